Source: an optimization exercise on an open RTL-to-GDS flow (aim: small area, a short achievable clock period and few clock cycles). Production flows keep margins and buffers that such runs may drop.
At most, simulation tests tie the RTL to the original design; equivalence was not proved.
The runs stand in the order in which they began. Some may have run side by side, so a run need not build on the results above it, and the first need not be the original design.
Not every run is shown, and edits may drop behaviour that the tests do not exercise.
Function not checked in runs 2 to 6 and 13: the RTL went through the layout flow alone.
Power figures rest on the tool's default switching activity, not on a simulated workload.

===== config.mk =====
export PLATFORM = sky130hd
export DESIGN_NAME = cmac_ctrl
export DESIGN_NICKNAME = cmac_ctrl
export VERILOG_FILES = /design/flow/design.v
export SDC_FILE = /design/flow/constraint.sdc
export NUM_CORES = 4
export LEC_CHECK = 0
export CAP_MARGIN = 20
export CORE_MARGIN = 2
export CORE_UTILIZATION = 40
export SLEW_MARGIN = 20

===== constraint.sdc =====
create_clock -name core_clock -period 4.5 [get_ports {CLK}]
set_input_delay 0.9000 -clock core_clock [delete_from_list [all_inputs] [get_ports {CLK}]]
set_output_delay 0.9000 -clock core_clock [all_outputs]
set_load 0.01 [all_outputs]

===== design.v =====
package cmac_pkg;
  typedef enum logic [2:0] {
    StIdle, StSkLd, StSkWait, StMsg, StBlkLd, StBlkWait, StFin
  } state_e;
  localparam logic [127:0] RB = 128'h87;
  function automatic logic [127:0] dbl(input logic [127:0] v);
    dbl = {v[126:0], 1'b0} ^ (v[127] ? RB : 128'h0);
  endfunction
  function automatic logic [127:0] pad_block(input logic [127:0] data, input logic [4:0] nbytes);
    logic [127:0] res;
    res = '0;
    for (int i = 0; i < 16; i++) begin
      if (5'(i) < nbytes) res[127-8*i -: 8] = data[127-8*i -: 8];
      else if (5'(i) == nbytes) res[127-8*i -: 8] = 8'h80;
    end
    pad_block = res;
  endfunction
endpackage
module cmac_subkey_gen #(
  parameter int unsigned KEY_REUSE = 1
) (
  input  logic         CLK,
  input  logic         Rst_n,
  input  logic         l_strobe,
  input  logic [127:0] l,
  input  logic         clear,
  input  logic [127:0] key_held,
  input  logic [127:0] key_new,
  output logic [127:0] k1,
  output logic [127:0] k2,
  output logic         subkey_valid,
  output logic         reuse
);
  logic [127:0] k1_d;
  always_comb begin
    k1_d  = cmac_pkg::dbl(l);
    reuse = (KEY_REUSE != 0) && subkey_valid && (key_new == key_held);
  end
  always_ff @(posedge CLK) begin
    if (!Rst_n) begin
      k1           <= '0;
      k2           <= '0;
      subkey_valid <= 1'b0;
    end else if (l_strobe) begin
      k1           <= k1_d;
      k2           <= cmac_pkg::dbl(k1_d);
      subkey_valid <= 1'b1;
    end else if (clear) begin
      subkey_valid <= 1'b0;
    end
  end
endmodule
module cmac_ctrl #(
  parameter int unsigned TIMEOUT_CYCLES = 64,
  parameter int unsigned KEY_REUSE      = 1
) (
  input  logic         CLK,
  input  logic         Rst_n,
  input  logic         start,
  input  logic [127:0] key,
  input  logic         msg_valid,
  output logic         msg_ready,
  input  logic [127:0] msg_data,
  input  logic         msg_last,
  input  logic [4:0]   msg_bytes,
  output logic [127:0] mac,
  output logic         mac_valid,
  output logic         busy,
  output logic         error,
  output logic         aes_ld,
  output logic [127:0] aes_key,
  output logic [127:0] aes_text_in,
  input  logic [127:0] aes_text_out,
  input  logic         aes_done
);
  localparam int unsigned CNT_W = $clog2(TIMEOUT_CYCLES + 1);
  localparam logic [CNT_W-1:0] CNT_LAST = CNT_W'(TIMEOUT_CYCLES - 2);
  cmac_pkg::state_e       state_r;
  logic [127:0] key_r;
  logic [127:0] x_r;
  logic         last_r;
  logic [CNT_W-1:0] cnt_r;
  logic [127:0] k1, k2, blk;
  logic         subkey_valid, reuse, l_strobe, timeout;
  assign aes_key = key_r;
  always_comb begin
    l_strobe = (state_r == cmac_pkg::StSkWait) && aes_done;
    timeout  = ((state_r == cmac_pkg::StSkWait) || (state_r == cmac_pkg::StBlkWait)) && !aes_done &&
               (cnt_r == CNT_LAST);
    if (!msg_last)                blk = x_r ^ msg_data;
    else if (msg_bytes >= 5'd16)  blk = x_r ^ msg_data ^ k1;
    else                          blk = x_r ^ cmac_pkg::pad_block(msg_data, msg_bytes) ^ k2;
  end
  cmac_subkey_gen #(
    .KEY_REUSE(KEY_REUSE)
  ) u_subkey (
    .CLK          (CLK),
    .Rst_n        (Rst_n),
    .l_strobe     (l_strobe),
    .l            (aes_text_out),
    .clear        (timeout),
    .key_held     (key_r),
    .key_new      (key),
    .k1           (k1),
    .k2           (k2),
    .subkey_valid (subkey_valid),
    .reuse        (reuse)
  );
  always_ff @(posedge CLK) begin
    if (!Rst_n) begin
      state_r     <= cmac_pkg::StIdle;
      key_r       <= '0;
      x_r         <= '0;
      last_r      <= 1'b0;
      cnt_r       <= '0;
      msg_ready   <= 1'b0;
      mac         <= '0;
      mac_valid   <= 1'b0;
      busy        <= 1'b0;
      error       <= 1'b0;
      aes_ld      <= 1'b0;
      aes_text_in <= '0;
    end else begin
      mac_valid <= 1'b0;
      error     <= 1'b0;
      aes_ld    <= 1'b0;
      case (state_r)
        cmac_pkg::StIdle: begin
          if (start) begin
            key_r <= key;
            busy  <= 1'b1;
            x_r   <= '0;
            if (reuse) begin
              state_r   <= cmac_pkg::StMsg;
              msg_ready <= 1'b1;
            end else begin
              state_r     <= cmac_pkg::StSkLd;
              aes_ld      <= 1'b1;
              aes_text_in <= '0;
            end
          end
        end
        cmac_pkg::StSkLd, cmac_pkg::StBlkLd: begin
          cnt_r   <= '0;
          state_r <= (state_r == cmac_pkg::StSkLd) ? cmac_pkg::StSkWait : cmac_pkg::StBlkWait;
        end
        cmac_pkg::StSkWait, cmac_pkg::StBlkWait: begin
          if (aes_done) begin
            if (state_r == cmac_pkg::StBlkWait) x_r <= aes_text_out;
            if ((state_r == cmac_pkg::StBlkWait) && last_r) begin
              state_r <= cmac_pkg::StFin;
            end else begin
              state_r   <= cmac_pkg::StMsg;
              msg_ready <= 1'b1;
            end
          end else if (timeout) begin
            error   <= 1'b1;
            busy    <= 1'b0;
            state_r <= cmac_pkg::StIdle;
          end else begin
            cnt_r <= cnt_r + CNT_W'(1);
          end
        end
        cmac_pkg::StMsg: begin
          if (msg_valid && msg_ready) begin
            msg_ready   <= 1'b0;
            aes_text_in <= blk;
            last_r      <= msg_last;
            aes_ld      <= 1'b1;
            state_r     <= cmac_pkg::StBlkLd;
          end
        end
        cmac_pkg::StFin: begin
          mac       <= x_r;
          mac_valid <= 1'b1;
          busy      <= 1'b0;
          state_r   <= cmac_pkg::StIdle;
        end
        default: state_r <= cmac_pkg::StIdle;
      endcase
    end
  end
endmodule

===== run.sh =====
#!/bin/bash
# synth_recipe.tcl (not shown) runs the flow's synth.tcl, then flattens the netlist and writes it again
# the make line also repeats each setting of config.mk as NAME=value (left out here)
make -C /OpenROAD-flow-scripts/flow DESIGN_CONFIG=/design/flow/config.mk WORK_HOME=/design/flow/orfs CLKGATE_MAP_FILE= SYNTH_SCRIPT=/design/flow/synth_recipe.tcl finish

==> results of run 1 <==
-- layout make-up --
cell class                      instances  area, µm²  share of cell area
Inverter                               59        229             0.00530
Tap cell                             1050       1310              0.0304
Antenna cell                           26       65.1             0.00150
Sequential cell                       660      13200               0.306
Clock buffer                          108       2210              0.0512
Multi-Input combinational cell       3048      17400               0.402
Timing Repair Buffer                  832       8500               0.197
Clock inverter                         29        312             0.00721
-- per-stage QoR --
step | cell area, µm² | worst slack (ns) | util | instances | hold slack, ns
detailed placement | 40600 | 0.127 | 0.513 | 5649 | 0.446
CTS | 43200 | 0.734 | 0.545 | 5786 | 0.454
global route | 43200 | 0.451 | 0.545 | 5805 | 0.469
global placement | 40600 | 0.143 | 0.513 | 5649 | 0.443
floorplan | 32100 | 1.59 | - | 4077 | 0.444
finish | 43200 | 0.546 | 0.545 | 5812 | 0.452
-- cell usage after synthesis (all sizes together), types with 4 or more instances --
cell / count
xor2: 188
a221oi: 7
buf: 36
a31o: 37
or4: 4
o21ai: 150
a22o: 4
nor4: 52
clkbuf: 274
o22ai: 84
nor2b: 26
o221ai: 17
dfxtp: 660
nand2b: 47
o2bb2ai: 6
inv: 58
and3: 4
a221o: 65
a22oi: 129
nor2: 177
nand2: 1070
a21oi: 471
nor3: 9
a2111oi: 8
a211oi: 7
a211o: 31
nand4: 13
xnor2: 229
mux2i: 109
nand3: 70
-- logic make-up after synthesis --
group,after synthesis,share of synthesized area
AND/OR/NAND/NOR,1489,0.191
AO/OA/AOI/OAI,1031,0.200
flip-flops,660,0.412
XOR/XNOR,417,0.114
buffers and inverters,369,0.0490
multiplexers,109,0.0340
adder cells (fa/ha/maj),2,0.000779
-- worst register-to-register path, cell delays in order (launching register included) --
cell,delay (ns)
dfxtp_1,0.39
nor2b_1,0.07
a2111oi_0,0.80
buf_4,0.23
nand4_1,0.08
nor4_1,0.33
nand4_1,0.24
o31ai_4,0.40
a21o_4,0.20
buf_12,0.20
buf_12,0.24
mux2i_1,0.21
-- state kept, by name, summed over array words and instances (netlist names) --
register / flops
aes_text_in: 128
key_r: 128
mac_valid: 1
cnt_r: 7
u_subkey.subkey_valid: 1
error: 1
state_r: 3
x_r: 128
u_subkey.k2: 4
mac: 128
aes_ld: 1
busy: 1
u_subkey.k1: 127
last_r: 1
msg_ready: 1
-- report_power, final --
group | switching [mW] | internal, mW
logic | 2.11 | 1.58
registers | 0.310 | 6.12
clock network | 2.64 | 3.73
total | 5.06 | 11.4
-- metal layers --
metal	vias to the layer above	part of all wire	GRT usage
met4	24	0.029	0.0924
met5	-	0.0012	0
met1	15187	0.42	0.393
li1	15182	-	-
met3	198	0.075	0.0694
met2	1103	0.47	0.503
-- path summary, 6_finish.rpt --
| path | startpoint | endpoint | slack (ns) | cells after the start |
|---|---|---|---|---|
| max | key[117] | aes_text_in[72] | 0.55 | 12 |
| max reg2reg | key_r[117] | aes_text_in[72] | 1.01 | 11 |
| min | mac[76] | mac[76] | 0.45 | 2 |
| min reg2reg | mac[76] | mac[76] | 0.45 | 2 |
==> run notes, run 1 <==
slew at the pin closest to its max-slew limit=1.06 ns; PostCTS Resize Cnt=0; Post-synth EDFFs=0; gr ovfl total=0; TritonCTS Buffers=76; Die W=287 µm; Initial Utilization=0.405; 1st-iter DRT viols=2478; cell taking the most area after synthesis=dfxtp_1; IO Pins=784; Synth Cell Area=32100 µm²; most common cell after layout, fill and taps aside=nand2_1; status=finished clean; setup TNS=0 ns; most frequent cells in the layout=nand2_1, clkdlybuf4s50_1, dfxtp_1; ys async rst share=0; Pwr per Cell Area=381 nW/µm²; max cap viols=0; fillers=7564; cell family with most CP delay=compound AO/OA/AOI/OAI gates; Critical Path Fanout Max=21; GP Congestion=0.918; I/O Buffers=783; Highest Clock Rate=253 MHz; CTS tree=built; Tcrit/Tclk final=0.879; worst path bufs/invs=4; overall power=16.5 mW; Hold Fails Final Rpt=0; WP data arrival=4.49 ns; Synth Warn #=2; Pleak=15.6 nW; Synth cell types=64; CP Launch Type=input pin; postcts setup bufs=0; Critical Path End Type=flip-flop; vias in the first global route=29170; gr usage total=0.304; area delta synth->final=34.7%; Synth Register Bits=660; post-route ant nets=0; Synth Flop Type=dfxtp_1; Max H-tree Level=3; share of cells above drive strength 1=0.0454; unrepaired setup endpoints after global routing=false; Worst EP required=5.03 ns; clk sinks=660; Post-Synthesis Net Count=4474; core area=79300 µm²; # rows=103; Remaining DRCs=0; Setup Skew=0.0293 ns; die area=82500 µm²; clock root buffer=clkbuf_16; sequential share of the synthesized area=0.412; dpl hpwl=93300 µm; Post-CTS Hold Buffers=0; fin nets=5074; Slew Viols, Final=0; CP max stage delay=0.80 ns; Synth Area per Inst=7.87 µm²; TritonRoute pass-1 iters=6; HP Class=reg -> reg; synthesized instance count=4077; largest net degree at the start of global routing=204; Worst-path clk slew=0.06 ns; CTS Buffer Depth=3; relative slew slack=0.292; WS Path Type=in -> reg; top cells by area, synth=dfxtp_1, nand2_1, a21oi_1; vias=31694; worst path cell trace=clkdlybuf4s50_1 -> nor2b_1 -> a2111oi_0 -> buf_4 -> nand4_1 -> nor4_1 -> nand4_1 -> o31ai_4 -> a21o_4 -> buf_12 -> buf_12 -> mux2i_1; post-synth top area share=0.412; initial antenna violation count=39; die span in y=287 µm; clk latency of the worst-skew pair=0.63 ns; wire per inst=22.6 µm; CP max-delay cell=a2111oi_0; final WL=132000 µm; worst vdd ir=0.306 mV; fin crit period=3.95 ns; final setup vio count=0; Vias/cell=5.45; global-route wire length before repair=192000 µm
Testbench counts, summed over its fixed seeds: cycles 13,556.
==> inputs of run 2 (changes only) <==
==> design.v (replaced) <==
package cmac_pkg;
  localparam int S_IDLE = 0;   
  localparam int S_W0   = 1;   
  localparam int S_W    = 2;   
  localparam int S_LDB  = 3;   
  localparam int S_OP   = 4;   
  localparam int S_OPP  = 5;   
  localparam int S_OPPL = 6;   
  localparam int S_LDL  = 7;   
  localparam int S_LOP  = 8;   
  localparam int S_LDF  = 9;   
  localparam int S_FOP  = 10;  
  localparam int NST    = 11;
  localparam logic [127:0] RB = 128'h87;
  function automatic logic [127:0] dbl(input logic [127:0] v);
    dbl = {v[126:0], 1'b0} ^ (v[127] ? RB : 128'h0);
  endfunction
endpackage
module cmac_subkey_gen (
  input  logic [127:0] l,
  output logic [127:0] k1,
  output logic [127:0] k2
);
  always_comb begin
    k1 = cmac_pkg::dbl(l);
    k2 = cmac_pkg::dbl(k1);
  end
endmodule
module cmac_ctrl #(
  parameter int unsigned TIMEOUT_CYCLES = 64
) (
  input  logic         CLK,
  input  logic         Rst_n,
  input  logic         start,
  input  logic [127:0] key,
  input  logic         msg_valid,
  output logic         msg_ready,
  input  logic [127:0] msg_data,
  input  logic         msg_last,
  input  logic [4:0]   msg_bytes,
  output logic [127:0] mac,
  output logic         mac_valid,
  output logic         busy,
  output logic         error,
  output logic         aes_ld,
  output logic [127:0] aes_key,
  output logic [127:0] aes_text_in,
  input  logic [127:0] aes_text_out,
  input  logic         aes_done
);
  localparam int unsigned CNT_W = $clog2(TIMEOUT_CYCLES);
  localparam logic [CNT_W-1:0] CNT_LAST = CNT_W'(TIMEOUT_CYCLES - 2);
  logic [cmac_pkg::NST-1:0] st_r, st_d;
  logic [127:0] key_r;
  logic [127:0] acc_r, acc_d;
  logic         full_r;
  logic [CNT_W-1:0] cnt_r;
  logic         ld_r, rdy_r, busy_r, mv_r, err_r, txt_r;
  logic         ld_d, rdy_d, txt_d;
  logic         waiting, timeout, take, start_ok, full, padded;
  logic [127:0] k1, k2;
  logic [15:0]  keep_b, pad_b;
  logic [127:0] msk_m, pad_m;
  logic         acc_a, acc_t, acc_k1, acc_k2;
  assign aes_key     = key_r;
  assign aes_text_in = acc_r & {128{txt_r}};
  assign aes_ld      = ld_r;
  assign mac         = acc_r;
  assign mac_valid   = mv_r;
  assign busy        = busy_r;
  assign error       = err_r;
  assign msg_ready   = rdy_r;
  cmac_subkey_gen u_subkey (
    .l  (aes_text_out),
    .k1 (k1),
    .k2 (k2)
  );
  always_comb begin
    full   = msg_bytes[4];
    padded = msg_last && !full;
    for (int i = 0; i < 16; i++) begin
      keep_b[i] = !padded || (4'(i) < msg_bytes[3:0]);
      pad_b[i]  = padded && (4'(i) == msg_bytes[3:0]);
      msk_m[127-8*i -: 8] = {8{keep_b[i]}};
      pad_m[127-8*i -: 8] = {pad_b[i], 7'b0};
    end
  end
  always_comb begin
    waiting  = st_r[cmac_pkg::S_OP] || st_r[cmac_pkg::S_OPP] || st_r[cmac_pkg::S_OPPL] ||
               st_r[cmac_pkg::S_LOP] || st_r[cmac_pkg::S_FOP];
    timeout  = waiting && !aes_done && (cnt_r == CNT_LAST);
    take     = msg_valid && rdy_r;
    start_ok = start && st_r[cmac_pkg::S_IDLE];
    acc_a  = st_r[cmac_pkg::S_W] || st_r[cmac_pkg::S_OPP] || st_r[cmac_pkg::S_OPPL] ||
             st_r[cmac_pkg::S_LDL] || st_r[cmac_pkg::S_LOP] || st_r[cmac_pkg::S_IDLE];
    acc_t  = aes_done && (st_r[cmac_pkg::S_OP] || st_r[cmac_pkg::S_OPP] ||
                          st_r[cmac_pkg::S_OPPL] || st_r[cmac_pkg::S_FOP]);
    acc_k1 = aes_done && st_r[cmac_pkg::S_LOP] && full_r;
    acc_k2 = aes_done && st_r[cmac_pkg::S_LOP] && !full_r;
    acc_d  = (acc_r & {128{acc_a}}) ^
             ((((msg_data & msk_m) | pad_m) & {128{take}}) |
              (aes_text_out & {128{acc_t}}) |
              (k1 & {128{acc_k1}}) | (k2 & {128{acc_k2}}));
    st_d = '0;
    if (st_r[cmac_pkg::S_IDLE]) st_d[cmac_pkg::S_IDLE] = 1'b1;
    if (st_r[cmac_pkg::S_W0] || st_r[cmac_pkg::S_W]) begin
      if (!take)         st_d[cmac_pkg::S_W]   = 1'b1;
      else if (msg_last) st_d[cmac_pkg::S_LDL] = 1'b1;
      else               st_d[cmac_pkg::S_LDB] = 1'b1;
    end
    if (st_r[cmac_pkg::S_LDB]) begin
      if (!take)         st_d[cmac_pkg::S_OP]   = 1'b1;
      else if (msg_last) st_d[cmac_pkg::S_OPPL] = 1'b1;
      else               st_d[cmac_pkg::S_OPP]  = 1'b1;
    end
    if (st_r[cmac_pkg::S_OP])   st_d[aes_done ? cmac_pkg::S_W   : cmac_pkg::S_OP]   = 1'b1;
    if (st_r[cmac_pkg::S_OPP])  st_d[aes_done ? cmac_pkg::S_LDB : cmac_pkg::S_OPP]  = 1'b1;
    if (st_r[cmac_pkg::S_OPPL]) st_d[aes_done ? cmac_pkg::S_LDL : cmac_pkg::S_OPPL] = 1'b1;
    if (st_r[cmac_pkg::S_LDL])  st_d[cmac_pkg::S_LOP] = 1'b1;
    if (st_r[cmac_pkg::S_LOP])  st_d[aes_done ? cmac_pkg::S_LDF : cmac_pkg::S_LOP]  = 1'b1;
    if (st_r[cmac_pkg::S_LDF])  st_d[cmac_pkg::S_FOP] = 1'b1;
    if (st_r[cmac_pkg::S_FOP])  st_d[aes_done ? cmac_pkg::S_IDLE : cmac_pkg::S_FOP] = 1'b1;
    if (timeout) begin
      st_d = '0;
      st_d[cmac_pkg::S_IDLE] = 1'b1;
    end
    if (start_ok) begin
      st_d = '0;
      st_d[cmac_pkg::S_W0] = 1'b1;
    end
    ld_d  = st_d[cmac_pkg::S_LDB] || st_d[cmac_pkg::S_LDL] || st_d[cmac_pkg::S_LDF];
    txt_d = st_d[cmac_pkg::S_LDB] || st_d[cmac_pkg::S_LDF];
    rdy_d = st_d[cmac_pkg::S_W0] || st_d[cmac_pkg::S_W] || st_d[cmac_pkg::S_LDB];
  end
  always_ff @(posedge CLK) begin
    acc_r <= acc_d;
    if (start_ok) key_r <= key;
    if (take && msg_last) full_r <= full;
    cnt_r <= ld_r ? '0 : cnt_r + CNT_W'(1);
  end
  always_ff @(posedge CLK) begin
    if (!Rst_n) begin
      st_r   <= cmac_pkg::NST'(1) << cmac_pkg::S_IDLE;
      ld_r   <= 1'b0;
      txt_r  <= 1'b0;
      rdy_r  <= 1'b0;
      busy_r <= 1'b0;
      mv_r   <= 1'b0;
      err_r  <= 1'b0;
    end else begin
      st_r   <= st_d;
      ld_r   <= ld_d;
      txt_r  <= txt_d;
      rdy_r  <= rdy_d;
      busy_r <= !st_d[cmac_pkg::S_IDLE];
      mv_r   <= st_r[cmac_pkg::S_FOP] && aes_done;
      err_r  <= timeout;
    end
  end
endmodule
==> flow/run.sh (new file) <==
#!/bin/bash
# Standard ORFS layout, but with the smallest buffer on each port instead of
# the delay cell buffer_ports picks by default.
set -euo pipefail
export BUFFER_PORTS_ARGS="-buffer_cell sky130_fd_sc_hd__buf_1"
bash standard.sh > standard.log 2>&1
==> standard.sh (new file) <==
#!/bin/bash
# synth_recipe.tcl (not shown) runs the flow's synth.tcl, then flattens the netlist and writes it again
# the make line also repeats each setting of config.mk as NAME=value (left out here)
make -C /OpenROAD-flow-scripts/flow DESIGN_CONFIG=/design/flow/config.mk WORK_HOME=/design/flow/orfs CLKGATE_MAP_FILE= SYNTH_SCRIPT=/design/flow/synth_recipe.tcl "${@:-finish}"
removed: run.sh
==> run 2 against run 1 <==
  * The flow now stops in I/O pin placement
  * Area after synthesis down 59%
  * Synthesized cell count decreased by 71%
==> run notes, run 2 <==
Initial Utilization=0.407 (+0.00158); status=did not finish; # rows=66 (-36%); Synth Flop Type=dfxtp_1; synthesized instance count=1168 (-71%); Post-Synthesis Net Count=1565 (-65%); Synth cell types=47 (-27%); synth cell count leaders=nand2_1, dfxtp_1, and2_1, edfxtp_1, xor2_1; Synth Cell Area=13300 µm² (-59%); post-synth top area share=0.292 (-0.120); ys async rst share=0 (unchanged); cell with the most instances after synthesis=nand2_1; cell taking the most area after synthesis=edfxtp_1; Error=[ERROR PPL-0024] Number of IO pins (784) exceeds maximum number of available positions (666). Increase the die perimeter from 744.36um to 1066.24um.; die span in y=186 µm (-35%); sequential share of the synthesized area=0.520 (+0.108); Die W=186 µm (-35%); top cells by area, synth=edfxtp_1, dfxtp_1, mux2_2; Synth Register Bits=280 (-58%); Synth Area per Inst=11.4 µm² (+44%); Post-synth EDFFs=129 (+129); Stopped at=I/O pin placement; Synth Warn #=2 (unchanged)
## run 2: logic make-up after synthesis
group,share of synthesized area
AND/OR/NAND/NOR,0.131
XOR/XNOR,0.0911
flip-flops,0.520
adder cells (fa/ha/maj),0.00189
multiplexers,0.104
buffers and inverters,0.0331
AO/OA/AOI/OAI,0.120
==> inputs of run 3 (changes only) <==
==> design.v (replaced) <==
package cmac_pkg;
  typedef enum logic [3:0] {
    StIdle,      
    StFirst,     
    StWait,      
    StOp,        
    StOpP,       
    StOpPL,      
    StLdL,       
    StLOp,       
    StFOp        
  } state_e;
  localparam logic [127:0] RB = 128'h87;
  function automatic logic [127:0] dbl(input logic [127:0] v);
    dbl = {v[126:0], 1'b0} ^ (v[127] ? RB : 128'h0);
  endfunction
endpackage
module cmac_subkey_gen (
  input  logic [127:0] l,
  output logic [127:0] k1,
  output logic [127:0] k2
);
  always_comb begin
    k1 = cmac_pkg::dbl(l);
    k2 = cmac_pkg::dbl(k1);
  end
endmodule
module cmac_ctrl #(
  parameter int unsigned TIMEOUT_CYCLES = 64
) (
  input  logic         CLK,
  input  logic         Rst_n,
  input  logic         start,
  input  logic [127:0] key,
  input  logic         msg_valid,
  output logic         msg_ready,
  input  logic [127:0] msg_data,
  input  logic         msg_last,
  input  logic [4:0]   msg_bytes,
  output logic [127:0] mac,
  output logic         mac_valid,
  output logic         busy,
  output logic         error,
  output logic         aes_ld,
  output logic [127:0] aes_key,
  output logic [127:0] aes_text_in,
  input  logic [127:0] aes_text_out,
  input  logic         aes_done
);
  localparam int unsigned CNT_W = $clog2(TIMEOUT_CYCLES);
  localparam logic [CNT_W-1:0] CNT_LAST = CNT_W'(TIMEOUT_CYCLES - 2);
  cmac_pkg::state_e state_r, state_d;
  logic [127:0] key_r;
  logic [127:0] acc_r, acc_d;
  logic         full_r;
  logic [CNT_W-1:0] cnt_r;
  logic         err_r;
  logic         s_idle, s_first, s_wait, s_op, s_opp, s_oppl, s_ldl, s_lop, s_fop;
  logic         waiting, timeout, take, start_ok, full, padded;
  logic [127:0] k1, k2;
  logic [15:0]  keep_b, pad_b;
  logic [127:0] msk_m, pad_m;
  logic         sel_a, sel_m, sel_t, sel_k1, sel_k2;
  logic         acc_a, acc_t;
  assign aes_key = key_r;
  assign mac     = aes_text_out;
  assign error   = err_r;
  cmac_subkey_gen u_subkey (
    .l  (aes_text_out),
    .k1 (k1),
    .k2 (k2)
  );
  always_comb begin
    s_idle  = state_r == cmac_pkg::StIdle;
    s_first = state_r == cmac_pkg::StFirst;
    s_wait  = state_r == cmac_pkg::StWait;
    s_op    = state_r == cmac_pkg::StOp;
    s_opp   = state_r == cmac_pkg::StOpP;
    s_oppl  = state_r == cmac_pkg::StOpPL;
    s_ldl   = state_r == cmac_pkg::StLdL;
    s_lop   = state_r == cmac_pkg::StLOp;
    s_fop   = state_r == cmac_pkg::StFOp;
  end
  always_comb begin
    full   = msg_bytes[4];
    padded = msg_last && !full;
    for (int i = 0; i < 16; i++) begin
      keep_b[i] = !padded || (4'(i) < msg_bytes[3:0]);
      pad_b[i]  = padded && (4'(i) == msg_bytes[3:0]);
      msk_m[127-8*i -: 8] = {8{keep_b[i]}};
      pad_m[127-8*i -: 8] = {pad_b[i], 7'b0};
    end
  end
  always_comb begin
    waiting   = s_op || s_opp || s_oppl || s_lop || s_fop;
    timeout   = waiting && !aes_done && (cnt_r == CNT_LAST);
    msg_ready = s_first || s_wait || (s_op && !aes_done);
    take      = msg_valid && msg_ready;
    mac_valid = s_fop && aes_done;
    busy      = !s_idle && !mac_valid;
    start_ok  = start && !busy;
    aes_ld = ((s_first || s_wait) && msg_valid && !msg_last) || s_ldl ||
             ((s_opp || s_oppl || s_lop) && aes_done);
    sel_a  = s_wait || s_opp || s_lop;
    sel_m  = s_first || s_wait;
    sel_t  = s_opp;
    sel_k1 = s_lop && full_r;
    sel_k2 = s_lop && !full_r;
    aes_text_in = (acc_r & {128{sel_a}}) ^
                  ((msg_data & {128{sel_m}}) | (aes_text_out & {128{sel_t}}) |
                   (k1 & {128{sel_k1}}) | (k2 & {128{sel_k2}}));
    acc_a = !(s_idle || s_first || s_op);
    acc_t = aes_done && (s_op || s_oppl);
    acc_d = (acc_r & {128{acc_a}}) ^
            ((((msg_data & msk_m) | pad_m) & {128{take}}) |
             (aes_text_out & {128{acc_t}}));
    state_d = state_r;
    case (state_r)
      cmac_pkg::StIdle: ;
      cmac_pkg::StFirst, cmac_pkg::StWait:
        if (take) state_d = msg_last ? cmac_pkg::StLdL : cmac_pkg::StOp;
      cmac_pkg::StOp:
        if (aes_done)  state_d = cmac_pkg::StWait;
        else if (take) state_d = msg_last ? cmac_pkg::StOpPL : cmac_pkg::StOpP;
      cmac_pkg::StOpP:  if (aes_done) state_d = cmac_pkg::StOp;
      cmac_pkg::StOpPL: if (aes_done) state_d = cmac_pkg::StLOp;
      cmac_pkg::StLdL:  state_d = cmac_pkg::StLOp;
      cmac_pkg::StLOp:  if (aes_done) state_d = cmac_pkg::StFOp;
      cmac_pkg::StFOp:  if (aes_done) state_d = cmac_pkg::StIdle;
      default: state_d = cmac_pkg::StIdle;
    endcase
    if (timeout)  state_d = cmac_pkg::StIdle;
    if (start_ok) state_d = cmac_pkg::StFirst;
  end
  always_ff @(posedge CLK) begin
    acc_r <= acc_d;
    if (start_ok) key_r <= key;
    if (take && msg_last) full_r <= full;
    cnt_r <= aes_ld ? '0 : cnt_r + CNT_W'(1);
  end
  always_ff @(posedge CLK) begin
    if (!Rst_n) begin
      state_r <= cmac_pkg::StIdle;
      err_r   <= 1'b0;
    end else begin
      state_r <= state_d;
      err_r   <= timeout;
    end
  end
endmodule
==> run 3 against run 2 <==
  * The flow again stops in I/O pin placement
  * Area after synthesis is 19% higher
  * Synthesized cell count is 46% higher
==> run notes, run 3 <==
status=did not finish; Stopped at=I/O pin placement; Error=[ERROR PPL-0024] Number of IO pins (784) exceeds maximum number of available positions (728). Increase the die perimeter from 811.64um to 1066.24um.; Post-synth EDFFs=129 (unchanged); post-synthesis simple-gate area fraction=0.122 (-0.00845); post-synth top area share=0.245 (-0.0473); Initial Utilization=0.408 (+0.00101); compound-cell area share of the yosys netlist=0.205 (+0.0853); # rows=72 (+9.1%); cell with the most instances after synthesis=nand2_1; sequential share of the synthesized area=0.421 (-0.0994); fraction of synthesized area in multiplexers=0.00324 (-0.100); Die W=203 µm (+9.0%); Post-Synthesis Net Count=2102 (+34%); main combinational cell family by area after synthesis=compound AO/OA/AOI/OAI gates; cell taking the most area after synthesis=edfxtp_1; synthesized instance count=1705 (+46%); post-synthesis adder-cell area fraction=0.00158 (-0.000306); Synth Cell Area=15800 µm² (+19%); ys async rst share=0 (unchanged); die span in y=203 µm (+9.0%); synth cell count leaders=nand2_1, a22oi_1, xnor2_1, dfxtp_1, edfxtp_1; Synth Area per Inst=9.28 µm² (-18%); Synth cell types=54 (+15%); Synth Flop Type=dfxtp_1; top cells by area, synth=edfxtp_1, dfxtp_1, a22oi_1; xor/xnor share of the synthesized area=0.148 (+0.0572); Synth Warn #=2 (unchanged); Synth Register Bits=268 (-4.3%)
[run 3: cell count changes after synthesis, moves of 23 or more]
cell and delta:
nand2_1 +247, mux2_2 -97, a22oi_1 +291, buf_4 +125
xnor2_1 +186, a222oi_1 -96, buf_2 +30, mux2i_1 -23
and2_1 -128, a22o_1 +67, xor2_1 -56
[run 3: kinds of logic after synthesis]
logic type,count (synthesis)
AOI/OAI and AO/OA,427
adders and majority gates,2
xor gates and xnor gates,268
buffers and inverters,257
and+or+nand+nor,478
muxes,5
DFF,268
==> inputs of run 4 (changes only) <==
==> design.v: back to that of run 2 <==
==> flow/run.sh (replaced) <==
#!/bin/bash
# Standard ORFS layout, with two changes to what it is given:
#  - the smallest buffer on each port instead of the delay cell that
#    buffer_ports picks by default;
#  - I/O pins may sit on adjacent routing tracks, so a small die still has
#    room for all 784 pins.
set -euo pipefail
export BUFFER_PORTS_ARGS="-buffer_cell sky130_fd_sc_hd__buf_1"
export PLACE_PINS_ARGS="-min_distance 1 -min_distance_in_tracks"
bash standard.sh > standard.log 2>&1
==> run 4 against run 3 <==
  * Area after synthesis shrank 16%
  * Synthesized cell count fell by 31%
  * Now clean on timing, DRC and antenna
==> run notes, run 4 <==
status=finished clean; largest net degree at the start of global routing=129; Critical Path End Type=primary output; area delta synth->final=32.8%; GP Congestion=0.883; Tcrit/Tclk final=0.662; postcts setup bufs=0; max cap viols=0; Synth cell types=47 (-13%); top cells by area, synth=edfxtp_1, dfxtp_1, mux2_2; core area=32600 µm²; Hold Fails Final Rpt=0; gr usage total=0.270; synthesized instance count=1168 (-31%); WS Path Type=reg -> out; Remaining DRCs=0; Worst EP required=3.60 ns; initial antenna violation count=12; Die W=186 µm (-8.3%); cell taking the most area after synthesis=edfxtp_1; Setup Skew=0.0251 ns; Synth Area per Inst=11.4 µm² (+22%); dpl hpwl=39700 µm; Highest Clock Rate=336 MHz; cell with the most instances after synthesis=nand2_1; unrepaired setup endpoints after global routing=false; fin nets=2315; overall power=7.27 mW; die span in y=186 µm (-8.3%); Slew Viols, Final=0; Vias/cell=5.31; R2R cell count=5; IO Pins=784; Post-Synthesis Net Count=1565 (-26%); most frequent cells in the layout=buf_1, nand2_1, dfxtp_1; Initial Utilization=0.407 (-0.00101); fin crit period=2.98 ns; setup TNS=0 ns; 1st-iter DRT viols=1215; clk latency of the worst-skew pair=0.56 ns; CTS tree=built; r2r startpoint=rdy_r; final setup vio count=0; Worst-path clk slew=0.06 ns; Critical Path Fanout Max=128; I/O Buffers=783; final WL=51400 µm; Pleak=5.95 nW; CP Launch Type=flip-flop; gr ovfl total=0; Post-CTS Hold Buffers=0; vias=12725; TritonCTS Buffers=31; global-route wire length before repair=70800 µm; HP Class=reg -> reg; CTS Buffer Depth=3; crit path launch=txt_r; post-route ant nets=0; post-synth top area share=0.292 (+0.0473); share of cells above drive strength 1=0.0890; # rows=66 (-8.3%); Synth Cell Area=13300 µm² (-16%); WP data arrival=2.08 ns; PostCTS Resize Cnt=0; slew at the pin closest to its max-slew limit=1.02 ns; sequential share of the synthesized area=0.520 (+0.0994); reg-to-reg critical path endpoint=acc_r[85]; worst vdd ir=0.285 mV; Setup crit end=aes_text_in[97]; biggest regs=acc_r: 128 flops, key_r: 128 flops, st_r: 11 flops; Synth Warn #=2 (unchanged); wire per inst=21.5 µm; Synth Register Bits=280 (+4.5%); Synth Flop Type=dfxtp_1; relative slew slack=0.318; Max H-tree Level=1; clock root buffer=clkbuf_16; Post-synth EDFFs=129 (unchanged); vias in the first global route=11853; most common cell after layout, fill and taps aside=buf_1; Pwr per Cell Area=413 nW/µm²; die area=34600 µm²; TritonRoute pass-1 iters=8; ys async rst share=0 (unchanged); synth cell count leaders=nand2_1, dfxtp_1, and2_1, edfxtp_1, xor2_1; clk sinks=280; reg-to-reg slack, setup=2.13 ns
[run 4: changes by cell type after synthesis, sizes merged, moves of 8 or more]
cell,change
a221oi,+18
a222oi,+96
a22o,-67
a22oi,-291
and2,+127
buf,-159
clkbuf,-8
dfxtp,+12
mux2,+97
mux2i,+23
nand2,-247
nor2,+10
xnor2,-186
xor2,+56
[run 4: worst min path at each step]
| stage | slack [ns] | endpoint | depth (start not counted) | start |
|---|---|---|---|---|
| CTS | 0.47 | cnt_r[0] | 1 | cnt_r[0] |
| global route | 0.48 | key_r[8] | 1 | key[8] |
| floorplan | 0.41 | st_r[10] | 2 | st_r[9] |
| global placement | 0.42 | st_r[10] | 2 | st_r[9] |
| finish | 0.46 | cnt_r[0] | 1 | cnt_r[0] |
| detailed placement | 0.44 | st_r[10] | 2 | st_r[9] |
[run 4: critical path, cell delays in order, from the launching register on]
cell     delay (ns)
dfxtp_4        0.99
and2_1         0.23
buf_1          0.23
[run 4: metal layers]
layer  track usage  vias to the layer above  wire length, µm
met5             0                        -               92
met4        0.0920                       14             1460
met3         0.104                      117             6520
met2         0.448                      805            23800
met1         0.319                     5963            19500
li1              -                     5826                -
[run 4: layout make-up]
class | instances | area (µm²)
Fill cell | 3074 | 15000
Sequential cell | 280 | 6900
Multi-Input combinational cell | 801 | 5940
Timing Repair Buffer | 797 | 3120
Clock buffer | 43 | 862
Tap cell | 442 | 553
Clock inverter | 15 | 193
Inverter | 7 | 28.8
Antenna cell | 10 | 25.0
[run 4: cell families after synthesis]
family / synth area share
adder cells (fa/ha/maj): 0.00189
flip-flops: 0.520
XOR/XNOR: 0.0911
AND/OR/NAND/NOR: 0.131
buffers and inverters: 0.0331
multiplexers: 0.104
AO/OA/AOI/OAI: 0.120
[run 4: stage by stage]
step	hold WS (ns)	instances	setup WS (ns)	util	cell area (µm²)
after floorplan	0.413	1168	0.562	-	13300
after detailed placement	0.440	2326	1.40	0.506	16500
after CTS	0.468	2384	1.54	0.539	17600
after global routing	0.480	2386	1.38	0.539	17600
after global placement	0.423	2326	1.47	0.506	16500
final	0.462	2395	1.52	0.540	17600
[run 4: report_power, final]
| group | internal (mW) | total, mW | switching [mW] |
|---|---|---|---|
| Clock | 1.57 | 2.62 | 1.05 |
| Sequential | 3.07 | 3.39 | 0.327 |
| Combinational | 0.481 | 1.26 | 0.780 |
==> inputs of run 5 (changes only) <==
==> design.v: back to that of run 3 <==
==> run 5 against run 4 <==
  * Clock power decreased by 8.0%
  * Via count increased by 22%
  * Synthesized cell count increased by 46%
  * Largest power group unchanged
  * Highest routed layer unchanged
==> run notes, run 5 <==
status=finished clean; worst vdd ir=0.302 mV (+6.1%); Synth Warn #=2 (unchanged); Remaining DRCs=0 (unchanged); Post-Synthesis Net Count=2102 (+34%); 1st-iter DRT viols=1310 (+7.8%); Setup Skew=0.0104 ns (-0.0147 ns); Critical Path End Type=primary output; most frequent cells in the layout=buf_1, nand2_1, a22oi_1; Critical Path Fanout Max=51 (-60%); Synth cell types=54 (+15%); worst path cell trace=and4b_1 -> and2_4 -> buf_4 -> a22oi_1 -> nand2_1 -> xnor2_1 -> buf_1; Post-CTS Hold Buffers=0 (unchanged); fillers=3759 (+22%); Slew Viols, Final=0 (unchanged); GP Congestion=0.969 (+9.8%); synth cell count leaders=nand2_1, a22oi_1, xnor2_1, dfxtp_1, edfxtp_1; CP max-delay cell=dfxtp_1; Synth Cell Area=15800 µm² (+19%); vias in the first global route=14463 (+22%); post-synth top area share=0.245 (-0.0473); Die W=203 µm (+9.0%); CP Launch Type=flip-flop; global-route wire length before repair=85300 µm (+20%); CTS Buffer Depth=3 (unchanged); dpl hpwl=41800 µm (+5.2%); largest net degree at the start of global routing=129 (unchanged); PnR worst setup slack=0.273 ns (-1.25 ns); clock root buffer=clkbuf_16; clk latency of the worst-skew pair=0.57 ns (about the same); cell with the most instances after synthesis=nand2_1; Pleak=6.33 nW (+6.3%); I/O Buffers=783 (unchanged); fin crit period=4.23 ns (+1.25 ns); Hold Fails Final Rpt=0 (unchanged); wire per inst=20.3 µm (-5.6%); Post-synth EDFFs=129 (unchanged); synthesized instance count=1705 (+46%); CP max stage delay=0.70 ns (-0.29 ns); fin nets=2698 (+17%); die area=41200 µm² (+19%); gr usage total=0.261 (-0.00871); clk sinks=268 (-4.3%); max cap viols=0 (unchanged); gr ovfl total=0 (unchanged); setup TNS=0 ns (unchanged); Highest Clock Rate=237 MHz (-29%); ys async rst share=0 (unchanged); Worst-path clk slew=0.06 ns (about the same); CTS tree=built; die span in y=203 µm (+9.0%); Synth Register Bits=268 (-4.3%); PostCTS Resize Cnt=0 (unchanged); Initial Utilization=0.408 (+0.00101); slew at the pin closest to its max-slew limit=0.958 ns (-0.0660 ns); Synth Flop Type=dfxtp_1; relative slew slack=0.362 (+0.0440); WS Path Type=reg -> out; Worst EP required=3.60 ns (about the same); biggest regs=acc_r: 128 flops, key_r: 128 flops, cnt_r: 6 flops; most common cell after layout, fill and taps aside=buf_1; # rows=72 (+9.1%); Vias/cell=5.45 (+2.6%); area post-placement=18300 µm² (+11%); Tcrit/Tclk final=0.939 (+0.277); cell taking the most area after synthesis=edfxtp_1; final setup vio count=0 (unchanged); hold_sp=cnt_r[0]; final WL=57700 µm (+12%); area delta synth->final=21.8%; unrepaired setup endpoints after global routing=false; post-route ant nets=0 (unchanged); Post-Place Worst Slack=0.860 ns (-0.541 ns); TritonCTS Buffers=30 (-3.2%); share of cells above drive strength 1=0.0426 (-0.0465); r2r startpoint=state_r[3]; WP data arrival=3.33 ns (+1.25 ns); Max H-tree Level=1 (unchanged); initial antenna violation count=6 (-6); HP Class=reg -> reg; postcts setup bufs=0 (unchanged); crit path launch=state_r[1]; Pwr per Cell Area=375 nW/µm² (-9.2%); IO Pins=784 (unchanged); TritonRoute pass-1 iters=5 (-3); final cell area excluding filler cells=19300 µm² (+9.4%); core area=38800 µm² (+19%); top cells by area, synth=edfxtp_1, dfxtp_1, a22oi_1; Synth Area per Inst=9.28 µm² (-18%); sequential share of the synthesized area=0.421 (-0.0994); vias=15520 (+22%)
==> run 5: logic make-up after synthesis <==
kind of cell               synth area share
AOI/OAI and AO/OA                     0.205
xor gates and xnor gates              0.148
adders and majority gates           0.00158
buffers and inverters                0.0991
DFF                                   0.421
muxes                               0.00324
and+or+nand+nor                       0.122
==> run 5: worst max-delay path, delay by kind of cell (launching register included) <==
kind	cells	cell delay, ns
and+or+nand+nor	3	1.18
DFF	1	0.70
buffers and inverters	2	0.59
AOI/OAI and AO/OA	1	0.13
xor gates and xnor gates	1	0.13
==> run 5: power by group <==
part           switching [mW]  leakage (nW)  internal [mW]
Combinational            1.19          3.50          0.669
Clock                    1.05         0.469           1.36
Sequential              0.115          2.36           2.84
Total                    2.35          6.33           4.87
==> run 5: per-layer routing <==
metal / track usage / share of wire
met1: 0.331 / 0.39
met5: 0 / 0.00054
met2: 0.425 / 0.46
met4: 0.0813 / 0.027
met3: 0.0825 / 0.12
==> run 5: path summary, 6_finish.rpt <==
check	endpoint	slack (ns)	cells past startpoint
setup / recovery	aes_text_in[107]	0.27	7
setup reg to reg	key_r[43]	1.65	4
hold / removal	cnt_r[0]	0.46	1
hold reg to reg	cnt_r[0]	0.46	1
==> run 5: final cells by class <==
class | count | area, µm² | area share
antenna | 4 | 10.0 | 0.000519
clock buffer | 41 | 866 | 0.0449
clock inverter | 15 | 114 | 0.00591
inverter | 10 | 41.3 | 0.00214
multi-input combinational | 1180 | 7650 | 0.397
sequential | 268 | 6660 | 0.345
tap | 518 | 648 | 0.0336
timing repair buffer | 811 | 3290 | 0.171
==> run 5: stage by stage <==
stage | power (mW) | utilization | cells | hold WS, ns
floorplan | 4.14 | - | 1705 | 0.430
finish | 7.22 | 0.496 | 2847 | 0.465
global placement | 4.82 | 0.471 | 2787 | 0.443
global route | 7.54 | 0.496 | 2844 | 0.478
detailed placement | 4.84 | 0.471 | 2787 | 0.454
CTS | 7.27 | 0.496 | 2843 | 0.468
==> inputs of run 6 (changes only) <==
==> design.v: back to that of run 2 <==
--- a/config.mk
+++ b/config.mk
@@ -10,2 +10,3 @@
 export CORE_UTILIZATION = 40
+export SETUP_SLACK_MARGIN = 2.1
 export SLEW_MARGIN = 20
==> run 6 against run 5 <==
  * Critical path depth decreased by 4
  * Maximum frequency rose by 71%
  * Clock skew fell by 0.0040 ns
  * Synthesized cell count down 31%
  * Still clean on timing, DRC and antenna
  * Sequential cell count rose by 12
  * Clock-buffer cell count fell by 1
  * Combinational power is 31% lower
  * First-iteration DRC count down 12%
  * Core utilization increased by 4.6 points
  * Sequential power rose by 15%
  * Non-clock buffer count is 11 lower
  * Area after synthesis down 16%
==> run notes, run 6 <==
status=finished clean; Critical Path Fanout Max=6 (-88%); CTS Buffer Depth=3 (unchanged); CP max stage delay=0.43 ns (-0.27 ns); cell with the most instances after synthesis=nand2_1; CP Launch Type=flip-flop; share of cells above drive strength 1=0.0935 (+0.0509); gr usage total=0.282 (+0.0204); WP data arrival=1.57 ns (-1.76 ns); TritonRoute pass-1 iters=13 (+8); max cap viols=0 (unchanged); Initial Utilization=0.407 (-0.00101); most frequent cells in the layout=buf_1, nand2_1, dfxtp_1; vias in the first global route=12180 (-16%); Tcrit/Tclk final=0.548 (-0.391); worst vdd ir=0.273 mV (-9.6%); Synth Warn #=2 (unchanged); gr ovfl total=0 (unchanged); TritonCTS Buffers=31 (+3.3%); global-route wire length before repair=73400 µm (-14%); Worst EP required=3.60 ns (about the same); cell taking the most area after synthesis=edfxtp_1; IO Pins=784 (unchanged); Pwr per Cell Area=408 nW/µm² (+8.8%); clk sinks=280 (+4.5%); CP max-delay cell=dfxtp_4; Synth Cell Area=13300 µm² (-16%); top cells by area, synth=edfxtp_1, dfxtp_1, mux2_2; die span in y=186 µm (-8.3%); synthesized instance count=1168 (-31%); synth cell count leaders=nand2_1, dfxtp_1, and2_1, edfxtp_1, xor2_1; Synth Area per Inst=11.4 µm² (+22%); final WL=53600 µm (-7.0%); Hold Fails Final Rpt=0 (unchanged); Critical Path End Type=primary output; overall power=7.21 mW (-0.16%); biggest regs=acc_r: 128 flops, key_r: 128 flops, st_r: 11 flops; Vias/cell=5.37 (-1.5%); vias=12914 (-17%); HP Class=reg -> reg; Synth cell types=47 (-13%); area delta synth->final=33.3%; GP Congestion=0.894 (-7.7%); ys async rst share=0 (unchanged); die area=34600 µm² (-16%); largest net degree at the start of global routing=101 (-22%); wire per inst=22.3 µm (+10%); Worst-path clk slew=0.06 ns (about the same); Pleak=5.96 nW (-5.9%); worst path cell trace=buf_4 -> and2_1 -> buf_1; final setup vio count=0 (unchanged); Synth Flop Type=dfxtp_1; Setup Skew=0.00639 ns (-0.00401 ns); clock root buffer=clkbuf_16; Remaining DRCs=0 (unchanged); clk latency of the worst-skew pair=0.56 ns (about the same); WS Path Type=reg -> out; post-route ant nets=0 (unchanged); 1st-iter DRT viols=1159 (-12%); Post-Layout Cell Count=2404 (-16%); Die W=186 µm (-8.3%); Max H-tree Level=1 (unchanged); initial antenna violation count=19 (+13); Highest Clock Rate=406 MHz (+71%); PnR worst setup slack=2.03 ns (+1.76 ns); slew at the pin closest to its max-slew limit=0.922 ns (-0.0355 ns); dpl hpwl=39900 µm (-4.5%); # rows=66 (-8.3%); sequential share of the synthesized area=0.520 (+0.0994); Synth Register Bits=280 (+4.5%); fin crit period=2.47 ns (-1.76 ns); Post-synth EDFFs=129 (unchanged); Slew Viols, Final=0 (unchanged); unrepaired setup endpoints after global routing=true; setup TNS=0 ns (unchanged); DP Cell Count=2323 (-17%); Post-Place Worst Slack=1.53 ns (+0.669 ns); core area=32600 µm² (-16%); post-synth top area share=0.292 (+0.0473); I/O Buffers=783 (unchanged); most common cell after layout, fill and taps aside=buf_1; CTS tree=built; Post-Synthesis Net Count=1565 (-26%); relative slew slack=0.384 (+0.0224); fin nets=2318 (-14%)
-- run 6: cell types whose count changed in the layout (fill, tap and decap cells not counted), sizes merged, moves of 12 or more --
cell	before	now
xor2	66	122
mux2i	4	27
nand2	401	154
mux2	1	98
buf	811	798
xnor2	202	16
diode	4	16
and2	5	132
a222oi	4	100
a22oi	296	5
a22o	67	0
a221oi	0	18
dfxtp	139	151
-- run 6: area by class of cell --
class	count	area, µm²
Fill cell	2983	14900
Tap cell	442	553
Inverter	7	30.0
Antenna cell	16	40.0
Sequential cell	280	6900
Clock buffer	40	820
Timing Repair Buffer	800	3190
Clock inverter	18	181
Multi-Input combinational cell	801	5970
-- run 6: metrics by stage --
step,hold WS (ns),area (µm²),utilization
4_1_cts,0.441,17600,0.539
2_1_floorplan,0.413,13300,-
3_5_place_dp,0.427,16500,0.505
5_1_grt,0.478,17700,0.542
3_3_place_gp,0.421,16500,0.505
6_report,0.434,17700,0.542
-- run 6: critical path: cells and delay by family, from the launching register on --
kind	cells	cell delay, ns
buf+inv	2	0.40
flops	1	0.43
simple gates	1	0.18
-- run 6: logic make-up after synthesis --
kind of cell             after synthesis  synth area share
buffers and inverters                 87            0.0331
multiplexers                         125             0.104
XOR/XNOR                             138            0.0911
AND/OR/NAND/NOR                      352             0.131
AO/OA/AOI/OAI                        184             0.120
flip-flops                           280             0.520
adder cells (fa/ha/maj)                2           0.00189
-- run 6: path summary, 6_finish.rpt --
path                start                to  slack, ns  cells after the start
setup reg to reg  st_r[5]         acc_r[37]       2.34                      5
hold reg to reg   st_r[9]          st_r[10]       0.43                      2
hold / removal    st_r[9]          st_r[10]       0.43                      2
setup / recovery    txt_r  aes_text_in[111]       2.03                      3
-- run 6: what timing repair did --
item | 4_1_cts | 5_1_grt
endpoints found under the setup margin | 128 | 174
hold buffers | 0 | 0
cloned | 0 | 1
gates resized for setup | 1 | 12
setup buffers | 5 | 0
-- run 6: power breakdown --
part / switching, mW / internal (mW) / total (mW)
registers: 0.331 / 3.07 / 3.40
clock network: 1.08 / 1.46 / 2.53
logic: 0.791 / 0.488 / 1.28
-- run 6: layer usage --
layer	up-vias	share of wire	global-route usage
met2	810	0.46	0.462
met1	6102	0.38	0.327
li1	5849	-	-
met3	135	0.12	0.104
met5	-	0.0033	0.0207
met4	18	0.038	0.127
==> inputs of run 7 (changes only) <==
--- a/design.v
+++ b/design.v
@@ -57,4 +57,5 @@
   logic [CNT_W-1:0] cnt_r;
-  logic         ld_r, rdy_r, busy_r, mv_r, err_r, txt_r;
-  logic         ld_d, rdy_d, txt_d;
+  logic         ld_r, rdy_r, busy_r, mv_r, err_r;
+  logic         ld_d, rdy_d;
+  logic [7:0]   txt_r, txt_d;
   logic         waiting, timeout, take, start_ok, full, padded;
@@ -65,3 +66,2 @@
   assign aes_key     = key_r;
-  assign aes_text_in = acc_r & {128{txt_r}};
   assign aes_ld      = ld_r;
@@ -131,3 +131,12 @@
     ld_d  = st_d[cmac_pkg::S_LDB] || st_d[cmac_pkg::S_LDL] || st_d[cmac_pkg::S_LDF];
-    txt_d = st_d[cmac_pkg::S_LDB] || st_d[cmac_pkg::S_LDF];
+    txt_d[0] = !st_d[cmac_pkg::S_LDL] && !st_d[cmac_pkg::S_IDLE];
+    txt_d[1] = !st_d[cmac_pkg::S_LDL] && !st_d[cmac_pkg::S_W0];
+    txt_d[2] = !st_d[cmac_pkg::S_LDL] && !st_d[cmac_pkg::S_W];
+    txt_d[3] = !st_d[cmac_pkg::S_LDL] && !st_d[cmac_pkg::S_OP];
+    txt_d[4] = !st_d[cmac_pkg::S_LDL] && !st_d[cmac_pkg::S_OPP];
+    txt_d[5] = !st_d[cmac_pkg::S_LDL] && !st_d[cmac_pkg::S_OPPL];
+    txt_d[6] = !st_d[cmac_pkg::S_LDL] && !st_d[cmac_pkg::S_LOP];
+    txt_d[7] = !st_d[cmac_pkg::S_LDL] && !st_d[cmac_pkg::S_FOP];
+    for (int g = 0; g < 8; g++)
+      aes_text_in[16*g +: 16] = acc_r[16*g +: 16] & {16{txt_r[g]}};
     rdy_d = st_d[cmac_pkg::S_W0] || st_d[cmac_pkg::S_W] || st_d[cmac_pkg::S_LDB];
@@ -144,3 +153,3 @@
       ld_r   <= 1'b0;
-      txt_r  <= 1'b0;
+      txt_r  <= '0;
       rdy_r  <= 1'b0;
--- a/config.mk
+++ b/config.mk
@@ -10,3 +10,3 @@
 export CORE_UTILIZATION = 40
-export SETUP_SLACK_MARGIN = 2.1
+export SETUP_SLACK_MARGIN = 2.3
 export SLEW_MARGIN = 20
==> run 7 against run 6 <==
  * Still clean
  * First-iteration DRC count grew 24%
  * Critical path type unchanged
  * Worst setup slack improved by 0.19 ns
  * Synthesized cell count is 3.1% higher
  * Critical path depth is the same
  * Final area is 7.5% higher
  * Maximum frequency is 8.5% higher
==> run notes, run 7 <==
status=finished clean; WS Path Type=reg -> out; post-route ant nets=0 (unchanged); slew at the pin closest to its max-slew limit=0.716 ns (-0.206 ns); Synth Register Bits=287 (+2.5%); top cells by area, synth=edfxtp_1, dfxtp_1, xor2_1; GP Congestion=0.958 (+7.2%); Post-synth EDFFs=129 (unchanged); Synth Area per Inst=11.2 µm² (-1.6%); worst path bufs/invs=2 (unchanged); Critical Path End Type=primary output; Slew Viols, Final=0 (unchanged); die area=35100 µm² (+1.4%); die span in y=187 µm (+0.69%); core area=33400 µm² (+2.3%); # rows=67 (+1.5%); wire per inst=22.2 µm (-0.54%); gr ovfl total=0 (unchanged); DP Cell Count=2373 (+2.2%); 1st-iter DRT viols=1432 (+24%); CTS tree=built; global-route wire length before repair=77500 µm (+5.6%); Worst EP required=3.60 ns (about the same); dpl hpwl=40200 µm (+0.63%); Vias/cell=5.43 (+1.1%); unrepaired setup endpoints after global routing=true; Worst-path clk slew=0.06 ns (about the same); TritonRoute pass-1 iters=10 (-3); Post-Layout Cell Count=2464 (+2.5%); most frequent cells in the layout=buf_1, nand2_1, dfxtp_1; fin crit period=2.27 ns (-0.194 ns); clk sinks=287 (+2.5%); Pwr per Cell Area=407 nW/µm² (-0.17%); synth cell count leaders=dfxtp_1, nand2_1, and2_1, edfxtp_1, xor2_1; register area=7070 µm² (+2.5%); setup TNS=0 ns (unchanged); Die W=187 µm (+0.69%); final cell area excluding filler cells=19000 µm² (+7.5%); multi-input combinational cell area=6370 µm² (+6.6%); synthesized instance count=1204 (+3.1%); Highest Clock Rate=440 MHz (+8.5%); largest net degree at the start of global routing=68 (-33%); Remaining DRCs=0 (unchanged); most common cell after layout, fill and taps aside=buf_1; CP max stage delay=0.37 ns (-0.06 ns); gr usage total=0.284 (+0.00248); Synth Cell Area=13500 µm² (+1.4%); post-synth top area share=0.288 (-0.00410); relative slew slack=0.521 (+0.137); overall power=7.74 mW (+7.3%); max cap viols=0 (unchanged); Synth cell types=51 (+8.5%); Hold Fails Final Rpt=0 (unchanged); Setup Skew=0.0192 ns (+0.0128 ns); Pleak=6.72 nW (+13%); IO Pins=784 (unchanged); I/O Buffers=783 (unchanged); Initial Utilization=0.403 (-0.00343); Max H-tree Level=1 (unchanged); final setup vio count=0 (unchanged); worst vdd ir=0.266 mV (-2.8%); worst hold slack=0.459 ns (+0.0242 ns); Synth Flop Type=dfxtp_1; Post-Synthesis Net Count=1601 (+2.3%); cell family with most CP delay=flip-flops; final WL=54700 µm (+1.9%); Synth Warn #=2 (unchanged); CP Launch Type=flip-flop; Tcrit/Tclk final=0.505 (-0.0431); worst path cell trace=buf_12 -> and2_1 -> buf_1; area delta synth->final=41.3%; HP Class=reg -> reg; TritonCTS Buffers=31 (unchanged); sequential share of the synthesized area=0.523 (+0.00311); fillers=3007 (+0.80%); fin nets=2377 (+2.5%); CP max-delay cell=dfxtp_4; clock root buffer=clkbuf_16; area post-placement=16900 µm² (+2.3%); CTS Buffer Depth=3 (unchanged); cell taking the most area after synthesis=edfxtp_1; Post-CTS Hold Buffers=0 (unchanged); Critical Path Fanout Max=8 (+2); clk latency of the worst-skew pair=0.56 ns (about the same); WP data arrival=1.37 ns (-0.20 ns); ys async rst share=0 (unchanged); cell with the most instances after synthesis=dfxtp_1; biggest regs=acc_r: 128 flops, key_r: 128 flops, st_r: 11 flops; initial antenna violation count=15 (-4); vias in the first global route=12835 (+5.4%); share of cells above drive strength 1=0.174 (+0.0801); vias=13380 (+3.6%)
==> run 7: stage by stage <==
step	setup WS, ns	util
detailed placement	1.45	0.505
finish	2.23	0.570
floorplan	1.26	-
CTS	2.23	0.547
global route	2.20	0.569
global placement	1.49	0.505
==> run 7: where the power goes <==
group          switching [mW]  internal, mW
combinational           0.923         0.716
clock                    1.07          1.61
sequential              0.322          3.10
total                    2.31          5.42
==> run 7: worst reg2reg max path: stages, from the launching register on <==
cell	delay (ns)
dfxtp_1	0.42
o41a_4	0.66
buf_12	0.25
a222oi_1	0.38
o31ai_1	0.15
xnor2_1	0.14
==> run 7: what timing repair did <==
action / in CTS / in global routing
resized for setup: 85 / 218
pin swaps: 6 / 1
setup buffers: 9 / 10
cloned: 2 / 1
setup endpoints to repair: 244 / 251
==> run 7: final timing paths <==
check	from	end	slack, ns	depth (start not counted)
setup / recovery	txt_r[2]	aes_text_in[36]	2.23	3
hold / removal	st_r[9]	st_r[10]	0.46	2
setup reg to reg	st_r[6]	acc_r[2]	2.39	5
hold reg to reg	st_r[9]	st_r[10]	0.46	2
==> run 7: logic make-up after synthesis <==
group | Yosys count | synth area share
flip-flops | 287 | 0.523
XOR/XNOR | 138 | 0.0899
multiplexers | 126 | 0.103
AO/OA/AOI/OAI | 193 | 0.122
AND/OR/NAND/NOR | 373 | 0.135
buffers and inverters | 85 | 0.0258
adder cells (fa/ha/maj) | 2 | 0.00186
==> run 7: cell type report <==
class	instances	share of cell area
clock inverters	19	0.0133
repair buffers	818	0.205
multi-input cells	835	0.335
inverters	7	0.00158
clock buffers	38	0.0422
diodes	12	0.00158
flip-flops and latches	287	0.372
well taps	448	0.0295
==> run 7: layer usage <==
layer / vias to the layer above / part of all wire / GRT usage / wire length (µm)
li1: 6010 / - / - / -
met1: 6336 / 0.39 / 0.354 / 21300
met2: 869 / 0.45 / 0.456 / 24800
met3: 159 / 0.11 / 0.0891 / 6150
met4: 6 / 0.044 / 0.121 / 2390
met5: - / 0.00084 / 0 / 46
Testbench counts for the RTL of run 7, summed over its fixed seeds: cycles 13,792.
==> inputs of run 8 (changes only) <==
--- a/design.v
+++ b/design.v
@@ -64,3 +64,5 @@
   logic [127:0] msk_m, pad_m;
-  logic         acc_a, acc_t, acc_k1, acc_k2;
+  logic         acc_t, acc_k1, acc_k2;
+  logic         sel_a_r, sel_t_r, sel_k1_r, sel_k2_r;
+  logic         sel_a_d, sel_t_d, sel_k1_d, sel_k2_d;
   assign aes_key     = key_r;
@@ -93,9 +95,6 @@
     start_ok = start && st_r[cmac_pkg::S_IDLE];
-    acc_a  = st_r[cmac_pkg::S_W] || st_r[cmac_pkg::S_OPP] || st_r[cmac_pkg::S_OPPL] ||
-             st_r[cmac_pkg::S_LDL] || st_r[cmac_pkg::S_LOP] || st_r[cmac_pkg::S_IDLE];
-    acc_t  = aes_done && (st_r[cmac_pkg::S_OP] || st_r[cmac_pkg::S_OPP] ||
-                          st_r[cmac_pkg::S_OPPL] || st_r[cmac_pkg::S_FOP]);
-    acc_k1 = aes_done && st_r[cmac_pkg::S_LOP] && full_r;
-    acc_k2 = aes_done && st_r[cmac_pkg::S_LOP] && !full_r;
-    acc_d  = (acc_r & {128{acc_a}}) ^
+    acc_t  = aes_done && sel_t_r;
+    acc_k1 = aes_done && sel_k1_r;
+    acc_k2 = aes_done && sel_k2_r;
+    acc_d  = (acc_r & {128{sel_a_r}}) ^
              ((((msg_data & msk_m) | pad_m) & {128{take}}) |
@@ -130,2 +129,8 @@
     end
+    sel_a_d  = st_d[cmac_pkg::S_W] || st_d[cmac_pkg::S_OPP] || st_d[cmac_pkg::S_OPPL] ||
+               st_d[cmac_pkg::S_LDL] || st_d[cmac_pkg::S_LOP] || st_d[cmac_pkg::S_IDLE];
+    sel_t_d  = st_d[cmac_pkg::S_OP] || st_d[cmac_pkg::S_OPP] || st_d[cmac_pkg::S_OPPL] ||
+               st_d[cmac_pkg::S_FOP];
+    sel_k1_d = st_d[cmac_pkg::S_LOP] && full_r;
+    sel_k2_d = st_d[cmac_pkg::S_LOP] && !full_r;
     ld_d  = st_d[cmac_pkg::S_LDB] || st_d[cmac_pkg::S_LDL] || st_d[cmac_pkg::S_LDF];
@@ -154,2 +159,6 @@
       txt_r  <= '0;
+      sel_a_r  <= 1'b1;
+      sel_t_r  <= 1'b0;
+      sel_k1_r <= 1'b0;
+      sel_k2_r <= 1'b0;
       rdy_r  <= 1'b0;
@@ -162,2 +171,6 @@
       txt_r  <= txt_d;
+      sel_a_r  <= sel_a_d;
+      sel_t_r  <= sel_t_d;
+      sel_k1_r <= sel_k1_d;
+      sel_k2_r <= sel_k2_d;
       rdy_r  <= rdy_d;
==> run 8 against run 7 <==
  * Still clean on timing, DRC and antenna
  * Final cell count is 0.97% lower
  * Final area is 0.96% higher
  * Worst hold slack better by 0.0028 ns
  * Combinational power is 12% higher
  * Register-to-register slack better by 0.06 ns
  * Worst setup slack worse by 0.064 ns
  * Critical path type unchanged
  * Non-clock buffer count is 6 lower
==> run notes, run 8 <==
Post-CTS Hold Buffers=0 (unchanged); Synth Warn #=2 (unchanged); synthesized instance count=1195 (-0.75%); Pint=5.44 mW (+0.39%); Post-Synthesis Net Count=1592 (-0.56%); unrepaired setup endpoints after global routing=true; Vias/cell=5.57 (+2.5%); final WL=56600 µm (+3.5%); final setup vio count=0 (unchanged); clock share of power=0.318 (-0.028); clock root buffer=clkbuf_16; Worst EP required=3.60 ns (about the same); Slew Viols, Final=0 (unchanged); Synth Flop Type=dfxtp_1; fin nets=2359 (-0.76%); Post-synth EDFFs=129 (unchanged); Flop pwr share=0.450 (+0.008); multi-input combinational cell area=6210 µm² (-2.4%); TritonCTS Buffers=31 (unchanged); biggest regs=acc_r: 128 flops, key_r: 128 flops, st_r: 11 flops; Max H-tree Level=1 (unchanged); top cells by area, synth=edfxtp_1, dfxtp_1, xor2_1; Synth Register Bits=291 (+1.4%); gr ovfl total=0 (unchanged); WP data arrival=1.44 ns (+0.07 ns); gr usage total=0.299 (+0.0149); initial antenna violation count=17 (+2); CP max-delay cell=dfxtp_4; die span in y=186 µm (-0.55%); Hold Fails Final Rpt=0 (unchanged); Tcrit/Tclk final=0.519 (+0.0142); Initial Utilization=0.408 (+0.00461); vias in the first global route=12985 (+1.2%); cell taking the most area after synthesis=edfxtp_1; Synth Area per Inst=11.1 µm² (-0.37%); Switching Share=0.311 (+0.0117); fillers=2855 (-5.1%); area delta synth->final=44.3%; vias=13586 (+1.5%); CTS tree=built; TritonRoute pass-1 iters=5 (-5); most common cell after layout, fill and taps aside=buf_1; Worst-path clk slew=0.07 ns (about the same); crit path launch=txt_r[0]; HP Class=reg -> reg; Remaining DRCs=0 (unchanged); GP Congestion=0.957 (-0.14%); wire per inst=23.2 µm (+4.6%); Critical Path End Type=primary output; clk sinks=291 (+1.4%); max cap viols=0 (unchanged); CP Launch Type=flip-flop; sequential share of the synthesized area=0.535 (+0.0119); post-route ant nets=0 (unchanged); synth cell count leaders=dfxtp_1, nand2_1, and2_1, edfxtp_1, xor2_1; Final Util=0.588 (+0.0186); Pleak=6.82 nW (+1.4%); most used cell, CP=buf_12; Synth Cell Area=13300 µm² (-1.1%); dpl hpwl=40700 µm (+1.3%); Comb power frac=0.232 (+0.020); Die W=186 µm (-0.55%); Synth cell types=53 (+3.9%); fin crit period=2.34 ns (+0.0638 ns); register area=7150 µm² (+1.1%); global-route wire length before repair=80500 µm (+3.8%); most frequent cells in the layout=buf_1, dfxtp_1, nand2_1; ys async rst share=0 (unchanged); setup TNS=0 ns (unchanged); IO Pins=784 (unchanged); Critical Path Fanout Max=5 (-3); post-synth top area share=0.291 (+0.00325); worst vdd ir=0.260 mV (-2.2%); Highest Clock Rate=428 MHz (-2.7%); core area=32600 µm² (-2.2%); WS Path Type=reg -> out; cell family with most CP delay=flip-flops; worst path cell trace=buf_12 -> buf_12 -> and2_4 -> buf_6; CTS Buffer Depth=3 (unchanged); # rows=66 (-1.5%); clk latency of the worst-skew pair=0.56 ns (about the same); I/O Buffers=783 (unchanged); r2r startpoint=sel_k2_r; worst path bufs/invs=3 (+1); relative slew slack=0.487 (-0.0339); Net Switching=2.45 mW (+6.1%); largest net degree at the start of global routing=93 (+37%); cell with the most instances after synthesis=dfxtp_1; 1st-iter DRT viols=931 (-35%); status=finished clean; Pwr per Cell Area=412 nW/µm² (+1.1%); CP max stage delay=0.37 ns (about the same); slew at the pin closest to its max-slew limit=0.768 ns (+0.0518 ns); hold_sp=full_r; share of cells above drive strength 1=0.187 (+0.0136); Setup Skew=0.00873 ns (-0.0105 ns); die area=34700 µm² (-1.1%)
==> run 8: cell type report <==
cell class | instances | share of cell area
antenna | 11 | 0.00143
clock buffer | 35 | 0.0412
clock inverter | 23 | 0.0100
inverter | 9 | 0.00196
tap | 442 | 0.0288
timing repair buffer | 812 | 0.220
multi-input combinational | 817 | 0.324
sequential | 291 | 0.373
==> run 8: stage by stage <==
step	area (µm²)	instances	hold slack, ns	setup slack, ns	total power, mW
after floorplan	13300	1195	0.411	1.14	4.27
after global placement	16600	2349	0.424	1.36	5.01
after detailed placement	16600	2349	0.452	1.33	5.04
after CTS	18300	2423	0.464	2.11	7.68
after global routing	19200	2436	0.487	2.13	8.20
final	19200	2440	0.461	2.16	7.90
==> run 8: path summary, 6_finish.rpt <==
path | end | slack, ns | depth (start not counted)
worst max-delay path | aes_text_in[4] | 2.16 | 4
worst min-delay path | sel_k2_r | 0.46 | 1
worst max register to register | acc_r[65] | 2.45 | 5
worst min register to register | sel_k2_r | 0.46 | 1
==> run 8: cell families after synthesis <==
group,synth area share
flip-flops,0.535
AO/OA/AOI/OAI,0.210
XOR/XNOR,0.0889
buffers and inverters,0.0277
AND/OR/NAND/NOR,0.136
adder cells (fa/ha/maj),0.00188
==> run 8: timing repair <==
item,in CTS,in global routing
gates resized for setup,176,251
gates cloned,2,1
pin swaps,11,0
setup buffers,14,5
endpoints found under the setup margin,255,248
==> run 8: layer usage <==
layer  up-vias  routed length (µm)  share of wire  global-route usage
met5         -                 107         0.0019                   0
met4        16                2700          0.048               0.126
met3       179                7020           0.12               0.114
met2       915               25300           0.45               0.474
met1      6470               21500           0.38               0.364
li1       6006                   -              -                   -
==> run 8: power groups by stage <==
stage / registers (mW) / clock network (mW) / logic (mW)
6_report: 3.56 / 2.51 / 1.83
5_1_grt: 3.59 / 2.64 / 1.96
4_1_cts: 3.54 / 2.55 / 1.60
3_5_place_dp: 3.60 / 0 / 1.44
3_3_place_gp: 3.59 / 0 / 1.42
2_1_floorplan: 3.61 / 0 / 0.659
Testbench counts for the RTL of run 8, summed over its fixed seeds: cycles 13,792.
==> inputs of run 9 (changes only) <==
--- a/config.mk
+++ b/config.mk
@@ -10,2 +10,4 @@
 export CORE_UTILIZATION = 40
+export CTS_CLUSTER_DIAMETER = 60
+export CTS_CLUSTER_SIZE = 30
 export SETUP_SLACK_MARGIN = 2.3
==> run 9 against run 8 <==
  * Area after synthesis is the same
  * First-iteration DRC count rose by 12%
  * Die area unchanged
  * Worst hold slack better by 0.0037 ns
  * Final area fell by 2.6%
  * Non-clock buffer count rose by 1
  * Still clean on timing, DRC and antenna
  * Critical endpoint unchanged
  * Sequential power about the same
  * Clock-buffer cell count down 7
  * Routed wire length fell by 1.7%
  * Clock power down 11%
  * Largest power group unchanged
  * Clock skew rose by 0.025 ns
==> run notes, run 9 <==
Critical Path Fanout Max=5 (unchanged); unrepaired setup endpoints after global routing=true; die area=34700 µm² (unchanged); Post-Synthesis Net Count=1592 (unchanged); r2r startpoint=sel_k2_r; area delta synth->final=40.6%; fin nets=2353 (-0.25%); post-synthesis adder-cell area fraction=0.00188 (unchanged); Synth Register Bits=291 (unchanged); fraction of synthesized area in multiplexers=0 (unchanged); gr usage total=0.297 (-0.00236); CP max-delay cell=dfxtp_4; Critical Path End Type=primary output; crit path launch=txt_r[0]; Pleak=6.58 nW (-3.4%); hold_sp=full_r; final cell area excluding filler cells=18700 µm² (-2.6%); wire per inst=23.0 µm (-1.1%); Post-Place Worst Slack=1.33 ns (unchanged); TritonCTS Buffers=24 (-23%); 1st-iter DRT viols=1046 (+12%); biggest regs=acc_r: 128 flops, key_r: 128 flops, st_r: 11 flops; CP max stage delay=0.37 ns (about the same); TritonRoute pass-1 iters=5 (unchanged); Synth cell types=53 (unchanged); die span in y=186 µm (unchanged); CTS tree=built; clock root buffer=clkbuf_16; synth cell count leaders=dfxtp_1, nand2_1, and2_1, edfxtp_1, xor2_1; Pwr per Cell Area=402 nW/µm² (-2.3%); WP data arrival=1.40 ns (-0.04 ns); post-synth top area share=0.291 (unchanged); post-route ant nets=0 (unchanged); synthesized instance count=1195 (unchanged); status=finished clean; Die W=186 µm (unchanged); largest net degree at the start of global routing=93 (unchanged); Initial Utilization=0.408 (unchanged); Post-CTS Hold Buffers=0 (unchanged); most common cell after layout, fill and taps aside=buf_1; CP Launch Type=flip-flop; overall power=7.52 mW (-4.8%); Worst-path clk slew=0.09 ns (+0.02 ns); WS Path Type=reg -> out; share of cells above drive strength 1=0.162 (-0.0251); Tcrit/Tclk final=0.512 (-0.00703); clk sinks=291 (unchanged); GP Congestion=0.957 (unchanged); # rows=66 (unchanged); Synth Area per Inst=11.1 µm² (unchanged); vias in the first global route=12883 (-0.79%); Post-Layout Cell Count=2425 (-0.61%); compound-cell area share of the yosys netlist=0.210 (unchanged); fin crit period=2.30 ns (-0.0316 ns); I/O Buffers=783 (unchanged); R2R cell count=5 (unchanged); Remaining DRCs=0 (unchanged); ys async rst share=0 (unchanged); CTS Buffer Depth=3 (unchanged); vias=13376 (-1.5%); global-route wire length before repair=79800 µm (-0.77%); post-synthesis simple-gate area fraction=0.136 (unchanged); most frequent cells in the layout=buf_1, nand2_1, dfxtp_1; Synth Flop Type=dfxtp_1; cell with the most instances after synthesis=dfxtp_1; worst vdd ir=0.269 mV (+3.4%); IO Pins=784 (unchanged); Post-synth EDFFs=129 (unchanged); Vias/cell=5.52 (-0.94%); cell taking the most area after synthesis=edfxtp_1; Synth Cell Area=13300 µm² (unchanged); core area=32600 µm² (unchanged); main combinational cell family by area after synthesis=compound AO/OA/AOI/OAI gates; dpl hpwl=40700 µm (unchanged); Highest Clock Rate=434 MHz (+1.4%); relative slew slack=0.483 (-0.00352); area post-placement=16600 µm² (unchanged); xor/xnor share of the synthesized area=0.0889 (unchanged); Hold Fails Final Rpt=0 (unchanged); clk latency of the worst-skew pair=0.54 ns (-0.02 ns); final setup vio count=0 (unchanged); initial antenna violation count=16 (-1); HP Class=reg -> reg; sequential share of the synthesized area=0.535 (unchanged); Slew Viols, Final=0 (unchanged); DP Cell Count=2349 (unchanged); PnR worst setup slack=2.20 ns (+0.0316 ns); slew at the pin closest to its max-slew limit=0.773 ns (+0.00527 ns); gr ovfl total=0 (unchanged); Setup Skew=0.0334 ns (+0.0247 ns); top cells by area, synth=edfxtp_1, dfxtp_1, xor2_1; final WL=55700 µm (-1.7%); most used cell, CP=buf_12; worst path cell trace=buf_12 -> buf_12 -> and2_4 -> buf_6; Worst EP required=3.60 ns (about the same); setup TNS=0 ns (unchanged); max cap viols=0 (unchanged); Synth Warn #=2 (unchanged); Max H-tree Level=1 (unchanged); Hold Path Stages=1 (unchanged)
==> run 9: cell count changes in the layout (fill, tap and decap cells not counted), moves of 3 or more <==
cell        delta
and2_4        -32
and2_1        +32
clkinvlp_2     -3
clkbuf_16      -5
bufinv_16      -3
inv_12         +3
buf_1         +21
clkbuf_2       +5
buf_6         -31
buf_2          +7
clkinv_1       -9
clkbuf_1       -3
==> run 9: worst paths after layout <==
check                                      end  slack [ns]
worst max-delay path            aes_text_in[4]        2.20
worst min-delay path                  sel_k2_r        0.47
worst max register to register       acc_r[65]        2.44
worst min register to register        sel_k2_r        0.47
==> run 9: report_power, final <==
group,switching (mW),internal [mW]
Sequential,0.383,3.17
Combinational,0.965,0.776
Clock,1.10,1.13
==> run 9: logic make-up after synthesis <==
kind of cell | after synthesis
xor gates and xnor gates | 135
DFF | 291
adders and majority gates | 2
buffers and inverters | 89
AOI/OAI and AO/OA | 315
and+or+nand+nor | 363
==> run 9: what timing repair did <==
action | 4_1_cts | 5_1_grt
gates cloned | 2 | 1
pin swaps | 14 | 0
setup endpoints to repair | 256 | 206
gates resized for setup | 168 | 148
setup buffers | 13 | 7
==> run 9: layout make-up <==
type	instances	area (µm²)
inverters	9	37.5
flip-flops and latches	291	7150
clock inverters	16	165
repair buffers	813	3980
clock buffers	28	668
well taps	442	553
fillers	2926	13900
diodes	9	22.5
multi-input cells	817	6110
==> run 9: per-stage QoR <==
stage	utilization	hold WS, ns
global route	0.573	0.492
CTS	0.556	0.468
detailed placement	0.509	0.452
floorplan	-	0.411
finish	0.573	0.465
global placement	0.509	0.424
==> run 9: layer usage <==
metal	global-route usage	part of all wire	up-vias
li1	-	-	5980
met5	0	0.0019	-
met1	0.362	0.38	6395
met3	0.109	0.13	145
met4	0.123	0.041	16
met2	0.474	0.45	840
==> run 9: worst max-delay path, delay by kind of cell (launching register included) <==
| family | cells | cell delay (ns) |
|---|---|---|
| buffers and inverters | 3 | 0.36 |
| DFF | 1 | 0.37 |
| and+or+nand+nor | 1 | 0.14 |
==> inputs of run 10 (changes only) <==
--- a/config.mk
+++ b/config.mk
@@ -10,4 +10,4 @@
 export CORE_UTILIZATION = 40
-export CTS_CLUSTER_DIAMETER = 60
-export CTS_CLUSTER_SIZE = 30
+export CTS_CLUSTER_DIAMETER = 100
+export CTS_CLUSTER_SIZE = 24
 export SETUP_SLACK_MARGIN = 2.3
==> run 10 against run 9 <==
  * First-iteration DRC count shrank 13%
  * Synthesized cell count is the same
  * Maximum frequency up 3.6%
  * Non-clock buffer count fell by 5
  * Critical path depth down 1
  * Power down 9.1%
  * Clock power is 27% lower
  * Final cell count fell by 0.91%
  * Global-route usage fell by 0.67 points
  * Still clean on timing, DRC and antenna
  * Sequential power barely moved
  * Clock skew decreased by 0.014 ns
==> run notes, run 10 <==
WS Path Type=reg -> out; Synth Warn #=2 (unchanged); gr ovfl total=0 (unchanged); Max H-tree Level=1 (unchanged); WP data arrival=1.32 ns (-0.08 ns); post-route ant nets=0 (unchanged); IO Pins=784 (unchanged); Synth Area per Inst=11.1 µm² (unchanged); synth cell count leaders=dfxtp_1, nand2_1, and2_1, edfxtp_1, xor2_1; Initial Utilization=0.408 (unchanged); vias=13223 (-1.1%); Highest Clock Rate=450 MHz (+3.6%); CP max stage delay=0.38 ns (about the same); Hold Fails Final Rpt=0 (unchanged); CTS tree=built; ys async rst share=0 (unchanged); cell with the most instances after synthesis=dfxtp_1; global-route wire length before repair=78100 µm (-2.2%); final WL=55200 µm (-0.80%); cell family with most CP delay=flip-flops; Synth Flop Type=dfxtp_1; sequential share of the synthesized area=0.535 (unchanged); CP max-delay cell=dfxtp_4; max cap viols=0 (unchanged); worst vdd ir=0.190 mV (-29%); TritonRoute pass-1 iters=9 (+4); cell taking the most area after synthesis=edfxtp_1; DP Cell Count=2349 (unchanged); HP Class=reg -> reg; core area=32600 µm² (unchanged); Synth Register Bits=291 (unchanged); TritonCTS Buffers=16 (-33%); Critical Path End Type=primary output; share of cells above drive strength 1=0.121 (-0.0408); post-synth top area share=0.291 (unchanged); Remaining DRCs=0 (unchanged); biggest regs=acc_r: 128 flops, key_r: 128 flops, st_r: 11 flops; GP Congestion=0.957 (unchanged); fillers=3017 (+3.1%); Synth cell types=53 (unchanged); fin nets=2340 (-0.55%); Die W=186 µm (unchanged); CP Launch Type=flip-flop; multi-input combinational cell area=6040 µm² (-1.1%); Pleak=6.21 nW (-5.7%); status=finished clean; clk sinks=291 (unchanged); synthesized instance count=1195 (unchanged); die span in y=186 µm (unchanged); most frequent cells in the layout=buf_1, dfxtp_1, nand2_1; Pwr per Cell Area=380 nW/µm² (-5.5%); fin crit period=2.22 ns (-0.0805 ns); vias in the first global route=12598 (-2.2%); most common cell after layout, fill and taps aside=buf_1; Worst EP required=3.60 ns (about the same); Post-CTS Hold Buffers=0 (unchanged); 1st-iter DRT viols=913 (-13%); Tcrit/Tclk final=0.494 (-0.0179); area delta synth->final=35.2%; die area=34700 µm² (unchanged); Post-Layout Cell Count=2403 (-0.91%); slew at the pin closest to its max-slew limit=0.760 ns (-0.0134 ns); Post-synth EDFFs=129 (unchanged); worst path cell trace=buf_12 -> and2_1 -> buf_2; # rows=66 (unchanged); I/O Buffers=783 (unchanged); Setup Skew=0.0199 ns (-0.0135 ns); unrepaired setup endpoints after global routing=true; Slew Viols, Final=0 (unchanged); clk latency of the worst-skew pair=0.51 ns (-0.03 ns); CTS Buffer Depth=3 (unchanged); dpl hpwl=40700 µm (unchanged); clock root buffer=clkbuf_16; Worst-path clk slew=0.10 ns (about the same); Post-Synthesis Net Count=1592 (unchanged); gr usage total=0.290 (-0.00671); wire per inst=23.0 µm (+0.11%); relative slew slack=0.492 (+0.00895); register area=7150 µm² (about the same); Vias/cell=5.50 (-0.24%); initial antenna violation count=15 (-1); final setup vio count=0 (unchanged); worst path bufs/invs=2 (-1); Critical Path Fanout Max=9 (+4); top cells by area, synth=edfxtp_1, dfxtp_1, xor2_1; setup TNS=0 ns (unchanged); Synth Cell Area=13300 µm² (unchanged); largest net degree at the start of global routing=93 (unchanged)
run 10: cell families after synthesis:
logic type	after synthesis	share of synthesized area
adders and majority gates	2	0.00188
and+or+nand+nor	363	0.136
xor gates and xnor gates	135	0.0889
DFF	291	0.535
buffers and inverters	89	0.0277
AOI/OAI and AO/OA	315	0.210
run 10: area by class of cell:
class                      count  area share
sequential                   291       0.398
clock buffer                  26      0.0261
inverter                       9     0.00209
antenna                        8     0.00111
tap                          442      0.0307
clock inverter                 2     0.00139
timing repair buffer         808       0.205
multi-input combinational    817       0.336
run 10: final timing paths:
kind | from | to | slack, ns | cells past startpoint
max | txt_r[0] | aes_text_in[0] | 2.28 | 3
min | full_r | sel_k2_r | 0.46 | 1
max reg2reg | rdy_r | acc_r[63] | 2.46 | 5
min reg2reg | full_r | sel_k2_r | 0.46 | 1
run 10: stage by stage:
stage / worst slack [ns] / hold WS [ns] / utilization / area, µm² / total power [mW]
floorplan: 1.14 / 0.411 / - / 13300 / 4.27
global placement: 1.36 / 0.424 / 0.509 / 16600 / 5.01
detailed placement: 1.33 / 0.452 / 0.509 / 16600 / 5.04
CTS: 2.27 / 0.469 / 0.531 / 17300 / 6.69
global route: 2.23 / 0.494 / 0.551 / 18000 / 7.12
finish: 2.28 / 0.464 / 0.551 / 18000 / 6.83
run 10: layer usage:
layer | track usage | vias to the layer above | share of wire
met4 | 0.107 | 18 | 0.039
li1 | - | 5932 | -
met2 | 0.469 | 826 | 0.45
met1 | 0.354 | 6302 | 0.39
met5 | 0 | - | 0.0023
met3 | 0.107 | 145 | 0.12
run 10: what timing repair did:
item                                    CTS  global route
endpoints found under the setup margin  256           205
pin swaps                                 3             2
setup buffers                             4            12
gates resized for setup                  65           173
cloned                                    2             0
run 10: power by group:
group / switching (mW) / internal, mW
registers: 0.378 / 3.17
logic: 0.956 / 0.703
clock network: 0.895 / 0.735
==> inputs of run 11 (changes only) <==
--- a/config.mk
+++ b/config.mk
@@ -12,3 +12,3 @@
 export CTS_CLUSTER_SIZE = 24
-export SETUP_SLACK_MARGIN = 2.3
+export SETUP_SLACK_MARGIN = 2.5
 export SLEW_MARGIN = 20
==> run 11 against run 10 <==
  * Still clean on timing, DRC and antenna
  * Synthesized cell count unchanged
  * Clock-buffer cell count unchanged
  * Via count decreased by 0.60%
  * Combinational power increased by 16%
  * Sequential share of layout area decreased by 3.0 points
  * Worst hold slack got worse by 0.025 ns
  * Global-route usage decreased by 0.22 points
  * Sequential cell count unchanged
  * Critical path type unchanged
==> run notes, run 11 <==
area delta synth->final=47.9%; max cap viols=0 (unchanged); CP Launch Type=flip-flop; Synth Cell Area=13300 µm² (unchanged); cell taking the most area after synthesis=edfxtp_1; CP max-delay cell=dfxtp_4; Die W=186 µm (unchanged); fillers=2804 (-7.1%); ys async rst share=0 (unchanged); WP data arrival=1.33 ns (about the same); worst vdd ir=0.213 mV (+12%); GRT busiest layer=met2; I/O Buffers=783 (unchanged); largest net degree at the start of global routing=77 (-17%); Vias/cell=5.43 (-1.3%); fin crit period=2.23 ns (+0.0103 ns); CTS Buffer Depth=3 (unchanged); Synth Register Bits=291 (unchanged); HP Class=reg -> reg; post-route ant nets=0 (unchanged); met2 global-route usage=0.483 (+0.0144); Post-Place Worst Slack=1.37 ns (+0.0403 ns); Final Util=0.603 (+0.0518); initial antenna violation count=14 (-1); crit path launch=txt_r[4]; gr usage total=0.288 (-0.00221); sequential share of the synthesized area=0.535 (unchanged); unrepaired setup endpoints after global routing=true; M3 GR Usage=0.0899 (-0.0167); status=finished clean; clock root buffer=clkbuf_16; Synth Area per Inst=11.1 µm² (unchanged); final cell area excluding filler cells=19700 µm² (+9.4%); r2r startpoint=sel_k2_r; worst path bufs/invs=2 (unchanged); cell with the most instances after synthesis=dfxtp_1; clk sinks=291 (unchanged); Post-Layout Cell Count=2419 (+0.67%); CP max stage delay=0.42 ns (+0.04 ns); synth cell count leaders=dfxtp_1, nand2_1, and2_1, edfxtp_1, xor2_1; Post-Synthesis Net Count=1592 (unchanged); Synth Warn #=2 (unchanged); gr ovfl total=0 (unchanged); IO Pins=784 (unchanged); GP Congestion=0.976 (+2.0%); TritonRoute pass-1 iters=5 (-4); Pwr per Cell Area=360 nW/µm² (-5.2%); PnR worst setup slack=2.27 ns (-0.0103 ns); Remaining DRCs=0 (unchanged); Hold Fails Final Rpt=0 (unchanged); Critical Path End Type=primary output; CTS tree=built; top cells by area, synth=edfxtp_1, dfxtp_1, xor2_1; synthesized instance count=1195 (unchanged); # rows=66 (unchanged); final setup vio count=0 (unchanged); slew at the pin closest to its max-slew limit=0.794 ns (+0.0338 ns); Synth cell types=53 (unchanged); share of cells above drive strength 1=0.289 (+0.168); clk latency of the worst-skew pair=0.51 ns (about the same); Slew Viols, Final=0 (unchanged); 1st-iter DRT viols=802 (-12%); most common cell after layout, fill and taps aside=buf_1; Highest Clock Rate=448 MHz (-0.46%); Worst EP required=3.60 ns (about the same); die span in y=186 µm (unchanged); Post-synth EDFFs=129 (unchanged); global-route wire length before repair=78000 µm (about the same); fin nets=2355 (+0.64%); Worst-path clk slew=0.11 ns (about the same); overall power=7.08 mW (+3.7%); Setup Skew=0.0232 ns (+0.00336 ns); Post-CTS Hold Buffers=0 (unchanged); Critical Path Fanout Max=8 (-1); Initial Utilization=0.408 (unchanged); post-synth top area share=0.291 (unchanged); most frequent cells in the layout=buf_1, nand2_1, buf_6; Pleak=7.08 nW (+14%); final WL=54300 µm (-1.7%); setup TNS=0 ns (unchanged); Max H-tree Level=1 (unchanged); Synth Flop Type=dfxtp_1; die area=34700 µm² (unchanged); WS Path Type=reg -> out; biggest regs=acc_r: 128 flops, key_r: 128 flops, st_r: 11 flops; dpl hpwl=38200 µm (-6.1%); wire per inst=22.4 µm (-2.4%); met1 Resource Use GR=0.351 (-0.00343); area post-placement=17300 µm² (+3.9%); worst path cell trace=buf_8 -> and2_4 -> buf_6; TritonCTS Buffers=16 (unchanged); Tcrit/Tclk final=0.496 (+0.00229); core area=32600 µm² (unchanged); DP Cell Count=2347 (-0.085%); vias in the first global route=12833 (+1.9%); relative slew slack=0.471 (-0.0215); cell family with most CP delay=flip-flops; hold_sp=full_r; vias=13144 (-0.60%); worst hold slack=0.440 ns (-0.0246 ns)
## run 11: cells by family after synthesis
group / count (synthesis) / share of synthesized area
and+or+nand+nor: 363 / 0.136
AOI/OAI and AO/OA: 315 / 0.210
DFF: 291 / 0.535
xor gates and xnor gates: 135 / 0.0889
buffers and inverters: 89 / 0.0277
adders and majority gates: 2 / 0.00188
## run 11: worst paths after layout
kind | end | depth (start not counted) | slack, ns
worst min register to register | sel_k2_r | 1 | 0.44
worst max-delay path | aes_text_in[67] | 3 | 2.27
worst min-delay path | sel_k2_r | 1 | 0.44
worst max register to register | acc_r[82] | 5 | 2.54
## run 11: area by class of cell
cell class                 instances  area [µm²]  share of cell area
sequential                       291        7240               0.368
multi-input combinational        821        6900               0.351
timing repair buffer             818        4430               0.225
tap                              442         553              0.0281
clock buffer                      26         459              0.0233
inverter                           9        37.5             0.00191
clock inverter                     2        25.0             0.00127
antenna                            9        22.5             0.00114
timing repair inverter             1        7.51            0.000382
## run 11: layer usage
metal / routed length, µm / vias to the layer above / share of wire
met2: 25700 / 737 / 0.47
met5: 52 / - / 0.00096
met3: 5630 / 123 / 0.10
met4: 2000 / 8 / 0.037
met1: 20900 / 6302 / 0.38
li1: - / 5974 / -
## run 11: where the power goes
group | total (mW) | internal [mW] | switching [mW]
clock | 1.60 | 0.723 | 0.882
sequential | 3.56 | 3.20 | 0.362
combinational | 1.92 | 0.903 | 1.02
total | 7.08 | 4.82 | 2.26
## run 11: what timing repair did
| action | 4_1_cts | 5_1_grt |
|---|---|---|
| endpoints found under the setup margin | 381 | 272 |
| setup buffers | 20 | 8 |
| cloned | 7 | 0 |
| gates resized for setup | 234 | 360 |
| pin swaps | 19 | 6 |
| hold endpoints to repair | 0 | 0 |
==> inputs of run 12 (changes only) <==
--- a/config.mk
+++ b/config.mk
@@ -9,6 +9,6 @@
 export CORE_MARGIN = 2
-export CORE_UTILIZATION = 40
+export CORE_UTILIZATION = 55
 export CTS_CLUSTER_DIAMETER = 100
 export CTS_CLUSTER_SIZE = 24
-export SETUP_SLACK_MARGIN = 2.5
+export SETUP_SLACK_MARGIN = 2.3
 export SLEW_MARGIN = 20
==> run 12 against run 11 <==
  * Largest power group unchanged
  * Clock skew up 0.022 ns
  * Clock-buffer cell count is 1 higher
  * Die area decreased by 27%
  * Power is 5.8% lower
  * Area after synthesis did not move
  * Critical path depth unchanged
  * Largest cell class unchanged
  * Still clean on timing, DRC and antenna
  * First-iteration DRC count up 77%
  * Sequential share of layout area grew 4.3 points
  * Via count up 1.8%
  * Routed wire length down 4.6%
==> run notes, run 12 <==
status=finished clean; Comb power frac=0.231 (-0.040); Initial Utilization=0.563 (+0.156); CTS Buffer Depth=3 (unchanged); Hold Path Stages=1 (unchanged); synthesized instance count=1195 (unchanged); dpl hpwl=38600 µm (+0.88%); core area=23600 µm² (-28%); gr usage total=0.373 (+0.0853); share of cells above drive strength 1=0.0853 (-0.204); # rows=56 (-15%); area delta synth->final=30.9%; slew at the pin closest to its max-slew limit=1.10 ns (+0.309 ns); CTS tree=built; overall power=6.67 mW (-5.8%); biggest regs=acc_r: 128 flops, key_r: 128 flops, st_r: 11 flops; WP data arrival=1.35 ns (+0.02 ns); Synth Warn #=2 (unchanged); r2r startpoint=sel_a_r; fin nets=2333 (-0.93%); post-route ant nets=0 (unchanged); Hold Fails Final Rpt=0 (unchanged); relative slew slack=0.265 (-0.206); GP Congestion=0.972 (-0.47%); Post-Synthesis Net Count=1592 (unchanged); Pwr per Cell Area=383 nW/µm² (+6.5%); final WL=51800 µm (-4.6%); Synth Cell Area=13300 µm² (unchanged); Post-synth EDFFs=129 (unchanged); final setup vio count=0 (unchanged); die span in y=160 µm (-14%); most frequent cells in the layout=buf_1, dfxtp_1, nand2_1; multi-input combinational cell area=5980 µm² (-13%); Critical Path End Type=primary output; hold endpoint=sel_k2_r; unrepaired setup endpoints after global routing=true; WS Path Type=reg -> out; wire per inst=22.6 µm (+0.78%); HP Class=reg -> reg; Pint=4.50 mW (-6.8%); vias=13384 (+1.8%); reg-to-reg slack, setup=2.41 ns (-0.13 ns); Synth Register Bits=291 (unchanged); Highest Clock Rate=445 MHz (-0.66%); ys async rst share=0 (unchanged); most common cell after layout, fill and taps aside=buf_1; TritonCTS Buffers=16 (unchanged); Remaining DRCs=0 (unchanged); setup TNS=0 ns (unchanged); vias in the first global route=12371 (-3.6%); I/O Buffers=783 (unchanged); Worst EP required=3.60 ns (about the same); sequential share of the synthesized area=0.535 (unchanged); TritonRoute pass-1 iters=7 (+2); clock share of power=0.238 (+0.011); clk sinks=291 (unchanged); CP Launch Type=flip-flop; worst vdd ir=0.297 mV (+40%); gr ovfl total=0 (unchanged); Die W=160 µm (-14%); largest net degree at the start of global routing=108 (+40%); hold_sp=full_r; Net Switching=2.18 mW (-3.8%); synth cell count leaders=dfxtp_1, nand2_1, and2_1, edfxtp_1, xor2_1; Flop pwr share=0.531 (+0.029); fin crit period=2.25 ns (+0.0148 ns); Max H-tree Level=1 (unchanged); reg-to-reg critical path endpoint=acc_r[98]; Tcrit/Tclk final=0.500 (+0.00328); die area=25400 µm² (-27%); R2R cell count=3 (-2); max cap viols=0 (unchanged); Critical Path Fanout Max=8 (unchanged); Setup Skew=0.0453 ns (+0.0220 ns); top cells by area, synth=edfxtp_1, dfxtp_1, xor2_1; global-route wire length before repair=73700 µm (-5.5%); clock root buffer=clkbuf_16; Synth Flop Type=dfxtp_1; Synth Area per Inst=11.1 µm² (unchanged); Slew Viols, Final=0 (unchanged); clk latency of the worst-skew pair=0.51 ns (about the same); IO Pins=784 (unchanged); Switching Share=0.326 (+0.00694); register area=7150 µm² (-1.2%); fillers=1832 (-35%); Pleak=5.94 nW (-16%); cell with the most instances after synthesis=dfxtp_1; Worst-path clk slew=0.10 ns (about the same); Vias/cell=5.85 (+7.6%); initial antenna violation count=20 (+6); cell taking the most area after synthesis=edfxtp_1; 1st-iter DRT viols=1416 (+77%); Synth cell types=53 (unchanged); post-synth top area share=0.291 (unchanged)
-- run 12: cell counts after synthesis --
No cell type changed its count.
-- run 12: timing repair --
item	4_1_cts	5_1_grt
gates resized for setup	38	80
hold buffers	0	0
pin swaps	3	1
setup buffers	0	8
endpoints found under the setup margin	254	166
endpoints found under the hold margin	0	0
gates cloned	3	2
-- run 12: worst max-delay path, cell delays in order, from the launching register on --
cell	delay (ns)
dfxtp_4	0.38
buf_12	0.13
and2_1	0.14
buf_1	0.19
-- run 12: how the worst max path moves through the flow --
stage                     startpoint               to  cells after the start
after floorplan                start             ld_r                      4
after global placement      aes_done         acc_r[9]                      6
after detailed placement    aes_done         acc_r[1]                      6
after CTS                   txt_r[4]  aes_text_in[67]                      2
after global routing        txt_r[2]  aes_text_in[35]                      3
final                       txt_r[2]  aes_text_in[40]                      3
-- run 12: cell families after synthesis --
kind of cell               share of synthesized area
and+or+nand+nor                                0.136
AOI/OAI and AO/OA                              0.210
DFF                                            0.535
xor gates and xnor gates                      0.0889
buffers and inverters                         0.0277
adders and majority gates                    0.00188
-- run 12: layout make-up --
cell class	count	area share
sequential	291	0.411
multi-input combinational	820	0.343
timing repair buffer	798	0.189
clock buffer	27	0.0266
tap	319	0.0229
antenna	24	0.00345
inverter	9	0.00216
clock inverter	1	0.00173
-- run 12: power by group through the flow --
stage	combinational (mW)	sequential, mW	clock, mW
floorplan	0.659	3.61	0
global placement	1.41	3.58	0
detailed placement	1.45	3.58	0
CTS	1.46	3.53	1.61
global route	1.65	3.57	1.69
finish	1.54	3.54	1.59
-- run 12: layer usage --
layer  global-route usage  up-vias  routed length [µm]
li1                     -     5941                   -
met1                0.423     6303               17900
met2                0.607      906               24400
met3                0.122      232                5840
met4                0.242        2                3560
met5                    0        -                  13
-- run 12: per-stage QoR --
step           utilization  instances  worst slack [ns]  area, µm²  hold WS (ns)
2_1_floorplan            -       1195              1.14      13300         0.411
3_3_place_gp         0.696       2224              1.48      16400         0.421
3_5_place_dp         0.696       2224              1.44      16400         0.426
4_1_cts              0.722       2255              2.25      17000         0.439
5_1_grt              0.736       2276              2.21      17400         0.486
6_report             0.737       2289              2.25      17400         0.439
==> inputs of run 13 (changes only) <==
--- a/design.v
+++ b/design.v
@@ -57,3 +57,3 @@
   logic [CNT_W-1:0] cnt_r;
-  logic         ld_r, rdy_r, busy_r, mv_r, err_r;
+  logic         ld_r, rdy_r, busy_r, err_r;
   logic         ld_d, rdy_d;
@@ -69,5 +69,3 @@
   assign aes_ld      = ld_r;
-  assign mac         = acc_r;
-  assign mac_valid   = mv_r;
-  assign busy        = busy_r;
+  assign mac         = aes_text_out;
   assign error       = err_r;
@@ -94,3 +92,5 @@
     take     = msg_valid && rdy_r;
-    start_ok = start && st_r[cmac_pkg::S_IDLE];
+    mac_valid = st_r[cmac_pkg::S_FOP] && aes_done;
+    busy      = busy_r && !mac_valid;
+    start_ok  = start && (st_r[cmac_pkg::S_IDLE] || mac_valid);
     acc_t  = aes_done && sel_t_r;
@@ -131,4 +131,3 @@
                st_d[cmac_pkg::S_LDL] || st_d[cmac_pkg::S_LOP] || st_d[cmac_pkg::S_IDLE];
-    sel_t_d  = st_d[cmac_pkg::S_OP] || st_d[cmac_pkg::S_OPP] || st_d[cmac_pkg::S_OPPL] ||
-               st_d[cmac_pkg::S_FOP];
+    sel_t_d  = st_d[cmac_pkg::S_OP] || st_d[cmac_pkg::S_OPP] || st_d[cmac_pkg::S_OPPL];
     sel_k1_d = st_d[cmac_pkg::S_LOP] && full_r;
@@ -165,3 +164,2 @@
       busy_r <= 1'b0;
-      mv_r   <= 1'b0;
       err_r  <= 1'b0;
@@ -177,3 +175,2 @@
       busy_r <= !st_d[cmac_pkg::S_IDLE];
-      mv_r   <= st_r[cmac_pkg::S_FOP] && aes_done;
       err_r  <= timeout;
--- a/config.mk
+++ b/config.mk
@@ -9,3 +9,3 @@
 export CORE_MARGIN = 2
-export CORE_UTILIZATION = 55
+export CORE_UTILIZATION = 40
 export CTS_CLUSTER_DIAMETER = 100
==> run 13 against run 12 <==
  * Still clean on timing, DRC and antenna
  * Sequential power fell by 9.3%
  * First-iteration DRC count fell by 44%
  * Synthesized cell count rose by 10%
  * Sequential cell count fell by 1
  * Critical path type is now in -> out
  * Critical endpoint is now busy
  * Highest routed layer unchanged
==> run notes, run 13 <==
worst vdd ir=0.328 mV (+10%); ys async rst share=0 (unchanged); Slew Viols, Final=0 (unchanged); Post-Layout Cell Count=2435 (+6.4%); die area=37000 µm² (+45%); post-route ant nets=0 (unchanged); post-synth top area share=0.273 (-0.0179); GP Congestion=0.919 (-5.4%); reg-to-reg critical path endpoint=acc_r[34]; 1st-iter DRT viols=799 (-44%); share of cells above drive strength 1=0.236 (+0.151); most frequent cells in the layout=buf_1, dfxtp_1, nand2_1; synth cell count leaders=dfxtp_1, nand2_1, and2_1, edfxtp_1, buf_4; fin nets=2361 (+1.2%); initial antenna violation count=11 (-45%); Remaining DRCs=0 (unchanged); WP data arrival=1.48 ns (+0.13 ns); HP Class=reg -> reg; Post-Synthesis Net Count=1711 (+7.5%); Tcrit/Tclk final=0.529 (+0.0289); most common cell after layout, fill and taps aside=buf_1; worst path cell trace=buf_1 -> buf_6 -> and2_4 -> nor2b_4 -> buf_6; WS Path Type=in -> out; Hold Fails Final Rpt=0 (unchanged); Synth Register Bits=290 (-0.34%); Vias/cell=5.35 (-8.4%); final setup vio count=0 (unchanged); cell taking the most area after synthesis=edfxtp_1; CTS Buffer Depth=3 (unchanged); hold endpoint=sel_k2_r; vias in the first global route=12028 (-2.8%); Initial Utilization=0.408 (-0.155); IO Pins=784 (unchanged); synthesized instance count=1314 (+10%); I/O Buffers=783 (unchanged); unrepaired setup endpoints after global routing=true; reg-to-reg slack, setup=2.50 ns (+0.09 ns); Critical Path End Type=primary output; Die W=192 µm (+21%); worst path bufs/invs=3 (+1); wire per inst=22.2 µm (-1.8%); area delta synth->final=35.2%; crit path launch=aes_done; Setup Skew=0.0221 ns (-0.0232 ns); dpl hpwl=38300 µm (-0.63%); Worst-path clk slew=0.10 ns (about the same); Final Util=0.552 (-0.185); Synth Flop Type=dfxtp_1; Max H-tree Level=1 (unchanged); core area=34700 µm² (+47%); DP Cell Count=2362 (+6.2%); gr ovfl total=0 (unchanged); global-route wire length before repair=72600 µm (-1.6%); CTS tree=built; die span in y=192 µm (+21%); Synth cell types=50 (-5.7%); Synth Cell Area=14200 µm² (+6.6%); clk latency of the worst-skew pair=0.51 ns (about the same); most used cell, CP=buf_6; R2R cell count=4 (+1); setup TNS=0 ns (unchanged); final cell area excluding filler cells=19200 µm² (+10%); Hold Path Stages=1 (unchanged); clock root buffer=clkbuf_16; # rows=68 (+21%); overall power=6.24 mW (-6.4%); sequential share of the synthesized area=0.501 (-0.0343); fillers=3208 (+75%); area post-placement=16600 µm² (+1.2%); Worst EP required=3.60 ns (about the same); cell with the most instances after synthesis=dfxtp_1; hold_sp=full_r; gr usage total=0.258 (-0.115); Pleak=6.94 nW (+17%); largest net degree at the start of global routing=107 (-0.93%); relative slew slack=0.401 (+0.137); max cap viols=0 (unchanged); Highest Clock Rate=420 MHz (-5.5%); TritonCTS Buffers=16 (unchanged); fin crit period=2.38 ns (+0.130 ns); Pwr per Cell Area=326 nW/µm² (-15%); biggest regs=acc_r: 128 flops, key_r: 128 flops, st_r: 11 flops; Synth Warn #=2 (unchanged); r2r startpoint=rdy_r; CP max stage delay=0.16 ns (-0.22 ns); Synth Area per Inst=10.8 µm² (-3.1%); final WL=54100 µm (+4.5%); vias=13038 (-2.6%); CP max-delay cell=and2_4; cell family with most CP delay=buffers and inverters; top cells by area, synth=edfxtp_1, dfxtp_1, xor2_1; slew at the pin closest to its max-slew limit=0.897 ns (-0.206 ns); clk sinks=290 (-0.34%); CP Launch Type=input pin; status=finished clean; Post-synth EDFFs=129 (unchanged); TritonRoute pass-1 iters=5 (-2); Critical Path Fanout Max=3 (-5)
==> run 13: changes by cell type in the layout (fill, tap and decap cells not counted), sizes merged, moves of 4 or more <==
cell	before	now
nand3	11	7
diode	24	7
clkbuf	53	58
a21boi	0	7
buf	772	800
a21oi	32	26
a22oi	7	11
o21ai	15	23
nand2	153	148
==> run 13: repair_timing <==
| action | CTS | global route |
|---|---|---|
| gates resized for setup | 334 | 247 |
| cloned | 2 | 3 |
| hold buffers | 0 | 0 |
| pin swaps | 20 | 14 |
| setup endpoints to repair | 322 | 257 |
| setup buffers | 20 | 14 |
==> run 13: cell type report <==
cell class                 instances  area [µm²]  area share
sequential                       290        7130       0.372
tap                              455         569      0.0297
multi-input combinational        816        6290       0.328
inverter                           6        22.5     0.00118
clock buffer                      24         452      0.0236
timing repair buffer             834        4630       0.242
clock inverter                     3        51.3     0.00268
antenna                            7        17.5    0.000914
==> run 13: how the worst max path moves through the flow <==
stage | end | slack (ns) | cells past startpoint
2_1_floorplan | sel_a_r | 0.98 | 5
3_3_place_gp | acc_r[7] | 1.43 | 6
3_5_place_dp | acc_r[9] | 1.41 | 6
4_1_cts | busy | 2.11 | 5
5_1_grt | busy | 2.11 | 5
6_report | busy | 2.12 | 5
==> run 13: per-layer routing <==
layer | GRT usage | routed length, µm | vias up
met3 | 0.0826 | 6140 | 104
li1 | - | - | 5973
met2 | 0.428 | 25200 | 762
met4 | 0.0781 | 1560 | 12
met1 | 0.320 | 21100 | 6187
met5 | 0 | 75 | -
==> run 13: metrics by stage <==
stage               setup WS [ns]  hold slack, ns
floorplan                   0.979           0.411
CTS                          2.11           0.471
detailed placement           1.41           0.448
global placement             1.43           0.432
finish                       2.12           0.465
global route                 2.11           0.478
==> run 13: logic make-up after synthesis <==
logic type / Yosys count / share of synthesized area
DFF: 290 / 0.501
and+or+nand+nor: 349 / 0.123
xor gates and xnor gates: 136 / 0.0840
AOI/OAI and AO/OA: 326 / 0.198
buffers and inverters: 211 / 0.0926
adders and majority gates: 2 / 0.00177
==> run 13: where the power goes <==
group	internal [mW]	total (mW)	leakage [nW]	switching [mW]
Combinational	0.646	1.37	4.14	0.720
Sequential	3.05	3.21	2.56	0.160
Clock	0.773	1.67	0.243	0.894
Total	4.47	6.24	6.94	1.77
==> inputs of run 14 (changes only) <==
--- a/design.v
+++ b/design.v
@@ -57,5 +57,17 @@
   logic [CNT_W-1:0] cnt_r;
-  logic         ld_r, rdy_r, busy_r, err_r;
+  logic         ld_r, rdy_r, busy_r, mv_r, err_r;
   logic         ld_d, rdy_d;
-  logic [7:0]   txt_r, txt_d;
+  logic [15:0]  txt_r, txt_d;
+  function automatic int no_ld(input int i);
+    case (i)
+      0:       no_ld = cmac_pkg::S_IDLE;
+      1:       no_ld = cmac_pkg::S_W0;
+      2:       no_ld = cmac_pkg::S_W;
+      3:       no_ld = cmac_pkg::S_OP;
+      4:       no_ld = cmac_pkg::S_OPP;
+      5:       no_ld = cmac_pkg::S_OPPL;
+      6:       no_ld = cmac_pkg::S_LOP;
+      default: no_ld = cmac_pkg::S_FOP;
+    endcase
+  endfunction
   logic         waiting, timeout, take, start_ok, full, padded;
@@ -69,3 +81,5 @@
   assign aes_ld      = ld_r;
-  assign mac         = aes_text_out;
+  assign mac         = acc_r;
+  assign mac_valid   = mv_r;
+  assign busy        = busy_r;
   assign error       = err_r;
@@ -92,5 +106,3 @@
     take     = msg_valid && rdy_r;
-    mac_valid = st_r[cmac_pkg::S_FOP] && aes_done;
-    busy      = busy_r && !mac_valid;
-    start_ok  = start && (st_r[cmac_pkg::S_IDLE] || mac_valid);
+    start_ok = start && st_r[cmac_pkg::S_IDLE];
     acc_t  = aes_done && sel_t_r;
@@ -131,3 +143,4 @@
                st_d[cmac_pkg::S_LDL] || st_d[cmac_pkg::S_LOP] || st_d[cmac_pkg::S_IDLE];
-    sel_t_d  = st_d[cmac_pkg::S_OP] || st_d[cmac_pkg::S_OPP] || st_d[cmac_pkg::S_OPPL];
+    sel_t_d  = st_d[cmac_pkg::S_OP] || st_d[cmac_pkg::S_OPP] || st_d[cmac_pkg::S_OPPL] ||
+               st_d[cmac_pkg::S_FOP];
     sel_k1_d = st_d[cmac_pkg::S_LOP] && full_r;
@@ -135,12 +148,8 @@
     ld_d  = st_d[cmac_pkg::S_LDB] || st_d[cmac_pkg::S_LDL] || st_d[cmac_pkg::S_LDF];
-    txt_d[0] = !st_d[cmac_pkg::S_LDL] && !st_d[cmac_pkg::S_IDLE];
-    txt_d[1] = !st_d[cmac_pkg::S_LDL] && !st_d[cmac_pkg::S_W0];
-    txt_d[2] = !st_d[cmac_pkg::S_LDL] && !st_d[cmac_pkg::S_W];
-    txt_d[3] = !st_d[cmac_pkg::S_LDL] && !st_d[cmac_pkg::S_OP];
-    txt_d[4] = !st_d[cmac_pkg::S_LDL] && !st_d[cmac_pkg::S_OPP];
-    txt_d[5] = !st_d[cmac_pkg::S_LDL] && !st_d[cmac_pkg::S_OPPL];
-    txt_d[6] = !st_d[cmac_pkg::S_LDL] && !st_d[cmac_pkg::S_LOP];
-    txt_d[7] = !st_d[cmac_pkg::S_LDL] && !st_d[cmac_pkg::S_FOP];
-    for (int g = 0; g < 8; g++)
-      aes_text_in[16*g +: 16] = acc_r[16*g +: 16] & {16{txt_r[g]}};
+    for (int g = 0; g < 16; g++) begin
+      txt_d[g] = !st_d[cmac_pkg::S_LDL] && !st_d[no_ld(g % 8)];
+      if (g >= 8) txt_d[g] = txt_d[g] && !st_d[no_ld((g + 3) % 8)];
+    end
+    for (int g = 0; g < 16; g++)
+      aes_text_in[8*g +: 8] = acc_r[8*g +: 8] & {8{txt_r[g]}};
     rdy_d = st_d[cmac_pkg::S_W0] || st_d[cmac_pkg::S_W] || st_d[cmac_pkg::S_LDB];
@@ -164,2 +173,3 @@
       busy_r <= 1'b0;
+      mv_r   <= 1'b0;
       err_r  <= 1'b0;
@@ -175,2 +185,3 @@
       busy_r <= !st_d[cmac_pkg::S_IDLE];
+      mv_r   <= st_r[cmac_pkg::S_FOP] && aes_done;
       err_r  <= timeout;
--- a/config.mk
+++ b/config.mk
@@ -9,6 +9,6 @@
 export CORE_MARGIN = 2
-export CORE_UTILIZATION = 40
+export CORE_UTILIZATION = 55
 export CTS_CLUSTER_DIAMETER = 100
 export CTS_CLUSTER_SIZE = 24
-export SETUP_SLACK_MARGIN = 2.3
+export SETUP_SLACK_MARGIN = 2.45
 export SLEW_MARGIN = 20
==> run 14 against run 13 <==
  * Via count grew 4.1%
  * Synthesized cell count decreased by 8.4%
  * Clock-buffer cell count grew 1
  * Routed wire length down 4.8%
  * Clock skew up 0.0062 ns
  * Combinational power increased by 31%
  * Critical path depth decreased by 3
  * Sequential share of layout area up 1.5 points
  * Power rose by 13%
  * Register-to-register slack better by 0.05 ns
  * Non-clock buffer count decreased by 27
  * Final cell count shrank 5.3%
==> run notes, run 14 <==
WP data arrival=1.20 ns (-0.28 ns); clk latency of the worst-skew pair=0.51 ns (about the same); most frequent cells in the layout=buf_1, nand2_1, edfxtp_1; overall power=7.03 mW (+13%); Synth Flop Type=dfxtp_1; Net Switching=2.24 mW (+26%); 1st-iter DRT viols=1432 (+79%); Setup Skew=0.0283 ns (+0.00619 ns); clk sinks=299 (+3.1%); Highest Clock Rate=475 MHz (+13%); wire per inst=22.3 µm (+0.54%); slew at the pin closest to its max-slew limit=0.813 ns (-0.0844 ns); CTS tree=built; Max H-tree Level=1 (unchanged); vias=13578 (+4.1%); Die W=160 µm (-17%); Critical Path End Type=primary output; TritonRoute pass-1 iters=5 (unchanged); Synth Register Bits=299 (+3.1%); Switching Share=0.319 (+0.0345); synth cell count leaders=dfxtp_1, nand2_1, and2_1, edfxtp_1, xor2_1; WS Path Type=reg -> out; gr ovfl total=0 (unchanged); post-synth top area share=0.289 (+0.0161); Comb power frac=0.256 (+0.037); DP Cell Count=2247 (-4.9%); biggest regs=acc_r: 128 flops, key_r: 128 flops, txt_r: 16 flops; Critical Path Fanout Max=8 (+5); Remaining DRCs=0 (unchanged); core area=24100 µm² (-31%); worst vdd ir=0.212 mV (-35%); GP Congestion=0.945 (+2.8%); setup TNS=0 ns (unchanged); clock share of power=0.226 (-0.041); die area=25600 µm² (-31%); I/O Buffers=783 (unchanged); Post-Place Worst Slack=1.41 ns (-0.000370 ns); final WL=51400 µm (-4.8%); status=finished clean; Slew Viols, Final=0 (unchanged); Synth Warn #=2 (unchanged); post-route ant nets=0 (unchanged); worst hold slack=0.448 ns (-0.0166 ns); cell with the most instances after synthesis=dfxtp_1; ys async rst share=0 (unchanged); Post-synth EDFFs=129 (unchanged); Synth Area per Inst=11.1 µm² (+3.1%); gr usage total=0.365 (+0.107); Post-Layout Cell Count=2305 (-5.3%); most common cell after layout, fill and taps aside=buf_1; Synth Cell Area=13400 µm² (-5.6%); Flop pwr share=0.517 (+0.003); Pint=4.79 mW (+7.2%); Initial Utilization=0.555 (+0.147); Pwr per Cell Area=369 nW/µm² (+13%); CP Launch Type=flip-flop; initial antenna violation count=5 (-6); Hold Fails Final Rpt=0 (unchanged); global-route wire length before repair=73200 µm (+0.83%); cell taking the most area after synthesis=edfxtp_1; clock root buffer=clkbuf_16; Synth cell types=49 (-2.0%); Vias/cell=5.89 (+10%); vias in the first global route=12776 (+6.2%); dpl hpwl=35700 µm (-6.8%); fin nets=2360 (-0.042%); CTS Buffer Depth=3 (unchanged); TritonCTS Buffers=16 (unchanged); max cap viols=0 (unchanged); sequential share of the synthesized area=0.544 (+0.0430); largest net degree at the start of global routing=126 (+18%); fin crit period=2.10 ns (-0.275 ns); IO Pins=784 (unchanged); top cells by area, synth=edfxtp_1, dfxtp_1, xor2_1; final setup vio count=0 (unchanged); Post-Synthesis Net Count=1600 (-6.5%); unrepaired setup endpoints after global routing=true; synthesized instance count=1203 (-8.4%); relative slew slack=0.458 (+0.0569); die span in y=160 µm (-17%); Tcrit/Tclk final=0.467 (-0.0612); share of cells above drive strength 1=0.231 (-0.00483); Worst-path clk slew=0.10 ns (about the same); Pleak=6.86 nW (-1.1%); PnR worst setup slack=2.40 ns (+0.275 ns); Worst EP required=3.60 ns (about the same); Post-CTS Hold Buffers=0 (unchanged); # rows=57 (-16%); area delta synth->final=42.3%; HP Class=reg -> reg
==> run 14: metrics by stage <==
step | util | cell area [µm²]
2_1_floorplan | - | 13900
3_3_place_gp | 0.704 | 17000
3_5_place_dp | 0.704 | 17000
4_1_cts | 0.756 | 18200
5_1_grt | 0.789 | 19000
6_report | 0.790 | 19100
==> run 14: routing by layer <==
metal  up-vias  wire (µm)  track usage  part of all wire
li1       5967          -            -                 -
met1      6455      17900        0.427              0.35
met2       915      24900        0.586              0.48
met3       239       5350        0.115              0.10
met4         2       3270        0.230             0.064
met5         -          8            0           0.00016
==> run 14: critical path, cell delays in order, from the launching register on <==
cell     delay (ns)
dfxtp_4        0.42
and2_4         0.18
buf_6          0.10
==> run 14: cells by family after synthesis <==
group,after synthesis,share of synthesized area
compound gates,316,0.202
simple gates,372,0.138
buf+inv,78,0.0251
xor+xnor,136,0.0890
fa+ha+maj,2,0.00187
flops,299,0.544
==> run 14: area by class of cell <==
cell class / count / area [µm²]
Antenna cell: 10 / 25.0
Sequential cell: 299 / 7380
Clock buffer: 25 / 455
Fill cell: 1654 / 5050
Timing Repair Buffer: 807 / 4120
Tap cell: 324 / 405
Multi-Input combinational cell: 832 / 6620
Clock inverter: 1 / 16.3
Inverter: 7 / 30.0
==> run 14: path summary, 6_finish.rpt <==
kind,depth (start not counted),endpoint,slack [ns],from
max,2,aes_text_in[109],2.40,txt_r[13]
min,1,cnt_r[0],0.45,cnt_r[0]
max reg2reg,8,ld_r,2.55,cnt_r[0]
min reg2reg,1,cnt_r[0],0.45,cnt_r[0]
==> run 14: power groups by stage <==
stage                     registers [mW]  clock network (mW)  logic (mW)
after floorplan                     3.70                   0       0.667
after global placement              3.63                   0        1.43
after detailed placement            3.64                   0        1.46
after CTS                           3.60                1.60        1.60
after global routing                3.67                1.70        1.92
final                               3.64                1.59        1.80
==> run 14: what timing repair did <==
action                                  CTS  global route
setup buffers                             6            10
pin swaps                                53            15
endpoints found under the setup margin  263           260
endpoints found under the hold margin     0             0
cloned                                    5             1
resized for setup                       291           177
Testbench counts for the RTL of run 14, summed over its fixed seeds: cycles 13,792.
==> inputs of run 15 (changes only) <==
--- a/config.mk
+++ b/config.mk
@@ -9,6 +9,6 @@
 export CORE_MARGIN = 2
-export CORE_UTILIZATION = 55
+export CORE_UTILIZATION = 60
 export CTS_CLUSTER_DIAMETER = 100
 export CTS_CLUSTER_SIZE = 24
-export SETUP_SLACK_MARGIN = 2.45
+export SETUP_SLACK_MARGIN = 2.3
 export SLEW_MARGIN = 20
==> run 15 against run 14 <==
  * The flow now stops in global routing
  * Synthesized cell count did not move
  * Area after synthesis did not move
==> run notes, run 15 <==
Synth Register Bits=299 (unchanged); clock root buffer=clkbuf_16; cell taking the most area after synthesis=edfxtp_1; clk sinks=299 (unchanged); sequential share of the synthesized area=0.544 (unchanged); Synth Warn #=2 (unchanged); global-route wire length before repair=82400 µm; # rows=54 (-5.3%); area post-placement=16500 µm² (-2.7%); Post-CTS Hold Buffers=0 (unchanged); Stopped at=global routing; cell with the most instances after synthesis=dfxtp_1; status=did not finish; Die W=153 µm (-4.2%); Post-Synthesis Net Count=1600 (unchanged); TritonCTS Buffers=16 (unchanged); gr usage total=0.454; gr ovfl total=5; Synth Cell Area=13400 µm² (unchanged); largest net degree at the start of global routing=92; Initial Utilization=0.611 (+0.0562); post-synth top area share=0.289 (unchanged); synth cell count leaders=dfxtp_1, nand2_1, and2_1, edfxtp_1, xor2_1; Max H-tree Level=1 (unchanged); Post-synth EDFFs=129 (unchanged); Error=[ERROR GRT-0116] Global routing finished with congestion. Check the congestion regions in the DRC Viewer.; vias in the first global route=14171; GP Congestion=0.965 (+2.1%); Synth Flop Type=dfxtp_1; Synth cell types=49 (unchanged); top cells by area, synth=edfxtp_1, dfxtp_1, xor2_1; Synth Area per Inst=11.1 µm² (unchanged); synthesized instance count=1203 (unchanged); I/O Buffers=783 (unchanged); die span in y=153 µm (-4.2%); IO Pins=784 (unchanged); ys async rst share=0 (unchanged); CTS Buffer Depth=3 (unchanged); dpl hpwl=40400 µm (+13%)
[run 15: cell counts after synthesis]
No cell type changed its count.
[run 15: what timing repair did]
item,CTS
setup buffers,1
pin swaps,4
gates cloned,6
endpoints found under the setup margin,270
resized for setup,48
[run 15: per-layer routing]
layer | overflow | global-route usage
met3 | 0 | 0.193
met2 | 5 | 0.709
met4 | 0 | 0.345
met5 | 0 | 0
met1 | 0 | 0.490
[run 15: how the worst min path moves through the flow]
stage | from | slack, ns | to
after global placement | full_r | 0.42 | sel_k2_r
after CTS | full_r | 0.43 | sel_k2_r
after floorplan | full_r | 0.40 | sel_k2_r
after detailed placement | full_r | 0.42 | sel_k2_r
[run 15: power by group through the flow]
stage               logic (mW)  registers (mW)  clock network [mW]
floorplan                0.651            3.70                   0
global placement          1.39            3.65                   0
detailed placement        1.44            3.66                   0
CTS                       1.46            3.61                1.62
[run 15: logic make-up after synthesis]
group / count (synthesis) / synth area share
simple gates: 372 / 0.138
compound gates: 316 / 0.202
flops: 299 / 0.544
xor+xnor: 136 / 0.0890
buf+inv: 78 / 0.0251
fa+ha+maj: 2 / 0.00187
[run 15: through the flow]
stage	worst slack (ns)	power [mW]	std cells
2_1_floorplan	0.744	4.35	1203
3_3_place_gp	1.43	5.05	2202
3_5_place_dp	1.37	5.10	2202
4_1_cts	2.28	6.69	2237
==> inputs of run 16 (changes only) <==
--- a/config.mk
+++ b/config.mk
@@ -9,3 +9,3 @@
 export CORE_MARGIN = 2
-export CORE_UTILIZATION = 60
+export CORE_UTILIZATION = 55
 export CTS_CLUSTER_DIAMETER = 100
==> run 16 against run 15 <==
  * The run now finishes clean
  * Area after synthesis is the same
  * Synthesized cell count unchanged
==> run notes, run 16 <==
die area=25600 µm²; HP Class=reg -> reg; synth cell count leaders=dfxtp_1, nand2_1, and2_1, edfxtp_1, xor2_1; cell taking the most area after synthesis=edfxtp_1; Remaining DRCs=0; WP data arrival=2.63 ns; reg-to-reg critical path endpoint=sel_k2_r; crit path launch=st_r[5]; Post-synth EDFFs=129 (unchanged); Pint=4.52 mW; most frequent cells in the layout=buf_1, dfxtp_1, nand2_1; CTS Buffer Depth=3 (unchanged); setup TNS=0 ns; post-route ant nets=0; Tcrit/Tclk final=0.484; core area=24100 µm²; Switching Share=0.323; unrepaired setup endpoints after global routing=true; top cells by area, synth=edfxtp_1, dfxtp_1, xor2_1; final WL=50700 µm; wire per inst=22.1 µm; Critical Path Fanout Max=6; most common cell after layout, fill and taps aside=buf_1; worst vdd ir=0.282 mV; Synth Cell Area=13400 µm² (unchanged); relative slew slack=0.300; largest net degree at the start of global routing=133; Worst-path clk slew=0.10 ns; reg-to-reg slack, setup=2.32 ns; initial antenna violation count=15; Final Util=0.717; CTS tree=built; 1st-iter DRT viols=1300; post-synth top area share=0.289 (unchanged); Post-CTS Hold Buffers=0 (unchanged); gr ovfl total=0; vias in the first global route=12447; synthesized instance count=1203 (unchanged); Flop pwr share=0.542; share of cells above drive strength 1=0.0618; Synth cell types=49 (unchanged); # rows=57 (+5.6%); I/O Buffers=783 (unchanged); Max H-tree Level=1 (unchanged); TritonCTS Buffers=16 (unchanged); Highest Clock Rate=459 MHz; WS Path Type=reg -> reg; cell with the most instances after synthesis=dfxtp_1; Critical Path End Type=flip-flop; r2r startpoint=st_r[5]; Slew Viols, Final=0; sequential share of the synthesized area=0.544 (unchanged); final setup vio count=0; overall power=6.67 mW; clk latency of the worst-skew pair=0.51 ns; gr usage total=0.369; die span in y=160 µm (+4.3%); Hold Fails Final Rpt=0; Pleak=5.82 nW; slew at the pin closest to its max-slew limit=1.05 ns; global-route wire length before repair=73300 µm; clk sinks=299 (unchanged); IO Pins=784 (unchanged); vias=13409; CP Launch Type=flip-flop; Synth Flop Type=dfxtp_1; R2R cell count=7; Synth Register Bits=299 (unchanged); ys async rst share=0 (unchanged); area delta synth->final=29.1%; Post-Synthesis Net Count=1600 (unchanged); Die W=160 µm (+4.3%); Net Switching=2.16 mW; hold endpoint=sel_k2_r; dpl hpwl=37700 µm (-6.8%); Synth Warn #=2 (unchanged); Setup Skew=0.0150 ns; Pwr per Cell Area=386 nW/µm²; Synth Area per Inst=11.1 µm² (unchanged); GP Congestion=1.01 (+4.6%); hold_sp=full_r; TritonRoute pass-1 iters=5; max cap viols=0; Vias/cell=5.85; status=finished clean; Initial Utilization=0.555 (-0.0562); fin nets=2345; fin crit period=2.18 ns; Worst EP required=4.95 ns; Hold Path Stages=1; clock share of power=0.240; biggest regs=acc_r: 128 flops, key_r: 128 flops, txt_r: 16 flops; clock root buffer=clkbuf_16; Comb power frac=0.218
[run 16: cell counts after synthesis]
No cell type changed its count.
[run 16: how the worst max path moves through the flow]
stage,end,depth (start not counted)
3_5_place_dp,acc_r[84],6
2_1_floorplan,txt_r[11],6
6_report,sel_k2_r,7
3_3_place_gp,acc_r[47],6
5_1_grt,sel_k2_r,7
4_1_cts,aes_text_in[4],2
[run 16: power groups by stage]
| stage | Combinational (mW) | Sequential, mW | Clock (mW) |
|---|---|---|---|
| 3_3_place_gp | 1.39 | 3.65 | 0 |
| 4_1_cts | 1.43 | 3.60 | 1.62 |
| 3_5_place_dp | 1.42 | 3.66 | 0 |
| 2_1_floorplan | 0.651 | 3.70 | 0 |
| 6_report | 1.45 | 3.62 | 1.60 |
| 5_1_grt | 1.57 | 3.65 | 1.72 |
[run 16: cell type report]
type	count	area (µm²)
sequential	299	7330
fill	1933	6820
clock buffer	26	459
multi-input combinational	831	5930
inverter	7	30.0
antenna	12	30.0
tap	324	405
clock inverter	1	16.3
timing repair buffer	793	3080
[run 16: repair_timing]
action	CTS	global route
resized for setup	39	23
setup buffers	0	4
cloned	3	2
hold endpoints to repair	0	0
endpoints found under the setup margin	270	147
pin swaps	3	3
[run 16: metrics by stage]
step	setup WS, ns	hold slack (ns)	std cells	instance area, µm²
3_5_place_dp	1.36	0.421	2245	16600
2_1_floorplan	0.744	0.403	1203	13400
3_3_place_gp	1.42	0.414	2245	16600
6_report	2.32	0.434	2293	17300
5_1_grt	2.20	0.458	2285	17300
4_1_cts	2.31	0.433	2275	17100
[run 16: critical path, stage by stage (launching register included)]
cell       delay (ns)
dfxtp_1          0.35
nor3_1           0.44
a2111oi_4        0.13
buf_4            0.19
buf_4            0.14
nor3_1           0.51
and2_1           0.23
nor2b_1          0.12
[run 16: layer usage]
layer | track usage | wire length (µm) | vias to the layer above
li1 | - | - | 5943
met1 | 0.421 | 17600 | 6252
met2 | 0.598 | 24100 | 961
met3 | 0.122 | 5440 | 239
met4 | 0.238 | 3420 | 14
met5 | 0 | 100 | -
[run 16: cells by family (layout without fill, tap and decap cells)]
kind of cell | Yosys count | after routing | share of synthesized area
AND/OR/NAND/NOR | 372 | 377 | 0.138
AO/OA/AOI/OAI | 316 | 316 | 0.202
flip-flops | 299 | 299 | 0.544
XOR/XNOR | 136 | 136 | 0.0890
buffers and inverters | 78 | 827 | 0.0251
adder cells (fa/ha/maj) | 2 | 2 | 0.00187
other | 0 | 12 | 0
==> inputs of run 17 (changes only) <==
--- a/design.v
+++ b/design.v
@@ -72,3 +72,5 @@
   endfunction
-  logic         waiting, timeout, take, start_ok, full, padded;
+  logic         tmo_r, tmo_d;
+  logic [CNT_W-1:0] cnt_d;
+  logic         waiting, timeout, hold, take, start_ok, full, padded;
   logic [127:0] k1, k2;
@@ -102,5 +104,4 @@
   always_comb begin
-    waiting  = st_r[cmac_pkg::S_OP] || st_r[cmac_pkg::S_OPP] || st_r[cmac_pkg::S_OPPL] ||
-               st_r[cmac_pkg::S_LOP] || st_r[cmac_pkg::S_FOP];
-    timeout  = waiting && !aes_done && (cnt_r == CNT_LAST);
+    timeout  = tmo_r && !aes_done;
+    hold     = !aes_done && !tmo_r;
     take     = msg_valid && rdy_r;
@@ -115,28 +116,19 @@
     st_d = '0;
-    if (st_r[cmac_pkg::S_IDLE]) st_d[cmac_pkg::S_IDLE] = 1'b1;
-    if (st_r[cmac_pkg::S_W0] || st_r[cmac_pkg::S_W]) begin
-      if (!take)         st_d[cmac_pkg::S_W]   = 1'b1;
-      else if (msg_last) st_d[cmac_pkg::S_LDL] = 1'b1;
-      else               st_d[cmac_pkg::S_LDB] = 1'b1;
-    end
-    if (st_r[cmac_pkg::S_LDB]) begin
-      if (!take)         st_d[cmac_pkg::S_OP]   = 1'b1;
-      else if (msg_last) st_d[cmac_pkg::S_OPPL] = 1'b1;
-      else               st_d[cmac_pkg::S_OPP]  = 1'b1;
-    end
-    if (st_r[cmac_pkg::S_OP])   st_d[aes_done ? cmac_pkg::S_W   : cmac_pkg::S_OP]   = 1'b1;
-    if (st_r[cmac_pkg::S_OPP])  st_d[aes_done ? cmac_pkg::S_LDB : cmac_pkg::S_OPP]  = 1'b1;
-    if (st_r[cmac_pkg::S_OPPL]) st_d[aes_done ? cmac_pkg::S_LDL : cmac_pkg::S_OPPL] = 1'b1;
-    if (st_r[cmac_pkg::S_LDL])  st_d[cmac_pkg::S_LOP] = 1'b1;
-    if (st_r[cmac_pkg::S_LOP])  st_d[aes_done ? cmac_pkg::S_LDF : cmac_pkg::S_LOP]  = 1'b1;
-    if (st_r[cmac_pkg::S_LDF])  st_d[cmac_pkg::S_FOP] = 1'b1;
-    if (st_r[cmac_pkg::S_FOP])  st_d[aes_done ? cmac_pkg::S_IDLE : cmac_pkg::S_FOP] = 1'b1;
-    if (timeout) begin
-      st_d = '0;
-      st_d[cmac_pkg::S_IDLE] = 1'b1;
-    end
-    if (start_ok) begin
-      st_d = '0;
-      st_d[cmac_pkg::S_W0] = 1'b1;
-    end
+    st_d[cmac_pkg::S_IDLE] = (st_r[cmac_pkg::S_IDLE] && !start) ||
+                             (st_r[cmac_pkg::S_FOP] && aes_done) || timeout;
+    st_d[cmac_pkg::S_W0]   = start_ok;
+    st_d[cmac_pkg::S_W]    = ((st_r[cmac_pkg::S_W0] || st_r[cmac_pkg::S_W]) && !take) ||
+                             (st_r[cmac_pkg::S_OP] && aes_done);
+    st_d[cmac_pkg::S_LDB]  = ((st_r[cmac_pkg::S_W0] || st_r[cmac_pkg::S_W]) && take && !msg_last) ||
+                             (st_r[cmac_pkg::S_OPP] && aes_done);
+    st_d[cmac_pkg::S_OP]   = (st_r[cmac_pkg::S_LDB] && !take) || (st_r[cmac_pkg::S_OP] && hold);
+    st_d[cmac_pkg::S_OPP]  = (st_r[cmac_pkg::S_LDB] && take && !msg_last) ||
+                             (st_r[cmac_pkg::S_OPP] && hold);
+    st_d[cmac_pkg::S_OPPL] = (st_r[cmac_pkg::S_LDB] && take && msg_last) ||
+                             (st_r[cmac_pkg::S_OPPL] && hold);
+    st_d[cmac_pkg::S_LDL]  = ((st_r[cmac_pkg::S_W0] || st_r[cmac_pkg::S_W]) && take && msg_last) ||
+                             (st_r[cmac_pkg::S_OPPL] && aes_done);
+    st_d[cmac_pkg::S_LOP]  = st_r[cmac_pkg::S_LDL] || (st_r[cmac_pkg::S_LOP] && hold);
+    st_d[cmac_pkg::S_LDF]  = st_r[cmac_pkg::S_LOP] && aes_done;
+    st_d[cmac_pkg::S_FOP]  = st_r[cmac_pkg::S_LDF] || (st_r[cmac_pkg::S_FOP] && hold);
     sel_a_d  = st_d[cmac_pkg::S_W] || st_d[cmac_pkg::S_OPP] || st_d[cmac_pkg::S_OPPL] ||
@@ -154,2 +146,6 @@
       aes_text_in[8*g +: 8] = acc_r[8*g +: 8] & {8{txt_r[g]}};
+    cnt_d   = ld_r ? '0 : cnt_r + CNT_W'(1);
+    waiting = st_d[cmac_pkg::S_OP] || st_d[cmac_pkg::S_OPP] || st_d[cmac_pkg::S_OPPL] ||
+              st_d[cmac_pkg::S_LOP] || st_d[cmac_pkg::S_FOP];
+    tmo_d   = waiting && (cnt_d == CNT_LAST);
     rdy_d = st_d[cmac_pkg::S_W0] || st_d[cmac_pkg::S_W] || st_d[cmac_pkg::S_LDB];
@@ -160,3 +156,3 @@
     if (take && msg_last) full_r <= full;
-    cnt_r <= ld_r ? '0 : cnt_r + CNT_W'(1);
+    cnt_r <= cnt_d;
   end
@@ -175,2 +171,3 @@
       err_r  <= 1'b0;
+      tmo_r  <= 1'b0;
     end else begin
@@ -187,2 +184,3 @@
       err_r  <= timeout;
+      tmo_r  <= tmo_d;
     end
==> run 17 against run 16 <==
  * Die area is 0.94% higher
  * Highest routed layer unchanged
  * Clock skew grew 0.0069 ns
  * Core utilization fell by 0.097 points
  * First-iteration DRC count rose by 0.46%
  * Critical endpoint is now aes_text_in[1]
  * Non-clock buffer count rose by 7
  * Critical path depth down 5
  * Maximum frequency is essentially flat
  * Worst hold slack improved by 0.012 ns
  * Sequential power about the same
  * Largest cell class unchanged
  * Still clean
  * Worst setup slack is essentially flat
==> run notes, run 17 <==
Pwr per Cell Area=379 nW/µm² (-1.8%); cell with the most instances after synthesis=dfxtp_1; CP max stage delay=0.46 ns (-0.05 ns); Critical Path Fanout Max=3 (-3); unrepaired setup endpoints after global routing=true; worst path cell trace=and2_1 -> buf_1; Synth Area per Inst=11.4 µm² (+2.2%); WS Path Type=reg -> out; core area=24200 µm² (+0.59%); post-synthesis adder-cell area fraction=0.000926 (-0.000944); vias=13515 (+0.79%); R2R cell count=4 (-3); r2r startpoint=rdy_r; Remaining DRCs=0 (unchanged); fraction of synthesized area in multiplexers=0.000741 (+0.000741); Initial Utilization=0.557 (+0.00205); share of cells above drive strength 1=0.0636 (+0.00179); relative slew slack=0.496 (+0.196); most common cell after layout, fill and taps aside=buf_1; gr usage total=0.360 (-0.00890); cell taking the most area after synthesis=edfxtp_1; global-route wire length before repair=72100 µm (-1.6%); clock share of power=0.239 (about the same); Net Switching=2.10 mW (-2.8%); Setup Skew=0.0219 ns (+0.00687 ns); worst vdd ir=0.284 mV (+0.64%); Max H-tree Level=1 (unchanged); gr ovfl total=0 (unchanged); post-route ant nets=0 (unchanged); final setup vio count=0 (unchanged); vias in the first global route=12331 (-0.93%); largest net degree at the start of global routing=92 (-31%); synthesized instance count=1188 (-1.2%); Comb power frac=0.215 (-0.003); cell family with most CP delay=flip-flops; Hold Fails Final Rpt=0 (unchanged); final WL=51200 µm (+1.1%); M3 GR Usage=0.127 (+0.00473); GRT busiest layer=met2; worst path bufs/invs=1 (-1); reg-to-reg slack, setup=2.49 ns (+0.17 ns); CTS tree=built; Post-CTS Hold Buffers=0 (unchanged); IO Pins=784 (unchanged); Synth Warn #=2 (unchanged); Flop pwr share=0.545 (+0.003); top cells by area, synth=edfxtp_1, dfxtp_1, xor2_1; initial antenna violation count=13 (-2); 1st-iter DRT viols=1306 (+0.46%); # rows=57 (unchanged); synth cell count leaders=dfxtp_1, nand2_1, and2_1, edfxtp_1, xor2_1; clk sinks=300 (+0.33%); hold_sp=full_r; I/O Buffers=783 (unchanged); Hold Path Stages=1 (unchanged); Synth cell types=50 (+2.0%); reg-to-reg critical path endpoint=txt_r[9]; Post-Synthesis Net Count=1584 (-1.0%); die span in y=161 µm (+0.47%); max cap viols=0 (unchanged); Die W=161 µm (+0.47%); met2 global-route usage=0.579 (-0.0186); area delta synth->final=28.5%; Synth Flop Type=dfxtp_1; CP max-delay cell=dfxtp_1; Pint=4.49 mW (-0.67%); die area=25800 µm² (+0.94%); compound-cell area share of the yosys netlist=0.202 (+0.000205); post-synthesis simple-gate area fraction=0.140 (+0.00136); CTS Buffer Depth=3 (unchanged); ys async rst share=0 (unchanged); Vias/cell=5.90 (+0.88%); HP Class=reg -> reg; Worst EP required=3.60 ns (-1.35 ns); Synth Register Bits=300 (+0.33%); Post-synth EDFFs=129 (unchanged); Highest Clock Rate=459 MHz (about the same); xor/xnor share of the synthesized area=0.0881 (-0.000849); overall power=6.59 mW (-1.3%); biggest regs=acc_r: 128 flops, key_r: 128 flops, txt_r: 16 flops; dpl hpwl=38200 µm (+1.3%); post-synth top area share=0.287 (-0.00276); status=finished clean; slew at the pin closest to its max-slew limit=0.748 ns (-0.302 ns); clk latency of the worst-skew pair=0.50 ns (about the same); main combinational cell family by area after synthesis=compound AO/OA/AOI/OAI gates; hold endpoint=sel_k2_r; fillers=1957 (+1.2%); setup TNS=0 ns (unchanged); fin nets=2337 (-0.34%); wire per inst=22.4 µm (+1.2%); fin crit period=2.18 ns (-0.000350 ns); Synth Cell Area=13500 µm² (+0.96%); most frequent cells in the layout=buf_1, nand2_1, dfxtp_1; TritonRoute pass-1 iters=6 (+1); Critical Path End Type=primary output; Switching Share=0.318 (-0.00462); Pleak=5.88 nW (+1.1%); Worst-path clk slew=0.10 ns (about the same); TritonCTS Buffers=16 (unchanged); met1 Resource Use GR=0.404 (-0.0163); sequential share of the synthesized area=0.540 (-0.00370); Slew Viols, Final=0 (unchanged); Tcrit/Tclk final=0.484 (about the same); clock root buffer=clkbuf_16; GP Congestion=0.980 (-2.9%); WP data arrival=1.28 ns (-1.35 ns); CP Launch Type=flip-flop
run 17: cell types whose count changed in the layout (fill, tap and decap cells not counted), sizes merged, moves of 6 or more:
cell,before,now
a21oi,32,18
and2,141,147
buf,785,796
diode,12,18
nand2,146,156
nor2,55,32
run 17: worst max-delay path by stage:
stage | to | depth (start not counted) | slack (ns) | startpoint
after floorplan | acc_r[100] | 7 | 2.30 | aes_done
after global routing | acc_r[40] | 6 | 2.27 | msg_bytes[4]
after global placement | acc_r[26] | 6 | 1.55 | msg_valid
final | aes_text_in[1] | 2 | 2.32 | acc_r[1]
after detailed placement | acc_r[29] | 6 | 1.49 | msg_valid
after CTS | aes_text_in[64] | 2 | 2.30 | txt_r[8]
run 17: stage by stage:
stage | hold slack, ns | utilization | area [µm²] | setup slack, ns | std cells
detailed placement | 0.426 | 0.686 | 16600 | 1.49 | 2233
global placement | 0.411 | 0.686 | 16600 | 1.55 | 2233
finish | 0.446 | 0.716 | 17400 | 2.32 | 2291
global route | 0.449 | 0.715 | 17300 | 2.27 | 2280
floorplan | 0.402 | - | 13500 | 2.30 | 1188
CTS | 0.446 | 0.709 | 17200 | 2.30 | 2262
run 17: kinds of logic after synthesis:
family,Yosys count
buf+inv,79
compound gates,300
fa+ha+maj,1
simple gates,371
flops,300
xor+xnor,136
mux,1
run 17: final cells by class:
| cell class | count | area (µm²) | area share |
|---|---|---|---|
| well taps | 324 | 405 | 0.0233 |
| clock buffers | 25 | 455 | 0.0262 |
| flip-flops and latches | 300 | 7340 | 0.423 |
| diodes | 18 | 45.0 | 0.00259 |
| inverters | 8 | 30.0 | 0.00173 |
| clock inverters | 1 | 16.3 | 0.000937 |
| multi-input cells | 815 | 5910 | 0.341 |
| repair buffers | 800 | 3160 | 0.182 |
run 17: metal layers:
metal,vias to the layer above,wire [µm]
met1,6400,18100
met4,6,3810
met3,257,5550
li1,5938,-
met2,914,23800
met5,-,42
run 17: repair_timing:
item | CTS | global route
setup buffers | 3 | 5
cloned | 0 | 6
endpoints found under the setup margin | 228 | 102
pin swaps | 0 | 4
gates resized for setup | 24 | 15
run 17: power by group through the flow:
stage / Sequential (mW) / Clock (mW) / Combinational [mW]
finish: 3.59 / 1.58 / 1.42
global placement: 3.64 / 0 / 1.34
global route: 3.62 / 1.69 / 1.54
CTS: 3.59 / 1.60 / 1.39
detailed placement: 3.64 / 0 / 1.38
floorplan: 3.66 / 0 / 0.626
run 17: worst reg2reg max path, cell delays in order, from the launching register on:
cell and delay, ns:
dfxtp_1 0.42, nand2_2 0.40, or3_1 0.56, nand3_1 0.39, nor3_1 0.09
Testbench counts for the RTL of run 17, summed over its fixed seeds: cycles 13,792.
==> inputs of run 18 (changes only) <==
--- a/config.mk
+++ b/config.mk
@@ -12,3 +12,3 @@
 export CTS_CLUSTER_SIZE = 24
-export SETUP_SLACK_MARGIN = 2.3
+export SETUP_SLACK_MARGIN = 2.4
 export SLEW_MARGIN = 20
==> run 18 against run 17 <==
  * Still clean
  * Power is 4.8% higher
  * Clock power is 3% higher
  * Synthesized cell count stayed put
  * Highest routed layer is now met4
==> run notes, run 18 <==
register area=7420 µm² (+1.0%); Synth Area per Inst=11.4 µm² (unchanged); vias in the first global route=12689 (+2.9%); Post-Place Worst Slack=1.42 ns (-0.0689 ns); Max H-tree Level=1 (unchanged); clock root buffer=clkbuf_16; reg-to-reg critical path endpoint=acc_r[24]; TritonCTS Buffers=16 (unchanged); final WL=54500 µm (+6.5%); Post-CTS Hold Buffers=0 (unchanged); cell family with most CP delay=flip-flops; gr ovfl total=0 (unchanged); 1st-iter DRT viols=1353 (+3.6%); area delta synth->final=36.6%; CTS Buffer Depth=3 (unchanged); relative slew slack=0.389 (-0.107); dpl hpwl=38100 µm (-0.13%); fin nets=2343 (+0.26%); largest net degree at the start of global routing=92 (unchanged); Slew Viols, Final=0 (unchanged); Post-Synthesis Net Count=1584 (unchanged); setup TNS=0 ns (unchanged); top cells by area, synth=edfxtp_1, dfxtp_1, xor2_1; biggest regs=acc_r: 128 flops, key_r: 128 flops, txt_r: 16 flops; most common cell after layout, fill and taps aside=buf_1; reg-to-reg slack, setup=2.62 ns (+0.13 ns); Critical Path End Type=primary output; synthesized instance count=1188 (unchanged); CP max stage delay=0.45 ns (about the same); Worst-path clk slew=0.09 ns (about the same); worst vdd ir=0.225 mV (-21%); worst path cell trace=and2_1 -> buf_2; ys async rst share=0 (unchanged); CTS tree=built; Synth Register Bits=300 (unchanged); gr usage total=0.381 (+0.0212); hold endpoint=cnt_r[0]; HP Class=reg -> reg; share of cells above drive strength 1=0.204 (+0.140); Tcrit/Tclk final=0.483 (-0.00172); fin crit period=2.17 ns (-0.00775 ns); synth cell count leaders=dfxtp_1, nand2_1, and2_1, edfxtp_1, xor2_1; vias=13798 (+2.1%); Worst EP required=3.60 ns (about the same); clk sinks=300 (unchanged); Synth Warn #=2 (unchanged); Pwr per Cell Area=374 nW/µm² (-1.4%); worst path bufs/invs=1 (unchanged); r2r startpoint=rdy_r; sequential share of the synthesized area=0.540 (unchanged); fillers=1777 (-9.2%); final setup vio count=0 (unchanged); Synth Cell Area=13500 µm² (unchanged); IO Pins=784 (unchanged); die area=25800 µm² (unchanged); Setup Skew=0.0172 ns (-0.00463 ns); GP Congestion=0.918 (-6.4%); Remaining DRCs=0 (unchanged); core area=24200 µm² (unchanged); Synth cell types=50 (unchanged); Highest Clock Rate=461 MHz (+0.36%); Critical Path Fanout Max=3 (unchanged); max cap viols=0 (unchanged); post-route ant nets=0 (unchanged); Hold Path Stages=1 (unchanged); global-route wire length before repair=75700 µm (+5.1%); Post-synth EDFFs=129 (unchanged); most frequent cells in the layout=buf_1, nand2_1, edfxtp_1; status=finished clean; Die W=161 µm (unchanged); TritonRoute pass-1 iters=8 (+2); PnR worst setup slack=2.33 ns (+0.00775 ns); WS Path Type=reg -> out; WP data arrival=1.27 ns (about the same); Synth Flop Type=dfxtp_1; Pleak=6.66 nW (+13%); wire per inst=23.7 µm (+6.1%); die span in y=161 µm (unchanged); clk latency of the worst-skew pair=0.52 ns (+0.02 ns); Vias/cell=6.00 (+1.8%); initial antenna violation count=11 (-2); hold_sp=cnt_r[0]; multi-input combinational cell area=6370 µm² (+7.8%); CP max-delay cell=dfxtp_1; unrepaired setup endpoints after global routing=true; CP Launch Type=flip-flop; Initial Utilization=0.557 (unchanged); cell with the most instances after synthesis=dfxtp_1; # rows=57 (unchanged); R2R cell count=5 (+1); post-synth top area share=0.287 (unchanged); I/O Buffers=783 (unchanged); slew at the pin closest to its max-slew limit=0.907 ns (+0.159 ns); cell taking the most area after synthesis=edfxtp_1; Hold Fails Final Rpt=0 (unchanged)
==> run 18: worst max path at each step <==
stage	startpoint	end	slack [ns]	depth (start not counted)
final	acc_r[60]	aes_text_in[60]	2.33	2
after global placement	aes_done	acc_r[62]	1.46	7
after CTS	txt_r[5]	aes_text_in[45]	2.36	2
after floorplan	aes_done	acc_r[83]	2.31	7
after detailed placement	msg_valid	acc_r[119]	1.42	6
after global routing	txt_r[5]	aes_text_in[45]	2.31	2
==> run 18: power breakdown <==
group	switching, mW	total (mW)	internal [mW]
clock	0.894	1.63	0.734
combinational	0.939	1.63	0.695
sequential	0.384	3.64	3.25
==> run 18: metal layers <==
metal / share of wire / up-vias / global-route usage / routed length, µm
li1: - / 5962 / - / -
met1: 0.35 / 6612 / 0.442 / 18900
met2: 0.48 / 995 / 0.629 / 26300
met3: 0.11 / 229 / 0.121 / 6190
met4: 0.059 / 0 / 0.215 / 3200
met5: 0 / - / 0 / 0
==> run 18: area by class of cell <==
type / count / area share
Clock inverter: 1 / 0.000610
Clock buffer: 27 / 0.0256
Antenna cell: 17 / 0.00231
Multi-Input combinational cell: 818 / 0.345
Timing Repair Buffer: 803 / 0.201
Inverter: 8 / 0.00163
Sequential cell: 300 / 0.402
Tap cell: 324 / 0.0220
==> run 18: what timing repair did <==
action	CTS	global route
setup buffers	6	4
gates cloned	7	2
endpoints found under the setup margin	274	201
resized for setup	147	236
pin swaps	5	19
==> run 18: kinds of logic after synthesis <==
group / Yosys count / synth area share
XOR/XNOR: 136 / 0.0881
AND/OR/NAND/NOR: 371 / 0.140
flip-flops: 300 / 0.540
AO/OA/AOI/OAI: 300 / 0.202
buffers and inverters: 79 / 0.0283
multiplexers: 1 / 0.000741
adder cells (fa/ha/maj): 1 / 0.000926
==> run 18: per-stage QoR <==
| step | instances | hold WS [ns] | total power, mW | cell area (µm²) | util |
|---|---|---|---|---|---|
| 2_1_floorplan | 1188 | 0.402 | 4.29 | 13900 | - |
| 3_3_place_gp | 2234 | 0.434 | 5.00 | 16800 | 0.695 |
| 3_5_place_dp | 2234 | 0.442 | 5.04 | 16800 | 0.695 |
| 4_1_cts | 2275 | 0.461 | 6.67 | 17700 | 0.730 |
| 5_1_grt | 2285 | 0.488 | 7.13 | 18400 | 0.760 |
| 6_report | 2298 | 0.464 | 6.90 | 18500 | 0.761 |
==> inputs of run 19 (changes only) <==
--- a/config.mk
+++ b/config.mk
@@ -12,3 +12,3 @@
 export CTS_CLUSTER_SIZE = 24
-export SETUP_SLACK_MARGIN = 2.4
+export SETUP_SLACK_MARGIN = 2.35
 export SLEW_MARGIN = 20
==> run 19 against run 18 <==
  * Still clean
  * Clock-buffer cell count decreased by 1
  * Non-clock buffer count decreased by 1
  * Worst setup slack improved by 0.012 ns
  * Final cell count decreased by 0.57%
  * Highest routed layer is now met5
  * Sequential power decreased by 1%
  * Critical endpoint is now aes_text_in[43]
  * Sequential share of layout area increased by 1.8 points
  * Critical path type unchanged
==> run notes, run 19 <==
status=finished clean; Post-Synthesis Net Count=1584 (unchanged); initial antenna violation count=5 (-6); die span in y=161 µm (unchanged); most frequent cells in the layout=buf_1, nand2_1, dfxtp_1; global-route wire length before repair=73100 µm (-3.5%); Synth Flop Type=dfxtp_1; WP data arrival=1.26 ns (about the same); overall power=6.64 mW (-3.8%); IO Pins=784 (unchanged); biggest regs=acc_r: 128 flops, key_r: 128 flops, txt_r: 16 flops; fin crit period=2.16 ns (-0.0122 ns); unrepaired setup endpoints after global routing=true; Max H-tree Level=1 (unchanged); I/O Buffers=783 (unchanged); post-route ant nets=0 (unchanged); reg-to-reg slack, setup=2.55 ns (-0.07 ns); area delta synth->final=30.0%; setup TNS=0 ns (unchanged); Hold Fails Final Rpt=0 (unchanged); die area=25800 µm² (unchanged); Vias/cell=5.79 (-3.6%); dpl hpwl=37600 µm (-1.4%); TritonCTS Buffers=16 (unchanged); final setup vio count=0 (unchanged); clk sinks=300 (unchanged); slew at the pin closest to its max-slew limit=0.997 ns (+0.0903 ns); R2R cell count=4 (-1); hold_sp=full_r; worst hold slack=0.444 ns (-0.0207 ns); Critical Path End Type=primary output; largest net degree at the start of global routing=102 (+11%); gr ovfl total=0 (unchanged); cell taking the most area after synthesis=edfxtp_1; Post-CTS Hold Buffers=0 (unchanged); HP Class=reg -> reg; CTS tree=built; Remaining DRCs=0 (unchanged); max cap viols=0 (unchanged); CP Launch Type=flip-flop; Setup Skew=0.0194 ns (+0.00215 ns); Pwr per Cell Area=378 nW/µm² (+1.0%); Post-synth EDFFs=129 (unchanged); Highest Clock Rate=463 MHz (+0.56%); relative slew slack=0.328 (-0.0608); fillers=1916 (+7.8%); hold endpoint=sel_k2_r; GP Congestion=0.943 (+2.8%); TritonRoute pass-1 iters=5 (-3); Tcrit/Tclk final=0.480 (-0.00270); vias=13226 (-4.1%); Final Util=0.725 (-0.0363); Synth cell types=50 (unchanged); Pleak=6.07 nW (-8.8%); vias in the first global route=12327 (-2.9%); synth cell count leaders=dfxtp_1, nand2_1, and2_1, edfxtp_1, xor2_1; Initial Utilization=0.557 (unchanged); ys async rst share=0 (unchanged); Synth Register Bits=300 (unchanged); CTS Buffer Depth=3 (unchanged); top cells by area, synth=edfxtp_1, dfxtp_1, xor2_1; Worst-path clk slew=0.11 ns (+0.02 ns); share of cells above drive strength 1=0.100 (-0.103); Hold Path Stages=1 (unchanged); Slew Viols, Final=0 (unchanged); cell with the most instances after synthesis=dfxtp_1; Worst EP required=3.60 ns (about the same); Critical Path Fanout Max=8 (+5); Synth Cell Area=13500 µm² (unchanged); r2r startpoint=rdy_r; worst vdd ir=0.244 mV (+8.3%); WS Path Type=reg -> out; post-synth top area share=0.287 (unchanged); fin nets=2339 (-0.17%); Die W=161 µm (unchanged); Synth Warn #=2 (unchanged); core area=24200 µm² (unchanged); final WL=50200 µm (-8.0%); gr usage total=0.364 (-0.0175); clk latency of the worst-skew pair=0.51 ns (about the same); synthesized instance count=1188 (unchanged); wire per inst=22.0 µm (-7.5%); sequential share of the synthesized area=0.540 (unchanged); 1st-iter DRT viols=1335 (-1.3%); Synth Area per Inst=11.4 µm² (unchanged); clock root buffer=clkbuf_16; reg-to-reg critical path endpoint=acc_r[68]; most common cell after layout, fill and taps aside=buf_1; # rows=57 (unchanged)
## run 19: cell types whose count changed in the layout (fill, tap and decap cells not counted), sizes merged
cell,previous run,this run
diode,17,9
inv,9,8
and2,150,147
clkinv,0,1
buf,768,776
clkbuf,62,52
## run 19: where the power goes
part	switching, mW	internal [mW]
clock	0.880	0.715
combinational	0.890	0.560
sequential	0.351	3.24
total	2.12	4.52
## run 19: cell type report
class                   count  area [µm²]  area share
flip-flops and latches    300        7370       0.420
clock inverters             1        16.3    0.000926
multi-input cells         815        6050       0.344
repair buffers            802        3220       0.183
well taps                 324         405      0.0231
inverters                   8        30.0     0.00171
diodes                      9        22.5     0.00128
clock buffers              26         459      0.0261
## run 19: metal layers
metal	wire [µm]	global-route usage
met1	18400	0.446
met2	24100	0.596
met3	5210	0.102
met4	2410	0.176
met5	25	0
## run 19: repair_timing
action                     CTS  global route
setup endpoints to repair  265           166
resized for setup           49            55
setup buffers                5             3
pin swaps                    3             3
cloned                       6             0
## run 19: through the flow
stage / area, µm² / setup slack [ns] / std cells
floorplan: 13700 / 2.30 / 1188
global placement: 16700 / 1.23 / 2234
detailed placement: 16700 / 1.13 / 2234
CTS: 17400 / 2.35 / 2272
global route: 17600 / 2.33 / 2276
finish: 17600 / 2.34 / 2285
## run 19: worst max path at each step
stage                   start               end  slack, ns  cells past startpoint
floorplan            aes_done        acc_r[100]       2.30                      7
finish               txt_r[5]   aes_text_in[43]       2.34                      2
global route         txt_r[5]   aes_text_in[43]       2.33                      2
global placement     aes_done         acc_r[33]       1.23                      6
detailed placement   aes_done         acc_r[68]       1.13                      5
CTS                 txt_r[15]  aes_text_in[126]       2.35                      2
## run 19: cell families after synthesis
kind of cell	synth area share
flops	0.540
fa+ha+maj	0.000926
buf+inv	0.0283
xor+xnor	0.0881
mux	0.000741
compound gates	0.202
simple gates	0.140
## run 19: worst max-delay path, stage by stage, from the launching register on
cell      delay (ns)
dfxtp_4         0.45
and2_1          0.16
clkbuf_2        0.14
==> inputs of run 20 (changes only) <==
--- a/config.mk
+++ b/config.mk
@@ -9,6 +9,6 @@
 export CORE_MARGIN = 2
-export CORE_UTILIZATION = 55
+export CORE_UTILIZATION = 50
 export CTS_CLUSTER_DIAMETER = 100
 export CTS_CLUSTER_SIZE = 24
-export SETUP_SLACK_MARGIN = 2.35
+export SETUP_SLACK_MARGIN = 2.3
 export SLEW_MARGIN = 20
==> run 20 against run 19 <==
  * Still clean on timing, DRC and antenna
  * Area after synthesis stayed put
  * Worst hold slack worse by 0.012 ns
  * Combinational power hardly changed
  * Synthesized cell count stayed put
  * Sequential share of layout area is 0.37 points higher
  * Final cell count is 0.53% higher
  * Power is 0.65% lower
  * Non-clock buffer count is 4 lower
  * Sequential power hardly changed
  * Critical path depth stayed put
  * Highest routed layer unchanged
==> run notes, run 20 <==
Post-CTS Hold Buffers=0 (unchanged); cell with the most instances after synthesis=dfxtp_1; critical path depth=2 (unchanged); Pleak=5.88 nW (-3.2%); cell taking the most area after synthesis=edfxtp_1; CP Launch Type=flip-flop; crit path launch=acc_r[1]; share of cells above drive strength 1=0.0648 (-0.0356); Setup Skew=0.00647 ns (-0.0129 ns); post-route ant nets=0 (unchanged); max cap viols=0 (unchanged); Die W=168 µm (+4.8%); R2R cell count=5 (+1); Vias/cell=5.72 (-1.1%); final cell area excluding filler cells=17400 µm² (-1.3%); top cells by area, synth=edfxtp_1, dfxtp_1, xor2_1; dpl hpwl=38400 µm (+2.1%); wire per inst=22.0 µm (+0.24%); Worst-path clk slew=0.10 ns (about the same); DP Cell Count=2253 (+0.85%); vias=13146 (-0.60%); Synth Register Bits=300 (unchanged); fin nets=2332 (-0.30%); Hold Fails Final Rpt=0 (unchanged); Synth Flop Type=dfxtp_1; reg-to-reg slack, setup=2.56 ns (about the same); Max H-tree Level=1 (unchanged); core area=26700 µm² (+10%); Critical Path Fanout Max=3 (-5); Synth Area per Inst=11.4 µm² (unchanged); clock root buffer=clkbuf_16; Pwr per Cell Area=380 nW/µm² (+0.62%); synthesized instance count=1188 (unchanged); CP max-delay cell=dfxtp_1; status=finished clean; HP Class=reg -> reg; clk sinks=300 (unchanged); TritonRoute pass-1 iters=8 (+3); Tcrit/Tclk final=0.478 (-0.00140); cell family with most CP delay=flip-flops; final WL=50600 µm (+0.77%); largest net degree at the start of global routing=98 (-3.9%); Post-Layout Cell Count=2297 (+0.53%); r2r startpoint=rdy_r; most common cell after layout, fill and taps aside=buf_1; WP data arrival=1.25 ns (about the same); Setup crit end=aes_text_in[1]; slew at the pin closest to its max-slew limit=0.992 ns (-0.00519 ns); Synth Warn #=2 (unchanged); clk latency of the worst-skew pair=0.50 ns (about the same); worst path bufs/invs=1 (unchanged); ys async rst share=0 (unchanged); biggest regs=acc_r: 128 flops, key_r: 128 flops, txt_r: 16 flops; most frequent cells in the layout=buf_1, nand2_1, dfxtp_1; 1st-iter DRT viols=1213 (-9.1%); Post-Synthesis Net Count=1584 (unchanged); Synth Cell Area=13500 µm² (unchanged); relative slew slack=0.339 (+0.0105); Critical Path End Type=primary output; Slew Viols, Final=0 (unchanged); gr ovfl total=0 (unchanged); final setup vio count=0 (unchanged); unrepaired setup endpoints after global routing=false; post-synth top area share=0.287 (unchanged); sequential share of the synthesized area=0.540 (unchanged); TritonCTS Buffers=16 (unchanged); I/O Buffers=783 (unchanged); IO Pins=784 (unchanged); Post-synth EDFFs=129 (unchanged); CTS tree=built; synth cell count leaders=dfxtp_1, nand2_1, and2_1, edfxtp_1, xor2_1; Synth cell types=50 (unchanged); Post-Place Worst Slack=1.48 ns (+0.349 ns); die area=28400 µm² (+9.7%); vias in the first global route=11849 (-3.9%); worst path cell trace=and2_1 -> buf_1; area delta synth->final=28.4%; # rows=60 (+5.3%); Remaining DRCs=0 (unchanged); setup TNS=0 ns (unchanged); gr usage total=0.333 (-0.0311); Worst EP required=3.60 ns (about the same); worst vdd ir=0.289 mV (+18%); Initial Utilization=0.506 (-0.0517); PnR worst setup slack=2.35 ns (+0.00632 ns); area post-placement=16700 µm² (-0.33%); global-route wire length before repair=72700 µm (-0.56%); reg-to-reg critical path endpoint=txt_r[9]; CP max stage delay=0.44 ns (about the same); WS Path Type=reg -> out; initial antenna violation count=12 (+7); Highest Clock Rate=464 MHz (+0.29%); CTS Buffer Depth=3 (unchanged); GP Congestion=0.944 (about the same); fin crit period=2.15 ns (-0.00632 ns); die span in y=168 µm (+4.8%)
[run 20: routing by layer]
metal / global-route usage / wire [µm] / vias up / part of all wire
li1: - / - / 5907 / -
met5: 0 / 85 / - / 0.0017
met4: 0.148 / 2260 / 14 / 0.045
met1: 0.402 / 19000 / 6247 / 0.38
met3: 0.104 / 5180 / 145 / 0.10
met2: 0.548 / 24000 / 833 / 0.47
[run 20: worst register-to-register path: stages (launching register included)]
cell and delay [ns]:
dfxtp_1 0.36, nand2_1 0.18, buf_4 0.29, or3_1 0.43, nand3_1 0.42, nor3_1 0.12
[run 20: what timing repair did]
action                     in CTS  in global routing
setup buffers                   0                  2
setup endpoints to repair     205                 76
gates cloned                    3                  0
hold endpoints to repair        0                  0
pin swaps                       2                  1
gates resized for setup        30                 13
[run 20: through the flow]
step	power, mW	hold WS (ns)	util
CTS	6.59	0.432	0.644
detailed placement	5.02	0.418	0.624
floorplan	4.29	0.402	-
finish	6.59	0.432	0.649
global route	6.87	0.456	0.648
global placement	4.99	0.412	0.624
[run 20: kinds of logic (layout without fill, tap and decap cells)]
group,Yosys count,in the layout,share of synthesized area
AND/OR/NAND/NOR,371,374,0.140
multiplexers,1,1,0.000741
other,0,12,0
buffers and inverters,79,832,0.0283
flip-flops,300,300,0.540
AO/OA/AOI/OAI,300,300,0.202
XOR/XNOR,136,136,0.0881
adder cells (fa/ha/maj),1,1,0.000926
[run 20: layout make-up]
cell class	count	area (µm²)
Tap cell	341	427
Sequential cell	300	7340
Clock inverter	1	16.3
Fill cell	2265	9380
Antenna cell	12	30.0
Clock buffer	25	455
Timing Repair Buffer	798	3160
Multi-Input combinational cell	812	5890
Inverter	8	30.0
[run 20: how the worst min path moves through the flow]
| stage | from | to | slack [ns] | depth (start not counted) |
|---|---|---|---|---|
| after floorplan | full_r | sel_k2_r | 0.40 | 1 |
| after global placement | full_r | sel_k2_r | 0.41 | 1 |
| after detailed placement | full_r | sel_k2_r | 0.42 | 1 |
| after CTS | full_r | sel_k2_r | 0.43 | 1 |
| after global routing | full_r | sel_k2_r | 0.46 | 1 |
| final | full_r | sel_k2_r | 0.43 | 1 |
[run 20: power by group]
group	internal, mW	leakage (nW)	switching, mW	total (mW)
clock network	0.712	0.226	0.879	1.59
registers	3.24	2.65	0.346	3.58
logic	0.545	3.00	0.876	1.42

-- what the ideal ports hide --
The flow's constraints put no driver on any port. The routed layouts listed below were extracted and timed again, unchanged, in two steps.
Step 1 assumes that a clkbuf_16 drives the clock port and a buf_2 every other input.
Step 2 times the ports against the registers' clock, not the clock port: input delays grow and output delays shrink by t, the midpoint of the rising clock arrivals with the driver on.
Slacks: ideal / step 1 / step 2; pairs: ideal / step 1.
run	t (ns)	setup WS [ns]	latest minus earliest clock arrival (ns)	worst data-port slew with drivers (ns)	cell pins on the clock port's net
run 4	0.602	1.519 / 1.469 / 1.410	0.026 / 0.026	0.15	1
run 5	0.617	0.273 / 0.217 / 0.834	0.012 / 0.012	0.12	1
run 10	0.554	2.277 / 2.224 / 1.810	0.020 / 0.020	0.14	1
run 12	0.538	2.252 / 2.201 / 1.833	0.048 / 0.048	0.13	1
run 13	0.553	2.121 / 2.088 / 1.739	0.023 / 0.023	0.11	1
run 18	0.556	2.329 / 2.278 / 1.905	0.020 / 0.020	0.11	1
run 20	0.554	2.347 / 2.295 / 1.849	0.011 / 0.011	0.11	1
After both steps every run listed still meets setup and hold. The setup slack of run 20, which loses most, moves by -0.052 ns with the drivers and by -0.498 ns with both steps.
